What follows belongs to an exercise in optimizing a design on an open flow for small area, a short achievable clock period and few clock cycles; a production flow would make more cautious choices. At most, simulation tests tie the RTL to the original design; equivalence was not proved. Runs are listed by start time; runs that overlapped did not see each other's results, and the first one shown may already differ from the original design. The series may have gaps, and a smaller design here may also do less where the tests do not look. Function not checked in runs 4, 10, 11, 13 to 21 and 24: the RTL went through the layout flow alone.

==> flow/design.v <==
package rlfb_pkg;
  localparam int NUM_CH = 3;
  localparam int CH_W   = 8;
  localparam logic [6:0]  PCT_MAX     = 7'd100;
  localparam logic [12:0] RECIP_100   = 13'd5243;
  localparam int          RECIP_SHIFT = 19;
  localparam logic [2:0] CMD_TICK      = 3'd0;
  localparam logic [2:0] CMD_SET       = 3'd1;
  localparam logic [2:0] CMD_INTENSITY = 3'd2;
  localparam logic [2:0] CMD_BLINK     = 3'd3;
  localparam logic [2:0] CMD_FADE_IN   = 3'd4;
  localparam logic [2:0] CMD_FADE_OUT  = 3'd5;
  localparam logic [2:0] CMD_OFF       = 3'd6;
  localparam logic [2:0] CMD_NOP       = 3'd7;
  localparam logic [2:0] SEQ_IDLE      = 3'd0;
  localparam logic [2:0] SEQ_BLINK_ON  = 3'd1;
  localparam logic [2:0] SEQ_BLINK_OFF = 3'd2;
  localparam logic [2:0] SEQ_FADE_IN   = 3'd3;
  localparam logic [2:0] SEQ_FADE_OUT  = 3'd4;
  localparam logic [2:0] ST_IDLE = 3'd0;
  localparam logic [2:0] ST_FDIV = 3'd1;
  localparam logic [2:0] ST_LVL  = 3'd2;
  localparam logic [2:0] ST_MUL  = 3'd3;
  localparam logic [2:0] ST_DONE = 3'd4;
endpackage
module rlfb_div #(
  parameter int DW = 16,
  parameter int VW = 8
) (
  input  logic          clk,
  input  logic          rst_n,
  input  logic          start,
  input  logic [DW-1:0] dividend,
  input  logic [VW-1:0] divisor,
  output logic          done,
  output logic [DW-1:0] quotient
);
  localparam int CW = $clog2(DW + 1);
  localparam logic [CW-1:0] CNT_INIT = DW;
  localparam logic [CW-1:0] CNT_LAST = 1;
  logic          busy_r;
  logic          done_r;
  logic [CW-1:0] cnt_r;
  logic [DW-1:0] q_r;
  logic [VW-1:0] rem_r;
  logic [VW-1:0] dvs_r;
  logic [VW:0]   rem_sh;
  logic [VW:0]   rem_diff;
  logic          ge;
  logic [VW-1:0] rem_nxt;
  always_comb begin
    rem_sh   = {rem_r, q_r[DW-1]};
    ge       = (rem_sh >= {1'b0, dvs_r});
    rem_diff = rem_sh - {1'b0, dvs_r};
    rem_nxt  = ge ? rem_diff[VW-1:0] : rem_sh[VW-1:0];
  end
  always_ff @(posedge clk) begin
    if (!rst_n) begin
      busy_r <= 1'b0;
      done_r <= 1'b0;
      cnt_r  <= '0;
    end else begin
      done_r <= 1'b0;
      if (start) begin
        busy_r <= 1'b1;
        cnt_r  <= CNT_INIT;
      end else if (busy_r) begin
        cnt_r <= cnt_r - 1'b1;
        if (cnt_r == CNT_LAST) begin
          busy_r <= 1'b0;
          done_r <= 1'b1;
        end
      end
    end
  end
  always_ff @(posedge clk) begin
    if (start) begin
      q_r   <= dividend;
      rem_r <= '0;
      dvs_r <= divisor;
    end else if (busy_r) begin
      q_r   <= {q_r[DW-2:0], ge};
      rem_r <= rem_nxt;
    end
  end
  assign done     = done_r;
  assign quotient = q_r;
endmodule
module rlfb_lane (
  input  logic       clk,
  input  logic       rst_n,
  input  logic       ctl_start,
  input  logic       ctl_by_pct,
  input  logic [7:0] a,
  input  logic [7:0] b,
  output logic       done,
  output logic [7:0] q
);
  logic        v1_r;
  logic        v2_r;
  logic        by_pct_r;
  logic [15:0] prod_r;
  logic [7:0]  q_r;
  logic [28:0] pct_prod;
  logic [16:0] sum255;
  logic [7:0]  q_nxt;
  always_comb begin
    pct_prod = {13'd0, prod_r} * {16'd0, rlfb_pkg::RECIP_100};
    sum255   = {1'b0, prod_r} + {9'd0, prod_r[15:8]} + 17'd1;
    q_nxt    = by_pct_r ? pct_prod[rlfb_pkg::RECIP_SHIFT +: 8] : sum255[15:8];
  end
  always_ff @(posedge clk) begin
    if (!rst_n) begin
      v1_r <= 1'b0;
      v2_r <= 1'b0;
    end else begin
      v1_r <= ctl_start;
      v2_r <= v1_r;
    end
  end
  always_ff @(posedge clk) begin
    if (ctl_start) begin
      prod_r   <= {8'd0, a} * {8'd0, b};
      by_pct_r <= ctl_by_pct;
    end
    if (v1_r) begin
      q_r <= q_nxt;
    end
  end
  assign done = v2_r;
  assign q    = q_r;
endmodule
module rlfb_merge (
  input  logic        clk,
  input  logic        rst_n,
  input  logic        ctl_load,
  input  logic        ctl_busy,
  input  logic        ctl_rejected,
  input  logic [23:0] drive,
  input  logic        invert,
  output logic        ready,
  output logic        out_tvalid,
  input  logic        out_tready,
  output logic [23:0] out_tdata,
  output logic [1:0]  out_tuser
);
  logic        valid_r;
  logic [23:0] data_r;
  logic [1:0]  user_r;
  logic [23:0] level;
  assign level = invert ? ~drive : drive;
  assign ready = !valid_r || out_tready;
  always_ff @(posedge clk) begin
    if (!rst_n) begin
      valid_r <= 1'b0;
    end else if (ctl_load) begin
      valid_r <= 1'b1;
    end else if (out_tready) begin
      valid_r <= 1'b0;
    end
  end
  always_ff @(posedge clk) begin
    if (ctl_load) begin
      data_r <= level;
      user_r <= {ctl_rejected, ctl_busy};
    end
  end
  assign out_tvalid = valid_r;
  assign out_tdata  = data_r;
  assign out_tuser  = user_r;
endmodule
module rgb_led_fade_blink_driver_core #(
  parameter int TICK_BITS = 16,
  parameter int STEP_BITS = 8
) (
  input  logic        clk,
  input  logic        rst_n,
  input  logic        cfg_we,
  input  logic        cfg_wdata,    
  input  logic        in_tvalid,
  output logic        in_tready,
  input  logic [71:0] in_tdata,
  input  logic [2:0]  in_tuser,     
  output logic        out_tvalid,
  input  logic        out_tready,
  output logic [23:0] out_tdata,    
  output logic [1:0]  out_tuser     
);
  localparam int DW = (TICK_BITS > STEP_BITS + 8) ? TICK_BITS : STEP_BITS + 8;
  localparam logic [STEP_BITS-1:0] STEP_ONE = 1;
  localparam logic [TICK_BITS-1:0] TICK_ONE = 1;
  logic [2:0]             state_r, state_nxt;
  logic [2:0]             mode_r, mode_nxt;
  logic [23:0]            base_r, base_nxt;
  logic [23:0]            drive_r, drive_nxt;
  logic [STEP_BITS-1:0]   idx_r, idx_nxt;
  logic [STEP_BITS-1:0]   total_r, total_nxt;
  logic [TICK_BITS-1:0]   cd_r, cd_nxt;
  logic [TICK_BITS-1:0]   pend_r, pend_nxt;
  logic                   rej_r, rej_nxt;
  logic                   fade_in_r, fade_in_nxt;
  logic                   ca_r;
  logic [2:0]             cmd;
  logic [23:0]            in_rgb;
  logic [6:0]             in_pct;
  logic [6:0]             pct_c;
  logic [TICK_BITS-1:0]   on_t;
  logic [TICK_BITS-1:0]   dur_t;
  logic [STEP_BITS-1:0]   steps_raw;
  logic [STEP_BITS-1:0]   steps_c;
  logic [TICK_BITS-1:0]   cd_dec;
  logic [STEP_BITS-1:0]   idx_step;
  logic                   fade_more;
  logic [STEP_BITS+7:0]   lvl_num;
  logic                   div_start;
  logic [DW-1:0]          div_dividend;
  logic [STEP_BITS-1:0]   div_divisor;
  logic                   div_done;
  logic [DW-1:0]          div_q;
  logic [TICK_BITS-1:0]   div_ticks;
  logic                   lane_start;
  logic                   lane_by_pct;
  logic [23:0]            lane_a;
  logic [7:0]             lane_b;
  logic [2:0]             lane_done;
  logic [23:0]            lane_q;
  logic                   mrg_load;
  logic                   mrg_busy;
  logic                   mrg_rejected;
  logic                   mrg_ready;
  always_comb begin
    cmd       = in_tuser;
    in_rgb    = in_tdata[23:0];
    in_pct    = in_tdata[30:24];
    on_t      = in_tdata[46:31];
    dur_t     = in_tdata[62:47];
    steps_raw = in_tdata[70:63];
    steps_c   = (steps_raw == '0) ? STEP_ONE : steps_raw;
    pct_c     = (in_pct > rlfb_pkg::PCT_MAX) ? rlfb_pkg::PCT_MAX : in_pct;
    cd_dec    = (cd_r != '0) ? cd_r - TICK_ONE : cd_r;
    idx_step  = (mode_r == rlfb_pkg::SEQ_FADE_IN) ? idx_r + 1'b1 : idx_r - 1'b1;
    fade_more = (mode_r == rlfb_pkg::SEQ_FADE_IN) ? (idx_step < total_r) : (idx_step != '0);
    lvl_num   = {idx_step, 8'd0} - {8'd0, idx_step};
    div_ticks = div_q[TICK_BITS-1:0];
  end
  assign lane_a = (state_r == rlfb_pkg::ST_IDLE) ? in_rgb : base_r;
  assign lane_b = (state_r == rlfb_pkg::ST_IDLE) ? {1'b0, pct_c} : div_q[7:0];
  always_comb begin
    state_nxt     = state_r;
    mode_nxt      = mode_r;
    base_nxt      = base_r;
    drive_nxt     = drive_r;
    idx_nxt       = idx_r;
    total_nxt     = total_r;
    cd_nxt        = cd_r;
    pend_nxt      = pend_r;
    rej_nxt       = rej_r;
    fade_in_nxt   = fade_in_r;
    div_start     = 1'b0;
    div_dividend  = '0;
    div_divisor   = total_r;
    lane_start    = 1'b0;
    lane_by_pct   = 1'b0;
    mrg_load      = 1'b0;
    mrg_busy      = (mode_r != rlfb_pkg::SEQ_IDLE);
    mrg_rejected  = rej_r;
    in_tready     = 1'b0;
    case (state_r)
      rlfb_pkg::ST_IDLE: begin
        in_tready = 1'b1;
        if (in_tvalid) begin
          rej_nxt   = 1'b0;
          state_nxt = rlfb_pkg::ST_DONE;
          if (cmd == rlfb_pkg::CMD_TICK) begin
            if (mode_r != rlfb_pkg::SEQ_IDLE) begin
              cd_nxt = cd_dec;
              if (cd_dec == '0) begin
                case (mode_r)
                  rlfb_pkg::SEQ_BLINK_ON: begin
                    drive_nxt = '0;
                    mode_nxt  = (pend_r == '0) ? rlfb_pkg::SEQ_IDLE : rlfb_pkg::SEQ_BLINK_OFF;
                    cd_nxt    = pend_r;
                  end
                  rlfb_pkg::SEQ_FADE_IN, rlfb_pkg::SEQ_FADE_OUT: begin
                    idx_nxt      = idx_step;
                    div_start    = 1'b1;
                    div_dividend = lvl_num;
                    div_divisor  = total_r;
                    if (fade_more) begin
                      cd_nxt = pend_r;
                    end else begin
                      mode_nxt = rlfb_pkg::SEQ_IDLE;
                      cd_nxt   = '0;
                    end
                    state_nxt = rlfb_pkg::ST_LVL;
                  end
                  default: begin
                    mode_nxt = rlfb_pkg::SEQ_IDLE;
                  end
                endcase
              end
            end
          end else if (cmd == rlfb_pkg::CMD_NOP) begin
            rej_nxt = 1'b0;
          end else if (mode_r != rlfb_pkg::SEQ_IDLE) begin
            rej_nxt = 1'b1;
          end else begin
            case (cmd)
              rlfb_pkg::CMD_SET: begin
                base_nxt  = in_rgb;
                drive_nxt = in_rgb;
              end
              rlfb_pkg::CMD_INTENSITY: begin
                lane_start  = 1'b1;
                lane_by_pct = 1'b1;
                state_nxt = rlfb_pkg::ST_MUL;
              end
              rlfb_pkg::CMD_BLINK: begin
                base_nxt = in_rgb;
                pend_nxt = dur_t;
                if (on_t == '0) begin
                  drive_nxt = '0;
                  mode_nxt  = (dur_t == '0) ? rlfb_pkg::SEQ_IDLE : rlfb_pkg::SEQ_BLINK_OFF;
                  cd_nxt    = dur_t;
                end else begin
                  drive_nxt = in_rgb;
                  mode_nxt  = rlfb_pkg::SEQ_BLINK_ON;
                  cd_nxt    = on_t;
                end
              end
              rlfb_pkg::CMD_FADE_IN, rlfb_pkg::CMD_FADE_OUT: begin
                base_nxt     = in_rgb;
                total_nxt    = steps_c;
                idx_nxt      = (cmd == rlfb_pkg::CMD_FADE_IN) ? '0 : steps_c;
                fade_in_nxt  = (cmd == rlfb_pkg::CMD_FADE_IN);
                div_start    = 1'b1;
                div_dividend = dur_t;
                div_divisor  = steps_c;
                state_nxt    = rlfb_pkg::ST_FDIV;
              end
              rlfb_pkg::CMD_OFF: begin
                drive_nxt = '0;
              end
              default: begin
                rej_nxt = 1'b0;
              end
            endcase
          end
        end
      end
      rlfb_pkg::ST_FDIV: begin
        if (div_done) begin
          pend_nxt  = div_ticks;
          state_nxt = rlfb_pkg::ST_DONE;
          if (div_ticks == '0) begin
            mode_nxt  = rlfb_pkg::SEQ_IDLE;
            cd_nxt    = '0;
            idx_nxt   = fade_in_r ? total_r : '0;
            drive_nxt = fade_in_r ? base_r : '0;
          end else begin
            mode_nxt  = fade_in_r ? rlfb_pkg::SEQ_FADE_IN : rlfb_pkg::SEQ_FADE_OUT;
            cd_nxt    = div_ticks;
            idx_nxt   = fade_in_r ? '0 : total_r;
            drive_nxt = fade_in_r ? '0 : base_r;
          end
        end
      end
      rlfb_pkg::ST_LVL: begin
        if (div_done) begin
          lane_start  = 1'b1;
          lane_by_pct = 1'b0;
          state_nxt = rlfb_pkg::ST_MUL;
        end
      end
      rlfb_pkg::ST_MUL: begin
        if (&lane_done) begin
          drive_nxt = lane_q;
          state_nxt = rlfb_pkg::ST_DONE;
        end
      end
      rlfb_pkg::ST_DONE: begin
        if (mrg_ready) begin
          mrg_load     = 1'b1;
          state_nxt    = rlfb_pkg::ST_IDLE;
        end
      end
      default: begin
        state_nxt = rlfb_pkg::ST_IDLE;
      end
    endcase
  end
  always_ff @(posedge clk) begin
    if (!rst_n) begin
      state_r   <= rlfb_pkg::ST_IDLE;
      mode_r    <= rlfb_pkg::SEQ_IDLE;
      base_r    <= '0;
      drive_r   <= '0;
      idx_r     <= '0;
      total_r   <= STEP_ONE;
      cd_r      <= '0;
      pend_r    <= '0;
      rej_r     <= 1'b0;
      fade_in_r <= 1'b0;
      ca_r      <= 1'b0;
    end else begin
      state_r   <= state_nxt;
      mode_r    <= mode_nxt;
      base_r    <= base_nxt;
      drive_r   <= drive_nxt;
      idx_r     <= idx_nxt;
      total_r   <= total_nxt;
      cd_r      <= cd_nxt;
      pend_r    <= pend_nxt;
      rej_r     <= rej_nxt;
      fade_in_r <= fade_in_nxt;
      if (cfg_we) begin
        ca_r <= cfg_wdata;
      end
    end
  end
  rlfb_div #(
    .DW (DW),
    .VW (STEP_BITS)
  ) u_div (
    .clk      (clk),
    .rst_n    (rst_n),
    .start    (div_start),
    .dividend (div_dividend),
    .divisor  (div_divisor),
    .done     (div_done),
    .quotient (div_q)
  );
  for (genvar c = 0; c < 3; c++) begin : g_lane
    rlfb_lane u_lane (
      .clk   (clk),
      .rst_n (rst_n),
      .ctl_start  (lane_start),
      .ctl_by_pct (lane_by_pct),
      .a     (lane_a[8*c +: 8]),
      .b     (lane_b),
      .done  (lane_done[c]),
      .q     (lane_q[8*c +: 8])
    );
  end
  rlfb_merge u_merge (
    .clk        (clk),
    .rst_n      (rst_n),
    .ctl_load     (mrg_load),
    .ctl_busy     (mrg_busy),
    .ctl_rejected (mrg_rejected),
    .drive      (drive_r),
    .invert     (ca_r),
    .ready      (mrg_ready),
    .out_tvalid (out_tvalid),
    .out_tready (out_tready),
    .out_tdata  (out_tdata),
    .out_tuser  (out_tuser)
  );
endmodule
==> flow/run.sh <==
#!/bin/bash
# synth_recipe.tcl (not shown) runs the flow's synth.tcl, then flattens the netlist and writes it again
# the make line also repeats each setting of config.mk as NAME=value (left out here)
make -C /OpenROAD-flow-scripts/flow DESIGN_CONFIG=/design/flow/config.mk WORK_HOME=/design/flow/orfs CLKGATE_MAP_FILE= SYNTH_SCRIPT=/design/flow/synth_recipe.tcl finish
==> flow/config.mk <==
export PLATFORM = sky130hd
export DESIGN_NAME = rgb_led_fade_blink_driver_core
export DESIGN_NICKNAME = rgb_led_fade_blink_driver_core
export VERILOG_FILES = /design/flow/design.v
export SDC_FILE = /design/flow/constraint.sdc
export NUM_CORES = 4
export LEC_CHECK = 0
export CAP_MARGIN = 20
export CORE_MARGIN = 2
export CORE_UTILIZATION = 40
export SLEW_MARGIN = 20
==> flow/constraint.sdc <==
create_clock -name core_clock -period 7.0 [get_ports {clk}]
set_input_delay 1.4000 -clock core_clock [delete_from_list [all_inputs] [get_ports {clk}]]
set_output_delay 1.4000 -clock core_clock [all_outputs]
set_load 0.01 [all_outputs]
==> impl_metrics.ini, run 1 <==
[floorplan]
die_w_microns = 279
initial_core_util_pct = 40.6
core_sq_um = 74700
core.rowCount = 100
pin_count = 109
die_height_microns = 279
die_area_sq_um = 78000

[global_routing]
grt_first_pass_wirelength_mm = 124
gr-total-overflow = 0
grt_max_degree = 47
grt_antenna_before_repair = 3
grt_pass1_vias = 22400
grt.total_usage_pct = 19.8

[worst_hold_path]
worstHoldPathType = flip-flop to flip-flop

[yosys]
synth_flop_cell = edfxtp_1
synth_fp_nets = 4125
ys_seq_elements = 246
yosys.area.top_type = fa_1
synth_enable_flop_cells = 123
synthCells = 3246
synth_area_leaders = fa_1, ha_1, edfxtp_1
seq_area_frac_synth_pct = 20.3
synth_cell_types = 79
syn-cell-area_sq_um = 30300
netlist.area_leader.share_pct = 21.9
yosys_warnings = 4
synth_common_cells = inv_1, ha_1, fa_1
async_flop_share_pct = 0
syn-mean-instance-area_sq_um = 9.34
synth_most_common_cell = inv_1

[clocking]
cts_hold_buf = 0
root_buffer = clkbuf_16
clkTransAtPathRegs_ps = 60
cts_resized = 0
numCtsBuffers = 29
cts_tree = built
cts_max_level = 1
clockBufferDepth = 3
cts_num_sinks = 246
clk_latency_ps = 590
post-cts-setup-buffers = 0

[placement]
place_congestion = 0.893
io_buffers = 107
hpwl_mm = 61.1
pre_cts_ws_ps = 131

[setup_path]
path_buf_inv = 6
regToRegStartpoint = state_r[0]
cp_top_family = adder cells
critPathArrivalTime_ps = 6590
cp_max_fo = 13
crit_type = input pin to flip-flop
reg2reg_setup_slack_ps = 870
crit_path_end_kind = flip-flop
crit_start = in_tdata[26]
crit_end = g_lane[0].u_lane.prod_r[15]
crit_required_ps = 7320
r2r_cells = 20
cp_num_cells = 22
crit_path_cell_trace = clkdlybuf4s50_1, o21ai_0, a21oi_1, nor2_1, inv_1, o22ai_2, buf_12, or2_2, fa_1, fa_1, inv_1, fa_1, inv_1, fa_1, inv_1, ha_1, a21boi_0, o21ai_0, a21oi_1, a41o_1, o41ai_1, xnor2_1
worstSetupStartpointType = input pin
slowest_stage = fa_1
reg2reg_to = g_lane[0].u_lane.prod_r[15]
max_stage_delay_ps = 540

[sta]
fin_crit_sh_pct = 89.5
rsz0062_at_grt = no
slew_headroom_pct = 29.2
worst_clock_skew_ps = 13.5
hold_viol = 0
fmax_ghz = 0.160
worstMarginPinSlew_ps = 1060
final_max_slew_viol_count = 0
whs_ps = 476
setup_tns_ps = 0
finalSetupViolCount = 0
finalWorstSetupSlack_ps = 733
min_period_ps = 6270

[detailed_routing]
drtIter0Drc = 1724
vias = 22800
routed_wl_mm = 76.6
vias_per_cell = 5.26
drt_pass1_iterations = 8
wl_per_cell_microns = 17.7
drt.antenna.violating_nets = 0
drc = 0

[cells_and_area]
drive_gt1_share_pct = 5.92
area_delta_synth_final_pct = 11.4
fin_util_pct = 45.2
fin_nets = 4216

[flow_run]
maxCapViolations = 0

[run_status]
status = finished clean
==> tightest hold or removal path, cell delays in order (launching register included) <==
cell      delay (ps)
dfxtp_1          310
nand2b_1          70
a21oi_1           50
==> stage by stage <==
stage / std cells / cell area (sq um)
2_1_floorplan: 3246 / 30300
3_3_place_gp: 4274 / 32800
3_5_place_dp: 4274 / 32800
4_1_cts: 4328 / 33700
5_1_grt: 4331 / 33800
6_report: 4332 / 33800
==> state kept, by name, summed over array words and instances, names as in the netlist, 2 cells and up <==
register	flops
base_r	24
cd_r	16
drive_r	24
g_lane.u_lane.prod_r	48
g_lane.u_lane.q_r	24
idx_r	8
mode_r	3
pend_r	16
state_r	3
total_r	8
u_div.cnt_r	5
u_div.dvs_r	8
u_div.q_r	16
u_div.rem_r	8
u_merge.data_r	24
u_merge.user_r	2
==> routing by layer <==
| layer | vias to the layer above | part of all wire [%] | global-route usage [%] | routed length [microns] |
|---|---|---|---|---|
| li1 | 11100 | - | - | - |
| met3 | 69 | 5.2 | 2.16 | 3990 |
| met1 | 11100 | 49 | 29.7 | 37200 |
| met2 | 544 | 45 | 30.9 | 34400 |
| met4 | 2 | 1.4 | 3.65 | 1040 |
| met5 | - | 0.017 | 0 | 13 |
==> cells by family after synthesis <==
kind of cell               after synthesis  synth area share, %
adders and majority gates              798                 41.2
muxes                                   55                 1.84
AOI/OAI and AO/OA                      534                 11.8
and+or+nand+nor                        771                 12.1
xor gates and xnor gates               133                 3.84
buffers and inverters                  709                 8.91
DFF                                    246                 20.3
==> cell usage in the layout (no fill, tap or decap), drive strengths merged, types with 50 or more instances in the layout <==
cell type | Yosys | routed
a21oi | 160 | 160
edfxtp | 123 | 123
fa | 332 | 332
nor2 | 286 | 286
ha | 466 | 466
a211oi | 59 | 59
clkdlybuf4s50 | 0 | 107
inv | 596 | 598
buf | 18 | 64
xnor2 | 94 | 94
nand2 | 182 | 182
o21ai | 91 | 91
mux2i | 50 | 50
dfxtp | 123 | 123
==> cell type report <==
type / instances / area [sq um]
Multi-Input combinational cell: 2291 / 21500
Tap cell: 969 / 1210
Fill cell: 7151 / 40900
Clock inverter: 12 / 65.1
Clock buffer: 42 / 922
Inverter: 598 / 2240
Antenna cell: 3 / 7.51
Timing Repair Buffer: 171 / 1630
Sequential cell: 246 / 6160
==> worst min-delay path by stage <==
stage	slack, ps	start	end	cells past startpoint
6_report	480	u_div.rem_r[7]	u_div.rem_r[7]	2
5_1_grt	500	u_div.rem_r[7]	u_div.rem_r[7]	2
4_1_cts	480	u_div.rem_r[7]	u_div.rem_r[7]	2
3_5_place_dp	470	u_div.rem_r[7]	u_div.rem_r[7]	2
3_3_place_gp	460	u_div.rem_r[7]	u_div.rem_r[7]	2
2_1_floorplan	410	rej_r	u_merge.user_r[1]	0
Testbench counts, summed over its fixed seeds: cycles 243,277.
Power of run 1 is not shown: the default activity estimate is doubtful for this run.
==> run 2, diff against run 1 <==
==> flow/design.v (replaced) <==
package rlfb_pkg;
  localparam logic [6:0] PCT_MAX = 7'd100;
  localparam logic [2:0] CMD_TICK      = 3'd0;
  localparam logic [2:0] CMD_SET       = 3'd1;
  localparam logic [2:0] CMD_INTENSITY = 3'd2;
  localparam logic [2:0] CMD_BLINK     = 3'd3;
  localparam logic [2:0] CMD_FADE_IN   = 3'd4;
  localparam logic [2:0] CMD_FADE_OUT  = 3'd5;
  localparam logic [2:0] CMD_OFF       = 3'd6;
  localparam logic [2:0] CMD_NOP       = 3'd7;
endpackage
module rlfb_div (
  input  logic [7:0] rem,
  input  logic [7:0] total,
  output logic       qbit,
  output logic [7:0] rem_nxt
);
  logic [8:0] rem2;
  logic [8:0] diff;
  always_comb begin
    rem2    = {rem, 1'b1};
    diff    = rem2 - {1'b0, total};
    qbit    = !diff[8];
    rem_nxt = qbit ? diff[7:0] : rem2[7:0];
  end
endmodule
module rlfb_lane (
  input  logic       eng,     
  input  logic       m100,    
  input  logic       bit_i,
  input  logic [7:0] y,
  input  logic [7:0] e,
  input  logic [7:0] lo,
  input  logic [7:0] hi,
  input  logic [7:0] d,
  output logic [7:0] x,
  output logic [7:0] h
);
  logic [7:0] a;
  logic [7:0] p;
  logic [9:0] s;
  logic [1:0] w;
  logic [7:0] k;
  logic [7:0] h0;
  logic [7:0] h1;
  logic [7:0] h2;
  always_comb begin
    a = eng ? lo : e;
    p = eng ? hi : d;
    s = {2'b00, a} + {2'b00, lo} + {2'b00, (bit_i ? y : 8'd0)};
    if (m100) begin
      w = (s >= 10'd200) ? 2'd2 : ((s >= 10'd100) ? 2'd1 : 2'd0);
      k = (w == 2'd2) ? 8'd56 : ((w == 2'd1) ? 8'd156 : 8'd0);
    end else begin
      w = (s >= 10'd510) ? 2'd2 : ((s >= 10'd255) ? 2'd1 : 2'd0);
      k = {6'd0, w};
    end
    x = s[7:0] + k;
    h0 = p + hi;
    h1 = p + hi + 8'd1;
    h2 = p + hi + 8'd2;
    h  = (w == 2'd2) ? h2 : ((w == 2'd1) ? h1 : h0);
  end
endmodule
module rlfb_merge (
  input  logic [23:0] data,
  input  logic        pol,
  input  logic        invert,
  output logic [23:0] out_tdata
);
  assign out_tdata = data ^ {24{pol ^ invert}};
endmodule
module rgb_led_fade_blink_driver_core (
  input  logic        clk,
  input  logic        rst_n,
  input  logic        cfg_we,
  input  logic        cfg_wdata,    
  input  logic        in_tvalid,
  output logic        in_tready,
  input  logic [71:0] in_tdata,
  input  logic [2:0]  in_tuser,     
  output logic        out_tvalid,
  input  logic        out_tready,
  output logic [23:0] out_tdata,    
  output logic [1:0]  out_tuser     
);
  logic        busy_r;
  logic        fade_r;
  logic        sub_r;
  logic [15:0] acc_r;
  logic [15:0] dur_r;
  logic [7:0]  total_r;
  logic [7:0]  left_r;       
  logic [8:0]  xr_r;         
  logic [7:0]  rem_r;        
  logic [2:0]  cnt_r;
  logic        st_busy_r;    
  logic        in_busy_r;    
  logic [23:0] base_r;
  logic [23:0] e_r;
  logic [23:0] lo_r;
  logic [23:0] hi_r;
  logic        inv_r;
  logic        ov_r;
  logic [23:0] data_r;
  logic        pol_r;
  logic [1:0]  user_r;
  logic [2:0]  cmd;
  logic [23:0] in_rgb;
  logic [6:0]  in_pct;
  logic [15:0] in_on;
  logic [15:0] in_dur;
  logic [7:0]  in_steps;
  logic [7:0]  steps_c;
  logic [6:0]  pct_c;
  logic [7:0]  steps_fill;
  logic [2:0]  steps_msb;
  assign cmd      = in_tuser;
  assign in_rgb   = in_tdata[23:0];
  assign in_pct   = in_tdata[30:24];
  assign in_on    = in_tdata[46:31];
  assign in_dur   = in_tdata[62:47];
  assign in_steps = in_tdata[70:63];
  assign steps_c  = (in_steps == 8'd0) ? 8'd1 : in_steps;
  assign pct_c    = (in_pct > rlfb_pkg::PCT_MAX) ? rlfb_pkg::PCT_MAX : in_pct;
  always_comb begin
    steps_fill[7] = 1'b0;
    for (int i = 6; i >= 0; i--) steps_fill[i] = steps_fill[i+1] | steps_c[i+1];
    steps_msb[2] = |steps_c[7:4];
    steps_msb[1] = steps_msb[2] ? |steps_c[7:6] : |steps_c[3:2];
    steps_msb[0] = steps_msb[2] ? (steps_msb[1] ? steps_c[7] : steps_c[5])
                                : (steps_msb[1] ? steps_c[3] : steps_c[1]);
  end
  logic [15:0] acc_sub;
  logic        acc_hit;
  logic        carry;
  logic [8:0]  xr_d;
  logic [8:0]  xr_nxt;
  logic        last_step;
  always_comb begin
    acc_sub = acc_r - {8'd0, total_r};
    acc_hit = (acc_r[15:9] == 7'd0) && (acc_r[8:0] < {total_r, 1'b0});
    carry  = sub_r ? !xr_r[8] : xr_r[8];
    xr_d   = {1'b0, rem_r} - (carry ? {1'b0, total_r} : 9'd0);
    xr_nxt = sub_r ? xr_r + xr_d : xr_r - xr_d;
    last_step = (left_r == 8'd1);
  end
  logic qbit;
  logic [7:0] rem_nxt;
  rlfb_div u_div (
    .rem     (rem_r),
    .total   (total_r),
    .qbit    (qbit),
    .rem_nxt (rem_nxt)
  );
  logic        eng;
  logic [23:0] lane_x;
  logic [23:0] lane_h;
  assign eng = st_busy_r | in_busy_r;
  for (genvar c = 0; c < 3; c++) begin : g_lane
    logic       b;
    logic [7:0] y;
    always_comb begin
      if (in_busy_r) begin
        b = base_r[8*c+7];
        y = {1'b0, total_r[6:0]};
      end else begin
        b = st_busy_r ? qbit : carry;
        y = base_r[8*c +: 8];
      end
    end
    rlfb_lane u_lane (
      .eng   (eng),
      .m100  (in_busy_r),
      .bit_i (b),
      .y     (y),
      .e     (e_r[8*c +: 8]),
      .lo    (lo_r[8*c +: 8]),
      .hi    (hi_r[8*c +: 8]),
      .d     (data_r[8*c +: 8]),
      .x     (lane_x[8*c +: 8]),
      .h     (lane_h[8*c +: 8])
    );
  end
  logic out_free;
  logic step_wait;
  logic take;
  logic in_done;
  assign out_free  = !ov_r || out_tready;
  assign step_wait = st_busy_r && busy_r && fade_r && acc_hit;
  assign in_tready = out_free && !in_busy_r && !step_wait;
  assign take      = in_tvalid && in_tready;
  assign in_done   = in_busy_r && (cnt_r == 3'd7) && out_free;
  always_ff @(posedge clk) begin
    if (!rst_n) begin
      busy_r    <= 1'b0;
      st_busy_r <= 1'b0;
      in_busy_r <= 1'b0;
      inv_r     <= 1'b0;
      ov_r      <= 1'b0;
      data_r    <= '0;
      pol_r     <= 1'b0;
    end else begin
      if (cfg_we) inv_r <= cfg_wdata;
      if (out_tready) ov_r <= 1'b0;
      if (st_busy_r) begin
        lo_r  <= lane_x;
        hi_r  <= lane_h;
        rem_r <= rem_nxt;
        cnt_r <= cnt_r + 3'd1;
        if (cnt_r == 3'd7) begin
          st_busy_r <= 1'b0;
          xr_r      <= sub_r ? {1'b0, rem_nxt} - {1'b0, total_r} : 9'd0 - {1'b0, rem_nxt};
        end
      end
      if (in_busy_r && (cnt_r != 3'd7 || out_free)) begin
        lo_r   <= lane_x;
        hi_r   <= lane_h;
        base_r <= {base_r[22:16], 1'b0, base_r[14:8], 1'b0, base_r[6:0], 1'b0};
        cnt_r  <= cnt_r + 3'd1;
      end
      if (in_done) begin
        in_busy_r <= 1'b0;
        ov_r      <= 1'b1;
        data_r    <= lane_h;
        pol_r     <= 1'b0;
        user_r    <= 2'b00;
      end
      if (take) begin
        ov_r   <= 1'b1;
        user_r <= {1'b0, busy_r};
        if (cmd == rlfb_pkg::CMD_TICK) begin
          if (busy_r) begin
            acc_r <= acc_sub;
            if (acc_hit) begin
              if (!fade_r) begin
                if (sub_r) begin
                  data_r <= '0;
                  pol_r  <= 1'b0;
                  sub_r  <= 1'b0;
                  acc_r  <= dur_r;
                  if (dur_r == 16'd0) begin
                    busy_r    <= 1'b0;
                    user_r[0] <= 1'b0;
                  end
                end else begin
                  busy_r    <= 1'b0;
                  user_r[0] <= 1'b0;
                end
              end else begin
                data_r <= lane_h;
                e_r    <= lane_x;
                xr_r   <= xr_nxt;
                left_r <= left_r - 8'd1;
                acc_r  <= dur_r;
                if (last_step) begin
                  busy_r    <= 1'b0;
                  user_r[0] <= 1'b0;
                end
              end
            end
          end
        end else if (cmd == rlfb_pkg::CMD_NOP) begin
        end else if (busy_r) begin
          user_r <= 2'b11;
        end else begin
          case (cmd)
            rlfb_pkg::CMD_SET: begin
              data_r <= in_rgb;
              pol_r  <= 1'b0;
            end
            rlfb_pkg::CMD_INTENSITY: begin
              ov_r      <= 1'b0;
              in_busy_r <= 1'b1;
              base_r    <= in_rgb;
              total_r   <= {1'b0, pct_c};
              lo_r      <= '0;
              hi_r      <= '0;
              cnt_r     <= 3'd0;
            end
            rlfb_pkg::CMD_BLINK: begin
              dur_r   <= in_dur;
              total_r <= 8'd1;
              fade_r  <= 1'b0;
              pol_r   <= 1'b0;
              if (in_on == 16'd0) begin
                data_r <= '0;
                sub_r  <= 1'b0;
                acc_r  <= in_dur;
                if (in_dur != 16'd0) begin
                  busy_r    <= 1'b1;
                  user_r[0] <= 1'b1;
                end
              end else begin
                data_r    <= in_rgb;
                sub_r     <= 1'b1;
                acc_r     <= in_on;
                busy_r    <= 1'b1;
                user_r[0] <= 1'b1;
              end
            end
            rlfb_pkg::CMD_FADE_IN, rlfb_pkg::CMD_FADE_OUT: begin
              base_r  <= in_rgb;
              total_r <= steps_c;
              dur_r   <= in_dur;
              left_r  <= steps_c;
              e_r     <= (cmd == rlfb_pkg::CMD_FADE_IN) ? 24'd0 : {3{8'd254}};
              lo_r    <= '0;
              hi_r    <= '0;
              acc_r   <= in_dur;
              fade_r  <= 1'b1;
              sub_r   <= (cmd == rlfb_pkg::CMD_FADE_IN);
              if (in_dur >= {8'd0, steps_c}) begin
                busy_r    <= 1'b1;
                user_r[0] <= 1'b1;
                st_busy_r <= 1'b1;
                rem_r     <= steps_fill;
                cnt_r     <= steps_msb;
                if (cmd == rlfb_pkg::CMD_FADE_IN) begin
                  data_r <= '0;
                  pol_r  <= 1'b0;
                end else begin
                  data_r <= ~in_rgb;
                  pol_r  <= 1'b1;
                end
              end else begin
                data_r <= (cmd == rlfb_pkg::CMD_FADE_IN) ? in_rgb : 24'd0;
                pol_r  <= 1'b0;
              end
            end
            rlfb_pkg::CMD_OFF: begin
              data_r <= '0;
              pol_r  <= 1'b0;
            end
            default: begin
            end
          endcase
        end
      end
    end
  end
  rlfb_merge u_merge (
    .data      (data_r),
    .pol       (pol_r),
    .invert    (inv_r),
    .out_tdata (out_tdata)
  );
  assign out_tvalid = ov_r;
  assign out_tuser  = user_r;
endmodule
--- a/flow/config.mk
+++ b/flow/config.mk
@@ -7,2 +7,3 @@
 export LEC_CHECK = 0
+export ABC_AREA = 1
 export CAP_MARGIN = 20
==> run 2 against run 1 <==
  * Still clean
  * First-iteration DRC count decreased by 1.9%
  * Count of clock-buffer cells in the layout decreased by 25
  * Clock skew increased by 6.5 ps
  * Die area decreased by 35%
  * Critical path depth increased by 14
  * Sequential cell count decreased by 48
  * Fmax increased by 3.1%
  * Synthesized cell count decreased by 12%
==> impl_metrics.ini, run 2 <==
[yosys]
synthCells = 2841
synth_area_leaders = edfxtp_1, nand2_1, ha_1
syn-cell-area_sq_um = 19600
synth_cell_types = 65
seq_area_frac_synth_pct = 28.8
yosys_warnings = 3
ys_seq_elements = 198
synth_fp_nets = 3095
synth_flop_cell = edfxtp_1
synth_most_common_cell = nand2_1
synth_common_cells = nand2_1, inv_1, o21ai_0
synth_enable_flop_cells = 168
syn-mean-instance-area_sq_um = 6.90
netlist.area_leader.share_pct = 25.7
yosys.area.top_type = edfxtp_1
async_flop_share_pct = 0

[cells_and_area]
diodes = 0
layout_commonest_cell = nand2_1
seqCellArea_sq_um = 5650
area_delta_synth_final_pct = 11.9
fill_cells = 5015
layout_common_cells = nand2_1, inv_1, o21ai_0, nor2_1, a21oi_1
fin_nets = 3154
multi_input_area_sq_um = 12200
drive_gt1_share_pct = 4.74

[setup_path]
crit_required_ps = 7260
cp_max_fo = 8
crit_start = total_r[2]
max_stage_delay_ps = 500
crit_top_cell = nand2_1
crit_type = flip-flop to flip-flop
slowest_stage = edfxtp_1
r2r_cells = 36
crit_path_end_kind = flip-flop
worstSetupStartpointType = flip-flop
regToRegStartpoint = total_r[2]
critPathArrivalTime_ps = 6340

[global_routing]
grt_busiest_layer = met2
grt_pass1_vias = 17700
grt_first_pass_wirelength_mm = 96.1
gr-total-overflow = 0
grt.met2_usage_pct = 39.0
use_met3_pct = 4.30
met1_usage_pct = 33.6
grt_antenna_before_repair = 0
grt.total_usage_pct = 24.4
grt_max_degree = 68

[floorplan]
pin_count = 109
core_sq_um = 48600
die_area_sq_um = 50800
die_height_microns = 225
initial_core_util_pct = 40.3
die_w_microns = 225
core.rowCount = 81

[sta]
rsz0062_at_grt = no
final_max_slew_viol_count = 0
setup_tns_ps = 0
fin_crit_sh_pct = 86.8
worstMarginPinSlew_ps = 1030
slew_headroom_pct = 31.4
finalSetupViolCount = 0
worst_clock_skew_ps = 20.0
hold_viol = 0
fmax_ghz = 0.165
whs_ps = 531
min_period_ps = 6080

[clocking]
cts_resized = 0
cts_num_sinks = 198
clockBufferDepth = 2
clkTransAtPathRegs_ps = 90
cts_hold_buf = 0
cts_tree = built
cts_max_level = 4
clk_latency_ps = 510
numCtsBuffers = 17
post-cts-setup-buffers = 0
root_buffer = clkbuf_16

[detailed_routing]
vias = 19000
drc = 0
wl_per_cell_microns = 17.3
routed_wl_mm = 61.1
drt_pass1_iterations = 6
vias_per_cell = 5.38
drt.antenna.violating_nets = 0
drtIter0Drc = 1691

[placement]
place_congestion = 0.918
hpwl_mm = 46.2
io_buffers = 107

[worst_hold_path]
worstHoldPathType = flip-flop to flip-flop
min_from = busy_r
hold_depth = 2

[run_status]
status = finished clean

[flow_run]
maxCapViolations = 0
-- run 2: cell type report --
type                            count  share of cell area, %
Clock buffer                       17                   1.94
Tap cell                          622                   3.55
Sequential cell                   198                   25.7
Timing Repair Buffer              131                   5.75
Multi-Input combinational cell   2181                   55.7
Clock inverter                     15                  0.924
Inverter                          371                   6.37
-- run 2: worst max-delay path, delay by kind of cell (launching register included) --
kind	cells	cell delay (ps)
XOR/XNOR	2	290
flip-flops	1	500
adder cells (fa/ha/maj)	4	1280
AND/OR/NAND/NOR	18	1840
AO/OA/AOI/OAI	8	1420
buffers and inverters	4	480
-- run 2: logic make-up after synthesis --
family	synth area share, %
compound gates	17.5
xor+xnor	6.07
fa+ha+maj	11.7
buf+inv	9.09
flops	28.8
mux	0.0511
simple gates	26.8
-- run 2: metrics by stage --
step	setup slack, ps	instance area (sq um)	utilization, %	instances
finish	922	21900	45.1	3535
global route	367	21900	45.1	3535
CTS	988	21900	45.1	3535
detailed placement	1030	21300	43.8	3503
floorplan	546	19600	-	2841
global placement	1100	21300	43.8	3503
-- run 2: path summary, 6_finish.rpt --
check / slack (ps) / end
min reg2reg: 530 / busy_r
max reg2reg: 920 / lo_r[23]
min: 530 / busy_r
max: 920 / lo_r[23]
-- run 2: per-layer routing --
| metal | part of all wire, % | vias to the layer above |
|---|---|---|
| met2 | 45 | 585 |
| met4 | 2.4 | 0 |
| li1 | - | 9552 |
| met3 | 6.3 | 71 |
| met5 | 0 | - |
| met1 | 46 | 8802 |
Testbench counts for the RTL of run 2, summed over its fixed seeds: cycles 31,378.
Power of run 2 is not shown: the default activity estimate is doubtful for this run.
==> run 3, diff against run 2 <==
--- a/flow/config.mk
+++ b/flow/config.mk
@@ -7,3 +7,2 @@
 export LEC_CHECK = 0
-export ABC_AREA = 1
 export CAP_MARGIN = 20
==> run 3 against run 2 <==
  * Still clean on timing, DRC and antenna
  * Worst hold slack gained 1.7 ps
  * Clock skew shrank 2.5 ps
  * Setup slack lost 490 ps
  * Global-route usage is essentially flat
  * Synthesized cell count shrank 24%
  * Largest cell class unchanged
  * Highest routed layer unchanged
==> impl_metrics.ini, run 3 <==
[run_status]
status = finished clean

[setup_path]
cp_top_family = compound AO/OA/AOI/OAI gates
crit_type = flip-flop to flip-flop
slowest_stage = edfxtp_1
path_buf_inv = 3
max_stage_delay_ps = 430
worstSetupStartpointType = flip-flop
crit_top_cell = a21oi_1
crit_path_end_kind = flip-flop
crit_required_ps = 7210
cp_max_fo = 6
critPathArrivalTime_ps = 6780

[floorplan]
die_w_microns = 219
die_height_microns = 219
initial_core_util_pct = 40.7
core.rowCount = 78
core_sq_um = 45600
pin_count = 109
die_area_sq_um = 48100

[sta]
worstMarginPinSlew_ps = 989
worst_clock_skew_ps = 17.5
finalSetupViolCount = 0
setup_tns_ps = 0
slew_headroom_pct = 33.7
min_period_ps = 6570
hold_viol = 0
fin_crit_sh_pct = 93.8
final_max_slew_viol_count = 0
rsz0062_at_grt = no
fmax_ghz = 0.152

[global_routing]
grt_antenna_before_repair = 3
grt.total_usage_pct = 24.5
grt_pass1_vias = 16100
gr-total-overflow = 0
grt_max_degree = 97
grt_first_pass_wirelength_mm = 91.5

[yosys]
yosys.area.top_type = edfxtp_1
synth_cell_types = 83
synth_area_leaders = edfxtp_1, ha_1, xnor2_1
synth_enable_flop_cells = 168
synth_fp_nets = 2401
syn-mean-instance-area_sq_um = 8.63
syn-cell-area_sq_um = 18500
netlist.area_leader.share_pct = 27.2
async_flop_share_pct = 0
yosys_warnings = 3
synthCells = 2147
seq_area_frac_synth_pct = 30.5
synth_flop_cell = edfxtp_1
synth_most_common_cell = nand2_1
synth_common_cells = nand2_1, nor2_1, a21oi_1
ys_seq_elements = 198

[placement]
placedCellCount = 2820
io_buffers = 107
hpwl_mm = 43.8
place_congestion = 0.901
place_area_sq_um = 20600

[detailed_routing]
drc = 0
vias_per_cell = 5.83
vias = 16700
wl_per_cell_microns = 20.2
drt.antenna.violating_nets = 0
drtIter0Drc = 1627
routed_wl_mm = 57.8
drt_pass1_iterations = 5

[cells_and_area]
fill_cells = 4370
area_delta_synth_final_pct = 14.9
drive_gt1_share_pct = 8.78
layout_common_cells = nand2_1, nor2_1, edfxtp_1, a21oi_1, ha_1
fin_nets = 2495
post_layout_nonfiller_instances = 2858
fin_area_sq_um = 21300
layout_commonest_cell = nand2_1

[clocking]
root_buffer = clkbuf_16
clk_latency_ps = 480
clkTransAtPathRegs_ps = 80
clockBufferDepth = 2
numCtsBuffers = 17
cts_max_level = 4
cts_hold_buf = 0
cts_tree = built
cts_num_sinks = 198

[worst_hold_path]
worstHoldPathType = flip-flop to flip-flop

[flow_run]
maxCapViolations = 0
==> run 3: logic make-up after synthesis <==
kind of cell / count (synthesis) / synth area share, %
AOI/OAI and AO/OA: 649 / 23.0
and+or+nand+nor: 648 / 16.1
buffers and inverters: 208 / 4.22
DFF: 198 / 30.5
adders and majority gates: 173 / 12.4
xor gates and xnor gates: 161 / 7.61
muxes: 110 / 6.29
==> run 3: per-layer routing <==
layer / share of wire, % / track usage [%] / vias to the layer above
met5: 0 / 0 / -
met1: 47 / 34.6 / 7972
met3: 5.9 / 3.15 / 83
met2: 45 / 38.4 / 529
met4: 2.5 / 8.54 / 0
li1: - / - / 8091
==> run 3: cell type report <==
| class | instances | area [sq um] | share of cell area, % |
|---|---|---|---|
| Antenna cell | 4 | 10.0 | 0.0470 |
| Clock buffer | 17 | 425 | 2.00 |
| Clock inverter | 15 | 181 | 0.852 |
| Inverter | 112 | 420 | 1.98 |
| Multi-Input combinational cell | 1741 | 12300 | 57.7 |
| Sequential cell | 198 | 5650 | 26.5 |
| Tap cell | 600 | 751 | 3.53 |
| Timing Repair Buffer | 171 | 1570 | 7.39 |
==> run 3: through the flow <==
stage / utilization, % / hold WS (ps) / worst slack, ps
3_3_place_gp: 45.1 / 524 / 322
6_report: 46.7 / 533 / 432
3_5_place_dp: 45.1 / 517 / 239
4_1_cts: 46.4 / 536 / 192
5_1_grt: 46.7 / 548 / 3.33
2_1_floorplan: - / 471 / 282
==> run 3: timing repair <==
item,4_1_cts,5_1_grt
setup buffers,0,1
endpoints found under the setup margin,0,15
resized for setup,0,19
==> run 3: path summary, 6_finish.rpt <==
check	startpoint	endpoint	slack, ps	cells after the start
worst max-delay path	total_r[3]	lo_r[14]	430	31
worst max register to register	total_r[3]	lo_r[14]	430	31
worst min register to register	data_r[8]	data_r[8]	530	1
worst min-delay path	data_r[8]	data_r[8]	530	1
Power of run 3 is not shown: the default activity estimate is doubtful for this run.
==> run 4, diff against run 3 <==
==> flow/design.v (replaced) <==
package rlfb_pkg;
  localparam logic [6:0] PCT_MAX = 7'd100;
  localparam logic [2:0] CMD_TICK      = 3'd0;
  localparam logic [2:0] CMD_SET       = 3'd1;
  localparam logic [2:0] CMD_INTENSITY = 3'd2;
  localparam logic [2:0] CMD_BLINK     = 3'd3;
  localparam logic [2:0] CMD_FADE_IN   = 3'd4;
  localparam logic [2:0] CMD_FADE_OUT  = 3'd5;
  localparam logic [2:0] CMD_OFF       = 3'd6;
  localparam logic [2:0] CMD_NOP       = 3'd7;
endpackage
module rlfb_div (
  input  logic [7:0] rem,
  input  logic [7:0] total,
  output logic       qbit,
  output logic [7:0] rem_nxt
);
  logic [8:0] rem2;
  logic [8:0] diff;
  always_comb begin
    rem2    = {rem, 1'b1};
    diff    = rem2 - {1'b0, total};
    qbit    = !diff[8];
    rem_nxt = qbit ? diff[7:0] : rem2[7:0];
  end
endmodule
module rlfb_lane (
  input  logic       eng,     
  input  logic       ins,     
  input  logic       bit_i,
  input  logic [7:0] y,
  input  logic       cbit,
  input  logic [6:0] p,
  input  logic [7:0] e,
  input  logic [7:0] lo,
  input  logic [7:0] hi,
  input  logic [7:0] d,
  output logic [7:0] x,
  output logic [7:0] h
);
  logic [7:0] a;
  logic [9:0] s;
  logic [1:0] w;
  logic [7:0] x255;
  logic [8:0] si;
  logic [1:0] wi;
  logic [8:0] si1;
  logic [8:0] si2;
  logic [6:0] xi;
  logic [1:0] ww;
  logic [7:0] pp;
  logic [7:0] h0;
  logic [7:0] h1;
  logic [7:0] h2;
  always_comb begin
    a    = eng ? lo : e;
    s    = {2'b00, a} + {2'b00, lo} + {2'b00, (bit_i ? y : 8'd0)};
    w    = (s >= 10'd510) ? 2'd2 : ((s >= 10'd255) ? 2'd1 : 2'd0);
    x255 = (w == 2'd2) ? s[7:0] + 8'd2 : ((w == 2'd1) ? s[7:0] + 8'd1 : s[7:0]);
    si   = {1'b0, lo[6:0], 1'b0} + {2'b00, (cbit ? p : 7'd0)};
    si1  = si - 9'd100;
    si2  = si - 9'd200;
    wi   = !si2[8] ? 2'd2 : (!si1[8] ? 2'd1 : 2'd0);
    xi   = (wi == 2'd2) ? si2[6:0] : ((wi == 2'd1) ? si1[6:0] : si[6:0]);
    x    = ins ? {1'b0, xi} : x255;
    ww   = ins ? wi : w;
    pp   = (eng || ins) ? hi : d;
    h0   = pp + hi;
    h1   = pp + hi + 8'd1;
    h2   = pp + hi + 8'd2;
    h    = (ww == 2'd2) ? h2 : ((ww == 2'd1) ? h1 : h0);
  end
endmodule
module rlfb_merge (
  input  logic [23:0] data,
  input  logic        pol,
  input  logic        invert,
  output logic [23:0] out_tdata
);
  assign out_tdata = data ^ {24{pol ^ invert}};
endmodule
module rgb_led_fade_blink_driver_core (
  input  logic        clk,
  input  logic        rst_n,
  input  logic        cfg_we,
  input  logic        cfg_wdata,    
  input  logic        in_tvalid,
  output logic        in_tready,
  input  logic [71:0] in_tdata,
  input  logic [2:0]  in_tuser,     
  output logic        out_tvalid,
  input  logic        out_tready,
  output logic [23:0] out_tdata,    
  output logic [1:0]  out_tuser     
);
  logic        busy_r;
  logic        fade_r;
  logic        sub_r;
  logic [15:0] acc_r;
  logic [15:0] dur_r;
  logic [7:0]  total_r;
  logic [7:0]  left_r;       
  logic [8:0]  xr_r;         
  logic [7:0]  rem_r;        
  logic        qb_r;         
  logic [2:0]  cnt_r;
  logic        dv_busy_r;    
  logic        ln_busy_r;    
  logic        in_busy_r;    
  logic [23:0] base_r;
  logic [23:0] e_r;
  logic [23:0] lo_r;
  logic [23:0] hi_r;
  logic        inv_r;
  logic        ov_r;
  logic [23:0] data_r;
  logic        pol_r;
  logic [1:0]  user_r;
  logic [23:0] in_rgb;
  logic [6:0]  in_pct;
  logic [15:0] in_on;
  logic [15:0] in_dur;
  logic [7:0]  in_steps;
  logic [7:0]  steps_c;
  logic [6:0]  pct_c;
  logic [7:0]  steps_fill;
  logic [2:0]  steps_msb;
  logic        on_zero;
  logic        dur_zero;
  logic        fade_go;
  assign in_rgb   = in_tdata[23:0];
  assign in_pct   = in_tdata[30:24];
  assign in_on    = in_tdata[46:31];
  assign in_dur   = in_tdata[62:47];
  assign in_steps = in_tdata[70:63];
  always_comb begin
    steps_c  = (in_steps == 8'd0) ? 8'd1 : in_steps;
    pct_c    = (in_pct > rlfb_pkg::PCT_MAX) ? rlfb_pkg::PCT_MAX : in_pct;
    on_zero  = (in_on == 16'd0);
    dur_zero = (in_dur == 16'd0);
    fade_go  = (in_dur >= {8'd0, steps_c});
    steps_fill[7] = 1'b0;
    for (int i = 6; i >= 0; i--) steps_fill[i] = steps_fill[i+1] | steps_c[i+1];
    steps_msb[2] = |steps_c[7:4];
    steps_msb[1] = steps_msb[2] ? |steps_c[7:6] : |steps_c[3:2];
    steps_msb[0] = steps_msb[2] ? (steps_msb[1] ? steps_c[7] : steps_c[5])
                                : (steps_msb[1] ? steps_c[3] : steps_c[1]);
  end
  logic [15:0] acc_sub;
  logic        acc_hit;
  logic        carry;
  logic [8:0]  xr_d;
  logic [8:0]  xr_nxt;
  logic        last_step;
  logic        dur_r_zero;
  logic        setup;
  always_comb begin
    acc_sub    = acc_r - {8'd0, total_r};
    acc_hit    = (acc_r[15:9] == 7'd0) && (acc_r[8:0] < {total_r, 1'b0});
    carry      = sub_r ? !xr_r[8] : xr_r[8];
    xr_d       = {1'b0, rem_r} - (carry ? {1'b0, total_r} : 9'd0);
    xr_nxt     = sub_r ? xr_r + xr_d : xr_r - xr_d;
    last_step  = (left_r == 8'd1);
    dur_r_zero = (dur_r == 16'd0);
    setup      = dv_busy_r || ln_busy_r;
  end
  logic       qbit;
  logic [7:0] rem_nxt;
  rlfb_div u_div (
    .rem     (rem_r),
    .total   (total_r),
    .qbit    (qbit),
    .rem_nxt (rem_nxt)
  );
  logic [23:0] lane_x;
  logic [23:0] lane_h;
  for (genvar c = 0; c < 3; c++) begin : g_lane
    rlfb_lane u_lane (
      .eng   (ln_busy_r),
      .ins   (in_busy_r),
      .bit_i (ln_busy_r ? qb_r : carry),
      .y     (base_r[8*c +: 8]),
      .cbit  (base_r[8*c+7]),
      .p     (total_r[6:0]),
      .e     (e_r[8*c +: 8]),
      .lo    (lo_r[8*c +: 8]),
      .hi    (hi_r[8*c +: 8]),
      .d     (data_r[8*c +: 8]),
      .x     (lane_x[8*c +: 8]),
      .h     (lane_h[8*c +: 8])
    );
  end
  logic out_free;
  logic take;
  logic in_done;
  logic c_tick, c_nop, c_set, c_int, c_blink, c_fade, c_fin, c_off;
  logic st_any, st_fade, st_bon;
  logic ev_tick, ev_fstep, ev_bon, ev_end, ev_rej;
  logic ev_set, ev_int, ev_blink, ev_fade, ev_off;
  always_comb begin
    c_tick  = (in_tuser == rlfb_pkg::CMD_TICK);
    c_nop   = (in_tuser == rlfb_pkg::CMD_NOP);
    c_set   = (in_tuser == rlfb_pkg::CMD_SET);
    c_int   = (in_tuser == rlfb_pkg::CMD_INTENSITY);
    c_blink = (in_tuser == rlfb_pkg::CMD_BLINK);
    c_fade  = (in_tuser[2:1] == 2'b10);
    c_fin   = !in_tuser[0];
    c_off   = (in_tuser == rlfb_pkg::CMD_OFF);
    st_any  = busy_r && acc_hit;
    st_fade = st_any && fade_r;
    st_bon  = st_any && !fade_r && sub_r;
    out_free  = !ov_r || out_tready;
    in_tready = out_free && !in_busy_r && !(setup && st_fade);
    take      = in_tvalid && in_tready;
    in_done   = in_busy_r && (cnt_r == 3'd7) && out_free;
    ev_tick  = take && c_tick && busy_r;
    ev_fstep = take && c_tick && st_fade;
    ev_bon   = take && c_tick && st_bon;
    ev_end   = take && c_tick && st_any &&
               (fade_r ? last_step : (!sub_r || dur_r_zero));
    ev_rej   = take && busy_r && !c_tick && !c_nop;
    ev_set   = take && !busy_r && c_set;
    ev_int   = take && !busy_r && c_int;
    ev_blink = take && !busy_r && c_blink;
    ev_fade  = take && !busy_r && c_fade;
    ev_off   = take && !busy_r && c_off;
  end
  always_ff @(posedge clk) begin
    if (!rst_n) begin
      busy_r <= 1'b0;
    end else if (ev_end) begin
      busy_r <= 1'b0;
    end else if (ev_blink) begin
      busy_r <= !(on_zero && dur_zero);
    end else if (ev_fade) begin
      busy_r <= fade_go;
    end
  end
  always_ff @(posedge clk) begin
    if (ev_blink || ev_fade) begin
      fade_r <= c_fade;
    end
    if (ev_blink) begin
      sub_r <= !on_zero;
    end else if (ev_fade) begin
      sub_r <= c_fin;
    end else if (ev_bon) begin
      sub_r <= 1'b0;
    end
    if (ev_tick) begin
      acc_r <= st_any ? dur_r : acc_sub;
    end else if (ev_blink) begin
      acc_r <= on_zero ? in_dur : in_on;
    end else if (ev_fade) begin
      acc_r <= in_dur;
    end
    if (ev_blink || ev_fade) begin
      dur_r <= in_dur;
    end
    if (ev_blink) begin
      total_r <= 8'd1;
    end else if (ev_fade) begin
      total_r <= steps_c;
    end else if (ev_int) begin
      total_r <= {1'b0, pct_c};
    end
    if (ev_fade) begin
      left_r <= steps_c;
    end else if (ev_fstep) begin
      left_r <= left_r - 8'd1;
    end
    if (dv_busy_r && cnt_r == 3'd7) begin
      xr_r <= sub_r ? {1'b0, rem_nxt} - {1'b0, total_r} : 9'd0 - {1'b0, rem_nxt};
    end else if (ev_fstep) begin
      xr_r <= xr_nxt;
    end
    if (ev_fade) begin
      rem_r <= steps_fill;
    end else if (dv_busy_r) begin
      rem_r <= rem_nxt;
    end
    qb_r <= qbit;
    if (ev_fade || ev_int) begin
      cnt_r <= ev_fade ? steps_msb : 3'd0;
    end else if (dv_busy_r || (in_busy_r && (cnt_r != 3'd7 || out_free))) begin
      cnt_r <= cnt_r + 3'd1;
    end
    if (ev_fade || ev_int) begin
      base_r <= in_rgb;
    end else if (in_busy_r) begin
      base_r <= {base_r[22:16], 1'b0, base_r[14:8], 1'b0, base_r[6:0], 1'b0};
    end
    if (ev_fade) begin
      e_r <= c_fin ? 24'd0 : {3{8'd254}};
    end else if (ev_fstep) begin
      e_r <= lane_x;
    end
    if (ev_fade || ev_int) begin
      lo_r <= '0;
      hi_r <= '0;
    end else if (ln_busy_r || (in_busy_r && (cnt_r != 3'd7 || out_free))) begin
      lo_r <= lane_x;
      hi_r <= lane_h;
    end
  end
  always_ff @(posedge clk) begin
    if (!rst_n) begin
      dv_busy_r <= 1'b0;
      ln_busy_r <= 1'b0;
      in_busy_r <= 1'b0;
    end else begin
      ln_busy_r <= dv_busy_r;
      if (ev_fade) begin
        dv_busy_r <= fade_go;
      end else if (dv_busy_r && cnt_r == 3'd7) begin
        dv_busy_r <= 1'b0;
      end
      if (ev_int) begin
        in_busy_r <= 1'b1;
      end else if (in_done) begin
        in_busy_r <= 1'b0;
      end
    end
  end
  always_ff @(posedge clk) begin
    if (!rst_n) begin
      inv_r <= 1'b0;
      ov_r  <= 1'b0;
    end else begin
      if (cfg_we) inv_r <= cfg_wdata;
      if ((take && !ev_int) || in_done) begin
        ov_r <= 1'b1;
      end else if (out_tready) begin
        ov_r <= 1'b0;
      end
    end
  end
  always_ff @(posedge clk) begin
    if (!rst_n) begin
      data_r <= '0;
      pol_r  <= 1'b0;
    end else if (ev_fstep) begin
      data_r <= lane_h;
    end else if (in_done) begin
      data_r <= lane_h;
      pol_r  <= 1'b0;
    end else if (ev_bon || ev_off) begin
      data_r <= '0;
      pol_r  <= 1'b0;
    end else if (ev_set) begin
      data_r <= in_rgb;
      pol_r  <= 1'b0;
    end else if (ev_blink) begin
      data_r <= on_zero ? 24'd0 : in_rgb;
      pol_r  <= 1'b0;
    end else if (ev_fade) begin
      data_r <= (c_fin == fade_go) ? 24'd0 : (c_fin ? in_rgb : ~in_rgb);
      pol_r  <= !c_fin && fade_go;
    end
  end
  always_ff @(posedge clk) begin
    if (in_done) begin
      user_r <= 2'b00;
    end else if (take) begin
      user_r[1] <= ev_rej;
      if (ev_end) begin
        user_r[0] <= 1'b0;
      end else if (ev_blink) begin
        user_r[0] <= !(on_zero && dur_zero);
      end else if (ev_fade) begin
        user_r[0] <= fade_go;
      end else begin
        user_r[0] <= busy_r;
      end
    end
  end
  rlfb_merge u_merge (
    .data      (data_r),
    .pol       (pol_r),
    .invert    (inv_r),
    .out_tdata (out_tdata)
  );
  assign out_tvalid = ov_r;
  assign out_tuser  = user_r;
endmodule
--- a/flow/config.mk
+++ b/flow/config.mk
@@ -9,3 +9,4 @@
 export CORE_MARGIN = 2
-export CORE_UTILIZATION = 40
+export CORE_UTILIZATION = 70
+export PLACE_DENSITY = 0.8
 export SLEW_MARGIN = 20
==> run 4 against run 3 <==
  * Clock skew is essentially flat
  * Design area shrank 4.0%
  * Global-route usage increased by 13 points
  * Sequential cell count grew 2
  * Worst hold slack got worse by 55 ps
==> impl_metrics.ini, run 4 <==
[setup_path]
crit_required_ps = 7330
crit_path_end_kind = flip-flop
reg2reg_setup_slack_ps = 910
crit_path_cell_trace = buf_4, mux2_2, ha_1, a21o_1, a21oi_1, o21bai_1, a21oi_1, xnor2_1, ha_1, or4b_1, nand3_1, nand3_2, nor4_2, nor2_1, o32ai_4, xor2_1, nor2_1, o31ai_1
cp_max_fo = 19
regToRegStartpoint = ln_busy_r
critPathArrivalTime_ps = 6420
reg2reg_to = hi_r[2]
crit_type = flip-flop to flip-flop
slowest_stage = dfxtp_1
r2r_cells = 18
max_stage_delay_ps = 1020
worstSetupStartpointType = flip-flop

[yosys]
syn-cell-area_sq_um = 18500
synth_most_common_cell = nand2_1
synth_cell_types = 95
async_flop_share_pct = 0
synth_common_cells = nand2_1, ha_1, a21oi_1
synth_fp_nets = 2460
synth_area_leaders = edfxtp_1, ha_1, dfxtp_1
synth_flop_cell = edfxtp_1
yosys_warnings = 3
syn-mean-instance-area_sq_um = 8.47
yosys.area.top_type = edfxtp_1
synth_enable_flop_cells = 109
seq_area_frac_synth_pct = 27.5
netlist.area_leader.share_pct = 17.7
synthCells = 2185
ys_seq_elements = 200

[sta]
fin_crit_sh_pct = 87.0
min_period_ps = 6090
hold_viol = 0
whs_ps = 478
slew_headroom_pct = 28.2
worstMarginPinSlew_ps = 1070
worst_clock_skew_ps = 17.5
final_max_slew_viol_count = 0
finalSetupViolCount = 0
setup_tns_ps = 0
fmax_ghz = 0.164
rsz0062_at_grt = no

[clocking]
cts_tree = built
cts_max_level = 4
clockBufferDepth = 2
cts_resized = 0
cts_num_sinks = 200
clk_latency_ps = 450
clkTransAtPathRegs_ps = 90
cts_hold_buf = 0
post-cts-setup-buffers = 0
numCtsBuffers = 17
root_buffer = clkbuf_16

[floorplan]
core.rowCount = 59
die_area_sq_um = 27800
die_w_microns = 167
die_height_microns = 167
pin_count = 109
core_sq_um = 26000
initial_core_util_pct = 71.2

[global_routing]
grt_first_pass_wirelength_mm = 85.3
grt_max_degree = 66
grt_antenna_before_repair = 0
grt.total_usage_pct = 37.5
gr-total-overflow = 0
grt_pass1_vias = 17000

[cells_and_area]
area_delta_synth_final_pct = 10.4
drive_gt1_share_pct = 6.32
layout_commonest_cell = nand2_1
fin_util_pct = 78.7
layout_common_cells = nand2_1, ha_1, a21oi_1, nor2_1, o21ai_0
diodes = 0
fin_area_sq_um = 20400
fin_nets = 2523

[placement]
place_area_sq_um = 19900
place_congestion = 0.948
io_buffers = 107
hpwl_mm = 38.7

[detailed_routing]
vias_per_cell = 6.74
drt.antenna.violating_nets = 0
drc = 0
wl_per_cell_microns = 20.5
drt_pass1_iterations = 14
drtIter0Drc = 1955
routed_wl_mm = 53.3
vias = 17500

[run_status]
status = finished clean

[worst_hold_path]
worstHoldEndpoint = hi_r[10]
min_from = hi_r[10]
hold_depth = 2
worstHoldPathType = flip-flop to flip-flop

[flow_run]
maxCapViolations = 0
-- run 4: metrics by stage --
stage,worst slack [ps],instances
after floorplan,1970,2185
after global placement,958,2564
after detailed placement,927,2564
after CTS,1050,2596
after global routing,645,2596
final,913,2596
-- run 4: cells by family after synthesis --
family          after synthesis  synth area share [%]
flops                       200                  27.5
xor+xnor                    187                  8.89
fa+ha+maj                   194                  13.8
simple gates                674                  17.6
buf+inv                     198                  4.02
compound gates              643                  23.1
mux                          89                  5.15
-- run 4: critical path: cells and delay by family, from the launching register on --
kind	cells	cell delay [ps]
DFF	1	1020
xor gates and xnor gates	2	450
muxes	1	350
adders and majority gates	2	550
AOI/OAI and AO/OA	6	1600
and+or+nand+nor	6	1680
buffers and inverters	1	320
-- run 4: how the worst max path moves through the flow --
stage,startpoint,to,slack [ps],cells after the start
4_1_cts,ln_busy_r,hi_r[2],1050,18
2_1_floorplan,ln_busy_r,e_r[13],1970,20
3_3_place_gp,in_tdata[69],data_r[20],960,19
5_1_grt,ln_busy_r,hi_r[2],640,18
3_5_place_dp,in_tdata[69],data_r[20],930,19
6_report,ln_busy_r,hi_r[2],910,18
-- run 4: cell type report --
class | count | area, sq um
clock buffers | 17 | 425
clock inverters | 15 | 146
fillers | 1865 | 5550
inverters | 117 | 439
multi-input cells | 1787 | 12700
flip-flops and latches | 200 | 5100
well taps | 335 | 419
repair buffers | 125 | 1210
-- run 4: layer usage --
metal | GRT usage (%) | up-vias | wire, microns
li1 | - | 8139 | -
met1 | 50.7 | 8235 | 22100
met2 | 60.1 | 956 | 23900
met3 | 6.92 | 168 | 5400
met4 | 14.5 | 0 | 1850
met5 | 0 | - | 0
Power of run 4 is not shown: the default activity estimate is doubtful for this run.
==> run 5, diff against run 4 <==
--- a/flow/design.v
+++ b/flow/design.v
@@ -40,3 +40,2 @@
 );
-  logic [7:0] a;
   logic [9:0] s;
@@ -55,4 +54,3 @@
   always_comb begin
-    a    = eng ? lo : e;
-    s    = {2'b00, a} + {2'b00, lo} + {2'b00, (bit_i ? y : 8'd0)};
+    s    = {2'b00, e} + {2'b00, lo} + {2'b00, (bit_i ? y : 8'd0)};
     w    = (s >= 10'd510) ? 2'd2 : ((s >= 10'd255) ? 2'd1 : 2'd0);
@@ -104,3 +102,3 @@
   logic [7:0]  rem_r;        
-  logic        qb_r;         
+  logic        bit_r;        
   logic [2:0]  cnt_r;
@@ -140,3 +138,4 @@
     dur_zero = (in_dur == 16'd0);
-    fade_go  = (in_dur >= {8'd0, steps_c});
+    fade_go  = (in_dur[15:8] != 8'd0) ||
+               ((in_steps == 8'd0) ? (in_dur[7:0] != 8'd0) : (in_dur[7:0] >= in_steps));
     steps_fill[7] = 1'b0;
@@ -150,3 +149,2 @@
   logic        acc_hit;
-  logic        carry;
   logic [8:0]  xr_d;
@@ -159,4 +157,3 @@
     acc_hit    = (acc_r[15:9] == 7'd0) && (acc_r[8:0] < {total_r, 1'b0});
-    carry      = sub_r ? !xr_r[8] : xr_r[8];
-    xr_d       = {1'b0, rem_r} - (carry ? {1'b0, total_r} : 9'd0);
+    xr_d       = {1'b0, rem_r} - (bit_r ? {1'b0, total_r} : 9'd0);
     xr_nxt     = sub_r ? xr_r + xr_d : xr_r - xr_d;
@@ -180,3 +177,3 @@
       .ins   (in_busy_r),
-      .bit_i (ln_busy_r ? qb_r : carry),
+      .bit_i (bit_r),
       .y     (base_r[8*c +: 8]),
@@ -227,2 +224,12 @@
   end
+  logic [8:0] xr_new;
+  always_comb begin
+    if (dv_busy_r && cnt_r == 3'd7) begin
+      xr_new = sub_r ? {1'b0, rem_nxt} - {1'b0, total_r} : 9'd0 - {1'b0, rem_nxt};
+    end else if (ev_fstep) begin
+      xr_new = xr_nxt;
+    end else begin
+      xr_new = xr_r;
+    end
+  end
   always_ff @(posedge clk) begin
@@ -271,7 +278,4 @@
     end
-    if (dv_busy_r && cnt_r == 3'd7) begin
-      xr_r <= sub_r ? {1'b0, rem_nxt} - {1'b0, total_r} : 9'd0 - {1'b0, rem_nxt};
-    end else if (ev_fstep) begin
-      xr_r <= xr_nxt;
-    end
+    xr_r  <= xr_new;
+    bit_r <= dv_busy_r ? qbit : (sub_r ? !xr_new[8] : xr_new[8]);
     if (ev_fade) begin
@@ -281,3 +285,2 @@
     end
-    qb_r <= qbit;
     if (ev_fade || ev_int) begin
@@ -292,5 +295,7 @@
     end
-    if (ev_fade) begin
-      e_r <= c_fin ? 24'd0 : {3{8'd254}};
-    end else if (ev_fstep) begin
+    if (ev_fade || ev_int) begin
+      e_r <= '0;
+    end else if (ln_busy_r && !dv_busy_r) begin
+      e_r <= sub_r ? 24'd0 : {3{8'd254}};
+    end else if (ev_fstep || ln_busy_r || in_busy_r) begin
       e_r <= lane_x;
--- a/flow/config.mk
+++ b/flow/config.mk
@@ -7,6 +7,6 @@
 export LEC_CHECK = 0
+export ABC_AREA = 1
 export CAP_MARGIN = 20
 export CORE_MARGIN = 2
-export CORE_UTILIZATION = 70
-export PLACE_DENSITY = 0.8
+export CORE_UTILIZATION = 40
 export SLEW_MARGIN = 20
==> run 5 against run 4 <==
  * Still clean
  * Worst hold slack lost 2.1 ps
  * Clock skew is 3.1 ps lower
  * Via count rose by 16%
  * Critical endpoint is now in_tready
==> impl_metrics.ini, run 5 <==
[yosys]
synth_enable_flop_cells = 84
syn-mean-instance-area_sq_um = 6.45
synth_fp_nets = 3502
synth_flop_cell = dfxtp_1
seq_area_frac_synth_pct = 23.3
ys_seq_elements = 200
synth_cell_types = 66
synth_common_cells = nand2_1, inv_1, nand3_1
synthCells = 3227
syn-cell-area_sq_um = 20800
yosys.area.top_type = nand2_1
synth_area_leaders = nand2_1, edfxtp_1, dfxtp_1
synth_most_common_cell = nand2_1
async_flop_share_pct = 0
yosys_warnings = 3
netlist.area_leader.share_pct = 17.5

[worst_hold_path]
hold_depth = 2
worstHoldEndpoint = e_r[8]
worstHoldPathType = flip-flop to flip-flop
min_from = e_r[8]

[run_status]
status = finished clean

[floorplan]
core.rowCount = 83
die_height_microns = 232
initial_core_util_pct = 40.5
die_w_microns = 232
pin_count = 109
core_sq_um = 51400
die_area_sq_um = 53900

[cells_and_area]
area_delta_synth_final_pct = 10.4
drive_gt1_share_pct = 5.47
layout_commonest_cell = nand2_1
layout_common_cells = nand2_1, inv_1, nand3_1, nor2_1, a21oi_1
fin_area_sq_um = 23000
diodes = 0
fin_nets = 3553

[sta]
setup_tns_ps = 0
finalWorstSetupSlack_ps = 2350
fin_crit_sh_pct = 66.5
whs_ps = 476
worst_clock_skew_ps = 14.4
slew_headroom_pct = 29.7
final_max_slew_viol_count = 0
fmax_ghz = 0.215
min_period_ps = 4650
finalSetupViolCount = 0
rsz0062_at_grt = no
hold_viol = 0
worstMarginPinSlew_ps = 1050

[clocking]
root_buffer = clkbuf_16
post-cts-setup-buffers = 0
cts_max_level = 4
cts_hold_buf = 0
cts_num_sinks = 200
clockBufferDepth = 2
numCtsBuffers = 17
clkTransAtPathRegs_ps = 70
cts_resized = 0
clk_latency_ps = 500
cts_tree = built

[flow_run]
maxCapViolations = 0

[setup_path]
worstSetupStartpointType = flip-flop
cp_max_fo = 8
regToRegStartpoint = total_r[0]
crit_type = flip-flop to output port
r2r_cells = 24
critPathArrivalTime_ps = 3250
crit_path_end_kind = output port
reg2reg_to = bit_r
reg2reg_setup_slack_ps = 2380
crit_required_ps = 5600

[detailed_routing]
drc = 0
vias_per_cell = 5.10
routed_wl_mm = 62.6
drtIter0Drc = 1735
wl_per_cell_microns = 15.8
drt_pass1_iterations = 5
vias = 20200
drt.antenna.violating_nets = 0

[placement]
hpwl_mm = 47.5
place_congestion = 0.924
pre_cts_ws_ps = 1940
place_area_sq_um = 22400
io_buffers = 107

[global_routing]
grt_max_degree = 71
grt_first_pass_wirelength_mm = 101
grt_pass1_vias = 18900
grt.total_usage_pct = 23.7
grt_antenna_before_repair = 1
gr-total-overflow = 0
-- run 5: worst max-delay path by stage --
stage	startpoint	to	slack, ps	depth (start not counted)
detailed placement	in_tuser[0]	acc_r[1]	1940	9
CTS	total_r[1]	in_tready	2250	12
global placement	in_tuser[0]	acc_r[0]	2010	9
floorplan	bit_r	bit_r	3240	27
finish	total_r[1]	in_tready	2350	12
global route	total_r[0]	bit_r	1970	26
-- run 5: kinds of logic after synthesis --
logic type | after synthesis | synth area share (%)
AO/OA/AOI/OAI | 510 | 13.4
AND/OR/NAND/NOR | 1625 | 34.4
flip-flops | 200 | 23.3
XOR/XNOR | 144 | 6.29
adder cells (fa/ha/maj) | 194 | 12.2
buffers and inverters | 554 | 10.4
-- run 5: final cells by class --
| cell class | instances | area, sq um |
|---|---|---|
| Clock buffer | 21 | 440 |
| Clock inverter | 11 | 125 |
| Fill cell | 5472 | 28400 |
| Inverter | 466 | 1750 |
| Multi-Input combinational cell | 2473 | 13800 |
| Sequential cell | 200 | 4840 |
| Tap cell | 680 | 851 |
| Timing Repair Buffer | 120 | 1160 |
-- run 5: through the flow --
stage	cells	utilization, %
after floorplan	3227	-
after global placement	3939	43.6
after detailed placement	3939	43.6
after CTS	3971	44.7
after global routing	3971	44.7
final	3971	44.7
-- run 5: layer usage --
metal | GRT usage, % | share of wire [%] | wire (microns) | vias to the layer above
met5 | 0 | 0 | 0 | -
met4 | 5.39 | 1.5 | 954 | 0
met3 | 3.18 | 4.8 | 2990 | 57
met2 | 38.2 | 44 | 27800 | 502
met1 | 33.4 | 49 | 30800 | 9109
li1 | - | - | - | 10600
-- run 5: worst max-delay path: stages (launching register included) --
cell             delay (ps)
dfxtp_1                 730
inv_1                   300
ha_1                    350
nand2_1                  70
nand2_1                  50
nand2_1                  50
nand2_1                  90
nand2_1                  90
nand3_2                  80
nor2_4                  140
nand3_4                 120
and2_1                  200
clkdlybuf4s50_1         490
Testbench counts for the RTL of run 5, summed over its fixed seeds: cycles 31,785.
Power of run 5 is not shown: the default activity estimate is doubtful for this run.
==> run 6, diff against run 5 <==
--- a/flow/config.mk
+++ b/flow/config.mk
@@ -7,3 +7,2 @@
 export LEC_CHECK = 0
-export ABC_AREA = 1
 export CAP_MARGIN = 20
==> run 6 against run 5 <==
  * Fmax down 10%
  * Via count down 13%
  * Critical endpoint is now xr_r[8]
  * Core utilization up 0.77 points
  * Design area down 7.5%
  * Worst hold slack worse by 1.4 ps
  * First-iteration DRC count down 28%
  * Synthesized area down 8.7%
  * Synthesized cell count down 27%
  * Critical path depth up 8
  * Sequential cell count unchanged
  * Non-clock buffer count up 11
  * Final cell count down 24%
==> impl_metrics.ini, run 6 <==
[yosys]
seq_area_frac_synth_pct = 25.5
synth_cell_types = 105
ys_seq_elements = 200
netlist.area_leader.share_pct = 13.3
syn-cell-area_sq_um = 19000
yosys_warnings = 3
synth_common_cells = nand2_1, a21oi_1, ha_1
synth_fp_nets = 2620
async_flop_share_pct = 0
synth_flop_cell = dfxtp_1
synth_enable_flop_cells = 84
synth_area_leaders = edfxtp_1, dfxtp_1, ha_1
yosys.area.top_type = edfxtp_1
synth_most_common_cell = nand2_1
synthCells = 2345
syn-mean-instance-area_sq_um = 8.11

[global_routing]
grt.total_usage_pct = 22.9
grt_pass1_vias = 16900
gr-total-overflow = 0
grt_max_degree = 60
grt_antenna_before_repair = 1
grt_first_pass_wirelength_mm = 90.8

[detailed_routing]
wl_per_cell_microns = 18.9
drt_pass1_iterations = 5
routed_wl_mm = 57.1
drc = 0
vias = 17600
drt.antenna.violating_nets = 0
vias_per_cell = 5.82
drtIter0Drc = 1250

[cells_and_area]
fill_cells = 4601
post_layout_nonfiller_instances = 3021
multi_input_area_sq_um = 13400
area_delta_synth_final_pct = 11.9
layout_commonest_cell = nand2_1
drive_gt1_share_pct = 6.67
seqCellArea_sq_um = 4850
layout_common_cells = nand2_1, a21oi_1, ha_1, nor2_1, o21ai_0
fin_nets = 2675
fin_area_sq_um = 21300

[placement]
hpwl_mm = 43.5
io_buffers = 107
pre_cts_ws_ps = 1550
place_area_sq_um = 20700
place_congestion = 0.894
placedCellCount = 2987

[clocking]
cts_tree = built
root_buffer = clkbuf_16
clkTransAtPathRegs_ps = 80
clk_latency_ps = 480
cts_hold_buf = 0
numCtsBuffers = 17
cts_num_sinks = 200
clockBufferDepth = 2
cts_max_level = 4
cts_resized = 0
post-cts-setup-buffers = 0

[worst_hold_path]
worstHoldPathType = flip-flop to flip-flop

[setup_path]
critPathArrivalTime_ps = 5590
worstSetupStartpointType = flip-flop
crit_type = flip-flop to flip-flop
crit_required_ps = 7420
cp_max_fo = 11
crit_path_end_kind = flip-flop

[sta]
fmax_ghz = 0.193
fin_crit_sh_pct = 73.8
rsz0062_at_grt = no
final_max_slew_viol_count = 0
finalWorstSetupSlack_ps = 1830
min_period_ps = 5170
slew_headroom_pct = 33.4
hold_viol = 0
setup_tns_ps = 0
worstMarginPinSlew_ps = 996
worst_clock_skew_ps = 19.7
finalSetupViolCount = 0

[floorplan]
pin_count = 109
initial_core_util_pct = 40.7
die_area_sq_um = 49300
die_height_microns = 222
die_w_microns = 222
core_sq_um = 46800
core.rowCount = 79

[run_status]
status = finished clean

[flow_run]
maxCapViolations = 0
run 6: changes by cell type after synthesis, moves of 31 or more:
cell | previous run | this run
inv_1 | 441 | 128
xor2_1 | 74 | 43
clkbuf_1 | 44 | 84
nand3_1 | 225 | 72
mux2i_1 | 0 | 33
nor2_1 | 224 | 172
xnor2_1 | 65 | 128
nand2_1 | 972 | 253
and2_1 | 2 | 58
a21o_1 | 7 | 42
mux2_2 | 0 | 31
a211oi_1 | 2 | 37
nand4_1 | 51 | 12
nor3_1 | 17 | 48
run 6: layout make-up:
type	instances	share of cell area (%)
Antenna cell	1	0.0118
Clock buffer	18	2.02
Clock inverter	14	0.653
Inverter	129	2.28
Multi-Input combinational cell	1921	62.8
Sequential cell	200	22.8
Tap cell	607	3.57
Timing Repair Buffer	131	5.87
run 6: kinds of logic after synthesis:
| family | after synthesis | synth area share, % |
|---|---|---|
| buffers and inverters | 224 | 4.49 |
| adder cells (fa/ha/maj) | 194 | 13.4 |
| multiplexers | 64 | 3.57 |
| AND/OR/NAND/NOR | 789 | 20.6 |
| flip-flops | 200 | 25.5 |
| XOR/XNOR | 171 | 7.88 |
| AO/OA/AOI/OAI | 703 | 24.6 |
run 6: path summary, 6_finish.rpt:
check / startpoint / slack [ps] / to / cells past startpoint
setup reg to reg: total_r[2] / 1830 / xr_r[8] / 20
hold / removal: lo_r[7] / 470 / lo_r[7] / 2
hold reg to reg: lo_r[7] / 470 / lo_r[7] / 2
setup / recovery: total_r[2] / 1830 / xr_r[8] / 20
run 6: metal layers:
metal	up-vias	track usage, %	part of all wire [%]
li1	8676	-	-
met1	8354	31.8	48
met2	469	36.4	44
met3	71	3.53	5.5
met4	0	7.30	2.3
met5	-	0	0
run 6: worst max-delay path: stages (launching register included):
cell	delay [ps]
dfxtp_1	550
inv_1	280
ha_1	330
nor2b_1	140
o2111a_1	250
or3_1	430
nand3_1	120
and2_1	450
mux2i_1	560
inv_1	90
ha_1	350
o21a_1	140
o21ai_0	220
a21oi_1	150
o21a_1	190
nor2_1	170
o21bai_1	100
a21oi_1	140
o32ai_1	90
a31oi_1	180
and3_1	170
run 6: stage by stage:
| step | utilization, % | hold slack, ps |
|---|---|---|
| after floorplan | - | 436 |
| after global placement | 44.3 | 454 |
| after detailed placement | 44.3 | 463 |
| after CTS | 45.5 | 472 |
| after global routing | 45.5 | 500 |
| final | 45.5 | 474 |
Power of run 6 is not shown: the default activity estimate is doubtful for this run.
==> run 7, diff against run 6 <==
--- a/flow/design.v
+++ b/flow/design.v
@@ -102,2 +102,4 @@
   logic [7:0]  rem_r;        
+  logic [8:0]  d0_r;         
+  logic [8:0]  d1_r;         
   logic        bit_r;        
@@ -149,4 +151,5 @@
   logic        acc_hit;
-  logic [8:0]  xr_d;
   logic [8:0]  xr_nxt;
+  logic [8:0]  d0_set;
+  logic [8:0]  d1_set;
   logic        last_step;
@@ -157,4 +160,5 @@
     acc_hit    = (acc_r[15:9] == 7'd0) && (acc_r[8:0] < {total_r, 1'b0});
-    xr_d       = {1'b0, rem_r} - (bit_r ? {1'b0, total_r} : 9'd0);
-    xr_nxt     = sub_r ? xr_r + xr_d : xr_r - xr_d;
+    xr_nxt     = xr_r + (bit_r ? d1_r : d0_r);
+    d0_set     = sub_r ? {1'b0, rem_r} : 9'd0 - {1'b0, rem_r};
+    d1_set     = sub_r ? {1'b0, rem_r} - {1'b0, total_r} : {1'b0, total_r} - {1'b0, rem_r};
     last_step  = (left_r == 8'd1);
@@ -226,4 +230,4 @@
   always_comb begin
-    if (dv_busy_r && cnt_r == 3'd7) begin
-      xr_new = sub_r ? {1'b0, rem_nxt} - {1'b0, total_r} : 9'd0 - {1'b0, rem_nxt};
+    if (ln_busy_r && !dv_busy_r) begin
+      xr_new = sub_r ? d1_set : d0_set;
     end else if (ev_fstep) begin
@@ -279,2 +283,6 @@
     xr_r  <= xr_new;
+    if (ln_busy_r && !dv_busy_r) begin
+      d0_r <= d0_set;
+      d1_r <= d1_set;
+    end
     bit_r <= dv_busy_r ? qbit : (sub_r ? !xr_new[8] : xr_new[8]);
--- a/flow/config.mk
+++ b/flow/config.mk
@@ -7,2 +7,3 @@
 export LEC_CHECK = 0
+export ABC_AREA = 1
 export CAP_MARGIN = 20
==> run 7 against run 6 <==
  * Non-clock buffer count decreased by 10
  * Clock skew decreased by 5.2 ps
  * Still clean
  * Via count increased by 15%
  * Largest cell class unchanged
  * Final cell count increased by 27%
  * Synthesized area increased by 8.2%
  * Count of clock-buffer cells in the layout increased by 17
  * Synthesized cell count increased by 32%
==> impl_metrics.ini, run 7 <==
[run_status]
status = finished clean

[cells_and_area]
drive_gt1_share_pct = 5.19
fill_cells = 5304
layout_common_cells = nand2_1, inv_1, o21ai_0, nand3_1, nor2_1
multi_input_area_sq_um = 13100
layout_commonest_cell = nand2_1
seqCellArea_sq_um = 5390
fin_nets = 3419
area_delta_synth_final_pct = 11.9

[global_routing]
grt_first_pass_wirelength_mm = 101
grt_pass1_vias = 19400
grt.total_usage_pct = 23.1
gr-total-overflow = 0
grt_antenna_before_repair = 2
grt_max_degree = 81

[sta]
fmax_ghz = 0.201
rsz0062_at_grt = no
final_max_slew_viol_count = 0
setup_tns_ps = 0
finalSetupViolCount = 0
fin_crit_sh_pct = 71.1
slew_headroom_pct = 29.4
worstMarginPinSlew_ps = 1060
hold_viol = 0
worst_clock_skew_ps = 14.5
min_period_ps = 4980

[floorplan]
die_w_microns = 231
pin_count = 109
die_area_sq_um = 53300
core_sq_um = 51100
core.rowCount = 83
die_height_microns = 231
initial_core_util_pct = 40.3

[detailed_routing]
wl_per_cell_microns = 16.1
vias = 20200
vias_per_cell = 5.25
drc = 0
drt.antenna.violating_nets = 0
routed_wl_mm = 61.8
drtIter0Drc = 1509
drt_pass1_iterations = 7

[yosys]
ys_seq_elements = 218
netlist.area_leader.share_pct = 16.2
seq_area_frac_synth_pct = 26.2
syn-cell-area_sq_um = 20600
yosys.area.top_type = nand2_1
synth_enable_flop_cells = 102
synth_flop_cell = dfxtp_1
syn-mean-instance-area_sq_um = 6.66
synth_area_leaders = nand2_1, edfxtp_1, dfxtp_1
synth_fp_nets = 3362
synthCells = 3088
synth_most_common_cell = nand2_1
yosys_warnings = 3
synth_common_cells = nand2_1, inv_1, o21ai_0
async_flop_share_pct = 0
synth_cell_types = 67

[placement]
hpwl_mm = 47.8
place_congestion = 0.898
io_buffers = 107

[clocking]
numCtsBuffers = 26
clockBufferDepth = 3
clk_latency_ps = 560
cts_tree = built
cts_resized = 0
root_buffer = clkbuf_16
cts_max_level = 1
clkTransAtPathRegs_ps = 60
post-cts-setup-buffers = 0
cts_hold_buf = 0
cts_num_sinks = 218

[setup_path]
worstSetupStartpointType = flip-flop
crit_type = flip-flop to flip-flop
crit_path_end_kind = flip-flop
cp_max_fo = 52
crit_required_ps = 7030
critPathArrivalTime_ps = 5010

[worst_hold_path]
worstHoldPathType = flip-flop to flip-flop

[flow_run]
maxCapViolations = 0
[run 7: per-stage QoR]
| stage | setup WS, ps | area, sq um | hold slack (ps) | cells | util (%) |
|---|---|---|---|---|---|
| after floorplan | 3330 | 20600 | 449 | 3088 | - |
| after CTS | 2000 | 23000 | 473 | 3842 | 45.0 |
| after global routing | 1650 | 23000 | 497 | 3843 | 45.1 |
| after detailed placement | 1800 | 22200 | 465 | 3797 | 43.4 |
| final | 2020 | 23000 | 472 | 3843 | 45.1 |
| after global placement | 1840 | 22200 | 460 | 3797 | 43.4 |
[run 7: cells by family (layout without fill, tap and decap cells)]
kind of cell / after synthesis / in the layout / share of synthesized area [%]
AOI/OAI and AO/OA: 528 / 528 / 14.2
xor gates and xnor gates: 141 / 141 / 6.11
adders and majority gates: 193 / 193 / 12.4
buffers and inverters: 534 / 608 / 10.1
DFF: 218 / 218 / 26.2
muxes: 12 / 12 / 0.633
other: 0 / 1 / 0
and+or+nand+nor: 1462 / 1462 / 30.4
[run 7: layout make-up]
class	count	area share, %
multi-input combinational	2336	57.0
sequential	218	23.4
inverter	442	7.21
timing repair buffer	121	5.11
tap	680	3.70
clock buffer	35	3.20
clock inverter	10	0.359
antenna	1	0.0109
[run 7: worst paths after layout]
path,startpoint,slack [ps],depth (start not counted),end
worst max-delay path,total_r[1],2020,17,base_r[10]
worst min-delay path,e_r[16],470,2,e_r[16]
worst max register to register,total_r[1],2020,17,base_r[10]
worst min register to register,e_r[16],470,2,e_r[16]
[run 7: per-layer routing]
metal  wire length, microns  part of all wire (%)  up-vias  GRT usage [%]
met1                  28700                    47     9387           31.5
met3                   3520                   5.7       78           2.62
met4                   1240                   2.0        2           5.22
li1                       -                     -    10200              -
met2                  28300                    46      520           39.2
met5                     13                 0.021        -              0
[run 7: worst max-delay path, stage by stage (launching register included)]
cell	delay, ps
dfxtp_1	740
inv_1	340
ha_1	350
nand2_1	60
nand2_1	50
nand2_1	50
nand2_1	80
nand2_1	80
nand3_1	80
nor2_2	190
nand3_2	120
nand3_2	120
nor2_2	40
buf_4	210
nand2_1	200
nand2_2	90
inv_2	700
nand2_1	920
Testbench counts for the RTL of run 7, summed over its fixed seeds: cycles 31,785.
Power of run 7 is not shown: the default activity estimate is doubtful for this run.
==> run 8, diff against run 7 <==
--- a/flow/config.mk
+++ b/flow/config.mk
@@ -8,2 +8,3 @@
 export ABC_AREA = 1
+export ABC_CLOCK_PERIOD_IN_PS = 4500
 export CAP_MARGIN = 20
==> run 8 against run 7 <==
  * Highest routed layer unchanged
  * Count of clock-buffer cells in the layout stayed put
  * Largest cell class unchanged
  * Clock skew stayed put
  * Global-route usage unchanged
  * Die area stayed put
  * Design area unchanged
  * Non-clock buffer count unchanged
==> impl_metrics.ini, run 8 <==
[run_status]
status = finished clean

[sta]
slew_headroom_pct = 29.4
fin_crit_sh_pct = 71.1
fmax_ghz = 0.201
worstMarginPinSlew_ps = 1060
min_period_ps = 4980
setup_tns_ps = 0
rsz0062_at_grt = no
hold_viol = 0
final_max_slew_viol_count = 0
worst_clock_skew_ps = 14.5
finalSetupViolCount = 0

[yosys]
netlist.area_leader.share_pct = 16.2
synth_cell_types = 67
ys_seq_elements = 218
yosys.area.top_type = nand2_1
async_flop_share_pct = 0
synth_common_cells = nand2_1, inv_1, o21ai_0
synth_flop_cell = dfxtp_1
synth_fp_nets = 3362
synth_most_common_cell = nand2_1
yosys_warnings = 3
synth_area_leaders = nand2_1, edfxtp_1, dfxtp_1
synth_enable_flop_cells = 102
seq_area_frac_synth_pct = 26.2
syn-cell-area_sq_um = 20600
syn-mean-instance-area_sq_um = 6.66
synthCells = 3088

[worst_hold_path]
hold_depth = 2
min_from = e_r[16]
worstHoldEndpoint = e_r[16]
worstHoldPathType = flip-flop to flip-flop

[floorplan]
pin_count = 109
core.rowCount = 83
die_w_microns = 231
initial_core_util_pct = 40.3
die_area_sq_um = 53300
core_sq_um = 51100
die_height_microns = 231

[detailed_routing]
drc = 0
m1WireLength_mm = 28.7
vias = 20200
wl_met3_mm = 3.52
drt.antenna.violating_nets = 0
wl_met2_mm = 28.3
wl_per_cell_microns = 16.1
routed_wl_mm = 61.8
drtIter0Drc = 1509
top_layer_used = met5
drt_pass1_iterations = 7
vias_per_cell = 5.25

[setup_path]
cp_max_fo = 52
crit_required_ps = 7030
worstSetupStartpointType = flip-flop
crit_path_end_kind = flip-flop
reg2reg_setup_slack_ps = 2020
crit_type = flip-flop to flip-flop
critPathArrivalTime_ps = 5010
r2r_cells = 17
regToRegStartpoint = total_r[1]
reg2reg_to = base_r[10]

[placement]
place_congestion = 0.898
io_buffers = 107
hpwl_mm = 47.8

[global_routing]
grt_max_degree = 81
grt_pass1_vias = 19400
grt_first_pass_wirelength_mm = 101
grt_antenna_before_repair = 2
grt.total_usage_pct = 23.1
gr-total-overflow = 0

[cells_and_area]
layout_commonest_cell = nand2_1
fin_util_pct = 45.1
multi_input_area_sq_um = 13100
fin_nets = 3419
layout_common_cells = nand2_1, inv_1, o21ai_0, nand3_1, nor2_1
area_delta_synth_final_pct = 11.9
drive_gt1_share_pct = 5.19
fill_cells = 5304
seqCellArea_sq_um = 5390

[clocking]
cts_resized = 0
cts_max_level = 1
clk_latency_ps = 560
numCtsBuffers = 26
clockBufferDepth = 3
cts_num_sinks = 218
post-cts-setup-buffers = 0
cts_hold_buf = 0
cts_tree = built
root_buffer = clkbuf_16
clkTransAtPathRegs_ps = 60

[flow_run]
maxCapViolations = 0
## run 8: cell counts after synthesis
Identical to the previous run, type by type.
## run 8: worst max-delay path, stage by stage (launching register included)
cell and delay, ps:
dfxtp_1 740, inv_1 340, ha_1 350, nand2_1 60, nand2_1 50, nand2_1 50, nand2_1 80, nand2_1 80
nand3_1 80, nor2_2 190, nand3_2 120, nand3_2 120, nor2_2 40, buf_4 210, nand2_1 200, nand2_2 90
inv_2 700, nand2_1 920
## run 8: worst max path at each step
stage	end	depth (start not counted)	startpoint	slack, ps
after floorplan	hi_r[5]	21	in_busy_r	3330
after global placement	data_r[15]	21	in_tdata[70]	1840
after detailed placement	acc_r[14]	10	in_tuser[0]	1800
after CTS	base_r[23]	17	total_r[1]	2000
after global routing	base_r[23]	17	total_r[1]	1650
final	base_r[10]	17	total_r[1]	2020
## run 8: layer usage
layer  global-route usage [%]  up-vias
li1                         -    10200
met5                        0        -
met2                     39.2      520
met1                     31.5     9387
met4                     5.22        2
met3                     2.62       78
## run 8: cells by family after synthesis
kind of cell | synth area share [%]
flops | 26.2
simple gates | 30.4
mux | 0.633
compound gates | 14.2
buf+inv | 10.1
fa+ha+maj | 12.4
xor+xnor | 6.11
## run 8: through the flow
stage | instances | hold slack, ps | instance area (sq um) | worst slack (ps)
global placement | 3797 | 460 | 22200 | 1840
detailed placement | 3797 | 465 | 22200 | 1800
CTS | 3842 | 473 | 23000 | 2000
global route | 3843 | 497 | 23000 | 1650
finish | 3843 | 472 | 23000 | 2020
floorplan | 3088 | 449 | 20600 | 3330
## run 8: layout make-up
| class | instances | share of cell area [%] |
|---|---|---|
| clock buffers | 35 | 3.20 |
| diodes | 1 | 0.0109 |
| repair buffers | 121 | 5.11 |
| flip-flops and latches | 218 | 23.4 |
| well taps | 680 | 3.70 |
| inverters | 442 | 7.21 |
| multi-input cells | 2336 | 57.0 |
| clock inverters | 10 | 0.359 |
Power of run 8 is not shown: the default activity estimate is doubtful for this run.
==> run 9, diff against run 8 <==
--- a/flow/config.mk
+++ b/flow/config.mk
@@ -8,3 +8,2 @@
 export ABC_AREA = 1
-export ABC_CLOCK_PERIOD_IN_PS = 4500
 export CAP_MARGIN = 20
@@ -12,2 +11,3 @@
 export CORE_UTILIZATION = 40
+export SETUP_SLACK_MARGIN = 2.5
 export SLEW_MARGIN = 20
==> run 9 against run 8 <==
  * Synthesized area is the same
  * First-iteration DRC count grew 0.53%
  * Sequential cell count is the same
  * Count of clock-buffer cells in the layout is the same
  * Final cell count grew 0.10%
  * Sequential share of layout area is essentially flat
==> impl_metrics.ini, run 9 <==
[run_status]
status = finished clean

[global_routing]
grt_pass1_vias = 19400
grt_max_degree = 81
grt.total_usage_pct = 23.1
grt_first_pass_wirelength_mm = 101
grt_antenna_before_repair = 2
gr-total-overflow = 0

[setup_path]
crit_path_cell_trace = clkdlybuf4s50_1, nor2_1, nor2_1, and2_1, clkdlybuf4s50_1
crit_path_end_kind = output port
slowest_stage = clkdlybuf4s50_1
crit_required_ps = 5600
crit_type = input pin to output port
cp_max_fo = 3
worstSetupStartpointType = input pin
critPathArrivalTime_ps = 3030
max_stage_delay_ps = 550

[sta]
rsz0062_at_grt = yes
min_period_ps = 4430
worstMarginPinSlew_ps = 988
hold_viol = 0
final_max_slew_viol_count = 0
setup_tns_ps = 0
fmax_ghz = 0.226
fin_crit_sh_pct = 63.2
worst_clock_skew_ps = 23.9
slew_headroom_pct = 34.1
finalSetupViolCount = 0

[yosys]
synth_area_leaders = nand2_1, edfxtp_1, dfxtp_1
synth_flop_cell = dfxtp_1
synth_most_common_cell = nand2_1
synth_enable_flop_cells = 102
yosys.area.top_type = nand2_1
synthCells = 3088
yosys_warnings = 3
synth_cell_types = 67
seq_area_frac_synth_pct = 26.2
syn-mean-instance-area_sq_um = 6.66
async_flop_share_pct = 0
synth_common_cells = nand2_1, inv_1, o21ai_0
ys_seq_elements = 218
syn-cell-area_sq_um = 20600
netlist.area_leader.share_pct = 16.2
synth_fp_nets = 3362

[floorplan]
initial_core_util_pct = 40.3
die_area_sq_um = 53300
die_height_microns = 231
pin_count = 109
core.rowCount = 83
die_w_microns = 231
core_sq_um = 51100

[clocking]
cts_num_sinks = 218
clk_latency_ps = 560
clkTransAtPathRegs_ps = 50
cts_max_level = 1
numCtsBuffers = 26
cts_hold_buf = 0
root_buffer = clkbuf_16
clockBufferDepth = 3
cts_tree = built

[cells_and_area]
fill_cells = 5295
drive_gt1_share_pct = 5.62
area_delta_synth_final_pct = 12.2
layout_common_cells = nand2_1, inv_1, o21ai_0, nand3_1, nor2_1
fin_nets = 3423
layout_commonest_cell = nand2_1

[placement]
io_buffers = 107
place_congestion = 0.898
hpwl_mm = 47.8

[flow_run]
maxCapViolations = 0

[detailed_routing]
drtIter0Drc = 1517
drt.antenna.violating_nets = 0
vias = 20200
wl_per_cell_microns = 16.2
vias_per_cell = 5.25
routed_wl_mm = 62.2
drt_pass1_iterations = 6
drc = 0

[worst_hold_path]
worstHoldPathType = flip-flop to flip-flop
[run 9: area by class of cell]
cell class | count | area, sq um | share of cell area (%)
diodes | 1 | 2.50 | 0.0108
clock buffers | 35 | 736 | 3.19
clock inverters | 10 | 82.6 | 0.358
inverters | 442 | 1660 | 7.21
multi-input cells | 2337 | 13200 | 57.0
flip-flops and latches | 218 | 5400 | 23.4
well taps | 680 | 851 | 3.68
repair buffers | 124 | 1200 | 5.19
[run 9: critical path, delay by kind of cell]
family,cells,cell delay [ps]
AND/OR/NAND/NOR,3,560
buffers and inverters,2,1060
[run 9: cells by family (layout without fill, tap and decap cells)]
family | count (synthesis) | after routing | synth area share (%)
AOI/OAI and AO/OA | 528 | 528 | 14.2
xor gates and xnor gates | 141 | 141 | 6.11
adders and majority gates | 193 | 193 | 12.4
buffers and inverters | 534 | 611 | 10.1
DFF | 218 | 218 | 26.2
muxes | 12 | 12 | 0.633
other | 0 | 1 | 0
and+or+nand+nor | 1462 | 1463 | 30.4
[run 9: metrics by stage]
stage | util [%] | instance area [sq um] | hold slack (ps) | instances | setup WS, ps
after floorplan | - | 20600 | 449 | 3088 | 3330
after global placement | 43.4 | 22200 | 460 | 3797 | 1840
after detailed placement | 43.4 | 22200 | 465 | 3797 | 1800
after CTS | 45.1 | 23000 | 473 | 3842 | 2510
after global routing | 45.2 | 23100 | 497 | 3847 | 2460
final | 45.2 | 23100 | 472 | 3847 | 2570
[run 9: final timing paths]
check | start | endpoint | slack, ps | cells after the start
max | out_tready | in_tready | 2570 | 5
min | e_r[16] | e_r[16] | 470 | 2
max reg2reg | total_r[1] | base_r[23] | 2840 | 17
min reg2reg | e_r[16] | e_r[16] | 470 | 2
[run 9: timing repair]
| action | CTS | global route |
|---|---|---|
| pin swaps | 0 | 1 |
| setup buffers | 0 | 3 |
| hold endpoints to repair | 0 | 0 |
| cloned | 0 | 1 |
| setup endpoints to repair | 46 | 48 |
| resized for setup | 7 | 9 |
[run 9: routing by layer]
layer	share of wire (%)	vias up	GRT usage [%]	wire length, microns
met3	5.6	91	2.62	3480
met4	2.4	2	5.22	1470
met1	46	9355	31.5	28900
li1	-	10200	-	-
met2	46	528	39.2	28300
met5	0.021	-	0	13
Power of run 9 is not shown: the default activity estimate is doubtful for this run.
==> run 10, diff against run 9 <==
--- a/flow/design.v
+++ b/flow/design.v
@@ -184,3 +184,3 @@
       .cbit  (base_r[8*c+7]),
-      .p     (total_r[6:0]),
+      .p     (rem_r[6:0]),
       .e     (e_r[8*c +: 8]),
@@ -198,2 +198,3 @@
   logic st_any, st_fade, st_bon;
+  logic go_idle, go_busy;
   logic ev_tick, ev_fstep, ev_bon, ev_end, ev_rej;
@@ -216,13 +217,15 @@
     in_done   = in_busy_r && (cnt_r == 3'd7) && out_free;
-    ev_tick  = take && c_tick && busy_r;
-    ev_fstep = take && c_tick && st_fade;
-    ev_bon   = take && c_tick && st_bon;
-    ev_end   = take && c_tick && st_any &&
+    go_idle  = in_tvalid && out_free && !busy_r && !in_busy_r;
+    go_busy  = in_tvalid && out_free && busy_r && !(setup && st_fade);
+    ev_tick  = go_busy && c_tick;
+    ev_fstep = in_tvalid && out_free && c_tick && st_fade && !setup;
+    ev_bon   = in_tvalid && out_free && c_tick && st_bon;
+    ev_end   = go_busy && c_tick && st_any &&
                (fade_r ? last_step : (!sub_r || dur_r_zero));
-    ev_rej   = take && busy_r && !c_tick && !c_nop;
-    ev_set   = take && !busy_r && c_set;
-    ev_int   = take && !busy_r && c_int;
-    ev_blink = take && !busy_r && c_blink;
-    ev_fade  = take && !busy_r && c_fade;
-    ev_off   = take && !busy_r && c_off;
+    ev_rej   = go_busy && !c_tick && !c_nop;
+    ev_set   = go_idle && c_set;
+    ev_int   = go_idle && c_int;
+    ev_blink = go_idle && c_blink;
+    ev_fade  = go_idle && c_fade;
+    ev_off   = go_idle && c_off;
   end
@@ -274,4 +277,2 @@
       total_r <= steps_c;
-    end else if (ev_int) begin
-      total_r <= {1'b0, pct_c};
     end
@@ -290,2 +291,4 @@
       rem_r <= steps_fill;
+    end else if (ev_int) begin
+      rem_r <= {1'b0, pct_c};
     end else if (dv_busy_r) begin
--- a/flow/config.mk
+++ b/flow/config.mk
@@ -11,3 +11,3 @@
 export CORE_UTILIZATION = 40
-export SETUP_SLACK_MARGIN = 2.5
+export SETUP_SLACK_MARGIN = 3.5
 export SLEW_MARGIN = 20
==> run 10 against run 9 <==
  * Via count is 1.9% higher
  * Largest cell class unchanged
  * Still clean
  * Critical path depth is 6 higher
  * Routed wire length up 6.1%
  * Global-route usage increased by 1.2 points
  * First-iteration DRC count shrank 19%
  * Final cell count is 1.7% higher
==> impl_metrics.ini, run 10 <==
[yosys]
synth_area_leaders = nand2_1, edfxtp_1, dfxtp_1
netlist.area_leader.share_pct = 15.1
seq_area_frac_synth_pct = 26.4
yosys_warnings = 3
yosys.area.top_type = nand2_1
synth_common_cells = nand2_1, inv_1, nor2_1
syn-mean-instance-area_sq_um = 6.75
synth_cell_types = 61
ys_seq_elements = 218
synth_fp_nets = 3297
synthCells = 3023
synth_most_common_cell = nand2_1
synth_enable_flop_cells = 102
syn-cell-area_sq_um = 20400
async_flop_share_pct = 0
synth_flop_cell = dfxtp_1

[placement]
io_buffers = 107
hpwl_mm = 46.4
place_congestion = 0.897

[floorplan]
die_area_sq_um = 52900
pin_count = 109
initial_core_util_pct = 40.6
core_sq_um = 50300
die_height_microns = 230
core.rowCount = 82
die_w_microns = 230

[cells_and_area]
diodes = 0
area_delta_synth_final_pct = 27.4
fin_nets = 3496
layout_common_cells = nand2_1, inv_1, nor2_1, o21ai_0, ha_1
layout_commonest_cell = nand2_1
drive_gt1_share_pct = 20.5

[detailed_routing]
vias_per_cell = 5.25
drtIter0Drc = 1232
drt.antenna.violating_nets = 0
wl_per_cell_microns = 16.9
drt_pass1_iterations = 8
routed_wl_mm = 66.0
drc = 0
vias = 20600

[global_routing]
grt_first_pass_wirelength_mm = 105
grt.total_usage_pct = 24.3
met1_usage_pct = 32.6
grt_max_degree = 58
grt.met2_usage_pct = 41.3
gr-total-overflow = 0
grt_pass1_vias = 19900
grt_antenna_before_repair = 1
use_met3_pct = 2.31
grt_busiest_layer = met2

[setup_path]
worstSetupStartpointType = flip-flop
r2r_cells = 27
crit_type = flip-flop to output port
reg2reg_setup_slack_ps = 3370
regToRegStartpoint = e_r[10]
crit_path_end_kind = output port
reg2reg_to = data_r[14]
crit_start = total_r[1]
cp_top_family = simple AND/OR/NAND/NOR gates
critPathArrivalTime_ps = 2260
crit_end = in_tready
slowest_stage = dfxtp_4
path_buf_inv = 2
max_stage_delay_ps = 370
crit_required_ps = 5600
crit_path_cell_trace = clkinvlp_4, ha_4, o21ai_2, nand2_2, nand3_2, nand2_2, a21boi_4, nand3_4, nor3_4, nor3_4, buf_2
cp_max_fo = 2
cp_num_cells = 11

[worst_hold_path]
worstHoldPathType = flip-flop to flip-flop

[clocking]
clkTransAtPathRegs_ps = 60
clk_latency_ps = 560
clockBufferDepth = 3
root_buffer = clkbuf_16
cts_tree = built
cts_max_level = 1
cts_num_sinks = 218
cts_hold_buf = 0
numCtsBuffers = 26

[sta]
fin_crit_sh_pct = 52.3
rsz0062_at_grt = yes
finalSetupViolCount = 0
hold_viol = 0
worst_clock_skew_ps = 12.8
fmax_ghz = 0.273
final_max_slew_viol_count = 0
min_period_ps = 3660
setup_tns_ps = 0
worstMarginPinSlew_ps = 853
slew_headroom_pct = 43.1

[run_status]
status = finished clean

[flow_run]
maxCapViolations = 0
## run 10: changes by cell type in the layout (fill, tap and decap cells not counted), moves of 24 or more
cell	before	now
nand3_2	11	41
a21oi_1	187	150
o21ai_0	217	155
ha_1	175	151
nand2_4	3	30
nand2_1	888	723
clkdlybuf4s50_1	107	65
nand2_2	24	97
a21oi_2	3	42
nand3_1	212	141
buf_4	17	111
dlygate4sd2_1	0	32
## run 10: worst min path at each step
stage	start	end	slack (ps)	cells past startpoint
2_1_floorplan	e_r[0]	e_r[0]	450	2
3_3_place_gp	e_r[8]	e_r[8]	460	2
3_5_place_dp	e_r[8]	e_r[8]	470	2
4_1_cts	e_r[0]	e_r[0]	480	2
5_1_grt	e_r[0]	e_r[0]	500	2
6_report	e_r[8]	e_r[8]	490	2
## run 10: area by class of cell
class | instances | area, sq um
Clock buffer | 37 | 743
Clock inverter | 11 | 104
Fill cell | 4925 | 24300
Inverter | 456 | 1750
Multi-Input combinational cell | 2268 | 14800
Sequential cell | 218 | 5430
Tap cell | 672 | 841
Timing Repair Buffer | 251 | 2310
Timing Repair inverter | 1 | 7.51
## run 10: layer usage
metal / vias up / routed length, microns / part of all wire (%)
met1: 9632 / 29600 / 45
met3: 104 / 3570 / 5.4
met2: 547 / 31000 / 47
met4: 2 / 1810 / 2.7
met5: - / 11 / 0.017
li1: 10300 / - / -
## run 10: kinds of logic (layout without fill, tap and decap cells)
| family | after synthesis | in the layout | share of synthesized area [%] |
|---|---|---|---|
| multiplexers | 14 | 14 | 0.736 |
| AND/OR/NAND/NOR | 1391 | 1395 | 29.4 |
| buffers and inverters | 542 | 756 | 10.2 |
| XOR/XNOR | 155 | 155 | 6.91 |
| adder cells (fa/ha/maj) | 193 | 193 | 12.5 |
| flip-flops | 218 | 218 | 26.4 |
| AO/OA/AOI/OAI | 510 | 511 | 13.9 |
## run 10: repair_timing
item | 4_1_cts | 5_1_grt
setup buffers | 90 | 37
cloned | 6 | 1
gates resized for setup | 304 | 265
pin swaps | 111 | 132
endpoints found under the setup margin | 261 | 157
## run 10: stage by stage
step	cell area [sq um]	util (%)	std cells	hold WS (ps)	setup slack, ps
4_1_cts	24600	49.0	3876	478	3220
3_5_place_dp	22100	44.0	3732	466	1800
5_1_grt	26000	51.7	3914	503	3160
3_3_place_gp	22100	44.0	3732	461	1840
6_report	26000	51.7	3914	489	3340
2_1_floorplan	20500	-	3023	450	3490
## run 10: worst min-delay path: cells and delay by family, from the launching register on
family,cells,cell delay [ps]
flip-flops,1,330
AND/OR/NAND/NOR,1,60
AO/OA/AOI/OAI,1,60
Power of run 10 is not shown: the default activity estimate is doubtful for this run.
==> run 11, diff against run 10 <==
--- a/flow/config.mk
+++ b/flow/config.mk
@@ -11,3 +11,3 @@
 export CORE_UTILIZATION = 40
-export SETUP_SLACK_MARGIN = 3.5
+export SETUP_SLACK_MARGIN = 4.5
 export SLEW_MARGIN = 20
==> run 11 against run 10 <==
  * Non-clock buffer count increased by 184
  * Still clean on timing, DRC and antenna
  * Highest routed layer is now met4
  * Core utilization increased by 6.7 points
  * Synthesized area unchanged
  * Final cell count up 5.1%
  * First-iteration DRC count up 49%
  * Sequential cell count unchanged
==> impl_metrics.ini, run 11 <==
[global_routing]
grt_max_degree = 50
met1_usage_pct = 35.7
grt_busiest_layer = met2
use_met3_pct = 3.30
grt_first_pass_wirelength_mm = 116
grt.met2_usage_pct = 46.5
grt_antenna_before_repair = 1
gr-total-overflow = 0
grt_pass1_vias = 21500
grt.total_usage_pct = 27.1

[setup_path]
regToRegStartpoint = lo_r[18]
crit_path_end_kind = output port
crit_path_cell_trace = ha_4, a21oi_2, o21a_1, a21boi_4, nand3_4, nor3_4, nor3_4, buf_2
worstSetupStartpointType = flip-flop
crit_type = flip-flop to output port
crit_required_ps = 5600
cp_max_fo = 5
reg2reg_setup_slack_ps = 3320
reg2reg_to = lo_r[20]
r2r_cells = 24
crit_top_cell = nor3_4
critPathArrivalTime_ps = 2390
slowest_stage = edfxtp_1
max_stage_delay_ps = 500

[run_status]
status = finished clean

[floorplan]
die_w_microns = 230
core.rowCount = 82
die_area_sq_um = 52900
die_height_microns = 230
initial_core_util_pct = 40.6
pin_count = 109
core_sq_um = 50300

[yosys]
synth_common_cells = nand2_1, inv_1, nor2_1
synth_cell_types = 61
synthCells = 3023
synth_flop_cell = dfxtp_1
async_flop_share_pct = 0
synth_most_common_cell = nand2_1
syn-cell-area_sq_um = 20400
synth_enable_flop_cells = 102
yosys_warnings = 3
synth_area_leaders = nand2_1, edfxtp_1, dfxtp_1
seq_area_frac_synth_pct = 26.4
synth_fp_nets = 3297
yosys.area.top_type = nand2_1
ys_seq_elements = 218
syn-mean-instance-area_sq_um = 6.75
netlist.area_leader.share_pct = 15.1

[worst_hold_path]
worstHoldEndpoint = e_r[0]
hold_depth = 2
min_from = e_r[0]
worstHoldPathType = flip-flop to flip-flop

[sta]
fmax_ghz = 0.264
final_max_slew_viol_count = 0
worst_clock_skew_ps = 28.7
hold_viol = 0
min_period_ps = 3790
rsz0062_at_grt = yes
finalSetupViolCount = 0
fin_crit_sh_pct = 54.2
worstMarginPinSlew_ps = 1000
slew_headroom_pct = 33.0
setup_tns_ps = 0

[clocking]
clockBufferDepth = 3
cts_num_sinks = 218
cts_max_level = 1
cts_tree = built
numCtsBuffers = 28
clkTransAtPathRegs_ps = 60
root_buffer = clkbuf_16
clk_latency_ps = 600
cts_hold_buf = 0

[placement]
place_congestion = 0.878
hpwl_mm = 46.6
io_buffers = 107

[detailed_routing]
drtIter0Drc = 1832
vias_per_cell = 5.41
wl_per_cell_microns = 18.6
drc = 0
drt_pass1_iterations = 6
routed_wl_mm = 76.3
drt.antenna.violating_nets = 0
vias = 22200

[cells_and_area]
layout_common_cells = nand2_1, inv_1, buf_4, nor2_1, ha_1
layout_commonest_cell = nand2_1
drive_gt1_share_pct = 30.6
fin_nets = 3691
area_delta_synth_final_pct = 43.7
fill_cells = 4449

[flow_run]
maxCapViolations = 0
-- run 11: cell counts after synthesis --
Identical to the previous run, type by type.
-- run 11: logic make-up after synthesis --
logic type               share of synthesized area (%)
AND/OR/NAND/NOR                                   29.4
buffers and inverters                             10.2
AO/OA/AOI/OAI                                     13.9
flip-flops                                        26.4
adder cells (fa/ha/maj)                           12.5
XOR/XNOR                                          6.91
multiplexers                                     0.736
-- run 11: worst max-delay path by stage --
| stage | start | end | slack [ps] | depth (start not counted) |
|---|---|---|---|---|
| 2_1_floorplan | in_tdata[70] | data_r[15] | 3490 | 19 |
| 3_5_place_dp | in_tdata[70] | data_r[6] | 1690 | 18 |
| 3_3_place_gp | in_tdata[70] | data_r[6] | 1780 | 18 |
| 6_report | acc_r[8] | in_tready | 3210 | 8 |
| 4_1_cts | acc_r[8] | in_tready | 3110 | 8 |
| 5_1_grt | total_r[1] | in_tready | 3130 | 11 |
-- run 11: layer usage --
layer	part of all wire, %	vias up
met5	0	-
met4	3.4	0
met3	6.8	165
met2	47	803
met1	42	10600
li1	-	10700
-- run 11: repair_timing --
item                                    in CTS  in global routing
setup buffers                              212                 88
gates cloned                                23                  5
resized for setup                          621                312
endpoints found under the setup margin     293                280
pin swaps                                  176                188
-- run 11: final cells by class --
class	instances	area, sq um	share of cell area, %
Tap cell	672	841	2.87
Inverter	456	1810	6.18
Timing Repair Buffer	435	4420	15.1
Sequential cell	218	5450	18.6
Timing Repair inverter	4	31.3	0.107
Clock inverter	14	136	0.465
Multi-Input combinational cell	2274	15900	54.1
Antenna cell	1	2.50	0.00853
Clock buffer	38	766	2.61
-- run 11: through the flow --
stage | hold WS [ps] | instances | cell area, sq um | worst slack [ps] | util [%]
floorplan | 459 | 3023 | 21200 | 3490 | -
global placement | 476 | 3731 | 22700 | 1780 | 45.2
detailed placement | 481 | 3731 | 22700 | 1690 | 45.2
CTS | 486 | 4018 | 27400 | 3110 | 54.5
global route | 526 | 4111 | 29300 | 3130 | 58.4
finish | 503 | 4112 | 29300 | 3210 | 58.4
-- run 11: critical path, delay by kind of cell, from the launching register on --
family | cells | cell delay (ps)
compound gates | 3 | 480
fa+ha+maj | 1 | 270
buf+inv | 1 | 170
flops | 1 | 500
simple gates | 3 | 390
Power of run 11 is not shown: the default activity estimate is doubtful for this run.
==> run 12, diff against run 11 <==
--- a/flow/design.v
+++ b/flow/design.v
@@ -184,3 +184,3 @@
       .cbit  (base_r[8*c+7]),
-      .p     (rem_r[6:0]),
+      .p     (total_r[6:0]),
       .e     (e_r[8*c +: 8]),
@@ -198,3 +198,2 @@
   logic st_any, st_fade, st_bon;
-  logic go_idle, go_busy;
   logic ev_tick, ev_fstep, ev_bon, ev_end, ev_rej;
@@ -217,15 +216,13 @@
     in_done   = in_busy_r && (cnt_r == 3'd7) && out_free;
-    go_idle  = in_tvalid && out_free && !busy_r && !in_busy_r;
-    go_busy  = in_tvalid && out_free && busy_r && !(setup && st_fade);
-    ev_tick  = go_busy && c_tick;
-    ev_fstep = in_tvalid && out_free && c_tick && st_fade && !setup;
-    ev_bon   = in_tvalid && out_free && c_tick && st_bon;
-    ev_end   = go_busy && c_tick && st_any &&
+    ev_tick  = take && c_tick && busy_r;
+    ev_fstep = take && c_tick && st_fade;
+    ev_bon   = take && c_tick && st_bon;
+    ev_end   = take && c_tick && st_any &&
                (fade_r ? last_step : (!sub_r || dur_r_zero));
-    ev_rej   = go_busy && !c_tick && !c_nop;
-    ev_set   = go_idle && c_set;
-    ev_int   = go_idle && c_int;
-    ev_blink = go_idle && c_blink;
-    ev_fade  = go_idle && c_fade;
-    ev_off   = go_idle && c_off;
+    ev_rej   = take && busy_r && !c_tick && !c_nop;
+    ev_set   = take && !busy_r && c_set;
+    ev_int   = take && !busy_r && c_int;
+    ev_blink = take && !busy_r && c_blink;
+    ev_fade  = take && !busy_r && c_fade;
+    ev_off   = take && !busy_r && c_off;
   end
@@ -277,2 +274,4 @@
       total_r <= steps_c;
+    end else if (ev_int) begin
+      total_r <= {1'b0, pct_c};
     end
@@ -291,4 +290,2 @@
       rem_r <= steps_fill;
-    end else if (ev_int) begin
-      rem_r <= {1'b0, pct_c};
     end else if (dv_busy_r) begin
--- a/flow/config.mk
+++ b/flow/config.mk
@@ -11,3 +11,3 @@
 export CORE_UTILIZATION = 40
-export SETUP_SLACK_MARGIN = 4.5
+export SETUP_SLACK_MARGIN = 3.5
 export SLEW_MARGIN = 20
==> run 12 against run 11 <==
  * Via count shrank 5.5%
  * Sequential cell count unchanged
  * Global-route usage shrank 3.0 points
  * Die area is 0.77% higher
  * Design area fell by 12%
  * Clock skew fell by 3.3 ps
  * Sequential share of layout area grew 2.5 points
  * Routed wire length shrank 12%
  * Highest routed layer unchanged
==> impl_metrics.ini, run 12 <==
[setup_path]
crit_type = input pin to output port
crit_start = out_tready
crit_path_end_kind = output port
worstSetupStartpointType = input pin
max_stage_delay_ps = 270
cp_num_cells = 5
critPathArrivalTime_ps = 2210
crit_end = in_tready
cp_top_family = simple AND/OR/NAND/NOR gates
cp_max_fo = 3
crit_top_cell = nor2_2
reg2reg_setup_slack_ps = 3410
slowest_stage = dlygate4sd2_1
path_buf_inv = 2
regToRegStartpoint = lo_r[0]
crit_required_ps = 5600
crit_path_cell_trace = dlygate4sd2_1, nor2_2, nor2_2, and2_4, buf_6
reg2reg_to = data_r[4]
r2r_cells = 25

[cells_and_area]
layout_common_cells = nand2_1, inv_1, o21ai_0, nor2_1, nand3_1
drive_gt1_share_pct = 18.7
fin_nets = 3522
layout_commonest_cell = nand2_1
area_delta_synth_final_pct = 26.0
fill_cells = 5028

[sta]
worst_clock_skew_ps = 25.4
rsz0062_at_grt = yes
final_max_slew_viol_count = 0
worstMarginPinSlew_ps = 890
setup_tns_ps = 0
hold_viol = 0
finalSetupViolCount = 0
fin_crit_sh_pct = 51.6
slew_headroom_pct = 40.6
min_period_ps = 3610
fmax_ghz = 0.277

[yosys]
synthCells = 3088
netlist.area_leader.share_pct = 16.2
synth_enable_flop_cells = 102
synth_area_leaders = nand2_1, edfxtp_1, dfxtp_1
synth_xor_area_share_pct = 6.11
synth-compound-area-share_pct = 14.2
syn-mean-instance-area_sq_um = 6.66
seq_area_frac_synth_pct = 26.2
synth_cell_types = 67
synth_fp_nets = 3362
yosys.area.top_type = nand2_1
async_flop_share_pct = 0
synth_flop_cell = dfxtp_1
synthAdderAreaFrac_pct = 12.4
synth_most_common_cell = nand2_1
muxShareOfSynthArea_pct = 0.633
synth_common_cells = nand2_1, inv_1, o21ai_0
ys_seq_elements = 218
yosys_warnings = 3
synth_comb_area_leader = simple AND/OR/NAND/NOR gates
synthSimpleGateAreaFrac_pct = 30.4
syn-cell-area_sq_um = 20600

[clocking]
clk_latency_ps = 590
clockBufferDepth = 3
cts_tree = built
cts_num_sinks = 218
cts_hold_buf = 0
clkTransAtPathRegs_ps = 60
cts_max_level = 1
numCtsBuffers = 27
root_buffer = clkbuf_16

[floorplan]
die_area_sq_um = 53300
pin_count = 109
core_sq_um = 51100
die_w_microns = 231
die_height_microns = 231
core.rowCount = 83
initial_core_util_pct = 40.3

[detailed_routing]
vias = 21000
drc = 0
wl_per_cell_microns = 17.0
drtIter0Drc = 1453
drt_pass1_iterations = 5
vias_per_cell = 5.32
routed_wl_mm = 67.2
drt.antenna.violating_nets = 0

[worst_hold_path]
hold_depth = 2
worstHoldPathType = flip-flop to flip-flop

[global_routing]
grt_pass1_vias = 19700
grt.total_usage_pct = 24.1
grt_max_degree = 81
grt_antenna_before_repair = 1
grt_first_pass_wirelength_mm = 104
gr-total-overflow = 0

[run_status]
status = finished clean

[placement]
io_buffers = 107
place_congestion = 0.889
hpwl_mm = 47.8

[flow_run]
maxCapViolations = 0
[run 12: cell types whose count changed after synthesis, moves of 17 or more]
cell     delta
nand2_1    +67
o21ai_0    +35
nand3_1    +34
xor2_1     -22
nor3_1     -20
nor2_1     -17
[run 12: final cells by class]
class,count,area (sq um),area share (%)
clock inverters,17,158,0.608
repair buffers,220,2070,7.99
clock buffers,33,781,3.01
repair inverters,1,7.51,0.0290
flip-flops and latches,218,5450,21.0
multi-input cells,2338,14900,57.4
well taps,680,851,3.28
inverters,442,1720,6.65
diodes,1,2.50,0.00965
[run 12: how the worst min path moves through the flow]
stage	from	end	slack [ps]
3_5_place_dp	e_r[16]	e_r[16]	460
6_report	e_r[16]	e_r[16]	490
2_1_floorplan	e_r[0]	e_r[0]	450
4_1_cts	e_r[0]	e_r[0]	480
5_1_grt	e_r[16]	e_r[16]	520
3_3_place_gp	e_r[0]	e_r[0]	460
[run 12: stage by stage]
stage / hold slack, ps / std cells / setup WS [ps] / util [%] / area, sq um
floorplan: 449 / 3088 / 3490 / - / 20600
global placement: 459 / 3798 / 1780 / 43.5 / 22200
detailed placement: 463 / 3798 / 1750 / 43.5 / 22200
CTS: 479 / 3916 / 3350 / 47.8 / 24400
global route: 518 / 3949 / 3190 / 50.7 / 25900
finish: 485 / 3950 / 3390 / 50.7 / 25900
[run 12: logic make-up after synthesis]
family	count (synthesis)
and+or+nand+nor	1462
buffers and inverters	534
AOI/OAI and AO/OA	528
DFF	218
adders and majority gates	193
xor gates and xnor gates	141
muxes	12
[run 12: routing by layer]
layer	wire (microns)	vias up	part of all wire, %	GRT usage (%)
met2	31100	627	46	39.6
met1	30400	9865	45	33.3
li1	-	10400	-	-
met5	0	-	0	0
met3	4090	114	6.1	2.48
met4	1660	0	2.5	7.10
[run 12: worst register-to-register path, stage by stage (launching register included)]
cell,delay [ps]
dfxtp_4,360
ha_4,160
fa_2,370
nand3_2,110
nand2_4,70
a31oi_4,190
xnor2_2,170
ha_1,310
nand2_1,80
nand2_1,60
a21oi_2,120
nand2_1,80
nand2_2,90
nand2_2,80
nor2_4,180
nand3_4,120
buf_6,150
nand3_4,100
nand2_4,80
nand2_4,130
nand2_2,60
o21ai_2,50
nand2_1,70
nand2_2,110
nand2_1,80
a21oi_2,130
[run 12: timing repair]
action / 4_1_cts / 5_1_grt
endpoints found under the setup margin: 253 / 164
setup buffers: 64 / 33
pin swaps: 79 / 134
gates cloned: 4 / 0
gates resized for setup: 224 / 321
endpoints found under the hold margin: 0 / 0
Testbench counts for the RTL of run 12, summed over its fixed seeds: cycles 31,785.
Power of run 12 is not shown: the default activity estimate is doubtful for this run.
==> run 13, diff against run 12 <==
--- a/flow/design.v
+++ b/flow/design.v
@@ -114,3 +114,8 @@
   logic        inv_r;
-  logic        ov_r;
+  logic        ov_r;         
+  logic        sk_v_r;       
+  logic [23:0] sk_d_r;
+  logic [1:0]  sk_u_r;
+  logic [23:0] out_d;
+  logic        hit_r;        
   logic [23:0] data_r;
@@ -130,2 +135,3 @@
   logic        fade_go;
+  logic        hit_fade;
   assign in_rgb   = in_tdata[23:0];
@@ -140,2 +146,3 @@
     dur_zero = (in_dur == 16'd0);
+    hit_fade = ({1'b0, in_dur} < {8'd0, steps_c, 1'b0});
     fade_go  = (in_dur[15:8] != 8'd0) ||
@@ -150,3 +157,4 @@
   logic [15:0] acc_sub;
-  logic        acc_hit;
+  logic        hit_sub;
+  logic        hit_dur;
   logic [8:0]  xr_nxt;
@@ -159,3 +167,4 @@
     acc_sub    = acc_r - {8'd0, total_r};
-    acc_hit    = (acc_r[15:9] == 7'd0) && (acc_r[8:0] < {total_r, 1'b0});
+    hit_sub    = (acc_sub[15:9] == 7'd0) && (acc_sub[8:0] < {total_r, 1'b0});
+    hit_dur    = (dur_r[15:9] == 7'd0) && (dur_r[8:0] < {total_r, 1'b0});
     xr_nxt     = xr_r + (bit_r ? d1_r : d0_r);
@@ -184,3 +193,3 @@
       .cbit  (base_r[8*c+7]),
-      .p     (total_r[6:0]),
+      .p     (rem_r[6:0]),
       .e     (e_r[8*c +: 8]),
@@ -193,3 +202,4 @@
   end
-  logic out_free;
+  logic room;
+  logic produce;
   logic take;
@@ -198,2 +208,3 @@
   logic st_any, st_fade, st_bon;
+  logic go_idle, go_busy;
   logic ev_tick, ev_fstep, ev_bon, ev_end, ev_rej;
@@ -209,20 +220,22 @@
     c_off   = (in_tuser == rlfb_pkg::CMD_OFF);
-    st_any  = busy_r && acc_hit;
+    st_any  = busy_r && hit_r;
     st_fade = st_any && fade_r;
     st_bon  = st_any && !fade_r && sub_r;
-    out_free  = !ov_r || out_tready;
-    in_tready = out_free && !in_busy_r && !(setup && st_fade);
+    room      = !sk_v_r;
+    in_tready = room && !in_busy_r && !(setup && st_fade);
     take      = in_tvalid && in_tready;
-    in_done   = in_busy_r && (cnt_r == 3'd7) && out_free;
-    ev_tick  = take && c_tick && busy_r;
-    ev_fstep = take && c_tick && st_fade;
-    ev_bon   = take && c_tick && st_bon;
-    ev_end   = take && c_tick && st_any &&
+    in_done   = in_busy_r && (cnt_r == 3'd7) && room;
+    go_idle  = in_tvalid && room && !busy_r && !in_busy_r;
+    go_busy  = in_tvalid && room && busy_r && !(setup && st_fade);
+    ev_tick  = go_busy && c_tick;
+    ev_fstep = in_tvalid && room && c_tick && st_fade && !setup;
+    ev_bon   = in_tvalid && room && c_tick && st_bon;
+    ev_end   = go_busy && c_tick && st_any &&
                (fade_r ? last_step : (!sub_r || dur_r_zero));
-    ev_rej   = take && busy_r && !c_tick && !c_nop;
-    ev_set   = take && !busy_r && c_set;
-    ev_int   = take && !busy_r && c_int;
-    ev_blink = take && !busy_r && c_blink;
-    ev_fade  = take && !busy_r && c_fade;
-    ev_off   = take && !busy_r && c_off;
+    ev_rej   = go_busy && !c_tick && !c_nop;
+    ev_set   = go_idle && c_set;
+    ev_int   = go_idle && c_int;
+    ev_blink = go_idle && c_blink;
+    ev_fade  = go_idle && c_fade;
+    ev_off   = go_idle && c_off;
   end
@@ -261,2 +274,9 @@
     if (ev_tick) begin
+      hit_r <= st_any ? hit_dur : hit_sub;
+    end else if (ev_blink) begin
+      hit_r <= on_zero ? (in_dur[15:1] == 15'd0) : (in_on[15:1] == 15'd0);
+    end else if (ev_fade) begin
+      hit_r <= hit_fade;
+    end
+    if (ev_tick) begin
       acc_r <= st_any ? dur_r : acc_sub;
@@ -274,4 +294,2 @@
       total_r <= steps_c;
-    end else if (ev_int) begin
-      total_r <= {1'b0, pct_c};
     end
@@ -290,2 +308,4 @@
       rem_r <= steps_fill;
+    end else if (ev_int) begin
+      rem_r <= {1'b0, pct_c};
     end else if (dv_busy_r) begin
@@ -295,3 +315,3 @@
       cnt_r <= ev_fade ? steps_msb : 3'd0;
-    end else if (dv_busy_r || (in_busy_r && (cnt_r != 3'd7 || out_free))) begin
+    end else if (dv_busy_r || (in_busy_r && (cnt_r != 3'd7 || room))) begin
       cnt_r <= cnt_r + 3'd1;
@@ -313,3 +333,3 @@
       hi_r <= '0;
-    end else if (ln_busy_r || (in_busy_r && (cnt_r != 3'd7 || out_free))) begin
+    end else if (ln_busy_r || (in_busy_r && (cnt_r != 3'd7 || room))) begin
       lo_r <= lane_x;
@@ -340,10 +360,23 @@
       inv_r <= 1'b0;
-      ov_r  <= 1'b0;
+      ov_r   <= 1'b0;
+      sk_v_r <= 1'b0;
     end else begin
       if (cfg_we) inv_r <= cfg_wdata;
-      if ((take && !ev_int) || in_done) begin
+      if (produce) begin
         ov_r <= 1'b1;
-      end else if (out_tready) begin
+      end else if (out_tready && !sk_v_r) begin
         ov_r <= 1'b0;
       end
+      if (produce && ov_r && !out_tready) begin
+        sk_v_r <= 1'b1;
+      end else if (out_tready) begin
+        sk_v_r <= 1'b0;
+      end
+    end
+  end
+  assign produce = (take && !ev_int) || in_done;
+  always_ff @(posedge clk) begin
+    if (!sk_v_r) begin
+      sk_d_r <= out_d;
+      sk_u_r <= user_r;
     end
@@ -393,6 +426,7 @@
     .invert    (inv_r),
-    .out_tdata (out_tdata)
+    .out_tdata (out_d)
   );
-  assign out_tvalid = ov_r;
-  assign out_tuser  = user_r;
+  assign out_tvalid = ov_r || sk_v_r;
+  assign out_tdata  = sk_v_r ? sk_d_r : out_d;
+  assign out_tuser  = sk_v_r ? sk_u_r : user_r;
 endmodule
--- a/flow/config.mk
+++ b/flow/config.mk
@@ -11,3 +11,3 @@
 export CORE_UTILIZATION = 40
-export SETUP_SLACK_MARGIN = 3.5
+export SETUP_SLACK_MARGIN = 4.2
 export SLEW_MARGIN = 20
==> run 13 against run 12 <==
  * Die area is 4.8% higher
  * Final cell count is 5.5% higher
  * Still clean on timing, DRC and antenna
  * Design area is 16% higher
  * Non-clock buffer count is 147 higher
==> impl_metrics.ini, run 13 <==
[detailed_routing]
m1WireLength_mm = 33.8
top_layer_used = met4
routed_wl_mm = 79.9
vias_per_cell = 5.47
drt_pass1_iterations = 6
drc = 0
wl_met3_mm = 5.64
vias = 22800
drtIter0Drc = 1875
wl_met2_mm = 36.9
drt.antenna.violating_nets = 0
wl_per_cell_microns = 19.2

[cells_and_area]
fin_nets = 3736
area_delta_synth_final_pct = 39.7
seqCellArea_sq_um = 6030
fin_util_pct = 56.2
fill_cells = 4832
fin_area_sq_um = 30100
drive_gt1_share_pct = 28.8
multi_input_area_sq_um = 16300
diodes = 0
layout_commonest_cell = nand2_1
layout_common_cells = nand2_1, inv_1, nor2_1, a21oi_1, ha_1

[setup_path]
slowest_stage = dfxtp_4
cp_top_family = compound AO/OA/AOI/OAI gates
crit_required_ps = 7510
path_buf_inv = 4
r2r_cells = 26
max_stage_delay_ps = 350
cp_max_fo = 8
reg2reg_to = hi_r[11]
worstSetupStartpointType = flip-flop
crit_top_cell = a21oi_2
regToRegStartpoint = lo_r[10]
crit_type = flip-flop to flip-flop
crit_path_end_kind = flip-flop
critPathArrivalTime_ps = 4070
reg2reg_setup_slack_ps = 3440

[sta]
fin_crit_sh_pct = 50.8
fmax_ghz = 0.281
finalSetupViolCount = 0
hold_viol = 0
slew_headroom_pct = 33.8
worstMarginPinSlew_ps = 991
min_period_ps = 3560
final_max_slew_viol_count = 0
rsz0062_at_grt = yes
worst_clock_skew_ps = 47.0
setup_tns_ps = 0
finalWorstSetupSlack_ps = 3440

[clocking]
cts_max_level = 1
cts_tree = built
clk_latency_ps = 620
root_buffer = clkbuf_16
cts_num_sinks = 246
cts_hold_buf = 0
clkTransAtPathRegs_ps = 60
numCtsBuffers = 31
clockBufferDepth = 3

[floorplan]
die_area_sq_um = 55800
core.rowCount = 85
initial_core_util_pct = 40.3
core_sq_um = 53600
die_height_microns = 236
die_w_microns = 236
pin_count = 109

[run_status]
status = finished clean

[global_routing]
grt_first_pass_wirelength_mm = 119
grt_max_degree = 60
grt.total_usage_pct = 26.7
grt_pass1_vias = 21600
grt_antenna_before_repair = 0
gr-total-overflow = 0

[placement]
io_buffers = 107
hpwl_mm = 50.3
pre_cts_ws_ps = 1870
place_congestion = 0.917
place_area_sq_um = 23900

[yosys]
seq_area_frac_synth_pct = 27.6
netlist.area_leader.share_pct = 14.3
synth_flop_cell = dfxtp_1
yosys.area.top_type = edfxtp_1
synth_cell_types = 78
yosys_warnings = 3
syn-mean-instance-area_sq_um = 6.91
synth_most_common_cell = nand2_1
synthCells = 3123
synth_enable_flop_cells = 103
synth_area_leaders = edfxtp_1, nand2_1, dfxtp_1
async_flop_share_pct = 0
ys_seq_elements = 246
synth_fp_nets = 3412
syn-cell-area_sq_um = 21600
synth_common_cells = nand2_1, inv_1, o21ai_0

[flow_run]
maxCapViolations = 0

[worst_hold_path]
worstHoldEndpoint = sk_d_r[17]
hold_depth = 2
min_from = sk_d_r[17]
worstHoldPathType = flip-flop to flip-flop
-- run 13: cell count changes after synthesis, moves of 22 or more --
cell     previous run  this run
a21oi_1           187       217
o21ai_1            18        40
nand2_1           889       790
xnor2_1            61        39
dfxtp_1           116       143
nand3_1           212       190
-- run 13: metal layers --
metal	vias up	track usage, %
met5	-	0
met4	0	10.3
met3	189	3.50
met2	820	44.2
met1	10900	35.4
li1	11000	-
-- run 13: kinds of logic (layout without fill, tap and decap cells) --
group                    Yosys count  in the layout  share of synthesized area [%]
flip-flops                       246            246                           27.6
XOR/XNOR                         135            135                           5.69
AO/OA/AOI/OAI                    611            611                           15.8
buffers and inverters            555            895                           10.0
AND/OR/NAND/NOR                 1358           1367                           27.8
multiplexers                      10             10                          0.510
adder cells (fa/ha/maj)          208            208                           12.7
-- run 13: layout make-up --
class / instances / area share, %
Multi-Input combinational cell: 2331 / 54.1
Sequential cell: 246 / 20.0
Timing Repair Buffer: 367 / 12.9
Inverter: 466 / 6.48
Clock buffer: 47 / 3.01
Tap cell: 696 / 2.89
Clock inverter: 11 / 0.482
Timing Repair inverter: 4 / 0.145
-- run 13: how the worst max path moves through the flow --
stage | startpoint | slack (ps) | endpoint | cells past startpoint
finish | lo_r[10] | 3440 | hi_r[11] | 26
global route | lo_r[10] | 3220 | hi_r[13] | 26
CTS | lo_r[10] | 3520 | lo_r[13] | 25
detailed placement | in_tdata[53] | 1870 | data_r[1] | 15
global placement | in_tdata[53] | 1930 | data_r[1] | 15
floorplan | in_tdata[70] | 3580 | data_r[8] | 17
-- run 13: stage by stage --
stage	instances	hold WS, ps
3_3_place_gp	3848	437
4_1_cts	4082	449
6_report	4168	451
2_1_floorplan	3123	425
3_5_place_dp	3848	445
5_1_grt	4168	471
-- run 13: what timing repair did --
item | 4_1_cts | 5_1_grt
endpoints found under the setup margin | 291 | 194
pin swaps | 172 | 192
gates cloned | 23 | 6
gates resized for setup | 528 | 377
setup buffers | 153 | 80
-- run 13: tightest hold or removal path, cell delays in order (launching register included) --
cell and delay (ps):
dfxtp_1 300, nand2_1 60, o21ai_2 60
Power of run 13 is not shown: the default activity estimate is doubtful for this run.
==> run 14, diff against run 13 <==
--- a/flow/design.v
+++ b/flow/design.v
@@ -156,2 +156,16 @@
   end
+  logic        st_early;
+  logic [23:0] lo_first;
+  logic [23:0] hi_first;
+  logic [23:0] lo_int;
+  logic [23:0] hi_int;
+  always_comb begin
+    st_early = !steps_c[7];
+    for (int c = 0; c < 3; c++) begin
+      hi_first[8*c +: 8] = {7'd0, (in_rgb[8*c +: 8] == 8'd255)};
+      lo_first[8*c +: 8] = (in_rgb[8*c +: 8] == 8'd255) ? 8'd0 : in_rgb[8*c +: 8];
+      hi_int[8*c +: 8]   = {7'd0, (in_rgb[8*c+7] && pct_c == 7'd100)};
+      lo_int[8*c +: 8]   = (in_rgb[8*c+7] && pct_c != 7'd100) ? {1'b0, pct_c} : 8'd0;
+    end
+  end
   logic [15:0] acc_sub;
@@ -307,3 +321,3 @@
     if (ev_fade) begin
-      rem_r <= steps_fill;
+      rem_r <= st_early ? ({steps_fill[6:0], 1'b1} & ~steps_c) : steps_fill;
     end else if (ev_int) begin
@@ -314,3 +328,3 @@
     if (ev_fade || ev_int) begin
-      cnt_r <= ev_fade ? steps_msb : 3'd0;
+      cnt_r <= ev_fade ? (st_early ? steps_msb + 3'd1 : steps_msb) : 3'd1;
     end else if (dv_busy_r || (in_busy_r && (cnt_r != 3'd7 || room))) begin
@@ -318,4 +332,6 @@
     end
-    if (ev_fade || ev_int) begin
+    if (ev_fade) begin
       base_r <= in_rgb;
+    end else if (ev_int) begin
+      base_r <= {in_rgb[22:16], 1'b0, in_rgb[14:8], 1'b0, in_rgb[6:0], 1'b0};
     end else if (in_busy_r) begin
@@ -323,4 +339,4 @@
     end
-    if (ev_fade || ev_int) begin
-      e_r <= '0;
+    if (ev_fade) begin
+      e_r <= st_early ? lo_first : 24'd0;
     end else if (ln_busy_r && !dv_busy_r) begin
@@ -330,5 +346,8 @@
     end
-    if (ev_fade || ev_int) begin
-      lo_r <= '0;
-      hi_r <= '0;
+    if (ev_fade) begin
+      lo_r <= st_early ? lo_first : 24'd0;
+      hi_r <= st_early ? hi_first : 24'd0;
+    end else if (ev_int) begin
+      lo_r <= lo_int;
+      hi_r <= hi_int;
     end else if (ln_busy_r || (in_busy_r && (cnt_r != 3'd7 || room))) begin
--- a/flow/config.mk
+++ b/flow/config.mk
@@ -11,3 +11,3 @@
 export CORE_UTILIZATION = 40
-export SETUP_SLACK_MARGIN = 4.2
+export SETUP_SLACK_MARGIN = 3.5
 export SLEW_MARGIN = 20
==> run 14 against run 13 <==
  * Worst hold slack better by 8.0 ps
  * Sequential share of layout area grew 3.6 points
  * Highest routed layer unchanged
  * Via count increased by 0.38%
  * Die area up 4.2%
  * Core utilization shrank 5.0 points
  * Synthesized cell count up 0.58%
==> impl_metrics.ini, run 14 <==
[clocking]
numCtsBuffers = 30
cts_hold_buf = 0
clk_latency_ps = 580
root_buffer = clkbuf_16
clkTransAtPathRegs_ps = 60
cts_max_level = 1
cts_tree = built
cts_num_sinks = 246
clockBufferDepth = 3

[cells_and_area]
fill_cells = 5357
fin_util_pct = 51.2
layout_commonest_cell = nand2_1
fin_area_sq_um = 28300
area_delta_synth_final_pct = 25.8
drive_gt1_share_pct = 20.5
fin_nets = 3648
layout_common_cells = nand2_1, inv_1, nor2_1, o21ai_0, edfxtp_1

[flow_run]
maxCapViolations = 0

[yosys]
synth_area_leaders = edfxtp_1, nand2_1, ha_1
yosys.area.top_type = edfxtp_1
yosys_warnings = 3
synth_enable_flop_cells = 176
synth_fp_nets = 3425
seq_area_frac_synth_pct = 29.7
synthCells = 3141
synth_common_cells = nand2_1, inv_1, o21ai_0
syn-cell-area_sq_um = 22500
netlist.area_leader.share_pct = 23.5
ys_seq_elements = 246
syn-mean-instance-area_sq_um = 7.16
synth_most_common_cell = nand2_1
synth_flop_cell = edfxtp_1
async_flop_share_pct = 0
synth_cell_types = 74

[global_routing]
grt_busiest_layer = met2
grt_max_degree = 69
grt.total_usage_pct = 26.5
grt.met2_usage_pct = 43.5
grt_pass1_vias = 22000
met1_usage_pct = 35.9
grt_first_pass_wirelength_mm = 121
use_met3_pct = 3.55
grt_antenna_before_repair = 2
gr-total-overflow = 0

[worst_hold_path]
worstHoldPathType = flip-flop to flip-flop

[detailed_routing]
drtIter0Drc = 2299
routed_wl_mm = 79.3
drc = 0
wl_per_cell_microns = 19.2
drt_pass1_iterations = 6
drt.antenna.violating_nets = 0
vias = 22900
vias_per_cell = 5.54

[sta]
hold_viol = 0
slew_headroom_pct = 29.5
min_period_ps = 3800
final_max_slew_viol_count = 0
worst_clock_skew_ps = 11.8
worstMarginPinSlew_ps = 1050
fin_crit_sh_pct = 54.3
finalWorstSetupSlack_ps = 3200
rsz0062_at_grt = yes
setup_tns_ps = 0
fmax_ghz = 0.263
finalSetupViolCount = 0

[placement]
place_congestion = 0.908
io_buffers = 107
pre_cts_ws_ps = 1770
place_area_sq_um = 24400
hpwl_mm = 57.1

[run_status]
status = finished clean

[setup_path]
crit_type = flip-flop to flip-flop
crit_path_end_kind = flip-flop
cp_max_fo = 5
worstSetupStartpointType = flip-flop
crit_required_ps = 7330
critPathArrivalTime_ps = 4130

[floorplan]
initial_core_util_pct = 40.7
die_w_microns = 241
die_area_sq_um = 58200
pin_count = 109
core_sq_um = 55300
core.rowCount = 86
die_height_microns = 241
[run 14: path summary, 6_finish.rpt]
path / from / endpoint / cells past startpoint / slack (ps)
setup / recovery: lo_r[16] / lo_r[19] / 26 / 3200
hold / removal: sk_d_r[12] / sk_d_r[12] / 2 / 460
setup reg to reg: lo_r[16] / lo_r[19] / 26 / 3200
hold reg to reg: sk_d_r[12] / sk_d_r[12] / 2 / 460
[run 14: cell families after synthesis]
group	Yosys count	share of synthesized area, %
AOI/OAI and AO/OA	586	15.0
adders and majority gates	203	11.9
DFF	246	29.7
xor gates and xnor gates	126	5.17
buffers and inverters	519	8.84
muxes	10	0.495
and+or+nand+nor	1451	28.9
[run 14: per-layer routing]
metal	up-vias	wire length (microns)
li1	11000	-
met1	10900	34800
met2	889	36800
met3	149	5560
met4	0	2190
met5	-	0
[run 14: timing repair]
item | CTS | global route
endpoints found under the hold margin | 0 | 0
setup buffers | 101 | 33
cloned | 4 | 2
pin swaps | 138 | 136
setup endpoints to repair | 315 | 214
gates resized for setup | 365 | 206
[run 14: stage by stage]
stage	instances	hold slack, ps
3_3_place_gp	3940	457
3_5_place_dp	3940	458
6_report	4138	459
5_1_grt	4138	484
2_1_floorplan	3141	424
4_1_cts	4101	465
[run 14: area by class of cell]
cell class | instances | area, sq um | area share (%)
sequential | 246 | 6690 | 23.6
clock inverter | 8 | 72.6 | 0.256
clock buffer | 48 | 922 | 3.26
tap | 748 | 936 | 3.31
inverter | 448 | 1820 | 6.42
multi-input combinational | 2378 | 15500 | 54.9
antenna | 2 | 5.00 | 0.0177
timing repair buffer | 258 | 2320 | 8.20
timing repair inverter | 2 | 15.0 | 0.0530
[run 14: critical path, stage by stage (launching register included)]
cell and delay, ps:
edfxtp_1 360, ha_2 200, inv_2 40, fa_2 330
nand3b_1 180, nand2_2 160, xor2_2 230, ha_1 330
nand2_1 90, nand2_1 90, a21oi_2 180, buf_4 150
nand3_4 70, nand2_4 110, inv_4 50, nand2_4 60
nor2_4 40, nand2_4 130, nand3_4 140, inv_4 100
nand2_4 50, nand2_4 80, nand3_2 80, nand3_2 100
nand2_2 80, nand2_1 70, nand2_1 60
Power of run 14 is not shown: default switching activity piles up to over one toggle a cycle in this logic, so the estimate is an artifact.
==> run 15, diff against run 14 <==
--- a/flow/design.v
+++ b/flow/design.v
@@ -115,6 +115,4 @@
   logic        ov_r;         
-  logic        sk_v_r;       
-  logic [23:0] sk_d_r;
-  logic [1:0]  sk_u_r;
   logic [23:0] out_d;
+  logic        hit_dur;      
   logic        hit_r;        
@@ -136,2 +134,3 @@
   logic        hit_fade;
+  logic        dur_small;
   assign in_rgb   = in_tdata[23:0];
@@ -146,2 +145,3 @@
     dur_zero = (in_dur == 16'd0);
+    dur_small = (in_dur[15:1] == 15'd0);
     hit_fade = ({1'b0, in_dur} < {8'd0, steps_c, 1'b0});
@@ -172,3 +172,2 @@
   logic        hit_sub;
-  logic        hit_dur;
   logic [8:0]  xr_nxt;
@@ -182,3 +181,2 @@
     hit_sub    = (acc_sub[15:9] == 7'd0) && (acc_sub[8:0] < {total_r, 1'b0});
-    hit_dur    = (dur_r[15:9] == 7'd0) && (dur_r[8:0] < {total_r, 1'b0});
     xr_nxt     = xr_r + (bit_r ? d1_r : d0_r);
@@ -237,3 +235,3 @@
     st_bon  = st_any && !fade_r && sub_r;
-    room      = !sk_v_r;
+    room      = !ov_r || out_tready;
     in_tready = room && !in_busy_r && !(setup && st_fade);
@@ -287,2 +285,7 @@
     end
+    if (ev_blink) begin
+      hit_dur <= dur_small;
+    end else if (ev_fade) begin
+      hit_dur <= hit_fade;
+    end
     if (ev_tick) begin
@@ -290,3 +293,3 @@
     end else if (ev_blink) begin
-      hit_r <= on_zero ? (in_dur[15:1] == 15'd0) : (in_on[15:1] == 15'd0);
+      hit_r <= on_zero ? dur_small : (in_on[15:1] == 15'd0);
     end else if (ev_fade) begin
@@ -380,3 +383,2 @@
       ov_r   <= 1'b0;
-      sk_v_r <= 1'b0;
     end else begin
@@ -385,9 +387,4 @@
         ov_r <= 1'b1;
-      end else if (out_tready && !sk_v_r) begin
-        ov_r <= 1'b0;
-      end
-      if (produce && ov_r && !out_tready) begin
-        sk_v_r <= 1'b1;
       end else if (out_tready) begin
-        sk_v_r <= 1'b0;
+        ov_r <= 1'b0;
       end
@@ -397,8 +394,2 @@
   always_ff @(posedge clk) begin
-    if (!sk_v_r) begin
-      sk_d_r <= out_d;
-      sk_u_r <= user_r;
-    end
-  end
-  always_ff @(posedge clk) begin
     if (!rst_n) begin
@@ -447,5 +438,5 @@
   );
-  assign out_tvalid = ov_r || sk_v_r;
-  assign out_tdata  = sk_v_r ? sk_d_r : out_d;
-  assign out_tuser  = sk_v_r ? sk_u_r : user_r;
+  assign out_tvalid = ov_r;
+  assign out_tdata  = out_d;
+  assign out_tuser  = user_r;
 endmodule
==> run 15 against run 14 <==
  * First-iteration DRC count fell by 5.3%
  * Still clean on timing, DRC and antenna
  * Critical endpoint is now e_r[20]
  * Via count is 3.5% lower
  * Critical path depth shrank 2
==> impl_metrics.ini, run 15 <==
[global_routing]
grt_pass1_vias = 20900
grt.total_usage_pct = 26.3
grt_max_degree = 50
grt_antenna_before_repair = 1
grt_first_pass_wirelength_mm = 116
gr-total-overflow = 0

[floorplan]
die_height_microns = 235
initial_core_util_pct = 40.5
core.rowCount = 84
die_area_sq_um = 55200
die_w_microns = 235
pin_count = 109
core_sq_um = 52700

[clocking]
cts_hold_buf = 0
cts_num_sinks = 220
root_buffer = clkbuf_16
numCtsBuffers = 27
cts_tree = built
clockBufferDepth = 3
clkTransAtPathRegs_ps = 60
cts_max_level = 1
clk_latency_ps = 570

[yosys]
yosys_warnings = 3
synth_fp_nets = 3284
synth_most_common_cell = nand2_1
yosys.area.top_type = edfxtp_1
synth_enable_flop_cells = 177
synth_cell_types = 68
syn-cell-area_sq_um = 21300
synthCells = 3007
async_flop_share_pct = 0
syn-mean-instance-area_sq_um = 7.10
synth_area_leaders = edfxtp_1, nand2_1, ha_1
synth_common_cells = nand2_1, inv_1, a21oi_1
synth_flop_cell = edfxtp_1
seq_area_frac_synth_pct = 28.9
ys_seq_elements = 220
netlist.area_leader.share_pct = 24.9

[worst_hold_path]
worstHoldPathType = flip-flop to flip-flop
worstHoldEndpoint = data_r[8]
hold_depth = 2
min_from = data_r[8]

[sta]
worst_clock_skew_ps = 21.4
setup_tns_ps = 0
hold_viol = 0
min_period_ps = 3780
rsz0062_at_grt = yes
final_max_slew_viol_count = 0
worstMarginPinSlew_ps = 968
finalSetupViolCount = 0
fin_crit_sh_pct = 54.0
fmax_ghz = 0.265
slew_headroom_pct = 35.0

[cells_and_area]
diodes = 0
fin_nets = 3529
layout_common_cells = nand2_1, inv_1, edfxtp_1, a21oi_1, ha_1
drive_gt1_share_pct = 19.3
layout_commonest_cell = nand2_1
fill_cells = 4992
area_delta_synth_final_pct = 27.1

[placement]
hpwl_mm = 54.7
io_buffers = 107
place_congestion = 0.968

[detailed_routing]
wl_per_cell_microns = 19.5
drtIter0Drc = 2178
vias = 22100
drt_pass1_iterations = 6
drc = 0
vias_per_cell = 5.58
drt.antenna.violating_nets = 0
routed_wl_mm = 77.3

[setup_path]
crit_required_ps = 7320
crit_path_end_kind = flip-flop
crit_type = flip-flop to flip-flop
critPathArrivalTime_ps = 4100
regToRegStartpoint = lo_r[16]
worstSetupStartpointType = flip-flop
cp_max_fo = 5
reg2reg_setup_slack_ps = 3220
r2r_cells = 24
reg2reg_to = e_r[20]

[run_status]
status = finished clean

[flow_run]
maxCapViolations = 0
-- run 15: cell count changes in the layout (fill, tap and decap cells not counted), moves of 16 or more --
cell | before | now
dfxtp_1 | 69 | 40
dlygate4sd2_1 | 21 | 37
nand2_1 | 727 | 708
nor2_1 | 182 | 155
o211ai_1 | 29 | 47
o21ai_0 | 179 | 159
o221ai_1 | 31 | 9
xor2_1 | 69 | 102
-- run 15: worst max-delay path by stage --
stage | startpoint | end | slack, ps | cells past startpoint
6_report | lo_r[16] | e_r[20] | 3220 | 24
5_1_grt | lo_r[10] | lo_r[9] | 3020 | 24
4_1_cts | lo_r[17] | lo_r[17] | 3310 | 24
3_5_place_dp | in_tuser[0] | base_r[0] | 1770 | 9
3_3_place_gp | in_tuser[0] | base_r[16] | 1840 | 9
2_1_floorplan | in_tdata[70] | data_r[7] | 3510 | 19
-- run 15: cell families after synthesis --
group / Yosys count / share of synthesized area [%]
AND/OR/NAND/NOR: 1363 / 27.6
AO/OA/AOI/OAI: 552 / 14.7
buffers and inverters: 499 / 8.97
flip-flops: 220 / 28.9
adder cells (fa/ha/maj): 196 / 12.1
XOR/XNOR: 164 / 7.01
multiplexers: 13 / 0.663
-- run 15: timing repair --
action | 4_1_cts | 5_1_grt
setup endpoints to repair | 314 | 246
resized for setup | 323 | 196
setup buffers | 103 | 46
endpoints found under the hold margin | 0 | 0
cloned | 14 | 5
pin swaps | 107 | 120
-- run 15: cell type report --
| class | instances | area, sq um | share of cell area (%) |
|---|---|---|---|
| Multi-Input combinational cell | 2295 | 14900 | 55.0 |
| Inverter | 427 | 1710 | 6.30 |
| Clock buffer | 35 | 706 | 2.60 |
| Clock inverter | 14 | 131 | 0.484 |
| Timing Repair Buffer | 272 | 2540 | 9.38 |
| Sequential cell | 220 | 6180 | 22.8 |
| Tap cell | 688 | 861 | 3.17 |
| Timing Repair inverter | 9 | 63.8 | 0.235 |
-- run 15: through the flow --
stage / std cells / worst slack [ps] / area, sq um / hold WS, ps / utilization, %
after global routing: 3960 / 3020 / 27100 / 498 / 51.5
after CTS: 3909 / 3310 / 25900 / 480 / 49.2
after floorplan: 3007 / 3510 / 21400 / 445 / -
after global placement: 3742 / 1840 / 23100 / 464 / 43.9
final: 3960 / 3220 / 27100 / 483 / 51.5
after detailed placement: 3743 / 1770 / 23100 / 465 / 43.9
-- run 15: routing by layer --
layer | share of wire [%] | vias up | global-route usage [%] | wire length [microns]
met3 | 8.4 | 188 | 4.39 | 6520
met4 | 4.2 | 2 | 10.6 | 3260
met5 | 0.021 | - | 0 | 16
met2 | 46 | 926 | 43.9 | 35700
li1 | - | 10500 | - | -
met1 | 41 | 10400 | 33.9 | 31800
-- run 15: critical path: stages (launching register included) --
cell      delay, ps
edfxtp_1        390
ha_4            160
inv_2            40
fa_2            330
nand3b_1        180
nand2_2         110
a31oi_1         100
xnor2_1         140
ha_1            320
buf_4           150
buf_4           120
inv_1            40
nand2_1          80
nand2_4         100
nand3_4         120
o21ai_4         290
nand3_4         210
nand2_2         140
o21ai_2          60
nand2_1          90
o21ai_2          70
nand2_1          80
nand2_2          80
nand2_1          70
nand2_1          60
Power of run 15 is left out for the same reason.
==> run 16, diff against run 15 <==
--- a/flow/design.v
+++ b/flow/design.v
@@ -40,2 +40,3 @@
 );
+  logic [7:0] add;
   logic [9:0] s;
@@ -43,8 +44,3 @@
   logic [7:0] x255;
-  logic [8:0] si;
-  logic [1:0] wi;
-  logic [8:0] si1;
-  logic [8:0] si2;
-  logic [6:0] xi;
-  logic [1:0] ww;
+  logic [7:0] x100;
   logic [7:0] pp;
@@ -54,17 +50,17 @@
   always_comb begin
-    s    = {2'b00, e} + {2'b00, lo} + {2'b00, (bit_i ? y : 8'd0)};
-    w    = (s >= 10'd510) ? 2'd2 : ((s >= 10'd255) ? 2'd1 : 2'd0);
+    add  = ((bit_i && !ins) ? y : 8'd0) | ((cbit && ins) ? {1'b0, p} : 8'd0);
+    s    = {2'b00, e} + {2'b00, lo} + {2'b00, add};
+    if (ins) begin
+      w = (s >= 10'd200) ? 2'd2 : ((s >= 10'd100) ? 2'd1 : 2'd0);
+    end else begin
+      w = (s >= 10'd510) ? 2'd2 : ((s >= 10'd255) ? 2'd1 : 2'd0);
+    end
     x255 = (w == 2'd2) ? s[7:0] + 8'd2 : ((w == 2'd1) ? s[7:0] + 8'd1 : s[7:0]);
-    si   = {1'b0, lo[6:0], 1'b0} + {2'b00, (cbit ? p : 7'd0)};
-    si1  = si - 9'd100;
-    si2  = si - 9'd200;
-    wi   = !si2[8] ? 2'd2 : (!si1[8] ? 2'd1 : 2'd0);
-    xi   = (wi == 2'd2) ? si2[6:0] : ((wi == 2'd1) ? si1[6:0] : si[6:0]);
-    x    = ins ? {1'b0, xi} : x255;
-    ww   = ins ? wi : w;
+    x100 = (w == 2'd2) ? s[7:0] + 8'd56 : ((w == 2'd1) ? s[7:0] + 8'd156 : s[7:0]);
+    x    = ins ? x100 : x255;
     pp   = (eng || ins) ? hi : d;
     h0   = pp + hi;
-    h1   = pp + hi + 8'd1;
-    h2   = pp + hi + 8'd2;
-    h    = (ww == 2'd2) ? h2 : ((ww == 2'd1) ? h1 : h0);
+    h1   = h0 + 8'd1;
+    h2   = h0 + 8'd2;
+    h    = (w == 2'd2) ? h2 : ((w == 2'd1) ? h1 : h0);
   end
@@ -346,3 +342,5 @@
       e_r <= sub_r ? 24'd0 : {3{8'd254}};
-    end else if (ev_fstep || ln_busy_r || in_busy_r) begin
+    end else if (ev_int) begin
+      e_r <= lo_int;
+    end else if (ev_fstep || ln_busy_r || (in_busy_r && (cnt_r != 3'd7 || room))) begin
       e_r <= lane_x;
==> run 16 against run 15 <==
  * Global-route usage up 1.3 points
  * Design area up 0.18%
  * Worst hold slack worse by 12 ps
  * Sequential cell count unchanged
  * Routed wire length down 4.9%
  * Still clean on timing, DRC and antenna
==> impl_metrics.ini, run 16 <==
[clocking]
clkTransAtPathRegs_ps = 70
cts_max_level = 1
root_buffer = clkbuf_16
numCtsBuffers = 27
clockBufferDepth = 3
clk_latency_ps = 570
cts_num_sinks = 220
cts_hold_buf = 0
cts_tree = built

[setup_path]
critPathArrivalTime_ps = 4370
reg2reg_to = lo_r[20]
worstSetupStartpointType = flip-flop
crit_type = flip-flop to flip-flop
crit_required_ps = 7310
cp_max_fo = 5
crit_path_end_kind = flip-flop
regToRegStartpoint = e_r[18]
reg2reg_setup_slack_ps = 2940
r2r_cells = 24

[yosys]
synth_flop_cell = edfxtp_1
seq_area_frac_synth_pct = 31.0
yosys.area.top_type = edfxtp_1
async_flop_share_pct = 0
synth_cell_types = 65
synth_enable_flop_cells = 177
netlist.area_leader.share_pct = 26.7
synth_area_leaders = edfxtp_1, nand2_1, ha_1
synth_fp_nets = 2971
synth_most_common_cell = nand2_1
synthCells = 2701
yosys_warnings = 3
syn-cell-area_sq_um = 19900
synth_common_cells = nand2_1, inv_1, o21ai_0
syn-mean-instance-area_sq_um = 7.37
ys_seq_elements = 220

[worst_hold_path]
hold_depth = 2
worstHoldPathType = flip-flop to flip-flop
min_from = data_r[10]
worstHoldEndpoint = data_r[10]

[sta]
min_period_ps = 4060
rsz0062_at_grt = yes
slew_headroom_pct = 46.0
finalSetupViolCount = 0
worst_clock_skew_ps = 13.7
fmax_ghz = 0.246
whs_ps = 471
worstMarginPinSlew_ps = 805
hold_viol = 0
setup_tns_ps = 0
final_max_slew_viol_count = 0
fin_crit_sh_pct = 58.0

[cells_and_area]
area_delta_synth_final_pct = 36.5
fin_nets = 3245
drive_gt1_share_pct = 26.4
layout_common_cells = nand2_1, inv_1, edfxtp_1, o21ai_0, nor2_1
layout_commonest_cell = nand2_1

[floorplan]
core.rowCount = 81
die_w_microns = 227
initial_core_util_pct = 40.6
core_sq_um = 49100
pin_count = 109
die_height_microns = 227
die_area_sq_um = 51600

[global_routing]
grt_max_degree = 72
grt_first_pass_wirelength_mm = 111
grt.total_usage_pct = 27.6
grt_pass1_vias = 20000
grt_antenna_before_repair = 4
gr-total-overflow = 0

[detailed_routing]
drt.antenna.violating_nets = 0
drtIter0Drc = 1788
drt_pass1_iterations = 6
wl_per_cell_microns = 20.1
vias_per_cell = 5.59
vias = 20500
drc = 0
routed_wl_mm = 73.5

[placement]
hpwl_mm = 50.2
io_buffers = 107
place_congestion = 0.900

[run_status]
status = finished clean

[flow_run]
maxCapViolations = 0
## run 16: cell types whose count changed after synthesis, moves of 19 or more
cell     previous run  this run
xnor2_1            48        67
nand2_1           827       658
a21oi_1           219       177
nand4_1            45        24
inv_1             409       344
o21ai_0           174       197
xor2_1            108        83
## run 16: stage by stage
stage / utilization, % / area (sq um) / setup slack (ps) / instances
after global placement: 44.9 / 22000 / 1240 / 3415
after floorplan: - / 20400 / 3290 / 2701
after detailed placement: 44.9 / 22000 / 1230 / 3415
after global routing: 55.4 / 27200 / 2710 / 3661
final: 55.4 / 27200 / 2940 / 3661
after CTS: 53.0 / 26000 / 3000 / 3617
## run 16: critical path, cell delays in order (launching register included)
cell      delay (ps)
edfxtp_1         430
ha_4             280
a21oi_2          140
nand2_2           90
a21oi_4          180
o21ai_2           90
xor2_1           180
inv_1            110
ha_4             270
a21oi_2          190
nand3_1          120
buf_4            150
nand2_1           90
nand2_1           60
nand2_1           70
nand2_2           90
o21ai_4          280
nand2_4          110
nand2_8          110
nand2_8           90
o21ai_4          150
nand2_1           80
nand3_2           80
nand3_2          110
or2_1            250
## run 16: worst max path at each step
stage                start          to  slack, ps  depth (start not counted)
2_1_floorplan    in_busy_r    lo_r[20]       3290                         27
3_3_place_gp   in_tuser[0]  data_r[22]       1240                         14
3_5_place_dp   in_tuser[0]  data_r[22]       1230                         14
4_1_cts            lo_r[0]     lo_r[5]       3000                         25
5_1_grt             e_r[0]     lo_r[2]       2710                         26
6_report           e_r[18]    lo_r[20]       2940                         24
## run 16: cell families (layout without fill, tap and decap cells)
group	Yosys count	in the layout	share of synthesized area (%)
AND/OR/NAND/NOR	1158	1163	25.1
AO/OA/AOI/OAI	536	536	15.4
buffers and inverters	434	724	8.45
flip-flops	220	220	31.0
adder cells (fa/ha/maj)	189	189	12.4
XOR/XNOR	154	154	7.04
multiplexers	10	10	0.553
other	0	1	0
## run 16: layer usage
metal  track usage, %  vias up  share of wire, %
li1                 -     9659                 -
met1             38.3     9860                44
met4             7.42        2               2.8
met3             3.54      139               7.4
met2             45.2      808                46
met5                0        -             0.018
## run 16: cell type report
class                      instances  area (sq um)
timing repair buffer             312          3030
antenna                            1          2.50
fill                            4476         21900
sequential                       220          6180
clock inverter                    16           163
inverter                         358          1460
clock buffer                      34           722
multi-input combinational       2052         14800
timing repair inverter             4          30.0
tap                              664           831
## run 16: repair_timing
item / in CTS / in global routing
pin swaps: 187 / 185
cloned: 10 / 0
setup buffers: 142 / 42
endpoints found under the setup margin: 295 / 196
resized for setup: 485 / 208
Power of run 16 is left out for the same reason.
==> run 17, diff against run 16 <==
--- a/flow/config.mk
+++ b/flow/config.mk
@@ -11,3 +11,3 @@
 export CORE_UTILIZATION = 40
-export SETUP_SLACK_MARGIN = 3.5
+export SETUP_SLACK_MARGIN = 3.8
 export SLEW_MARGIN = 20
==> run 17 against run 16 <==
  * Critical path depth fell by 2
  * Design area rose by 1.8%
  * Setup slack got worse by 30 ps
  * Count of clock-buffer cells in the layout did not move
  * Core utilization rose by 0.98 points
  * Still clean on timing, DRC and antenna
  * Fmax fell by 0.74%
  * Sequential cell count did not move
  * Global-route usage rose by 0.31 points
  * Routed wire length rose by 0.70%
  * Worst hold slack barely moved
  * Critical endpoint is now lo_r[19]
  * Largest cell class unchanged
  * Via count rose by 1.5%
  * Synthesized cell count did not move
==> impl_metrics.ini, run 17 <==
[sta]
hold_viol = 0
worstMarginPinSlew_ps = 1250
slew_headroom_pct = 16.2
fin_crit_sh_pct = 58.4
worst_clock_skew_ps = 23.4
finalSetupViolCount = 0
final_max_slew_viol_count = 0
setup_tns_ps = 0
rsz0062_at_grt = yes
fmax_ghz = 0.244
min_period_ps = 4090

[clocking]
clockBufferDepth = 3
clk_latency_ps = 580
cts_max_level = 1
root_buffer = clkbuf_16
numCtsBuffers = 28
cts_num_sinks = 220
cts_tree = built
clkTransAtPathRegs_ps = 60

[detailed_routing]
drt.antenna.violating_nets = 0
vias = 20800
drtIter0Drc = 1927
drt_pass1_iterations = 6
vias_per_cell = 5.61
drc = 0
wl_per_cell_microns = 20.0
routed_wl_mm = 74.0

[floorplan]
core.rowCount = 81
die_height_microns = 227
core_sq_um = 49100
die_area_sq_um = 51600
initial_core_util_pct = 40.6
die_w_microns = 227
pin_count = 109

[flow_run]
maxCapViolations = 0

[setup_path]
worstSetupStartpointType = flip-flop
crit_path_end_kind = flip-flop
regToRegStartpoint = lo_r[16]
crit_start = lo_r[16]
critPathArrivalTime_ps = 4430
crit_required_ps = 7340
crit_type = flip-flop to flip-flop
max_stage_delay_ps = 430
crit_path_cell_trace = ha_2, inv_2, fa_2, o21ai_4, a31oi_4, xor2_2, ha_4, buf_4, inv_1, nand3_1, nand2_4, nor2_4, nand2_1, nand3_2, nand2_4, nand2_8, clkinvlp_4, nand2_2, nand3_2, o211ai_1, o211ai_1, or2_1
slowest_stage = fa_2
cp_max_fo = 8

[cells_and_area]
fin_nets = 3286
drive_gt1_share_pct = 28.9
diodes = 0
area_delta_synth_final_pct = 38.9
layout_commonest_cell = nand2_1
layout_common_cells = nand2_1, inv_1, edfxtp_1, buf_4, o21ai_0
fill_cells = 4426

[global_routing]
grt_antenna_before_repair = 1
gr-total-overflow = 0
grt_pass1_vias = 20100
grt_max_degree = 94
grt_first_pass_wirelength_mm = 112
grt.total_usage_pct = 27.9

[yosys]
synth_cell_types = 65
synth_enable_flop_cells = 177
ys_seq_elements = 220
yosys_warnings = 3
syn-cell-area_sq_um = 19900
synth_area_leaders = edfxtp_1, nand2_1, ha_1
yosys.area.top_type = edfxtp_1
synthCells = 2701
syn-mean-instance-area_sq_um = 7.37
async_flop_share_pct = 0
synth_common_cells = nand2_1, inv_1, o21ai_0
synth_flop_cell = edfxtp_1
netlist.area_leader.share_pct = 26.7
synth_fp_nets = 2971
seq_area_frac_synth_pct = 31.0
synth_most_common_cell = nand2_1

[run_status]
status = finished clean

[placement]
hpwl_mm = 50.0
io_buffers = 107
place_congestion = 0.919

[worst_hold_path]
worstHoldPathType = flip-flop to flip-flop
min_from = data_r[10]
[run 17: metrics by stage]
stage                     hold slack, ps  util (%)  area (sq um)  cells  setup WS [ps]
after floorplan                      445         -         20500   2701           3290
after global placement               453      45.0         22100   3413           1670
after detailed placement             462      45.1         22100   3415           1680
after CTS                            471      53.1         26100   3637           3030
after global routing                 495      56.4         27700   3702           2690
final                                471      56.4         27700   3702           2910
[run 17: layout make-up]
type	instances	area, sq um	area share, %
Clock inverter	18	135	0.489
Sequential cell	220	6190	22.4
Inverter	358	1470	5.32
Tap cell	664	831	3.00
Timing Repair inverter	3	20.0	0.0724
Multi-Input combinational cell	2055	14900	54.0
Timing Repair Buffer	350	3340	12.1
Clock buffer	34	743	2.69
[run 17: path summary, 6_finish.rpt]
path	endpoint	slack, ps	depth (start not counted)
setup / recovery	lo_r[19]	2910	22
hold / removal	data_r[10]	470	2
setup reg to reg	lo_r[19]	2910	22
hold reg to reg	data_r[10]	470	2
[run 17: repair_timing]
item / CTS / global route
setup buffers: 156 / 63
pin swaps: 164 / 182
gates cloned: 14 / 2
resized for setup: 527 / 264
hold endpoints to repair: 0 / 0
hold buffers: 0 / 0
endpoints found under the setup margin: 344 / 227
[run 17: logic make-up after synthesis]
family | count (synthesis) | share of synthesized area (%)
simple gates | 1158 | 25.1
compound gates | 536 | 15.4
buf+inv | 434 | 8.45
flops | 220 | 31.0
fa+ha+maj | 189 | 12.4
xor+xnor | 154 | 7.04
mux | 10 | 0.553
[run 17: critical path, delay by kind of cell (launching register included)]
family	cells	cell delay, ps
and+or+nand+nor	10	1240
adders and majority gates	3	930
AOI/OAI and AO/OA	4	690
buffers and inverters	4	430
DFF	1	330
xor gates and xnor gates	1	210
[run 17: routing by layer]
metal / up-vias / routed length, microns / GRT usage, %
li1: 9748 / - / -
met5: - / 0 / 0
met4: 0 / 2620 / 9.19
met1: 9965 / 31000 / 37.5
met3: 159 / 6070 / 4.61
met2: 897 / 34400 / 45.7
Power of run 17 is left out for the same reason.
==> run 18, diff against run 17 <==
--- a/flow/design.v
+++ b/flow/design.v
@@ -40,3 +40,2 @@
 );
-  logic [7:0] add;
   logic [9:0] s;
@@ -44,3 +43,8 @@
   logic [7:0] x255;
-  logic [7:0] x100;
+  logic [8:0] si;
+  logic [1:0] wi;
+  logic [8:0] si1;
+  logic [8:0] si2;
+  logic [6:0] xi;
+  logic [1:0] ww;
   logic [7:0] pp;
@@ -50,17 +54,17 @@
   always_comb begin
-    add  = ((bit_i && !ins) ? y : 8'd0) | ((cbit && ins) ? {1'b0, p} : 8'd0);
-    s    = {2'b00, e} + {2'b00, lo} + {2'b00, add};
-    if (ins) begin
-      w = (s >= 10'd200) ? 2'd2 : ((s >= 10'd100) ? 2'd1 : 2'd0);
-    end else begin
-      w = (s >= 10'd510) ? 2'd2 : ((s >= 10'd255) ? 2'd1 : 2'd0);
-    end
+    s    = {2'b00, e} + {2'b00, lo} + {2'b00, (bit_i ? y : 8'd0)};
+    w    = (s >= 10'd510) ? 2'd2 : ((s >= 10'd255) ? 2'd1 : 2'd0);
     x255 = (w == 2'd2) ? s[7:0] + 8'd2 : ((w == 2'd1) ? s[7:0] + 8'd1 : s[7:0]);
-    x100 = (w == 2'd2) ? s[7:0] + 8'd56 : ((w == 2'd1) ? s[7:0] + 8'd156 : s[7:0]);
-    x    = ins ? x100 : x255;
+    si   = {1'b0, lo[6:0], 1'b0} + {2'b00, (cbit ? p : 7'd0)};
+    si1  = si - 9'd100;
+    si2  = si - 9'd200;
+    wi   = !si2[8] ? 2'd2 : (!si1[8] ? 2'd1 : 2'd0);
+    xi   = (wi == 2'd2) ? si2[6:0] : ((wi == 2'd1) ? si1[6:0] : si[6:0]);
+    x    = ins ? {1'b0, xi} : x255;
+    ww   = ins ? wi : w;
     pp   = (eng || ins) ? hi : d;
     h0   = pp + hi;
-    h1   = h0 + 8'd1;
-    h2   = h0 + 8'd2;
-    h    = (w == 2'd2) ? h2 : ((w == 2'd1) ? h1 : h0);
+    h1   = pp + hi + 8'd1;
+    h2   = pp + hi + 8'd2;
+    h    = (ww == 2'd2) ? h2 : ((ww == 2'd1) ? h1 : h0);
   end
@@ -110,6 +114,3 @@
   logic        inv_r;
-  logic        ov_r;         
-  logic [23:0] out_d;
-  logic        hit_dur;      
-  logic        hit_r;        
+  logic        ov_r;
   logic [23:0] data_r;
@@ -129,4 +130,2 @@
   logic        fade_go;
-  logic        hit_fade;
-  logic        dur_small;
   assign in_rgb   = in_tdata[23:0];
@@ -141,4 +140,2 @@
     dur_zero = (in_dur == 16'd0);
-    dur_small = (in_dur[15:1] == 15'd0);
-    hit_fade = ({1'b0, in_dur} < {8'd0, steps_c, 1'b0});
     fade_go  = (in_dur[15:8] != 8'd0) ||
@@ -167,3 +164,3 @@
   logic [15:0] acc_sub;
-  logic        hit_sub;
+  logic        acc_hit;
   logic [8:0]  xr_nxt;
@@ -176,3 +173,3 @@
     acc_sub    = acc_r - {8'd0, total_r};
-    hit_sub    = (acc_sub[15:9] == 7'd0) && (acc_sub[8:0] < {total_r, 1'b0});
+    acc_hit    = (acc_r[15:9] == 7'd0) && (acc_r[8:0] < {total_r, 1'b0});
     xr_nxt     = xr_r + (bit_r ? d1_r : d0_r);
@@ -210,4 +207,3 @@
   end
-  logic room;
-  logic produce;
+  logic out_free;
   logic take;
@@ -228,14 +224,14 @@
     c_off   = (in_tuser == rlfb_pkg::CMD_OFF);
-    st_any  = busy_r && hit_r;
+    st_any  = busy_r && acc_hit;
     st_fade = st_any && fade_r;
     st_bon  = st_any && !fade_r && sub_r;
-    room      = !ov_r || out_tready;
-    in_tready = room && !in_busy_r && !(setup && st_fade);
+    out_free  = !ov_r || out_tready;
+    in_tready = out_free && !in_busy_r && !(setup && st_fade);
     take      = in_tvalid && in_tready;
-    in_done   = in_busy_r && (cnt_r == 3'd7) && room;
-    go_idle  = in_tvalid && room && !busy_r && !in_busy_r;
-    go_busy  = in_tvalid && room && busy_r && !(setup && st_fade);
+    in_done   = in_busy_r && (cnt_r == 3'd7) && out_free;
+    go_idle  = in_tvalid && out_free && !busy_r && !in_busy_r;
+    go_busy  = in_tvalid && out_free && busy_r && !(setup && st_fade);
     ev_tick  = go_busy && c_tick;
-    ev_fstep = in_tvalid && room && c_tick && st_fade && !setup;
-    ev_bon   = in_tvalid && room && c_tick && st_bon;
+    ev_fstep = in_tvalid && out_free && c_tick && st_fade && !setup;
+    ev_bon   = in_tvalid && out_free && c_tick && st_bon;
     ev_end   = go_busy && c_tick && st_any &&
@@ -281,14 +277,2 @@
     end
-    if (ev_blink) begin
-      hit_dur <= dur_small;
-    end else if (ev_fade) begin
-      hit_dur <= hit_fade;
-    end
-    if (ev_tick) begin
-      hit_r <= st_any ? hit_dur : hit_sub;
-    end else if (ev_blink) begin
-      hit_r <= on_zero ? dur_small : (in_on[15:1] == 15'd0);
-    end else if (ev_fade) begin
-      hit_r <= hit_fade;
-    end
     if (ev_tick) begin
@@ -328,3 +312,3 @@
       cnt_r <= ev_fade ? (st_early ? steps_msb + 3'd1 : steps_msb) : 3'd1;
-    end else if (dv_busy_r || (in_busy_r && (cnt_r != 3'd7 || room))) begin
+    end else if (dv_busy_r || (in_busy_r && (cnt_r != 3'd7 || out_free))) begin
       cnt_r <= cnt_r + 3'd1;
@@ -342,5 +326,3 @@
       e_r <= sub_r ? 24'd0 : {3{8'd254}};
-    end else if (ev_int) begin
-      e_r <= lo_int;
-    end else if (ev_fstep || ln_busy_r || (in_busy_r && (cnt_r != 3'd7 || room))) begin
+    end else if (ev_fstep || ln_busy_r || in_busy_r) begin
       e_r <= lane_x;
@@ -353,3 +335,3 @@
       hi_r <= hi_int;
-    end else if (ln_busy_r || (in_busy_r && (cnt_r != 3'd7 || room))) begin
+    end else if (ln_busy_r || (in_busy_r && (cnt_r != 3'd7 || out_free))) begin
       lo_r <= lane_x;
@@ -380,6 +362,6 @@
       inv_r <= 1'b0;
-      ov_r   <= 1'b0;
+      ov_r  <= 1'b0;
     end else begin
       if (cfg_we) inv_r <= cfg_wdata;
-      if (produce) begin
+      if ((take && !ev_int) || in_done) begin
         ov_r <= 1'b1;
@@ -390,3 +372,2 @@
   end
-  assign produce = (take && !ev_int) || in_done;
   always_ff @(posedge clk) begin
@@ -434,6 +415,5 @@
     .invert    (inv_r),
-    .out_tdata (out_d)
+    .out_tdata (out_tdata)
   );
   assign out_tvalid = ov_r;
-  assign out_tdata  = out_d;
   assign out_tuser  = user_r;
--- a/flow/config.mk
+++ b/flow/config.mk
@@ -11,3 +11,3 @@
 export CORE_UTILIZATION = 40
-export SETUP_SLACK_MARGIN = 3.8
+export SETUP_SLACK_MARGIN = 3.5
 export SLEW_MARGIN = 20
==> run 18 against run 17 <==
  * Design area decreased by 1.4%
  * Largest cell class unchanged
  * Critical path type unchanged
  * Synthesized cell count increased by 11%
  * Fmax is 6.4% higher
  * Highest routed layer is now met5
  * Setup slack improved by 250 ps
  * Sequential cell count decreased by 2
  * Routed wire length down 0.31%
  * Global-route usage down 2.5 points
==> impl_metrics.ini, run 18 <==
[global_routing]
grt_pass1_vias = 20600
gr-total-overflow = 0
grt_antenna_before_repair = 1
grt.total_usage_pct = 25.4
grt_max_degree = 87
grt_first_pass_wirelength_mm = 113

[cells_and_area]
drive_gt1_share_pct = 23.0
area_delta_synth_final_pct = 27.5
post_layout_nonfiller_instances = 3936
layout_common_cells = nand2_1, inv_1, edfxtp_1, a21oi_1, o21ai_0
diodes = 0
layout_commonest_cell = nand2_1
fin_nets = 3498

[placement]
placedCellCount = 3743
place_congestion = 0.924
io_buffers = 107
hpwl_mm = 53.0

[yosys]
syn-mean-instance-area_sq_um = 7.10
synth_xor_area_share_pct = 7.22
synth-compound-area-share_pct = 14.0
synth_most_common_cell = nand2_1
syn-cell-area_sq_um = 21400
synth_flop_cell = edfxtp_1
synthCells = 3011
muxShareOfSynthArea_pct = 0.749
synth_cell_types = 62
yosys_warnings = 3
synth_fp_nets = 3281
synth_area_leaders = edfxtp_1, nand2_1, ha_1
async_flop_share_pct = 0
seq_area_frac_synth_pct = 28.6
synthAdderAreaFrac_pct = 11.7
synth_common_cells = nand2_1, inv_1, a21oi_1
synth_enable_flop_cells = 175
ys_seq_elements = 218
yosys.area.top_type = edfxtp_1
synthSimpleGateAreaFrac_pct = 28.7
netlist.area_leader.share_pct = 24.6
synth_comb_area_leader = simple AND/OR/NAND/NOR gates

[detailed_routing]
wl_per_cell_microns = 18.7
vias = 21600
routed_wl_mm = 73.8
drt.antenna.violating_nets = 0
vias_per_cell = 5.48
drt_pass1_iterations = 6
drtIter0Drc = 1956
drc = 0

[floorplan]
initial_core_util_pct = 40.6
pin_count = 109
die_area_sq_um = 55300
die_height_microns = 235
core.rowCount = 84
die_w_microns = 235
core_sq_um = 52700

[sta]
fin_crit_sh_pct = 54.9
worstMarginPinSlew_ps = 975
whs_ps = 542
fmax_ghz = 0.260
min_period_ps = 3850
slew_headroom_pct = 34.3
worst_clock_skew_ps = 17.9
finalSetupViolCount = 0
setup_tns_ps = 0
rsz0062_at_grt = yes
hold_viol = 0
final_max_slew_viol_count = 0

[setup_path]
crit_top_cell = nand2_2
path_buf_inv = 3
crit_type = flip-flop to flip-flop
crit_path_end_kind = flip-flop
slowest_stage = edfxtp_1
critPathArrivalTime_ps = 4150
cp_max_fo = 8
worstSetupStartpointType = flip-flop
cp_top_family = simple AND/OR/NAND/NOR gates
crit_required_ps = 7300
max_stage_delay_ps = 400

[clocking]
numCtsBuffers = 26
clk_latency_ps = 560
cts_tree = built
cts_hold_buf = 0
cts_max_level = 1
root_buffer = clkbuf_16
clkTransAtPathRegs_ps = 60
clockBufferDepth = 3
cts_num_sinks = 218

[worst_hold_path]
worstHoldPathType = flip-flop to flip-flop

[flow_run]
maxCapViolations = 0

[run_status]
status = finished clean
==> run 18: changes by cell type in the layout (fill, tap and decap cells not counted), sizes merged, moves of 10 or more <==
cell	change
a21oi	+32
nand3	+19
nand4	+22
dlygate4sd2	+24
xor2	+28
inv	+71
buf	-109
xnor2	-14
nand2	+209
o211ai	+10
o22ai	-15
o21ai	-22
==> run 18: final cells by class <==
class / instances / area (sq um)
clock inverters: 17 / 184
repair inverters: 3 / 18.8
repair buffers: 258 / 2340
well taps: 688 / 861
inverters: 421 / 1660
multi-input cells: 2300 / 15400
fillers: 4994 / 25400
clock buffers: 31 / 691
flip-flops and latches: 218 / 6130
==> run 18: metal layers <==
metal / track usage (%) / part of all wire, % / vias up
met5: 0 / 0.022 / -
met4: 7.92 / 3.2 / 2
met3: 2.45 / 6.8 / 156
met2: 42.3 / 46 / 778
met1: 34.7 / 44 / 10200
li1: - / - / 10500
==> run 18: what timing repair did <==
| item | in CTS | in global routing |
|---|---|---|
| pin swaps | 118 | 153 |
| setup endpoints to repair | 306 | 196 |
| cloned | 10 | 1 |
| resized for setup | 385 | 248 |
| setup buffers | 89 | 45 |
==> run 18: kinds of logic after synthesis <==
family	after synthesis
AND/OR/NAND/NOR	1395
AO/OA/AOI/OAI	527
buffers and inverters	499
flip-flops	218
adder cells (fa/ha/maj)	189
XOR/XNOR	168
multiplexers	15
==> run 18: path summary, 6_finish.rpt <==
path	depth (start not counted)	from	endpoint	slack, ps
setup / recovery	26	lo_r[0]	e_r[4]	3150
hold / removal	2	user_r[1]	user_r[1]	540
setup reg to reg	26	lo_r[0]	e_r[4]	3150
hold reg to reg	2	user_r[1]	user_r[1]	540
==> run 18: stage by stage <==
step	cell area [sq um]	utilization, %	setup slack, ps
after detailed placement	23200	44.0	1350
after global placement	23200	44.0	1470
after global routing	27300	51.8	2950
after CTS	25900	49.2	3270
final	27300	51.8	3150
after floorplan	21500	-	3250
==> run 18: worst register-to-register path, stage by stage (launching register included) <==
cell and delay (ps):
edfxtp_1 400, ha_4 160, inv_2 40, fa_2 320, nand3b_1 200, nand2_2 160, buf_6 110, xor2_1 140
ha_1 310, nand2_1 100, nand2_2 90, a21oi_4 170, nand2_2 90, nand2_4 90, nand2_4 70, nor2_4 90
nand3_2 80, nand2_4 100, inv_2 50, nor2_4 230, nand2_4 100, o21ai_2 80, nand3_1 100, nand3_2 70
nand2_2 90, nand2_2 70, nand2_1 60
Power of run 18 is left out for the same reason.
==> run 19, diff against run 18 <==
==> flow/design.v: back to that of run 15 <==
--- a/flow/config.mk
+++ b/flow/config.mk
@@ -11,3 +11,3 @@
 export CORE_UTILIZATION = 40
-export SETUP_SLACK_MARGIN = 3.5
+export SETUP_SLACK_MARGIN = 3.0
 export SLEW_MARGIN = 20
==> run 19 against run 18 <==
  * Final cell count is 1.9% lower
  * Via count shrank 1.2%
  * Synthesized area is 0.18% lower
  * Sequential share of layout area increased by 2.0 points
  * Still clean on timing, DRC and antenna
  * Critical path type is now input pin to output port
  * Worst hold slack got worse by 65 ps
  * Clock skew grew 6.7 ps
==> impl_metrics.ini, run 19 <==
[cells_and_area]
fin_area_sq_um = 25200
area_delta_synth_final_pct = 18.2
fin_nets = 3431
fin_util_pct = 47.9
layout_commonest_cell = nand2_1
drive_gt1_share_pct = 10.4
diodes = 0
layout_common_cells = nand2_1, inv_1, a21oi_1, edfxtp_1, nand3_1

[sta]
min_period_ps = 3930
fin_crit_sh_pct = 56.1
slew_headroom_pct = 41.6
hold_viol = 0
setup_tns_ps = 0
worst_clock_skew_ps = 24.6
fmax_ghz = 0.254
rsz0062_at_grt = yes
final_max_slew_viol_count = 0
worstMarginPinSlew_ps = 874
finalSetupViolCount = 0

[setup_path]
crit_type = input pin to output port
crit_path_end_kind = output port
critPathArrivalTime_ps = 2530
regToRegStartpoint = lo_r[8]
reg2reg_setup_slack_ps = 3110
reg2reg_to = hi_r[11]
crit_required_ps = 5600
cp_max_fo = 3
r2r_cells = 26
worstSetupStartpointType = input pin

[clocking]
cts_num_sinks = 220
cts_tree = built
clockBufferDepth = 3
cts_max_level = 1
clk_latency_ps = 570
numCtsBuffers = 27
clkTransAtPathRegs_ps = 60
root_buffer = clkbuf_16

[yosys]
synth_most_common_cell = nand2_1
yosys.area.top_type = edfxtp_1
synth_common_cells = nand2_1, inv_1, a21oi_1
netlist.area_leader.share_pct = 24.9
async_flop_share_pct = 0
synth-compound-area-share_pct = 14.7
synth_area_leaders = edfxtp_1, nand2_1, ha_1
syn-cell-area_sq_um = 21300
synthAdderAreaFrac_pct = 12.1
synthSimpleGateAreaFrac_pct = 27.6
yosys_warnings = 3
synth_enable_flop_cells = 177
synth_fp_nets = 3284
synth_comb_area_leader = simple AND/OR/NAND/NOR gates
ys_seq_elements = 220
muxShareOfSynthArea_pct = 0.663
synth_xor_area_share_pct = 7.01
synth_flop_cell = edfxtp_1
seq_area_frac_synth_pct = 28.9
synth_cell_types = 68
synthCells = 3007
syn-mean-instance-area_sq_um = 7.10

[floorplan]
die_height_microns = 235
core_sq_um = 52700
core.rowCount = 84
die_area_sq_um = 55200
pin_count = 109
initial_core_util_pct = 40.5
die_w_microns = 235

[global_routing]
grt_max_degree = 90
grt_pass1_vias = 20100
grt_first_pass_wirelength_mm = 111
grt_antenna_before_repair = 1
gr-total-overflow = 0
grt.total_usage_pct = 25.1

[worst_hold_path]
hold_depth = 2
worstHoldEndpoint = data_r[21]
worstHoldPathType = flip-flop to flip-flop
min_from = data_r[21]

[detailed_routing]
wl_per_cell_microns = 18.7
routed_wl_mm = 72.4
vias_per_cell = 5.52
drt.antenna.violating_nets = 0
drc = 0
drtIter0Drc = 1909
vias = 21300
drt_pass1_iterations = 6

[placement]
place_area_sq_um = 23100
io_buffers = 107
hpwl_mm = 55.7
place_congestion = 0.944

[run_status]
status = finished clean

[flow_run]
maxCapViolations = 0
## run 19: cell count changes after synthesis, sizes merged, moves of 4 or more
| cell | delta |
|---|---|
| o211ai | -12 |
| o21ai | +11 |
| o221ai | +7 |
| a22oi | -4 |
| nand3 | -13 |
| nand2 | -27 |
| buf | -7 |
| nor4 | -4 |
| ha | +7 |
| clkinv | +4 |
| nor2 | +8 |
| a21oi | +7 |
## run 19: cell families after synthesis
group                      after synthesis
muxes                                   13
xor gates and xnor gates               164
and+or+nand+nor                       1363
buffers and inverters                  499
AOI/OAI and AO/OA                      552
adders and majority gates              196
DFF                                    220
## run 19: stage by stage
step | hold WS, ps | worst slack (ps) | cells
global route | 495 | 2900 | 3862
floorplan | 445 | 3110 | 3007
detailed placement | 466 | 1460 | 3747
finish | 477 | 3070 | 3862
CTS | 476 | 3000 | 3804
global placement | 458 | 1510 | 3746
## run 19: routing by layer
metal  global-route usage, %  routed length (microns)
met3                    2.70                     5410
met1                    34.0                    31400
met5                       0                       13
met4                    9.17                     2470
met2                    41.2                    33000
## run 19: area by class of cell
type,count,area (sq um)
timing repair inverter,3,20.0
clock buffer,30,687
multi-input combinational,2290,13900
inverter,427,1650
clock inverter,19,224
timing repair buffer,185,1730
sequential,220,6180
fill,5212,27400
tap,688,861
## run 19: how the worst max path moves through the flow
stage	startpoint	slack, ps	cells past startpoint	to
after detailed placement	out_tready	1460	14	base_r[16]
after floorplan	out_tready	3110	11	hi_r[0]
final	out_tready	3070	4	in_tready
after global routing	e_r[10]	2900	25	e_r[11]
after CTS	lo_r[18]	3000	26	data_r[17]
after global placement	out_tready	1510	14	base_r[16]
## run 19: repair_timing
item | in CTS | in global routing
resized for setup | 32 | 138
setup endpoints to repair | 134 | 183
setup buffers | 6 | 54
hold buffers | 0 | 0
endpoints found under the hold margin | 0 | 0
pin swaps | 4 | 52
gates cloned | 2 | 3
## run 19: critical path, stage by stage
cell and delay [ps]:
clkdlybuf4s50_1 500, nor2_4 80, nor3_4 230, dlygate4sd2_1 310
Power of run 19 is left out for the same reason.
==> run 20, diff against run 19 <==
==> flow/design.v: back to that of run 18 <==
--- a/flow/config.mk
+++ b/flow/config.mk
@@ -7,3 +7,2 @@
 export LEC_CHECK = 0
-export ABC_AREA = 1
 export CAP_MARGIN = 20
@@ -11,3 +10,3 @@
 export CORE_UTILIZATION = 40
-export SETUP_SLACK_MARGIN = 3.0
+export SETUP_SLACK_MARGIN = 3.5
 export SLEW_MARGIN = 20
==> run 20 against run 19 <==
  * Non-clock buffer count rose by 132
  * Sequential cell count is 2 lower
  * Synthesized area fell by 8.0%
==> impl_metrics.ini, run 20 <==
[yosys]
synthCells = 2229
async_flop_share_pct = 0
synth_most_common_cell = nand2_1
ys_seq_elements = 218
synth_enable_flop_cells = 175
syn-cell-area_sq_um = 19600
muxShareOfSynthArea_pct = 3.81
synth_cell_types = 96
netlist.area_leader.share_pct = 26.8
synthSimpleGateAreaFrac_pct = 18.0
synth_area_leaders = edfxtp_1, ha_1, xnor2_1
synthAdderAreaFrac_pct = 12.7
synth_flop_cell = edfxtp_1
synth_comb_area_leader = compound AO/OA/AOI/OAI gates
synth_fp_nets = 2499
yosys.area.top_type = edfxtp_1
synth-compound-area-share_pct = 22.5
synth_common_cells = nand2_1, nor2_1, edfxtp_1
syn-mean-instance-area_sq_um = 8.81
synth_xor_area_share_pct = 7.80
seq_area_frac_synth_pct = 31.2
yosys_warnings = 3

[sta]
worst_clock_skew_ps = 15.5
min_period_ps = 4390
hold_viol = 0
final_max_slew_viol_count = 0
fmax_ghz = 0.228
whs_ps = 499
slew_headroom_pct = 19.5
fin_crit_sh_pct = 62.7
worstMarginPinSlew_ps = 1210
setup_tns_ps = 0
rsz0062_at_grt = yes
finalSetupViolCount = 0

[setup_path]
cp_max_fo = 7
crit_path_cell_trace = ha_2, inv_2, fa_2, buf_4, xnor2_1, ha_1, a21o_1, a21oi_2, xor2_1, nor3_2, buf_4, a31oi_4, a21boi_4, and4b_1, and3_4, xor2_2, a221o_1
path_buf_inv = 3
reg2reg_to = e_r[15]
critPathArrivalTime_ps = 4700
slowest_stage = edfxtp_1
r2r_cells = 17
regToRegStartpoint = lo_r[8]
crit_top_cell = buf_4
worstSetupStartpointType = flip-flop
cp_top_family = compound AO/OA/AOI/OAI gates
crit_required_ps = 7310
crit_path_end_kind = flip-flop
reg2reg_setup_slack_ps = 2610
crit_type = flip-flop to flip-flop
max_stage_delay_ps = 380

[clocking]
root_buffer = clkbuf_16
clkTransAtPathRegs_ps = 60
cts_max_level = 1
cts_hold_buf = 0
cts_num_sinks = 218
clockBufferDepth = 3
numCtsBuffers = 27
cts_tree = built
clk_latency_ps = 560

[cells_and_area]
drive_gt1_share_pct = 23.5
area_delta_synth_final_pct = 31.9
fin_nets = 2765
layout_common_cells = nand2_1, edfxtp_1, nor2_1, buf_4, ha_1

[floorplan]
die_height_microns = 226
die_w_microns = 226
initial_core_util_pct = 40.4
core_sq_um = 48600
core.rowCount = 81
pin_count = 109
die_area_sq_um = 50900

[global_routing]
grt_pass1_vias = 18500
grt_max_degree = 48
grt_antenna_before_repair = 1
grt.total_usage_pct = 26.6
gr-total-overflow = 0
grt_first_pass_wirelength_mm = 106

[detailed_routing]
wl_per_cell_microns = 22.6
drt.antenna.violating_nets = 0
drt_pass1_iterations = 5
vias = 19100
vias_per_cell = 6.08
drc = 0
routed_wl_mm = 70.9
drtIter0Drc = 1629

[worst_hold_path]
worstHoldPathType = flip-flop to flip-flop
hold_depth = 2
worstHoldEndpoint = total_r[5]
min_from = total_r[5]

[flow_run]
maxCapViolations = 0

[placement]
place_congestion = 0.945
hpwl_mm = 46.5
io_buffers = 107

[run_status]
status = finished clean
-- run 20: cell families after synthesis --
group	count (synthesis)
and+or+nand+nor	714
AOI/OAI and AO/OA	656
DFF	218
buffers and inverters	207
adders and majority gates	189
xor gates and xnor gates	174
muxes	71
-- run 20: stage by stage --
stage	util, %	area [sq um]	std cells	setup WS [ps]
floorplan	-	20000	2229	2860
global placement	44.6	21700	2896	1560
detailed placement	44.6	21700	2896	1570
CTS	50.6	24600	3075	2720
global route	53.2	25900	3138	2450
finish	53.2	25900	3138	2610
-- run 20: worst reg2reg max path, stage by stage (launching register included) --
cell	delay, ps
edfxtp_1	380
ha_2	220
inv_2	40
fa_2	350
buf_4	150
xnor2_1	280
ha_1	380
a21o_1	270
a21oi_2	230
xor2_1	240
nor3_2	70
buf_4	170
a31oi_4	230
a21boi_4	230
and4b_1	250
and3_4	170
xor2_2	160
a221o_1	310
-- run 20: metal layers --
layer | GRT usage, % | vias to the layer above | share of wire [%]
met5 | 0 | - | 0
met4 | 11.5 | 0 | 5.1
met3 | 4.07 | 229 | 7.7
met2 | 42.7 | 751 | 45
met1 | 35.6 | 9270 | 42
li1 | - | 8828 | -
-- run 20: what timing repair did --
action                                  4_1_cts  5_1_grt
pin swaps                                   115      115
gates cloned                                 12        3
setup buffers                               118       58
hold endpoints to repair                      0        0
gates resized for setup                     218      170
endpoints found under the setup margin      313      307
-- run 20: cell type report --
cell class                      instances  area [sq um]
Fill cell                            4313         22800
Multi-Input combinational cell       1814         14600
Tap cell                              622           778
Clock inverter                          9          73.8
Sequential cell                       218          6130
Inverter                              117           457
Clock buffer                           40           756
Antenna cell                            1          2.50
Timing Repair Buffer                  317          3090
-- run 20: how the worst max path moves through the flow --
stage,startpoint,endpoint,slack (ps),depth (start not counted)
2_1_floorplan,lo_r[9],e_r[15],2860,17
3_3_place_gp,in_tdata[64],data_r[7],1560,16
3_5_place_dp,in_tdata[64],data_r[7],1570,16
4_1_cts,lo_r[1],data_r[6],2720,20
5_1_grt,lo_r[8],e_r[15],2450,17
6_report,lo_r[8],e_r[15],2610,17
Power of run 20 is not shown: the default activity estimate is doubtful for this run.
==> run 21, diff against run 20 <==
--- a/flow/design.v
+++ b/flow/design.v
@@ -149,16 +149,2 @@
   end
-  logic        st_early;
-  logic [23:0] lo_first;
-  logic [23:0] hi_first;
-  logic [23:0] lo_int;
-  logic [23:0] hi_int;
-  always_comb begin
-    st_early = !steps_c[7];
-    for (int c = 0; c < 3; c++) begin
-      hi_first[8*c +: 8] = {7'd0, (in_rgb[8*c +: 8] == 8'd255)};
-      lo_first[8*c +: 8] = (in_rgb[8*c +: 8] == 8'd255) ? 8'd0 : in_rgb[8*c +: 8];
-      hi_int[8*c +: 8]   = {7'd0, (in_rgb[8*c+7] && pct_c == 7'd100)};
-      lo_int[8*c +: 8]   = (in_rgb[8*c+7] && pct_c != 7'd100) ? {1'b0, pct_c} : 8'd0;
-    end
-  end
   logic [15:0] acc_sub;
@@ -198,3 +184,3 @@
       .cbit  (base_r[8*c+7]),
-      .p     (rem_r[6:0]),
+      .p     (total_r[6:0]),
       .e     (e_r[8*c +: 8]),
@@ -212,3 +198,2 @@
   logic st_any, st_fade, st_bon;
-  logic go_idle, go_busy;
   logic ev_tick, ev_fstep, ev_bon, ev_end, ev_rej;
@@ -231,15 +216,13 @@
     in_done   = in_busy_r && (cnt_r == 3'd7) && out_free;
-    go_idle  = in_tvalid && out_free && !busy_r && !in_busy_r;
-    go_busy  = in_tvalid && out_free && busy_r && !(setup && st_fade);
-    ev_tick  = go_busy && c_tick;
-    ev_fstep = in_tvalid && out_free && c_tick && st_fade && !setup;
-    ev_bon   = in_tvalid && out_free && c_tick && st_bon;
-    ev_end   = go_busy && c_tick && st_any &&
+    ev_tick  = take && c_tick && busy_r;
+    ev_fstep = take && c_tick && st_fade;
+    ev_bon   = take && c_tick && st_bon;
+    ev_end   = take && c_tick && st_any &&
                (fade_r ? last_step : (!sub_r || dur_r_zero));
-    ev_rej   = go_busy && !c_tick && !c_nop;
-    ev_set   = go_idle && c_set;
-    ev_int   = go_idle && c_int;
-    ev_blink = go_idle && c_blink;
-    ev_fade  = go_idle && c_fade;
-    ev_off   = go_idle && c_off;
+    ev_rej   = take && busy_r && !c_tick && !c_nop;
+    ev_set   = take && !busy_r && c_set;
+    ev_int   = take && !busy_r && c_int;
+    ev_blink = take && !busy_r && c_blink;
+    ev_fade  = take && !busy_r && c_fade;
+    ev_off   = take && !busy_r && c_off;
   end
@@ -291,2 +274,4 @@
       total_r <= steps_c;
+    end else if (ev_int) begin
+      total_r <= {1'b0, pct_c};
     end
@@ -304,5 +289,3 @@
     if (ev_fade) begin
-      rem_r <= st_early ? ({steps_fill[6:0], 1'b1} & ~steps_c) : steps_fill;
-    end else if (ev_int) begin
-      rem_r <= {1'b0, pct_c};
+      rem_r <= steps_fill;
     end else if (dv_busy_r) begin
@@ -311,3 +294,3 @@
     if (ev_fade || ev_int) begin
-      cnt_r <= ev_fade ? (st_early ? steps_msb + 3'd1 : steps_msb) : 3'd1;
+      cnt_r <= ev_fade ? steps_msb : 3'd0;
     end else if (dv_busy_r || (in_busy_r && (cnt_r != 3'd7 || out_free))) begin
@@ -315,6 +298,4 @@
     end
-    if (ev_fade) begin
+    if (ev_fade || ev_int) begin
       base_r <= in_rgb;
-    end else if (ev_int) begin
-      base_r <= {in_rgb[22:16], 1'b0, in_rgb[14:8], 1'b0, in_rgb[6:0], 1'b0};
     end else if (in_busy_r) begin
@@ -322,4 +303,4 @@
     end
-    if (ev_fade) begin
-      e_r <= st_early ? lo_first : 24'd0;
+    if (!busy_r && !in_busy_r) begin
+      e_r <= '0;
     end else if (ln_busy_r && !dv_busy_r) begin
@@ -329,8 +310,5 @@
     end
-    if (ev_fade) begin
-      lo_r <= st_early ? lo_first : 24'd0;
-      hi_r <= st_early ? hi_first : 24'd0;
-    end else if (ev_int) begin
-      lo_r <= lo_int;
-      hi_r <= hi_int;
+    if (!busy_r && !in_busy_r) begin
+      lo_r <= '0;
+      hi_r <= '0;
     end else if (ln_busy_r || (in_busy_r && (cnt_r != 3'd7 || out_free))) begin
--- a/flow/config.mk
+++ b/flow/config.mk
@@ -7,2 +7,3 @@
 export LEC_CHECK = 0
+export ABC_AREA = 1
 export CAP_MARGIN = 20
==> run 21 against run 20 <==
  * Die area rose by 5.0%
  * Worst hold slack worse by 5.6 ps
  * Clock skew shrank 0.74 ps
  * Register-to-register slack better by 770 ps
  * Largest cell class unchanged
  * First-iteration DRC count fell by 10%
  * Setup slack improved by 710 ps
  * Sequential cell count did not move
  * Non-clock buffer count decreased by 76
  * Global-route usage decreased by 1.7 points
  * Core utilization is 1.4 points lower
==> impl_metrics.ini, run 21 <==
[run_status]
status = finished clean

[sta]
worst_clock_skew_ps = 14.8
rsz0062_at_grt = yes
fmax_ghz = 0.272
final_max_slew_viol_count = 0
fin_crit_sh_pct = 52.5
hold_viol = 0
slew_headroom_pct = 33.8
finalSetupViolCount = 0
min_period_ps = 3670
worstMarginPinSlew_ps = 992
setup_tns_ps = 0

[setup_path]
cp_top_family = simple AND/OR/NAND/NOR gates
cp_max_fo = 2
critPathArrivalTime_ps = 2270
worstSetupStartpointType = flip-flop
r2r_cells = 26
path_buf_inv = 3
crit_required_ps = 5600
cp_num_cells = 11
max_stage_delay_ps = 370
crit_path_end_kind = output port
slowest_stage = dfxtp_4
crit_path_cell_trace = clkinvlp_4, ha_4, nand2_4, buf_4, nor2_1, nand2_2, nand3_2, nor2_4, nand3_4, and2_4, buf_6
crit_type = flip-flop to output port

[yosys]
synth_enable_flop_cells = 102
synth_flop_cell = dfxtp_1
synth-compound-area-share_pct = 14.7
muxShareOfSynthArea_pct = 0.631
synthCells = 3092
synthAdderAreaFrac_pct = 12.3
seq_area_frac_synth_pct = 26.1
netlist.area_leader.share_pct = 16.6
synth_comb_area_leader = simple AND/OR/NAND/NOR gates
yosys.area.top_type = nand2_1
synth_fp_nets = 3366
yosys_warnings = 3
synth_cell_types = 66
synth_most_common_cell = nand2_1
synth_xor_area_share_pct = 5.64
ys_seq_elements = 218
syn-mean-instance-area_sq_um = 6.67
synth_common_cells = nand2_1, inv_1, nand3_1
syn-cell-area_sq_um = 20600
async_flop_share_pct = 0
synthSimpleGateAreaFrac_pct = 30.7
synth_area_leaders = nand2_1, edfxtp_1, dfxtp_1

[floorplan]
die_area_sq_um = 53400
core_sq_um = 51200
die_w_microns = 231
pin_count = 109
initial_core_util_pct = 40.3
core.rowCount = 83
die_height_microns = 231

[cells_and_area]
layout_common_cells = nand2_1, inv_1, o21ai_0, nand3_1, nor2_1
fin_nets = 3559
multi_input_area_sq_um = 15400
drive_gt1_share_pct = 20.9
layout_commonest_cell = nand2_1
seqCellArea_sq_um = 5450
fill_cells = 4965
area_delta_synth_final_pct = 28.6

[global_routing]
grt_first_pass_wirelength_mm = 107
grt_max_degree = 54
gr-total-overflow = 0
grt.total_usage_pct = 24.9
grt_pass1_vias = 20000
grt_antenna_before_repair = 2

[detailed_routing]
drc = 0
wl_per_cell_microns = 17.6
drtIter0Drc = 1463
drt_pass1_iterations = 5
vias_per_cell = 5.36
vias = 21400
drt.antenna.violating_nets = 0
routed_wl_mm = 70.1

[clocking]
cts_max_level = 1
clockBufferDepth = 3
clk_latency_ps = 580
clkTransAtPathRegs_ps = 60
cts_num_sinks = 218
numCtsBuffers = 28
cts_hold_buf = 0
root_buffer = clkbuf_16
cts_tree = built

[worst_hold_path]
hold_depth = 2
worstHoldPathType = flip-flop to flip-flop

[placement]
place_congestion = 0.916
io_buffers = 107
hpwl_mm = 49.1

[flow_run]
maxCapViolations = 0
==> run 21: worst paths after layout <==
check | endpoint | slack, ps | start
min | e_r[0] | 490 | e_r[0]
max | in_tready | 3330 | total_r[6]
min reg2reg | e_r[0] | 490 | e_r[0]
max reg2reg | data_r[15] | 3380 | lo_r[8]
==> run 21: tightest hold or removal path, delay by kind of cell (launching register included) <==
family / cells / cell delay (ps)
simple gates: 1 / 60
compound gates: 1 / 60
flops: 1 / 340
==> run 21: area by class of cell <==
| cell class | instances | share of cell area [%] |
|---|---|---|
| timing repair buffer | 241 | 8.23 |
| sequential | 218 | 20.5 |
| inverter | 442 | 6.46 |
| timing repair inverter | 1 | 0.0283 |
| antenna | 2 | 0.0189 |
| tap | 680 | 3.21 |
| clock buffer | 40 | 3.00 |
| clock inverter | 12 | 0.438 |
| multi-input combinational | 2353 | 58.1 |
==> run 21: stage by stage <==
step           hold WS (ps)  cell area [sq um]  utilization (%)  setup WS (ps)  std cells
3_5_place_dp            470              22300             43.6           1940       3810
4_1_cts                 484              24900             48.7           3310       3947
3_3_place_gp            459              22300             43.6           1990       3810
5_1_grt                 509              26500             51.8           3200       3989
2_1_floorplan           448              20600                -           3500       3092
6_report                493              26500             51.8           3330       3989
==> run 21: what timing repair did <==
action / 4_1_cts / 5_1_grt
pin swaps: 97 / 182
setup buffers: 78 / 39
setup endpoints to repair: 266 / 176
hold endpoints to repair: 0 / 0
cloned: 7 / 1
gates resized for setup: 299 / 330
==> run 21: cell families (layout without fill, tap and decap cells) <==
family / Yosys count / after routing
compound gates: 538 / 538
xor+xnor: 132 / 132
fa+ha+maj: 193 / 193
buf+inv: 527 / 736
flops: 218 / 218
mux: 12 / 12
other cells: 0 / 2
simple gates: 1472 / 1478
==> run 21: metal layers <==
metal / GRT usage (%) / wire length, microns
met5: 0 / 0
met4: 9.25 / 2620
met3: 2.94 / 4450
met2: 41.0 / 32500
met1: 33.5 / 30500
Power of run 21 is not shown: the default activity estimate is doubtful for this run.
==> run 22, diff against run 21 <==
--- a/flow/design.v
+++ b/flow/design.v
@@ -303,3 +303,3 @@
     end
-    if (!busy_r && !in_busy_r) begin
+    if (ev_fade || ev_int) begin
       e_r <= '0;
@@ -310,3 +310,3 @@
     end
-    if (!busy_r && !in_busy_r) begin
+    if (ev_fade || ev_int) begin
       lo_r <= '0;
--- a/flow/config.mk
+++ b/flow/config.mk
@@ -11,3 +11,3 @@
 export CORE_UTILIZATION = 40
-export SETUP_SLACK_MARGIN = 3.5
+export SETUP_SLACK_MARGIN = 3.7
 export SLEW_MARGIN = 20
==> run 22 against run 21 <==
  * Still clean
  * Via count grew 0.90%
  * Sequential share of layout area shrank 0.63 points
  * Critical path depth shrank 1
  * Clock skew shrank 3.5 ps
  * Critical path type unchanged
==> impl_metrics.ini, run 22 <==
[sta]
fin_crit_sh_pct = 51.3
worst_clock_skew_ps = 11.3
setup_tns_ps = 0
worstMarginPinSlew_ps = 853
final_max_slew_viol_count = 0
hold_viol = 0
finalSetupViolCount = 0
min_period_ps = 3590
slew_headroom_pct = 43.0
rsz0062_at_grt = yes
fmax_ghz = 0.278

[floorplan]
initial_core_util_pct = 40.3
die_w_microns = 231
die_height_microns = 231
pin_count = 109
core_sq_um = 51100
die_area_sq_um = 53300
core.rowCount = 83

[clocking]
cts_num_sinks = 218
clk_latency_ps = 580
root_buffer = clkbuf_16
clockBufferDepth = 3
numCtsBuffers = 28
clkTransAtPathRegs_ps = 60
cts_max_level = 1
cts_tree = built

[cells_and_area]
area_delta_synth_final_pct = 33.2
layout_common_cells = nand2_1, inv_1, nor2_1, o21ai_0, nand3_1
fin_nets = 3590
layout_commonest_cell = nand2_1
drive_gt1_share_pct = 23.5
diodes = 0

[detailed_routing]
drt.antenna.violating_nets = 0
drc = 0
drtIter0Drc = 1572
routed_wl_mm = 70.7
drt_pass1_iterations = 5
vias_per_cell = 5.37
wl_per_cell_microns = 17.6
vias = 21600

[yosys]
synth_common_cells = nand2_1, inv_1, o21ai_0
synthCells = 3088
synth_flop_cell = dfxtp_1
synth_enable_flop_cells = 102
synth_cell_types = 67
seq_area_frac_synth_pct = 26.2
ys_seq_elements = 218
synth_fp_nets = 3362
yosys.area.top_type = nand2_1
synth_area_leaders = nand2_1, edfxtp_1, dfxtp_1
synth_most_common_cell = nand2_1
syn-cell-area_sq_um = 20600
netlist.area_leader.share_pct = 16.2
yosys_warnings = 3
syn-mean-instance-area_sq_um = 6.66
async_flop_share_pct = 0

[placement]
io_buffers = 107
place_congestion = 0.919
hpwl_mm = 47.5

[run_status]
status = finished clean

[setup_path]
critPathArrivalTime_ps = 2190
crit_required_ps = 5600
cp_max_fo = 3
crit_type = flip-flop to output port
worstSetupStartpointType = flip-flop
crit_path_end_kind = output port

[worst_hold_path]
worstHoldPathType = flip-flop to flip-flop

[global_routing]
grt.total_usage_pct = 25.4
gr-total-overflow = 0
grt_first_pass_wirelength_mm = 109
grt_pass1_vias = 20600
grt_max_degree = 81
grt_antenna_before_repair = 1

[flow_run]
maxCapViolations = 0
[run 22: path summary, 6_finish.rpt]
kind         startpoint        end  slack (ps)  cells past startpoint
max reg2reg     e_r[18]    e_r[20]        3460                     27
min             e_r[16]    e_r[16]         490                      2
max          total_r[6]  in_tready        3410                     10
min reg2reg     e_r[16]    e_r[16]         490                      2
[run 22: cells by family (layout without fill, tap and decap cells)]
| group | count (synthesis) | count (layout) | share of synthesized area (%) |
|---|---|---|---|
| and+or+nand+nor | 1462 | 1464 | 30.4 |
| buffers and inverters | 534 | 780 | 10.1 |
| AOI/OAI and AO/OA | 528 | 529 | 14.2 |
| DFF | 218 | 218 | 26.2 |
| adders and majority gates | 193 | 193 | 12.4 |
| xor gates and xnor gates | 141 | 141 | 6.11 |
| muxes | 12 | 12 | 0.633 |
[run 22: critical path, stage by stage (launching register included)]
cell	delay, ps
dfxtp_4	360
clkinvlp_4	150
ha_4	250
nand2_2	70
a21oi_1	50
nor3_2	150
nand3_2	110
nor2_4	120
nand3_2	80
and2_4	150
buf_6	110
[run 22: final cells by class]
type                    count  area (sq um)
fillers                  4814         23700
well taps                 680           851
repair buffers            286          2800
inverters                 442          1740
flip-flops and latches    218          5460
multi-input cells        2339         15600
repair inverters            1          7.51
clock buffers              43           827
clock inverters             8           129
[run 22: per-layer routing]
layer	vias up	wire length (microns)	share of wire (%)	GRT usage [%]
met5	-	12	0.017	0
met1	10100	30900	44	33.8
met2	687	32500	46	41.9
li1	10600	-	-	-
met3	162	4340	6.1	3.01
met4	2	2920	4.1	9.76
[run 22: metrics by stage]
step | worst slack, ps | std cells | hold slack [ps] | utilization [%] | instance area, sq um
finish | 3410 | 4017 | 486 | 53.6 | 27400
global route | 3250 | 4017 | 512 | 53.6 | 27400
CTS | 3400 | 3970 | 487 | 50.9 | 26000
detailed placement | 1710 | 3798 | 464 | 43.6 | 22300
global placement | 1770 | 3798 | 459 | 43.6 | 22300
floorplan | 3680 | 3088 | 449 | - | 20600
[run 22: timing repair]
action                     in CTS  in global routing
gates resized for setup       494                276
pin swaps                     179                157
cloned                          8                  2
setup buffers                 113                 45
setup endpoints to repair     263                244
hold buffers                    0                  0
Testbench counts for the RTL of run 22, summed over its fixed seeds: cycles 31,785.
Power of run 22 is not shown: the default activity estimate is doubtful for this run.
==> run 23, diff against run 22 <==
--- a/flow/config.mk
+++ b/flow/config.mk
@@ -10,4 +10,4 @@
 export CORE_MARGIN = 2
-export CORE_UTILIZATION = 40
-export SETUP_SLACK_MARGIN = 3.7
+export CORE_UTILIZATION = 55
+export SETUP_SLACK_MARGIN = 3.5
 export SLEW_MARGIN = 20
==> run 23 against run 22 <==
  * Sequential share of layout area up 0.85 points
  * Routed wire length down 4.8%
  * Die area down 27%
  * Critical path depth up 13
  * Sequential cell count unchanged
  * Fmax down 1.5%
  * First-iteration DRC count up 19%
  * Design area down 4.1%
==> impl_metrics.ini, run 23 <==
[clocking]
cts_max_level = 1
clk_latency_ps = 560
cts_num_sinks = 218
root_buffer = clkbuf_16
clockBufferDepth = 3
clkTransAtPathRegs_ps = 60
cts_tree = built
numCtsBuffers = 26

[yosys]
synth_flop_cell = dfxtp_1
async_flop_share_pct = 0
synth_fp_nets = 3362
synth_common_cells = nand2_1, inv_1, o21ai_0
synth_most_common_cell = nand2_1
syn-cell-area_sq_um = 20600
synthCells = 3088
synth_cell_types = 67
synthAdderAreaFrac_pct = 12.4
synth_comb_area_leader = simple AND/OR/NAND/NOR gates
yosys_warnings = 3
synth_xor_area_share_pct = 6.11
synth_area_leaders = nand2_1, edfxtp_1, dfxtp_1
synth_enable_flop_cells = 102
netlist.area_leader.share_pct = 16.2
synth-compound-area-share_pct = 14.2
yosys.area.top_type = nand2_1
seq_area_frac_synth_pct = 26.2
muxShareOfSynthArea_pct = 0.633
syn-mean-instance-area_sq_um = 6.66
synthSimpleGateAreaFrac_pct = 30.4
ys_seq_elements = 218

[cells_and_area]
fill_cells = 3042
fin_nets = 3561
post_layout_nonfiller_instances = 3777
drive_gt1_share_pct = 20.7
area_delta_synth_final_pct = 27.8
layout_common_cells = nand2_1, inv_1, o21ai_0, nor2_1, nand3_1
layout_commonest_cell = nand2_1

[placement]
placedCellCount = 3588
place_congestion = 0.934
hpwl_mm = 46.6
io_buffers = 107

[floorplan]
pin_count = 109
die_height_microns = 197
die_w_microns = 197
core.rowCount = 70
die_area_sq_um = 39000
core_sq_um = 36700
initial_core_util_pct = 56.1

[sta]
hold_viol = 0
fin_crit_sh_pct = 52.1
finalSetupViolCount = 0
worst_clock_skew_ps = 14.3
setup_tns_ps = 0
slew_headroom_pct = 36.3
rsz0062_at_grt = yes
final_max_slew_viol_count = 0
min_period_ps = 3640
fmax_ghz = 0.274
worstMarginPinSlew_ps = 953

[detailed_routing]
drc = 0
vias_per_cell = 5.76
wl_per_cell_microns = 17.8
drtIter0Drc = 1867
drt.antenna.violating_nets = 0
vias = 21800
routed_wl_mm = 67.4
drt_pass1_iterations = 6

[flow_run]
maxCapViolations = 0

[setup_path]
cp_top_family = simple AND/OR/NAND/NOR gates
crit_type = flip-flop to flip-flop
crit_required_ps = 7480
path_buf_inv = 3
crit_top_cell = nand2_2
cp_max_fo = 4
max_stage_delay_ps = 400
crit_path_cell_trace = buf_6, fa_2, nand3_2, nand2_4, a31oi_4, xnor2_2, ha_1, nand2_2, inv_2, a21oi_2, nand2_2, nand2_2, nand2_2, nor2_4, nand3_4, nand2_8, buf_6, nand4_1, nand3_1, nand3_1, nand2_1, nand2_1, a21oi_1
critPathArrivalTime_ps = 4120
crit_path_end_kind = flip-flop
slowest_stage = fa_2
worstSetupStartpointType = flip-flop

[global_routing]
grt_pass1_vias = 20300
grt.total_usage_pct = 33.0
grt_first_pass_wirelength_mm = 104
grt_antenna_before_repair = 3
gr-total-overflow = 0
grt_max_degree = 81

[worst_hold_path]
worstHoldPathType = flip-flop to flip-flop

[run_status]
status = finished clean
-- run 23: cell counts after synthesis --
No cell type changed its count.
-- run 23: worst paths after layout --
check	from	cells past startpoint	slack, ps	end
setup / recovery	e_r[1]	23	3360	e_r[6]
hold / removal	e_r[16]	2	490	e_r[16]
setup reg to reg	e_r[1]	23	3360	e_r[6]
hold reg to reg	e_r[16]	2	490	e_r[16]
-- run 23: what timing repair did --
item                                    in CTS  in global routing
setup buffers                               87                 47
endpoints found under the setup margin     252                197
pin swaps                                   98                158
hold buffers                                 0                  0
cloned                                       4                  1
hold endpoints to repair                     0                  0
gates resized for setup                    290                350
-- run 23: through the flow --
step	setup WS [ps]	area [sq um]	util (%)	hold WS (ps)
global placement	1950	22000	59.8	458
global route	3160	26300	71.6	507
detailed placement	1880	22000	59.8	466
CTS	3390	24600	66.9	485
floorplan	3490	20600	-	449
finish	3360	26300	71.6	493
-- run 23: layout make-up --
class	instances	area, sq um	area share, %
Clock inverter	16	158	0.600
Inverter	442	1710	6.52
Timing Repair Buffer	259	2470	9.39
Tap cell	468	586	2.23
Multi-Input combinational cell	2338	15200	57.7
Sequential cell	218	5460	20.8
Clock buffer	32	704	2.68
Timing Repair inverter	2	12.5	0.0476
Antenna cell	2	5.00	0.0190
-- run 23: cell families after synthesis --
kind of cell	after synthesis
XOR/XNOR	141
flip-flops	218
multiplexers	12
buffers and inverters	534
AO/OA/AOI/OAI	528
AND/OR/NAND/NOR	1462
adder cells (fa/ha/maj)	193
-- run 23: worst register-to-register path: cells and delay by family (launching register included) --
| kind | cells | cell delay [ps] |
|---|---|---|
| compound gates | 3 | 470 |
| simple gates | 14 | 1610 |
| fa+ha+maj | 2 | 700 |
| buf+inv | 3 | 270 |
| flops | 1 | 360 |
| xor+xnor | 1 | 160 |
-- run 23: metal layers --
metal / global-route usage, % / vias to the layer above / part of all wire [%]
met1: 45.4 / 10100 / 43
li1: - / 10500 / -
met3: 3.91 / 167 / 7.5
met2: 54.2 / 940 / 46
met5: 0 / - / 0.018
met4: 10.2 / 2 / 3.5
Power of run 23 is not shown: the default activity estimate is doubtful for this run.
==> run 24, diff against run 23 <==
--- a/flow/design.v
+++ b/flow/design.v
@@ -303,3 +303,3 @@
     end
-    if (ev_fade || ev_int) begin
+    if (!busy_r && !in_busy_r) begin
       e_r <= '0;
@@ -310,3 +310,3 @@
     end
-    if (ev_fade || ev_int) begin
+    if (!busy_r && !in_busy_r) begin
       lo_r <= '0;
--- a/flow/config.mk
+++ b/flow/config.mk
@@ -10,4 +10,4 @@
 export CORE_MARGIN = 2
-export CORE_UTILIZATION = 55
-export SETUP_SLACK_MARGIN = 3.5
+export CORE_UTILIZATION = 40
+export SETUP_SLACK_MARGIN = 3.3
 export SLEW_MARGIN = 20
==> run 24 against run 23 <==
  * Count of clock-buffer cells in the layout rose by 3
  * Sequential cell count stayed put
  * Worst hold slack lost 14 ps
  * Sequential share of layout area is 0.64 points higher
  * Fmax down 1.2%
  * Global-route usage fell by 8.5 points
  * Core utilization decreased by 22 points
==> impl_metrics.ini, run 24 <==
[detailed_routing]
wl_met2_mm = 31.1
drc = 0
m1WireLength_mm = 30.8
wl_met3_mm = 3.92
drtIter0Drc = 1526
wl_per_cell_microns = 17.2
vias_per_cell = 5.30
vias = 20900
routed_wl_mm = 67.9
drt.antenna.violating_nets = 0
drt_pass1_iterations = 7
top_layer_used = met4

[cells_and_area]
fin_nets = 3516
layout_common_cells = nand2_1, inv_1, o21ai_0, nand3_1, nor2_1
layout_commonest_cell = nand2_1
drive_gt1_share_pct = 15.1
diodes = 0
area_delta_synth_final_pct = 23.3

[setup_path]
cp_max_fo = 3
cp_top_family = simple AND/OR/NAND/NOR gates
crit_path_end_kind = output port
crit_start = total_r[5]
critPathArrivalTime_ps = 2290
crit_required_ps = 5600
crit_path_cell_trace = clkinvlp_4, ha_4, nand2_2, a21oi_2, nor3_2, nand3_2, nor2_4, nand3_4, and2_4, buf_6
worstSetupStartpointType = flip-flop
max_stage_delay_ps = 360
crit_type = flip-flop to output port
path_buf_inv = 2
slowest_stage = dfxtp_4
regToRegStartpoint = lo_r[0]

[placement]
hpwl_mm = 49.1
place_congestion = 0.907
pre_cts_ws_ps = 1930
io_buffers = 107

[floorplan]
core.rowCount = 83
die_w_microns = 231
core_sq_um = 51200
die_height_microns = 231
pin_count = 109
initial_core_util_pct = 40.3
die_area_sq_um = 53400

[sta]
setup_tns_ps = 0
slew_headroom_pct = 37.6
worstMarginPinSlew_ps = 934
fmax_ghz = 0.271
worst_clock_skew_ps = 17.0
finalSetupViolCount = 0
min_period_ps = 3690
hold_viol = 0
fin_crit_sh_pct = 52.7
rsz0062_at_grt = yes
final_max_slew_viol_count = 0
finalWorstSetupSlack_ps = 3310

[worst_hold_path]
worstHoldPathType = flip-flop to flip-flop
min_from = e_r[0]

[yosys]
syn-cell-area_sq_um = 20600
seq_area_frac_synth_pct = 26.1
yosys_warnings = 3
synth_common_cells = nand2_1, inv_1, nand3_1
synthAdderAreaFrac_pct = 12.3
synth_enable_flop_cells = 102
ys_seq_elements = 218
synthCells = 3092
synth_most_common_cell = nand2_1
synth-compound-area-share_pct = 14.7
syn-mean-instance-area_sq_um = 6.67
synthSimpleGateAreaFrac_pct = 30.7
synth_comb_area_leader = simple AND/OR/NAND/NOR gates
synth_area_leaders = nand2_1, edfxtp_1, dfxtp_1
synth_fp_nets = 3366
async_flop_share_pct = 0
synth_xor_area_share_pct = 5.64
yosys.area.top_type = nand2_1
synth_cell_types = 66
muxShareOfSynthArea_pct = 0.631
synth_flop_cell = dfxtp_1
netlist.area_leader.share_pct = 16.6

[clocking]
cts_num_sinks = 218
clkTransAtPathRegs_ps = 60
clockBufferDepth = 3
clk_latency_ps = 570
numCtsBuffers = 28
cts_tree = built
cts_max_level = 1
root_buffer = clkbuf_16

[global_routing]
grt_pass1_vias = 19600
grt_first_pass_wirelength_mm = 105
grt_max_degree = 54
grt.total_usage_pct = 24.4
gr-total-overflow = 0
grt_antenna_before_repair = 0

[run_status]
status = finished clean

[flow_run]
maxCapViolations = 0
[run 24: path summary, 6_finish.rpt]
check | to | slack (ps) | depth (start not counted)
max | in_tready | 3310 | 10
max reg2reg | data_r[1] | 3440 | 19
min | e_r[0] | 480 | 2
min reg2reg | e_r[0] | 480 | 2
[run 24: repair_timing]
action	in CTS	in global routing
hold buffers	0	0
endpoints found under the setup margin	220	184
cloned	2	2
setup buffers	36	40
gates resized for setup	114	263
pin swaps	33	84
[run 24: through the flow]
step | cell area (sq um) | std cells | hold WS (ps) | util [%]
2_1_floorplan | 20600 | 3092 | 448 | -
3_3_place_gp | 22300 | 3812 | 459 | 43.6
3_5_place_dp | 22300 | 3812 | 466 | 43.6
4_1_cts | 24000 | 3902 | 477 | 46.9
5_1_grt | 25400 | 3944 | 511 | 49.7
6_report | 25400 | 3944 | 480 | 49.7
[run 24: layout make-up]
cell class,count,area [sq um]
sequential,218,5450
inverter,442,1710
fill,5065,25800
clock buffer,35,758
tap,680,851
clock inverter,17,145
multi-input combinational,2351,14600
timing repair buffer,201,1900
[run 24: routing by layer]
| metal | up-vias | GRT usage (%) |
|---|---|---|
| met5 | - | 0 |
| met4 | 0 | 7.62 |
| met3 | 111 | 2.90 |
| met2 | 578 | 40.1 |
| met1 | 9754 | 33.4 |
| li1 | 10500 | - |
[run 24: logic make-up after synthesis]
kind of cell	after synthesis
DFF	218
buffers and inverters	527
muxes	12
AOI/OAI and AO/OA	538
adders and majority gates	193
xor gates and xnor gates	132
and+or+nand+nor	1472
[run 24: worst register-to-register path: cells and delay by family, from the launching register on]
kind / cells / cell delay (ps)
AOI/OAI and AO/OA: 1 / 60
adders and majority gates: 4 / 1540
DFF: 1 / 340
and+or+nand+nor: 10 / 1210
buffers and inverters: 4 / 300
Power of run 24 is not shown: the default activity estimate is doubtful for this run.
==> run 25, diff against run 24 <==
--- a/flow/design.v
+++ b/flow/design.v
@@ -303,3 +303,3 @@
     end
-    if (!busy_r && !in_busy_r) begin
+    if (ev_fade || ev_int) begin
       e_r <= '0;
@@ -310,3 +310,3 @@
     end
-    if (!busy_r && !in_busy_r) begin
+    if (ev_fade || ev_int) begin
       lo_r <= '0;
==> run 25 against run 24 <==
  * Die area decreased by 0.29%
  * Fmax increased by 1.7%
  * Synthesized cell count fell by 0.13%
  * Core utilization decreased by 0.88 points
  * Synthesized area shrank 0.30%
  * Largest cell class unchanged
  * Worst hold slack better by 8.2 ps
  * Critical path depth down 5
  * Via count down 0.74%
  * Highest routed layer unchanged
  * Design area shrank 2.0%
==> impl_metrics.ini, run 25 <==
[floorplan]
die_height_microns = 231
pin_count = 109
core.rowCount = 83
core_sq_um = 51100
die_area_sq_um = 53300
die_w_microns = 231
initial_core_util_pct = 40.3

[detailed_routing]
vias = 20700
drc = 0
vias_per_cell = 5.29
drt.antenna.violating_nets = 0
routed_wl_mm = 64.7
drt_pass1_iterations = 6
drtIter0Drc = 1487
wl_per_cell_microns = 16.5

[sta]
min_period_ps = 3630
finalSetupViolCount = 0
hold_viol = 0
worst_clock_skew_ps = 26.7
final_max_slew_viol_count = 0
rsz0062_at_grt = yes
slew_headroom_pct = 39.7
fin_crit_sh_pct = 51.8
setup_tns_ps = 0
worstMarginPinSlew_ps = 901
fmax_ghz = 0.276

[cells_and_area]
drive_gt1_share_pct = 14.5
area_delta_synth_final_pct = 21.2
fin_nets = 3497
layout_commonest_cell = nand2_1
fill_cells = 5128
seqCellArea_sq_um = 5450
layout_common_cells = nand2_1, inv_1, o21ai_0, nor2_1, nand3_1
multi_input_area_sq_um = 14300

[yosys]
netlist.area_leader.share_pct = 16.2
synth_common_cells = nand2_1, inv_1, o21ai_0
seq_area_frac_synth_pct = 26.2
synth_area_leaders = nand2_1, edfxtp_1, dfxtp_1
yosys_warnings = 3
synth_fp_nets = 3362
synth_enable_flop_cells = 102
async_flop_share_pct = 0
ys_seq_elements = 218
synthCells = 3088
synth_most_common_cell = nand2_1
syn-mean-instance-area_sq_um = 6.66
syn-cell-area_sq_um = 20600
synth_flop_cell = dfxtp_1
synth_cell_types = 67
yosys.area.top_type = nand2_1

[placement]
io_buffers = 107
place_congestion = 0.898
hpwl_mm = 47.8

[clocking]
cts_num_sinks = 218
clkTransAtPathRegs_ps = 50
clk_latency_ps = 570
cts_tree = built
numCtsBuffers = 26
root_buffer = clkbuf_16
clockBufferDepth = 3
cts_max_level = 1

[setup_path]
worstSetupStartpointType = input pin
crit_type = input pin to output port
crit_required_ps = 5600
path_buf_inv = 2
cp_top_family = simple AND/OR/NAND/NOR gates
crit_path_cell_trace = dlygate4sd2_1, nor2_2, nor2_2, and2_4, buf_6
critPathArrivalTime_ps = 2230
slowest_stage = dlygate4sd2_1
crit_top_cell = nor2_2
reg2reg_setup_slack_ps = 3420
crit_path_end_kind = output port
cp_max_fo = 3
max_stage_delay_ps = 270

[run_status]
status = finished clean

[global_routing]
grt.total_usage_pct = 23.5
grt_antenna_before_repair = 1
grt_max_degree = 81
grt_first_pass_wirelength_mm = 102
gr-total-overflow = 0
grt_pass1_vias = 19700

[worst_hold_path]
worstHoldPathType = flip-flop to flip-flop

[flow_run]
maxCapViolations = 0
## run 25: cell types whose count changed after synthesis, moves of 7 or more
cell      previous run  this run
a21oi_1            167       187
nor2_1             177       195
nand3_2              4        11
nand2_2             14        24
o21bai_1            49         8
buf_2               18        29
nand3_1            227       212
nand2_1            913       889
## run 25: layout make-up
cell class,instances,area share [%]
clock buffer,35,2.95
antenna,1,0.0100
sequential,218,21.8
timing repair inverter,1,0.0301
timing repair buffer,197,7.45
multi-input combinational,2337,57.2
tap,680,3.41
inverter,442,6.82
clock inverter,10,0.331
## run 25: timing repair
action,4_1_cts,5_1_grt
setup buffers,27,49
pin swaps,22,106
hold buffers,0,0
resized for setup,87,265
setup endpoints to repair,214,170
cloned,2,0
## run 25: kinds of logic after synthesis
| kind of cell | Yosys count | share of synthesized area, % |
|---|---|---|
| AOI/OAI and AO/OA | 528 | 14.2 |
| xor gates and xnor gates | 141 | 6.11 |
| adders and majority gates | 193 | 12.4 |
| buffers and inverters | 534 | 10.1 |
| DFF | 218 | 26.2 |
| muxes | 12 | 0.633 |
| and+or+nand+nor | 1462 | 30.4 |
## run 25: through the flow
step,hold slack (ps),utilization [%],area (sq um),instances,setup slack (ps)
detailed placement,465,43.4,22200,3797,1800
finish,488,48.8,24900,3921,3370
CTS,473,46.0,23500,3871,3260
global placement,460,43.4,22200,3797,1840
global route,505,48.8,24900,3921,3180
floorplan,449,-,20600,3088,3330
## run 25: worst paths after layout
kind / cells after the start / start / endpoint
min: 2 / e_r[16] / e_r[16]
max: 5 / out_tready / in_tready
max reg2reg: 19 / lo_r[8] / data_r[10]
min reg2reg: 2 / e_r[16] / e_r[16]
## run 25: worst register-to-register path: cells and delay by family, from the launching register on
| family | cells | cell delay (ps) |
|---|---|---|
| DFF | 1 | 340 |
| buffers and inverters | 3 | 210 |
| and+or+nand+nor | 12 | 1640 |
| adders and majority gates | 3 | 1150 |
| AOI/OAI and AO/OA | 1 | 130 |
## run 25: per-layer routing
metal  GRT usage (%)  part of all wire, %  vias to the layer above
met3            2.42                  5.1                       91
met2            39.7                   46                      493
met4            5.97                  2.3                        0
li1                -                    -                    10400
met5               0                    0                        -
met1            32.1                   46                     9781
Testbench counts for the RTL of run 25, summed over its fixed seeds: cycles 31,785.
Power of run 25 is not shown: the default activity estimate is doubtful for this run.
==> run 26, diff against run 25 <==
--- a/flow/config.mk
+++ b/flow/config.mk
@@ -11,3 +11,3 @@
 export CORE_UTILIZATION = 40
-export SETUP_SLACK_MARGIN = 3.3
+export SETUP_SLACK_MARGIN = 3.1
 export SLEW_MARGIN = 20
==> run 26 against run 25 <==
  * Routed wire length is 1.7% lower
  * First-iteration DRC count is 2.9% higher
  * Worst hold slack worse by 9.7 ps
  * Fmax is 4.3% lower
  * Clock skew is 7.8 ps lower
  * Critical path type is now flip-flop to output port
  * Critical endpoint unchanged
==> impl_metrics.ini, run 26 <==
[run_status]
status = finished clean

[floorplan]
die_area_sq_um = 53300
die_w_microns = 231
die_height_microns = 231
core.rowCount = 83
pin_count = 109
initial_core_util_pct = 40.3
core_sq_um = 51100

[clocking]
root_buffer = clkbuf_16
cts_tree = built
clockBufferDepth = 3
clkTransAtPathRegs_ps = 60
cts_max_level = 1
numCtsBuffers = 26
clk_latency_ps = 560
cts_num_sinks = 218

[yosys]
synth_fp_nets = 3362
synth_cell_types = 67
seq_area_frac_synth_pct = 26.2
synth_common_cells = nand2_1, inv_1, o21ai_0
async_flop_share_pct = 0
netlist.area_leader.share_pct = 16.2
ys_seq_elements = 218
synthCells = 3088
syn-mean-instance-area_sq_um = 6.66
synth_flop_cell = dfxtp_1
synth_area_leaders = nand2_1, edfxtp_1, dfxtp_1
synth_most_common_cell = nand2_1
syn-cell-area_sq_um = 20600
yosys.area.top_type = nand2_1
synth_enable_flop_cells = 102
yosys_warnings = 3

[setup_path]
crit_type = flip-flop to output port
crit_path_cell_trace = clkinvlp_4, ha_4, nand2_1, a21oi_1, nor3_1, nand3_2, nor2_4, nand3_2, and2_4, clkdlybuf4s15_1
regToRegStartpoint = lo_r[16]
path_buf_inv = 2
critPathArrivalTime_ps = 2390
max_stage_delay_ps = 360
reg2reg_setup_slack_ps = 3290
cp_max_fo = 3
reg2reg_to = hi_r[20]
crit_required_ps = 5600
slowest_stage = dfxtp_4
worstSetupStartpointType = flip-flop
r2r_cells = 25
crit_top_cell = nand3_2
cp_top_family = simple AND/OR/NAND/NOR gates
crit_path_end_kind = output port

[detailed_routing]
drc = 0
drtIter0Drc = 1530
vias = 20500
drt.antenna.violating_nets = 0
drt_pass1_iterations = 5
routed_wl_mm = 63.5
vias_per_cell = 5.28
wl_per_cell_microns = 16.4

[sta]
min_period_ps = 3790
finalWorstSetupSlack_ps = 3210
hold_viol = 0
whs_ps = 478
fmax_ghz = 0.264
fin_crit_sh_pct = 54.1
setup_tns_ps = 0
slew_headroom_pct = 33.4
rsz0062_at_grt = yes
worst_clock_skew_ps = 18.8
worstMarginPinSlew_ps = 999
finalSetupViolCount = 0
final_max_slew_viol_count = 0

[global_routing]
grt.total_usage_pct = 23.4
grt_pass1_vias = 19500
grt_max_degree = 81
grt_antenna_before_repair = 1
gr-total-overflow = 0
grt_first_pass_wirelength_mm = 102

[cells_and_area]
layout_common_cells = nand2_1, inv_1, o21ai_0, nand3_1, nor2_1
fin_nets = 3461
drive_gt1_share_pct = 9.30
fill_cells = 5239
fin_area_sq_um = 23900
area_delta_synth_final_pct = 16.2
layout_commonest_cell = nand2_1

[worst_hold_path]
hold_depth = 2
worstHoldEndpoint = e_r[16]
worstHoldPathType = flip-flop to flip-flop
min_from = e_r[16]

[placement]
place_congestion = 0.898
pre_cts_ws_ps = 1800
place_area_sq_um = 22200
io_buffers = 107
hpwl_mm = 47.8

[flow_run]
maxCapViolations = 0
run 26: cell counts after synthesis:
No cell type changed its count.
run 26: final cells by class:
class	count	area, sq um	area share [%]
clock inverters	10	82.6	0.346
inverters	442	1690	7.07
clock buffers	35	736	3.08
repair inverters	1	7.51	0.0314
well taps	680	851	3.56
repair buffers	161	1500	6.29
diodes	1	2.50	0.0105
multi-input cells	2337	13600	56.9
flip-flops and latches	218	5420	22.7
run 26: worst max path at each step:
stage / start / endpoint / cells after the start
4_1_cts: total_r[7] / in_tready / 10
2_1_floorplan: in_busy_r / hi_r[5] / 21
3_3_place_gp: in_tdata[70] / data_r[15] / 21
3_5_place_dp: in_tuser[0] / acc_r[14] / 10
6_report: total_r[5] / in_tready / 10
5_1_grt: lo_r[17] / hi_r[20] / 26
run 26: timing repair:
item,in CTS,in global routing
setup endpoints to repair,183,164
hold buffers,0,0
pin swaps,5,21
gates resized for setup,35,112
cloned,1,1
setup buffers,18,22
run 26: per-stage QoR:
step	cells	util, %
3_3_place_gp	3797	43.4
4_1_cts	3861	45.5
5_1_grt	3885	46.8
3_5_place_dp	3797	43.4
2_1_floorplan	3088	-
6_report	3885	46.8
run 26: metal layers:
| layer | vias to the layer above | global-route usage (%) | wire length, microns |
|---|---|---|---|
| li1 | 10300 | - | - |
| met1 | 9541 | 32.2 | 29000 |
| met2 | 583 | 39.4 | 29200 |
| met3 | 82 | 2.27 | 3930 |
| met4 | 0 | 5.69 | 1440 |
| met5 | - | 0 | 0 |
run 26: worst min-delay path: cells and delay by family (launching register included):
| family | cells | cell delay (ps) |
|---|---|---|
| AO/OA/AOI/OAI | 1 | 50 |
| flip-flops | 1 | 310 |
| AND/OR/NAND/NOR | 1 | 60 |
run 26: logic make-up after synthesis:
logic type	share of synthesized area (%)
DFF	26.2
buffers and inverters	10.1
adders and majority gates	12.4
muxes	0.633
AOI/OAI and AO/OA	14.2
xor gates and xnor gates	6.11
and+or+nand+nor	30.4
Power of run 26 is not shown: the default activity estimate is doubtful for this run.
==> run 27, diff against run 26 <==
--- a/flow/config.mk
+++ b/flow/config.mk
@@ -11,3 +11,3 @@
 export CORE_UTILIZATION = 40
-export SETUP_SLACK_MARGIN = 3.1
+export SETUP_SLACK_MARGIN = 3.4
 export SLEW_MARGIN = 20
==> run 27 against run 26 <==
  * Still clean on timing, DRC and antenna
  * First-iteration DRC count down 11%
  * Routed wire length up 4.5%
  * Synthesized cell count unchanged
  * Register-to-register slack better by 110 ps
  * Worst hold slack improved by 2.9 ps
  * Via count up 2.4%
  * Global-route usage up 0.23 points
  * Setup slack gained 170 ps
  * Die area unchanged
  * Critical path type unchanged
==> impl_metrics.ini, run 27 <==
[clocking]
clk_latency_ps = 560
root_buffer = clkbuf_16
cts_hold_buf = 0
numCtsBuffers = 27
clockBufferDepth = 3
clkTransAtPathRegs_ps = 60
cts_num_sinks = 218
cts_max_level = 1
cts_tree = built

[yosys]
synth_most_common_cell = nand2_1
ys_seq_elements = 218
synth_fp_nets = 3362
syn-cell-area_sq_um = 20600
seq_area_frac_synth_pct = 26.2
synth_area_leaders = nand2_1, edfxtp_1, dfxtp_1
yosys.area.top_type = nand2_1
yosys_warnings = 3
syn-mean-instance-area_sq_um = 6.66
netlist.area_leader.share_pct = 16.2
synth_common_cells = nand2_1, inv_1, o21ai_0
async_flop_share_pct = 0
synthCells = 3088
synth_enable_flop_cells = 102
synth_flop_cell = dfxtp_1
synth_cell_types = 67

[cells_and_area]
fill_cells = 5009
diodes = 0
fin_nets = 3519
area_delta_synth_final_pct = 25.7
drive_gt1_share_pct = 18.6
seqCellArea_sq_um = 5450
layout_commonest_cell = nand2_1
layout_common_cells = nand2_1, inv_1, nor2_1, o21ai_0, ha_1
multi_input_area_sq_um = 14900

[floorplan]
core_sq_um = 51100
core.rowCount = 83
initial_core_util_pct = 40.3
die_height_microns = 231
pin_count = 109
die_area_sq_um = 53300
die_w_microns = 231

[flow_run]
maxCapViolations = 0

[detailed_routing]
vias_per_cell = 5.32
wl_per_cell_microns = 16.8
drtIter0Drc = 1356
drc = 0
vias = 21000
routed_wl_mm = 66.4
drt_pass1_iterations = 7
drt.antenna.violating_nets = 0

[sta]
rsz0062_at_grt = yes
hold_viol = 0
final_max_slew_viol_count = 0
setup_tns_ps = 0
min_period_ps = 3620
fin_crit_sh_pct = 51.8
worst_clock_skew_ps = 20.6
whs_ps = 481
slew_headroom_pct = 42.1
fmax_ghz = 0.276
finalWorstSetupSlack_ps = 3380
worstMarginPinSlew_ps = 865
finalSetupViolCount = 0

[global_routing]
grt.total_usage_pct = 23.6
grt_antenna_before_repair = 0
grt_first_pass_wirelength_mm = 103
gr-total-overflow = 0
grt_pass1_vias = 19500
grt_max_degree = 81

[placement]
hpwl_mm = 48.1
pre_cts_ws_ps = 1770
io_buffers = 107
place_congestion = 0.912

[worst_hold_path]
min_from = total_r[7]
worstHoldEndpoint = total_r[7]
hold_depth = 2
worstHoldPathType = flip-flop to flip-flop

[setup_path]
worstSetupStartpointType = flip-flop
crit_path_end_kind = output port
reg2reg_to = data_r[11]
crit_type = flip-flop to output port
reg2reg_setup_slack_ps = 3400
r2r_cells = 25
crit_required_ps = 5600
critPathArrivalTime_ps = 2220
regToRegStartpoint = lo_r[8]
cp_max_fo = 3

[run_status]
status = finished clean
## run 27: cell types whose count changed in the layout (fill, tap and decap cells not counted), sizes merged, moves of 2 or more
| cell | previous run | this run |
|---|---|---|
| bufinv | 1 | 3 |
| clkbuf | 35 | 44 |
| dlygate4sd2 | 1 | 9 |
| clkdlybuf4s50 | 102 | 87 |
| dlymetal6s2s | 3 | 10 |
| clkinv | 8 | 3 |
| buf | 54 | 109 |
| clkinvlp | 10 | 8 |
## run 27: area by class of cell
type	instances	share of cell area [%]
Clock inverter	6	0.421
Multi-Input combinational cell	2338	57.6
Timing Repair Buffer	217	8.01
Tap cell	680	3.29
Timing Repair inverter	1	0.0290
Sequential cell	218	21.1
Clock buffer	42	3.02
Inverter	442	6.58
## run 27: worst max-delay path: stages, from the launching register on
cell        delay, ps
dfxtp_4           370
clkinvlp_4        150
ha_4              250
nand2_1            60
a21oi_1            70
nor3_1            170
nand3_1           110
nor2_2            120
nand3_2            90
and2_4            160
buf_6             120
## run 27: logic make-up (layout without fill, tap and decap cells)
kind of cell / Yosys count / in the layout / share of synthesized area, %
AO/OA/AOI/OAI: 528 / 529 / 14.2
XOR/XNOR: 141 / 141 / 6.11
adder cells (fa/ha/maj): 193 / 193 / 12.4
buffers and inverters: 534 / 708 / 10.1
flip-flops: 218 / 218 / 26.2
multiplexers: 12 / 12 / 0.633
AND/OR/NAND/NOR: 1462 / 1463 / 30.4
## run 27: timing repair
action	4_1_cts	5_1_grt
resized for setup	147	399
gates cloned	1	3
setup buffers	52	42
endpoints found under the setup margin	256	170
pin swaps	40	164
endpoints found under the hold margin	0	0
## run 27: routing by layer
metal  routed length [microns]  global-route usage [%]  vias up
met5                         0                       0        -
met1                     30000                    32.3     9882
met4                      1770                    5.83        0
li1                          -                       -    10400
met3                      3380                    2.16      102
met2                     31200                    40.1      604
## run 27: stage by stage
stage,util [%],area [sq um],std cells
floorplan,-,20600,3088
CTS,47.0,24000,3899
finish,50.6,25900,3944
global route,50.6,25900,3944
detailed placement,43.5,22200,3798
global placement,43.5,22200,3798
## run 27: worst max path at each step
stage	from	end	slack, ps	cells past startpoint
6_report	total_r[5]	in_tready	3380	10
3_5_place_dp	in_tdata[69]	data_r[15]	1770	21
5_1_grt	lo_r[18]	data_r[17]	3190	28
3_3_place_gp	in_tuser[0]	acc_r[5]	1830	10
2_1_floorplan	in_busy_r	hi_r[5]	3410	21
4_1_cts	total_r[5]	in_tready	3390	10
Power of run 27 is not shown: the default activity estimate is doubtful for this run.
==> run 28, diff against run 27 <==
--- a/flow/config.mk
+++ b/flow/config.mk
@@ -11,3 +11,3 @@
 export CORE_UTILIZATION = 40
-export SETUP_SLACK_MARGIN = 3.4
+export SETUP_SLACK_MARGIN = 3.2
 export SLEW_MARGIN = 20
==> run 28 against run 27 <==
  * Core utilization decreased by 3.2 points
  * Critical path depth decreased by 6
  * Register-to-register slack got worse by 30 ps
  * Critical path type unchanged
==> impl_metrics.ini, run 28 <==
[setup_path]
critPathArrivalTime_ps = 2300
worstSetupStartpointType = flip-flop
regToRegStartpoint = lo_r[8]
crit_type = flip-flop to output port
reg2reg_setup_slack_ps = 3370
crit_path_end_kind = output port
crit_start = inv_r
cp_num_cells = 4
cp_max_fo = 24
cp_top_family = buffers and inverters
crit_required_ps = 5600
crit_path_cell_trace = xnor2_2, buf_4, xnor2_1, clkdlybuf4s50_1
max_stage_delay_ps = 610
reg2reg_to = data_r[15]
crit_end = out_tdata[23]
path_buf_inv = 2
r2r_cells = 19
slowest_stage = clkdlybuf4s50_1

[sta]
min_period_ps = 3700
hold_viol = 0
setup_tns_ps = 0
slew_headroom_pct = 35.1
fmax_ghz = 0.270
worstMarginPinSlew_ps = 974
worst_clock_skew_ps = 22.9
rsz0062_at_grt = yes
final_max_slew_viol_count = 0
finalSetupViolCount = 0
fin_crit_sh_pct = 52.8

[yosys]
synthCells = 3088
syn-mean-instance-area_sq_um = 6.66
netlist.area_leader.share_pct = 16.2
async_flop_share_pct = 0
synth_most_common_cell = nand2_1
seq_area_frac_synth_pct = 26.2
synth_area_leaders = nand2_1, edfxtp_1, dfxtp_1
ys_seq_elements = 218
synth_cell_types = 67
syn-cell-area_sq_um = 20600
synth_enable_flop_cells = 102
synth_common_cells = nand2_1, inv_1, o21ai_0
synth_flop_cell = dfxtp_1
yosys.area.top_type = nand2_1
synth_fp_nets = 3362
yosys_warnings = 3

[detailed_routing]
drtIter0Drc = 1446
vias_per_cell = 5.28
drt.antenna.violating_nets = 0
drc = 0
wl_per_cell_microns = 16.4
drt_pass1_iterations = 5
routed_wl_mm = 63.9
vias = 20500

[placement]
hpwl_mm = 47.8
io_buffers = 107
place_congestion = 0.898

[floorplan]
core.rowCount = 83
initial_core_util_pct = 40.3
die_area_sq_um = 53300
die_w_microns = 231
die_height_microns = 231
core_sq_um = 51100
pin_count = 109

[clocking]
cts_max_level = 1
clk_latency_ps = 560
cts_tree = built
clockBufferDepth = 3
clkTransAtPathRegs_ps = 70
root_buffer = clkbuf_16
cts_num_sinks = 218
numCtsBuffers = 26
cts_hold_buf = 0

[worst_hold_path]
worstHoldPathType = flip-flop to flip-flop

[global_routing]
grt_antenna_before_repair = 1
grt_first_pass_wirelength_mm = 102
grt_max_degree = 81
gr-total-overflow = 0
grt_pass1_vias = 19600
grt.total_usage_pct = 23.5

[cells_and_area]
fill_cells = 5217
fin_nets = 3471
drive_gt1_share_pct = 11.0
area_delta_synth_final_pct = 17.7
layout_commonest_cell = nand2_1
multi_input_area_sq_um = 13800
layout_common_cells = nand2_1, inv_1, o21ai_0, nand3_1, nor2_1
seqCellArea_sq_um = 5440

[run_status]
status = finished clean

[flow_run]
maxCapViolations = 0
[run 28: changes by cell type in the layout (fill, tap and decap cells not counted), moves of 22 or more]
| cell | delta |
|---|---|
| a21oi_1 | +26 |
| a21oi_2 | -22 |
| nand2_2 | -55 |
| o21ai_0 | +32 |
| nand3_2 | -36 |
| nand2_1 | +70 |
| nand3_1 | +45 |
| buf_4 | -31 |
[run 28: worst register-to-register path, delay by kind of cell (launching register included)]
kind,cells,cell delay [ps]
AO/OA/AOI/OAI,2,400
adder cells (fa/ha/maj),3,1150
buffers and inverters,3,320
flip-flops,1,340
AND/OR/NAND/NOR,11,1360
[run 28: through the flow]
| step | utilization, % | instances | worst slack (ps) | area, sq um | hold slack, ps |
|---|---|---|---|---|---|
| detailed placement | 43.4 | 3797 | 1800 | 22200 | 465 |
| CTS | 45.8 | 3866 | 3200 | 23400 | 473 |
| floorplan | - | 3088 | 3330 | 20600 | 449 |
| global placement | 43.4 | 3797 | 1840 | 22200 | 460 |
| finish | 47.4 | 3895 | 3300 | 24200 | 474 |
| global route | 47.4 | 3895 | 3120 | 24200 | 497 |
[run 28: metal layers]
layer	global-route usage [%]	wire (microns)
met3	2.37	3740
met1	32.1	29300
met4	5.60	1410
met2	39.5	29400
met5	0	0
[run 28: worst min path at each step]
stage | end | depth (start not counted) | slack, ps | start
CTS | e_r[16] | 2 | 470 | e_r[16]
global placement | e_r[0] | 2 | 460 | e_r[0]
detailed placement | e_r[16] | 2 | 460 | e_r[16]
global route | total_r[7] | 2 | 500 | total_r[7]
floorplan | e_r[0] | 2 | 450 | e_r[0]
finish | e_r[16] | 2 | 470 | e_r[16]
[run 28: final cells by class]
cell class                 count  share of cell area, %
multi-input combinational   2337                   57.0
sequential                   218                   22.5
inverter                     442                   7.00
timing repair buffer         171                   6.63
tap                          680                   3.52
clock buffer                  35                   3.04
clock inverter                10                  0.341
timing repair inverter         1                 0.0310
antenna                        1                 0.0103
[run 28: cell families (layout without fill, tap and decap cells)]
family                   count (synthesis)  in the layout  synth area share, %
AO/OA/AOI/OAI                          528            528                 14.2
buffers and inverters                  534            659                 10.1
flip-flops                             218            218                 26.2
AND/OR/NAND/NOR                       1462           1463                 30.4
other                                    0              1                    0
XOR/XNOR                               141            141                 6.11
adder cells (fa/ha/maj)                193            193                 12.4
multiplexers                            12             12                0.633
[run 28: what timing repair did]
action                                  in CTS  in global routing
endpoints found under the setup margin     210                146
resized for setup                           52                165
gates cloned                                 1                  1
setup buffers                               23                 27
pin swaps                                   12                 54
Power of run 28 is not shown: the default activity estimate is doubtful for this run.

-- separate check: timing with driven ports --
No port has a modelled driver above. Below, the same layouts with a new extraction and two added sets of constraints.
Step 1: set_driving_cell puts a clkbuf_16 on clk and a buf_2 on each other input, an assumption about the parent block.
Step 2, shift: input delay + t, output delay - t, t = (earliest + latest rising clock arrival at the registers) / 2. This alone moves slack from input paths to output paths.
a / b / c = no drivers / after step 1 / after step 2; a / b = the first two.
run	t, ns	setup slack, ns	hold slack, ns
run 1	0.639	0.733 / 0.771 / 0.132	0.476 / 0.476 / 0.476
run 2	0.554	0.922 / 0.922 / 0.922	0.531 / 0.531 / 0.531
run 3	0.529	0.432 / 0.432 / 0.432	0.533 / 0.533 / 0.533
run 4	0.502	0.913 / 0.913 / 0.828	0.478 / 0.478 / 0.478
run 5	0.548	2.347 / 2.293 / 1.893	0.476 / 0.476 / 0.476
run 6	0.526	1.832 / 1.832 / 1.544	0.474 / 0.474 / 0.474
run 7	0.608	2.022 / 2.022 / 1.740	0.472 / 0.472 / 0.472
run 8	0.608	2.022 / 2.022 / 1.740	0.472 / 0.472 / 0.472
run 9	0.606	2.574 / 2.535 / 2.114	0.472 / 0.472 / 0.472
run 10	0.605	3.338 / 3.288 / 2.925	0.489 / 0.489 / 0.489
run 11	0.640	3.206 / 3.147 / 2.943	0.503 / 0.503 / 0.503
run 12	0.631	3.390 / 3.347 / 2.861	0.485 / 0.485 / 0.485
run 13	0.657	3.445 / 3.445 / 2.879	0.451 / 0.451 / 0.451
run 14	0.633	3.199 / 3.199 / 2.798	0.459 / 0.459 / 0.459
run 15	0.615	3.223 / 3.223 / 2.644	0.483 / 0.483 / 0.483
run 16	0.618	2.940 / 2.940 / 2.573	0.471 / 0.471 / 0.471
run 17	0.629	2.910 / 2.910 / 2.761	0.471 / 0.471 / 0.471
run 18	0.600	3.155 / 3.155 / 2.767	0.542 / 0.542 / 0.542
run 19	0.607	3.070 / 3.046 / 2.578	0.477 / 0.477 / 0.477
run 20	0.611	2.612 / 2.612 / 2.344	0.499 / 0.499 / 0.499
run 21	0.624	3.325 / 3.271 / 2.847	0.493 / 0.493 / 0.493
run 22	0.628	3.409 / 3.353 / 3.001	0.486 / 0.486 / 0.486
run 23	0.603	3.356 / 3.332 / 2.984	0.493 / 0.493 / 0.493
run 24	0.623	3.312 / 3.255 / 2.753	0.480 / 0.480 / 0.480
run 25	0.609	3.373 / 3.337 / 2.839	0.488 / 0.488 / 0.488
run 26	0.607	3.210 / 3.152 / 2.679	0.478 / 0.478 / 0.478
run 27	0.603	3.377 / 3.321 / 2.897	0.481 / 0.481 / 0.481
run 28	0.607	3.301 / 3.244 / 2.814	0.474 / 0.474 / 0.474
After both steps every run listed still meets setup and hold. The setup slack of run 1, which loses most, moves by +0.038 ns with the drivers and by -0.601 ns with both steps.
